This design comes from an exercise in tuning for small area and a short achievable clock period on the open sky130 flow, not from production work. RTL that was checked went through simulation tests only; none was proved equivalent to the original. Order is by start time. A run may have started before the one above it ended, and the first run may already hold edits. Not every run is shown, and edits may drop behaviour that the tests do not exercise. The RTL of runs 4 and 5 was laid out without a check of its function.

===== design/flow/run.sh =====
#!/bin/bash
# synth_recipe.tcl (not shown) runs the flow's synth.tcl, then flattens the netlist and writes it again
# the make line also repeats each setting of config.mk as NAME=value (left out here)
make -C /OpenROAD-flow-scripts/flow DESIGN_CONFIG=/design/flow/config.mk WORK_HOME=/design/flow/orfs CLKGATE_MAP_FILE= SYNTH_SCRIPT=/design/flow/synth_recipe.tcl finish

===== design/flow/config.mk =====
export PLATFORM = sky130hd
export DESIGN_NAME = s64x7_core
export DESIGN_NICKNAME = s64x7_core
export VERILOG_FILES = /design/flow/design.v
export SDC_FILE = /design/flow/constraint.sdc
export NUM_CORES = 4
export LEC_CHECK = 0
export CAP_MARGIN = 20
export CORE_MARGIN = 2
export CORE_UTILIZATION = 40
export SLEW_MARGIN = 20

===== design/flow/constraint.sdc =====
create_clock -name core_clock -period 10.0 [get_ports {clk_i}]
set_input_delay 2.0000 -clock core_clock [delete_from_list [all_inputs] [get_ports {clk_i}]]
set_output_delay 2.0000 -clock core_clock [all_outputs]
set_load 0.01 [all_outputs]

===== design/flow/design.v =====
`timescale 1ns/10ps
package s64_pkg;
    typedef logic [63:0] word_t;
    typedef logic [60:0] pkt_addr_t;
    typedef logic [7:0]  sel_t;
    typedef logic [3:0]  slot_t;
    typedef enum logic [3:0] {
        OPC_NOP    = 4'd0,
        OPC_LIT8   = 4'd1,
        OPC_LIT16  = 4'd2,
        OPC_LIT32  = 4'd3,
        OPC_STORES = 4'd4,
        OPC_LOADS  = 4'd5,
        OPC_INTOPS = 4'd6,
        OPC_JUMPS  = 4'd7,
        OPC_RET    = 4'd8,
        OPC_STKOPS = 4'd9
    } opc_e;
    typedef enum logic [3:0] {
        ALU_ADD  = 4'd0,
        ALU_SUB  = 4'd1,
        ALU_SLL  = 4'd2,
        ALU_SLT  = 4'd3,
        ALU_SLTU = 4'd4,
        ALU_SGE  = 4'd5,
        ALU_SGEU = 4'd6,
        ALU_SEQ  = 4'd7,
        ALU_SNE  = 4'd8,
        ALU_XOR  = 4'd9,
        ALU_SRL  = 4'd10,
        ALU_SRA  = 4'd11,
        ALU_OR   = 4'd12,
        ALU_AND  = 4'd13,
        ALU_BIC  = 4'd14
    } alu_op_e;
    localparam logic [3:0] SUB_SDM   = 4'd0;
    localparam logic [3:0] SUB_LDM   = 4'd3;
    localparam logic [3:0] SUB_JT8   = 4'd0;
    localparam logic [3:0] SUB_JF8   = 4'd1;
    localparam logic [3:0] SUB_J8    = 4'd2;
    localparam logic [3:0] SUB_CALL8 = 4'd3;
    localparam logic [3:0] SUB_DROP  = 4'd0;
    localparam logic [3:0] SUB_DUP   = 4'd1;
    typedef enum logic [2:0] {
        OPND_HOLD, OPND_PUSH_LIT, OPND_LOAD, OPND_STORE_POP, OPND_ALU_POP, OPND_DROP, OPND_DUP
    } operand_op_e;
    typedef enum logic [2:0] {
        FLOW_HOLD, FLOW_FETCH, FLOW_JT, FLOW_JF, FLOW_JMP, FLOW_CALL, FLOW_RET
    } flow_op_e;
    localparam pkt_addr_t RESET_VECTOR = 61'h1C00_0000_0000_0000;
    localparam int        STACK_DEPTH  = 4;
endpackage
`timescale 1ns/10ps
module s64_spill_stack #(
    parameter int WIDTH = 64
) (
    input  logic     clk_i,
    input  logic     rst_n_i,
    input  logic     push_i,
    input  logic     pop_i,
    input  logic [WIDTH-1:0] dat_i,
    output logic [WIDTH-1:0] top_o
);
    logic [WIDTH-1:0] stk [s64_pkg::STACK_DEPTH];
    always_ff @(posedge clk_i or negedge rst_n_i) begin
        if (!rst_n_i) begin
            for (int i = 0; i < s64_pkg::STACK_DEPTH; i++) begin
                stk[i] <= '0;
            end
        end else if (push_i) begin
            stk[0] <= dat_i;
            for (int i = 1; i < s64_pkg::STACK_DEPTH; i++) begin
                stk[i] <= stk[i-1];
            end
        end else if (pop_i) begin
            for (int i = 0; i < s64_pkg::STACK_DEPTH - 1; i++) begin
                stk[i] <= stk[i+1];
            end
        end
    end
    assign top_o = stk[0];
endmodule
`timescale 1ns/10ps
module s64_alu (
    input  s64_pkg::word_t   a_i,
    input  s64_pkg::word_t   b_i,
    input  s64_pkg::alu_op_e op_i,
    output s64_pkg::word_t   result_o
);
    logic        sub_en;
    s64_pkg::word_t       b_eff;
    logic [64:0] sum;
    logic        carry;
    logic        zero;
    logic        overflow;
    logic        lt_signed;
    assign sub_en    = (op_i != s64_pkg::ALU_ADD);
    assign b_eff     = sub_en ? ~b_i : b_i;
    assign sum       = {1'b0, a_i} + {1'b0, b_eff} + {64'd0, sub_en};
    assign carry     = sum[64];
    assign zero      = (sum[63:0] == '0);
    assign overflow  = (a_i[63] == b_eff[63]) && (sum[63] != a_i[63]);
    assign lt_signed = sum[63] ^ overflow;
    always_comb begin
        case (op_i)
            s64_pkg::ALU_ADD, s64_pkg::ALU_SUB: result_o = sum[63:0];
            s64_pkg::ALU_SLL:  result_o = a_i << b_i[5:0];
            s64_pkg::ALU_SLT:  result_o = {63'd0, lt_signed};
            s64_pkg::ALU_SLTU: result_o = {63'd0, ~carry};
            s64_pkg::ALU_SGE:  result_o = {63'd0, ~lt_signed};
            s64_pkg::ALU_SGEU: result_o = {63'd0, carry};
            s64_pkg::ALU_SEQ:  result_o = {63'd0, zero};
            s64_pkg::ALU_SNE:  result_o = {63'd0, ~zero};
            s64_pkg::ALU_XOR:  result_o = a_i ^ b_i;
            s64_pkg::ALU_SRL:  result_o = a_i >> b_i[5:0];
            s64_pkg::ALU_SRA:  result_o = s64_pkg::word_t'($signed(a_i) >>> b_i[5:0]);
            s64_pkg::ALU_OR:   result_o = a_i | b_i;
            s64_pkg::ALU_AND:  result_o = a_i & b_i;
            s64_pkg::ALU_BIC:  result_o = a_i & ~b_i;
            default:  result_o = '0;
        endcase
    end
endmodule
`timescale 1ns/10ps
module s64_operand_unit (
    input  logic                 clk_i,
    input  logic                 rst_n_i,
    input  s64_pkg::operand_op_e op_i,
    input  s64_pkg::alu_op_e     alu_op_i,
    input  s64_pkg::word_t       lit_i,
    input  s64_pkg::word_t       rd_data_i,
    output s64_pkg::word_t       tos_o,
    output s64_pkg::word_t       nos_o
);
    s64_pkg::word_t x;
    s64_pkg::word_t y;
    s64_pkg::word_t z;
    s64_pkg::word_t ds_top;
    s64_pkg::word_t alu_result;
    logic  ds_push;
    logic  ds_pop;
    assign ds_push = (op_i == s64_pkg::OPND_PUSH_LIT) || (op_i == s64_pkg::OPND_DUP);
    assign ds_pop  = (op_i == s64_pkg::OPND_STORE_POP) || (op_i == s64_pkg::OPND_ALU_POP) ||
                     (op_i == s64_pkg::OPND_DROP);
    s64_spill_stack #(
        .WIDTH (64)
    ) i_data_stack (
        .clk_i   (clk_i),
        .rst_n_i (rst_n_i),
        .push_i  (ds_push),
        .pop_i   (ds_pop),
        .dat_i   (x),
        .top_o   (ds_top)
    );
    s64_alu i_alu (
        .a_i      (y),
        .b_i      (z),
        .op_i     (alu_op_i),
        .result_o (alu_result)
    );
    always_ff @(posedge clk_i or negedge rst_n_i) begin
        if (!rst_n_i) begin
            x <= '0;
            y <= '0;
            z <= '0;
        end else begin
            case (op_i)
                s64_pkg::OPND_PUSH_LIT: begin
                    x <= y;
                    y <= z;
                    z <= lit_i;
                end
                s64_pkg::OPND_DUP: begin
                    x <= y;
                    y <= z;
                end
                s64_pkg::OPND_LOAD: begin
                    z <= rd_data_i;
                end
                s64_pkg::OPND_ALU_POP: begin
                    x <= ds_top;
                    y <= x;
                    z <= alu_result;
                end
                s64_pkg::OPND_DROP: begin
                    x <= ds_top;
                    y <= x;
                    z <= y;
                end
                s64_pkg::OPND_STORE_POP: begin
                    x <= ds_top;
                    y <= x;
                    z <= x;
                end
                default: begin
                end
            endcase
        end
    end
    assign tos_o = z;
    assign nos_o = y;
endmodule
`timescale 1ns/10ps
module s64_flow_unit (
    input  logic               clk_i,
    input  logic               rst_n_i,
    input  s64_pkg::flow_op_e  op_i,
    input  logic [7:0]         offset_i,
    input  s64_pkg::word_t     tos_i,
    output s64_pkg::pkt_addr_t p_o,
    output logic               redirect_o
);
    s64_pkg::pkt_addr_t p;
    s64_pkg::pkt_addr_t ia;
    s64_pkg::pkt_addr_t rz;
    s64_pkg::pkt_addr_t rs_top;
    s64_pkg::pkt_addr_t target;
    logic      tos_nz;
    assign tos_nz = |tos_i;
    assign target = ia + s64_pkg::pkt_addr_t'(offset_i);
    always_comb begin
        case (op_i)
            s64_pkg::FLOW_JT:  redirect_o = tos_nz;
            s64_pkg::FLOW_JF:  redirect_o = !tos_nz;
            s64_pkg::FLOW_JMP, s64_pkg::FLOW_CALL, s64_pkg::FLOW_RET: redirect_o = 1'b1;
            default:  redirect_o = 1'b0;
        endcase
    end
    s64_spill_stack #(
        .WIDTH (61)
    ) i_return_stack (
        .clk_i   (clk_i),
        .rst_n_i (rst_n_i),
        .push_i  (op_i == s64_pkg::FLOW_CALL),
        .pop_i   (op_i == s64_pkg::FLOW_RET),
        .dat_i   (rz),
        .top_o   (rs_top)
    );
    always_ff @(posedge clk_i or negedge rst_n_i) begin
        if (!rst_n_i) begin
            p  <= s64_pkg::RESET_VECTOR;
            ia <= s64_pkg::RESET_VECTOR;
            rz <= '0;
        end else begin
            case (op_i)
                s64_pkg::FLOW_FETCH: begin
                    ia <= p;
                    p  <= p + 61'd1;
                end
                s64_pkg::FLOW_CALL: begin
                    rz <= p;
                    p  <= target;
                end
                s64_pkg::FLOW_RET: begin
                    rz <= rs_top;
                    p  <= rz;
                end
                default: begin
                    if (redirect_o) begin
                        p <= target;
                    end
                end
            endcase
        end
    end
    assign p_o = p;
endmodule
`timescale 1ns/10ps
module s64_slot_sequencer (
    input  logic                 clk_i,
    input  logic                 rst_n_i,
    input  s64_pkg::word_t       dat_i,
    input  s64_pkg::word_t       tos_i,
    input  s64_pkg::word_t       nos_i,
    input  s64_pkg::pkt_addr_t   p_i,
    input  logic                 redirect_i,
    output s64_pkg::operand_op_e operand_op_o,
    output s64_pkg::alu_op_e     alu_op_o,
    output s64_pkg::word_t       lit_o,
    output s64_pkg::flow_op_e    flow_op_o,
    output logic [7:0]           offset_o,
    output s64_pkg::pkt_addr_t   adr_o,
    output logic                 cyc_o,
    output logic                 we_o,
    output logic                 vpa_o,
    output s64_pkg::sel_t        sel_o,
    output s64_pkg::word_t       dat_o,
    output s64_pkg::opc_e        opc_o
);
    s64_pkg::slot_t      t;
    s64_pkg::word_t      ir;
    s64_pkg::word_t      dr;
    s64_pkg::word_t      dr_nxt;
    logic       is_fetch;
    logic [3:0] slot_field;
    s64_pkg::opc_e       opcode;
    logic [3:0] sub;
    logic       bus_rd;
    logic       bus_wr;
    assign is_fetch = (t == '0) || (t == ir[63:60]);
    always_comb begin
        case (t)
            4'd1:    slot_field = ir[59:56];
            4'd2:    slot_field = ir[55:52];
            4'd3:    slot_field = ir[51:48];
            4'd4:    slot_field = ir[47:44];
            4'd5:    slot_field = ir[43:40];
            4'd6:    slot_field = ir[39:36];
            4'd7:    slot_field = ir[35:32];
            default: slot_field = 4'd0;
        endcase
    end
    assign opcode = s64_pkg::opc_e'(slot_field);
    assign opc_o  = is_fetch ? s64_pkg::OPC_NOP : opcode;
    assign sub    = dr[3:0];
    always_comb begin
        operand_op_o = s64_pkg::OPND_HOLD;
        alu_op_o     = s64_pkg::alu_op_e'(sub);
        lit_o        = '0;
        flow_op_o    = s64_pkg::FLOW_HOLD;
        offset_o     = dr[11:4];
        dr_nxt       = dr;
        bus_rd       = 1'b0;
        bus_wr       = 1'b0;
        if (is_fetch) begin
            flow_op_o = s64_pkg::FLOW_FETCH;
        end else begin
            case (opcode)
                s64_pkg::OPC_LIT8: begin
                    operand_op_o = s64_pkg::OPND_PUSH_LIT;
                    lit_o        = {{56{dr[7]}}, dr[7:0]};
                    dr_nxt       = dr >> 8;
                end
                s64_pkg::OPC_LIT16: begin
                    operand_op_o = s64_pkg::OPND_PUSH_LIT;
                    lit_o        = {{48{dr[15]}}, dr[15:0]};
                    dr_nxt       = dr >> 16;
                end
                s64_pkg::OPC_LIT32: begin
                    operand_op_o = s64_pkg::OPND_PUSH_LIT;
                    lit_o        = {{32{dr[31]}}, dr[31:0]};
                    dr_nxt       = dr >> 32;
                end
                s64_pkg::OPC_STORES: begin
                    dr_nxt = dr >> 4;
                    if (sub == s64_pkg::SUB_SDM) begin
                        operand_op_o = s64_pkg::OPND_STORE_POP;
                        bus_wr       = 1'b1;
                    end
                end
                s64_pkg::OPC_LOADS: begin
                    dr_nxt = dr >> 4;
                    if (sub == s64_pkg::SUB_LDM) begin
                        operand_op_o = s64_pkg::OPND_LOAD;
                        bus_rd       = 1'b1;
                    end
                end
                s64_pkg::OPC_INTOPS: begin
                    operand_op_o = s64_pkg::OPND_ALU_POP;
                    dr_nxt       = dr >> 4;
                end
                s64_pkg::OPC_JUMPS: begin
                    dr_nxt = dr >> 4;
                    case (sub)
                        s64_pkg::SUB_JT8:   flow_op_o = s64_pkg::FLOW_JT;
                        s64_pkg::SUB_JF8:   flow_op_o = s64_pkg::FLOW_JF;
                        s64_pkg::SUB_J8:    flow_op_o = s64_pkg::FLOW_JMP;
                        s64_pkg::SUB_CALL8: flow_op_o = s64_pkg::FLOW_CALL;
                        default:   flow_op_o = s64_pkg::FLOW_HOLD;
                    endcase
                    if (flow_op_o != s64_pkg::FLOW_HOLD) begin
                        operand_op_o = s64_pkg::OPND_DROP;
                        dr_nxt       = dr >> 12;
                    end
                end
                s64_pkg::OPC_RET: begin
                    flow_op_o = s64_pkg::FLOW_RET;
                end
                s64_pkg::OPC_STKOPS: begin
                    dr_nxt = dr >> 4;
                    if (sub == s64_pkg::SUB_DROP) begin
                        operand_op_o = s64_pkg::OPND_DROP;
                    end else if (sub == s64_pkg::SUB_DUP) begin
                        operand_op_o = s64_pkg::OPND_DUP;
                    end
                end
                default: begin
                end
            endcase
        end
    end
    always_comb begin
        adr_o = '0;
        cyc_o = 1'b0;
        we_o  = 1'b0;
        vpa_o = 1'b0;
        sel_o = '0;
        dat_o = '0;
        if (is_fetch) begin
            adr_o = p_i;
            cyc_o = 1'b1;
            vpa_o = 1'b1;
            sel_o = 8'hFF;
        end else if (bus_rd || bus_wr) begin
            adr_o = tos_i[63:3];
            cyc_o = 1'b1;
            we_o  = bus_wr;
            sel_o = 8'hFF;
            dat_o = bus_wr ? nos_i : '0;
        end
    end
    always_ff @(posedge clk_i or negedge rst_n_i) begin
        if (!rst_n_i) begin
            t  <= '0;
            ir <= '0;
        end else if (is_fetch) begin
            t  <= 4'd1;
            ir <= dat_i;
        end else if (redirect_i) begin
            t <= '0;
        end else begin
            t <= t + 4'd1;
        end
    end
    always_ff @(posedge clk_i) begin
        if (is_fetch) begin
            dr <= dat_i;
        end else begin
            dr <= dr_nxt;
        end
    end
endmodule
`timescale 1ns/10ps
module s64x7_core (
    input  logic               clk_i,
    input  logic               rst_n_i,
    input  s64_pkg::word_t     dat_i,
    output s64_pkg::pkt_addr_t adr_o,
    output logic               cyc_o,
    output logic               we_o,
    output logic               vpa_o,
    output s64_pkg::sel_t      sel_o,
    output s64_pkg::word_t     dat_o,
    output s64_pkg::opc_e      opc_o
);
    s64_pkg::operand_op_e operand_op;
    s64_pkg::alu_op_e     alu_op;
    s64_pkg::word_t       lit;
    s64_pkg::flow_op_e    flow_op;
    logic [7:0]  offset;
    s64_pkg::word_t       tos;
    s64_pkg::word_t       nos;
    s64_pkg::pkt_addr_t   p;
    logic        redirect;
    s64_slot_sequencer i_slot_sequencer (
        .clk_i        (clk_i),
        .rst_n_i      (rst_n_i),
        .dat_i        (dat_i),
        .tos_i        (tos),
        .nos_i        (nos),
        .p_i          (p),
        .redirect_i   (redirect),
        .operand_op_o (operand_op),
        .alu_op_o     (alu_op),
        .lit_o        (lit),
        .flow_op_o    (flow_op),
        .offset_o     (offset),
        .adr_o        (adr_o),
        .cyc_o        (cyc_o),
        .we_o         (we_o),
        .vpa_o        (vpa_o),
        .sel_o        (sel_o),
        .dat_o        (dat_o),
        .opc_o        (opc_o)
    );
    s64_operand_unit i_operand_unit (
        .clk_i     (clk_i),
        .rst_n_i   (rst_n_i),
        .op_i      (operand_op),
        .alu_op_i  (alu_op),
        .lit_i     (lit),
        .rd_data_i (dat_i),
        .tos_o     (tos),
        .nos_o     (nos)
    );
    s64_flow_unit i_flow_unit (
        .clk_i      (clk_i),
        .rst_n_i    (rst_n_i),
        .op_i       (flow_op),
        .offset_i   (offset),
        .tos_i      (tos),
        .p_o        (p),
        .redirect_o (redirect)
    );
endmodule

==> results.toml, run 1 <==
[sta]
slew_headroom_pct = 13.2
rsz0062_at_grt = "false"
tns_ns = 0
min_period_ns = 7.92
skew_ns = 0.0540
max_freq_ghz = 0.126
drv_slew = 0
finalSetupViolCount = 0
worst_slew_pin_slew_ns = 1.29
finalHoldViolCount = 0
post-route-period-util_pct = 79.2

[routing]
drtIter0Drc = 8786
via_per_inst = 6.44
wl_per_cell_um = 31.8
vias = 63700
dr.pass1.iters = 14
drtAntennaViolNets = 0
drc = 0
wirelength_um = 315000

[logic_synthesis]
syn_inst = 7827
ys_ff_latch = 975
synth_most_common_cell = "nand2_1"
yosysTopAreaCell = "dfrtp_1"
synth-seq-area-share_pct = 38.7
synth_area_leaders = "dfrtp_1 35%, nand2_1 9.8%, nor2_1 4.6%, o21ai_0 4.3%, mux2i_1 3.7%"
synth_async_sr_flop_share_pct = 93.4
synth-edff-count = 64
syn_area_per_cell_um2 = 8.16
synth_top_area_share_pct = 35.5
synth_nets = 8042
synth_top_cells_by_count = "1675 x nand2_1, 905 x dfrtp_1, 787 x nor2_1"
syn-cell-area_um2 = 63800
synth_cell_types = 91
synth_flop_cell = "dfrtp_1"
synth_warnings = 8

[placement]
portBuffers = 205
place.gp.congestion = 1.09
hpwl_um = 232000

[cells_and_area]
filler_cell_count = 15700
areaGrowthSynthToFinish_pct = 12.7
drive_gt1_share_pct = 9.00
finalNetCount = 7920

[critical_path]
crit_buf_inv = 1
cp_top_family = "simple AND/OR/NAND/NOR gates"
crit_fanout = 33
crit_path_end_kind = "flip-flop"
cpMaxStageDelayCell = "or4_4"
path_cells = "or4_4 > xnor2_1 > inv_1 > fa_1 > nand2b_1 > a21o_1 > a211oi_1 > o21ai_0 > a221oi_1 > nand4_1 > nor4bb_1 > nand4_1 > nor4_1 > nand4_1 > o311a_1 > o32a_1"
start_kind = "flip-flop"
critPathArrivalTime_ns = 8.55
slowest_delay_ns = 0.96
worst_ep_required_time_ns = 10.63
critical_path_class = "flip-flop to flip-flop"
crit_path_frequent_cell = "nand4_1"

[floorplanning]
num_rows = 146
die_y_um = 403
die_x_um = 403
initial_core_util_pct = 40.3
io_pins = 206
fp.dieArea_um2 = 163000
fp.coreArea_um2 = 158000

[hold_path]
hold_class = "flip-flop to flip-flop"

[run_status]
outcome = "timing/DRC/antenna clean"

[global_route]
grt_pass1_vias = 59000
grt_max_degree = 227
grt_overflow_total = 0
grt_first_pass_wirelength_um = 446000
antenna_found_initial = 36
grt_use_total_pct = 37.7

[clocking]
clock_sinks = 975
cts_setup_buffers = 0
cts_resized = 0
cts_max_path_buffers = 3
cts_root_buf = "clkbuf_16"
htreeDepth = 3
numCtsBuffers = 112
cts_hold_buf = 0
cts.clk_slew.worst_paths_ns = 0.07
clk_latency_ns = 0.79
cts_tree = "done"

[run]
cap_viol_max_count = 0
area by class of cell:
cell class | instances | area, um2 | area share [%]
Multi-Input combinational cell | 6048 | 36300 | 50.4
Sequential cell | 975 | 24700 | 34.4
Timing Repair Buffer | 395 | 3590 | 4.99
Inverter | 173 | 661 | 0.918
Antenna cell | 22 | 55.1 | 0.0765
Clock inverter | 61 | 840 | 1.17
Clock buffer | 152 | 3200 | 4.45
Tap cell | 2072 | 2590 | 3.60
kinds of logic after synthesis:
group | after synthesis | synth area share, %
DFF | 975 | 38.7
xor gates and xnor gates | 246 | 3.38
adders and majority gates | 149 | 2.94
buffers and inverters | 804 | 4.82
AOI/OAI and AO/OA | 2188 | 22.0
muxes | 476 | 8.68
and+or+nand+nor | 2989 | 19.4
metrics by stage:
step | setup slack, ns | hold slack (ns) | utilization [%] | std cells | cell area (um2)
floorplan | 3.20 | 0.439 | - | 7827 | 63800
global placement | 2.13 | 0.456 | 42.8 | 9661 | 67800
detailed placement | 2.46 | 0.460 | 42.8 | 9663 | 67800
CTS | 2.24 | 0.467 | 45.4 | 9876 | 71900
global route | 1.91 | 0.490 | 45.4 | 9876 | 71900
finish | 2.08 | 0.472 | 45.4 | 9898 | 72000
layer usage:
metal	wire length (um)	global-route usage (%)
met5	153	0
met4	26600	26.4
met1	126000	49.5
met3	31300	9.95
met2	130000	53.6
layout by cell type (no fill, tap or decap), types with 85 or more instances in the layout:
cell type	n
ha_1	147
dfrtp_1	899
nand3_1	111
buf_4	180
nand2_1	1671
and2_1	95
mux2_2	197
a22oi_1	229
clkbuf_16	112
a21oi_1	455
xnor2_1	192
a31oi_1	280
inv_1	165
nor2_1	777
clkdlybuf4s50_1	204
a222oi_1	85
o21ai_0	550
mux2i_1	234
worst register-to-register path, delay by kind of cell (launching register included):
family / cells / cell delay, ns
adders and majority gates: 1 / 0.40
and+or+nand+nor: 7 / 3.58
DFF: 1 / 0.72
buffers and inverters: 1 / 0.09
AOI/OAI and AO/OA: 6 / 2.59
xor gates and xnor gates: 1 / 0.39
sequential cells by signal, indices dropped and copies added (netlist names):
register / flops
i_operand_unit.x: 64
i_slot_sequencer.ir: 32
i_operand_unit.z: 64
i_slot_sequencer.t: 4
i_flow_unit.ia: 61
i_flow_unit.p: 61
i_operand_unit.i_data_stack.stk: 256
i_flow_unit.rz: 61
i_flow_unit.i_return_stack.stk: 244
i_slot_sequencer.dr: 64
i_operand_unit.y: 64
final timing paths:
check	start	end	slack (ns)	cells past startpoint
hold / removal	i_flow_unit.ia[60]	i_flow_unit.ia[60]	0.47	2
max in group asynchronous	rst_n_i	i_operand_unit.i_data_stack.stk[2][28]	6.53	3
setup / recovery	i_slot_sequencer.dr[1]	i_operand_unit.z[0]	2.08	16
setup reg to reg	i_slot_sequencer.dr[1]	i_operand_unit.z[0]	2.08	16
min in group asynchronous	rst_n_i	i_flow_unit.i_return_stack.stk[1][12]	1.23	1
hold reg to reg	i_flow_unit.ia[60]	i_flow_unit.ia[60]	0.47	2
Power of run 1 is not shown: default switching activity piles up to over one toggle a cycle in this logic, so the estimate is an artifact.
==> run 2: changes to the inputs <==
==> design/flow/design.v (replaced) <==
`timescale 1ns/10ps
package s64_pkg;
    typedef logic [63:0] word_t;
    typedef logic [60:0] pkt_addr_t;
    typedef logic [7:0]  sel_t;
    typedef logic [3:0]  slot_t;
    typedef enum logic [3:0] {
        OPC_NOP    = 4'd0,
        OPC_LIT8   = 4'd1,
        OPC_LIT16  = 4'd2,
        OPC_LIT32  = 4'd3,
        OPC_STORES = 4'd4,
        OPC_LOADS  = 4'd5,
        OPC_INTOPS = 4'd6,
        OPC_JUMPS  = 4'd7,
        OPC_RET    = 4'd8,
        OPC_STKOPS = 4'd9
    } opc_e;
    typedef enum logic [3:0] {
        ALU_ADD  = 4'd0,
        ALU_SUB  = 4'd1,
        ALU_SLL  = 4'd2,
        ALU_SLT  = 4'd3,
        ALU_SLTU = 4'd4,
        ALU_SGE  = 4'd5,
        ALU_SGEU = 4'd6,
        ALU_SEQ  = 4'd7,
        ALU_SNE  = 4'd8,
        ALU_XOR  = 4'd9,
        ALU_SRL  = 4'd10,
        ALU_SRA  = 4'd11,
        ALU_OR   = 4'd12,
        ALU_AND  = 4'd13,
        ALU_BIC  = 4'd14
    } alu_op_e;
    localparam logic [3:0] SUB_SDM   = 4'd0;
    localparam logic [3:0] SUB_LDM   = 4'd3;
    localparam logic [3:0] SUB_JT8   = 4'd0;
    localparam logic [3:0] SUB_JF8   = 4'd1;
    localparam logic [3:0] SUB_J8    = 4'd2;
    localparam logic [3:0] SUB_CALL8 = 4'd3;
    localparam logic [3:0] SUB_DROP  = 4'd0;
    localparam logic [3:0] SUB_DUP   = 4'd1;
    typedef enum logic [2:0] {
        OPND_HOLD, OPND_PUSH_LIT, OPND_LOAD, OPND_STORE_POP, OPND_ALU_POP, OPND_DROP, OPND_DUP
    } operand_op_e;
    typedef enum logic [2:0] {
        FLOW_HOLD, FLOW_FETCH, FLOW_JT, FLOW_JF, FLOW_JMP, FLOW_CALL, FLOW_RET
    } flow_op_e;
    localparam pkt_addr_t RESET_VECTOR = 61'h1C00_0000_0000_0000;
    localparam int        STACK_DEPTH  = 4;
endpackage
`timescale 1ns/10ps
module s64_spill_stack #(
    parameter int WIDTH = 64
) (
    input  logic     clk_i,
    input  logic     rst_n_i,
    input  logic     push_i,
    input  logic     pop_i,
    input  logic [WIDTH-1:0] dat_i,
    output logic [WIDTH-1:0] top_o
);
    logic [WIDTH-1:0] stk [s64_pkg::STACK_DEPTH];
    always_ff @(posedge clk_i or negedge rst_n_i) begin
        if (!rst_n_i) begin
            for (int i = 0; i < s64_pkg::STACK_DEPTH; i++) begin
                stk[i] <= '0;
            end
        end else if (push_i) begin
            stk[0] <= dat_i;
            for (int i = 1; i < s64_pkg::STACK_DEPTH; i++) begin
                stk[i] <= stk[i-1];
            end
        end else if (pop_i) begin
            for (int i = 0; i < s64_pkg::STACK_DEPTH - 1; i++) begin
                stk[i] <= stk[i+1];
            end
        end
    end
    assign top_o = stk[0];
endmodule
`timescale 1ns/10ps
module s64_alu (
    input  s64_pkg::word_t   a_i,
    input  s64_pkg::word_t   b_i,
    input  s64_pkg::alu_op_e op_i,
    output s64_pkg::word_t   result_o
);
    logic           sub_en;
    s64_pkg::word_t b_eff;
    logic [64:0]    sum;
    logic           ltu;
    logic           lts;
    logic           eq;
    s64_pkg::word_t axb;
    assign sub_en = (op_i != s64_pkg::ALU_ADD);
    assign b_eff  = b_i ^ {64{sub_en}};
    assign sum    = {1'b0, a_i} + {1'b0, b_eff} + {64'd0, sub_en};
    assign axb    = a_i ^ b_i;
    assign eq     = ~|axb;
    assign ltu    = ~sum[64];
    assign lts    = (a_i[63] ^ b_i[63]) ? a_i[63] : ltu;
    logic           is_sll;
    logic           fill;
    s64_pkg::word_t sh_in;
    s64_pkg::word_t sh [7];
    s64_pkg::word_t sh_rev;
    assign is_sll = (op_i == s64_pkg::ALU_SLL);
    assign fill   = (op_i == s64_pkg::ALU_SRA) & a_i[63];
    always_comb begin
        for (int i = 0; i < 64; i++) begin
            sh_in[i] = is_sll ? a_i[63-i] : a_i[i];
        end
    end
    assign sh[0] = sh_in;
    for (genvar k = 0; k < 6; k++) begin : g_sh
        assign sh[k+1] = b_i[k] ? {{(1 << k){fill}}, sh[k][63:(1 << k)]} : sh[k];
    end
    always_comb begin
        for (int i = 0; i < 64; i++) begin
            sh_rev[i] = sh[6][63-i];
        end
    end
    always_comb begin
        case (op_i)
            s64_pkg::ALU_ADD, s64_pkg::ALU_SUB: result_o = sum[63:0];
            s64_pkg::ALU_SLL:  result_o = sh_rev;
            s64_pkg::ALU_SLT:  result_o = {63'd0, lts};
            s64_pkg::ALU_SLTU: result_o = {63'd0, ltu};
            s64_pkg::ALU_SGE:  result_o = {63'd0, ~lts};
            s64_pkg::ALU_SGEU: result_o = {63'd0, ~ltu};
            s64_pkg::ALU_SEQ:  result_o = {63'd0, eq};
            s64_pkg::ALU_SNE:  result_o = {63'd0, ~eq};
            s64_pkg::ALU_XOR:  result_o = axb;
            s64_pkg::ALU_SRL, s64_pkg::ALU_SRA: result_o = sh[6];
            s64_pkg::ALU_OR:   result_o = a_i | b_i;
            s64_pkg::ALU_AND:  result_o = a_i & b_i;
            s64_pkg::ALU_BIC:  result_o = a_i & ~b_i;
            default:  result_o = '0;
        endcase
    end
endmodule
`timescale 1ns/10ps
module s64_operand_unit (
    input  logic             clk_i,
    input  logic             rst_n_i,
    input  logic             lit_i,
    input  logic             load_i,
    input  logic             store_i,
    input  logic             alu_i,
    input  logic             drop_i,
    input  logic             dup_i,
    input  s64_pkg::alu_op_e alu_op_i,
    input  s64_pkg::word_t   lit_val_i,
    input  s64_pkg::word_t   rd_data_i,
    output s64_pkg::word_t   tos_o,
    output s64_pkg::word_t   nos_o
);
    s64_pkg::word_t x;
    s64_pkg::word_t y;
    s64_pkg::word_t z;
    s64_pkg::word_t ds_top;
    s64_pkg::word_t alu_result;
    logic  ds_push;
    logic  ds_pop;
    assign ds_push = lit_i || dup_i;
    assign ds_pop  = store_i || alu_i || drop_i;
    s64_spill_stack #(
        .WIDTH (64)
    ) i_data_stack (
        .clk_i   (clk_i),
        .rst_n_i (rst_n_i),
        .push_i  (ds_push),
        .pop_i   (ds_pop),
        .dat_i   (x),
        .top_o   (ds_top)
    );
    s64_alu i_alu (
        .a_i      (y),
        .b_i      (z),
        .op_i     (alu_op_i),
        .result_o (alu_result)
    );
    always_ff @(posedge clk_i or negedge rst_n_i) begin
        if (!rst_n_i) begin
            x <= '0;
            y <= '0;
            z <= '0;
        end else begin
            if (ds_push) begin
                x <= y;
                y <= z;
            end else if (ds_pop) begin
                x <= ds_top;
                y <= x;
            end
            if (lit_i)        z <= lit_val_i;
            else if (load_i)  z <= rd_data_i;
            else if (alu_i)   z <= alu_result;
            else if (drop_i)  z <= y;
            else if (store_i) z <= x;
        end
    end
    assign tos_o = z;
    assign nos_o = y;
endmodule
`timescale 1ns/10ps
module s64_flow_unit (
    input  logic               clk_i,
    input  logic               rst_n_i,
    input  logic               fetch_i,
    input  logic               jt_i,
    input  logic               jf_i,
    input  logic               jmp_i,
    input  logic               call_i,
    input  logic               ret_i,
    input  logic [7:0]         offset_i,
    input  s64_pkg::word_t     tos_i,
    output s64_pkg::pkt_addr_t p_o,
    output logic               redirect_o
);
    s64_pkg::pkt_addr_t p;
    s64_pkg::pkt_addr_t rz;
    s64_pkg::pkt_addr_t rs_top;
    s64_pkg::pkt_addr_t sum;
    logic [8:0]         step;
    logic               tos_nz;
    logic               jump;
    assign tos_nz = |tos_i;
    assign jump   = (jt_i && tos_nz) || (jf_i && !tos_nz) || jmp_i || call_i;
    assign redirect_o = jump || ret_i;
    assign step = fetch_i ? 9'd1 : ({1'b0, offset_i} - 9'd1);
    assign sum  = p + {{52{step[8]}}, step};
    s64_spill_stack #(
        .WIDTH (61)
    ) i_return_stack (
        .clk_i   (clk_i),
        .rst_n_i (rst_n_i),
        .push_i  (call_i),
        .pop_i   (ret_i),
        .dat_i   (rz),
        .top_o   (rs_top)
    );
    always_ff @(posedge clk_i or negedge rst_n_i) begin
        if (!rst_n_i) begin
            p  <= s64_pkg::RESET_VECTOR;
            rz <= '0;
        end else begin
            if (ret_i) begin
                p <= rz;
            end else if (fetch_i || jump) begin
                p <= sum;
            end
            if (call_i) begin
                rz <= p;
            end else if (ret_i) begin
                rz <= rs_top;
            end
        end
    end
    assign p_o = p;
endmodule
`timescale 1ns/10ps
module s64_slot_sequencer (
    input  logic               clk_i,
    input  logic               rst_n_i,
    input  s64_pkg::word_t     dat_i,
    input  s64_pkg::word_t     tos_i,
    input  s64_pkg::word_t     nos_i,
    input  s64_pkg::pkt_addr_t p_i,
    input  logic               redirect_i,
    output logic               fetch_o,
    output logic               lit_o,
    output logic               load_o,
    output logic               store_o,
    output logic               alu_o,
    output logic               drop_o,
    output logic               dup_o,
    output logic               jt_o,
    output logic               jf_o,
    output logic               jmp_o,
    output logic               call_o,
    output logic               ret_o,
    output logic [3:0]         sub_o,
    output s64_pkg::word_t     lit_val_o,
    output logic [7:0]         offset_o,
    output s64_pkg::pkt_addr_t adr_o,
    output logic               cyc_o,
    output logic               we_o,
    output logic               vpa_o,
    output s64_pkg::sel_t      sel_o,
    output s64_pkg::word_t     dat_o,
    output s64_pkg::opc_e      opc_o
);
    logic           f;
    logic [3:0]     r;
    logic [27:0]    ops;
    s64_pkg::word_t dr;
    s64_pkg::word_t dr_sh;
    logic [3:0]     opcode;
    logic [3:0]     sub;
    logic           op_lit8, op_lit16, op_lit32, op_jumps, op_nib;
    logic           jrel;
    assign opcode = ops[27:24];
    assign sub    = dr[3:0];
    assign op_lit8  = !f && (opcode == s64_pkg::OPC_LIT8);
    assign op_lit16 = !f && (opcode == s64_pkg::OPC_LIT16);
    assign op_lit32 = !f && (opcode == s64_pkg::OPC_LIT32);
    assign op_jumps = !f && (opcode == s64_pkg::OPC_JUMPS);
    assign jrel     = op_jumps && (sub[3:2] == 2'b00);
    assign op_nib   = !f && ((opcode == s64_pkg::OPC_STORES) || (opcode == s64_pkg::OPC_LOADS) ||
                             (opcode == s64_pkg::OPC_INTOPS) || (opcode == s64_pkg::OPC_STKOPS) ||
                             ((opcode == s64_pkg::OPC_JUMPS) && (sub[3:2] != 2'b00)));
    assign fetch_o = f;
    assign lit_o   = op_lit8 || op_lit16 || op_lit32;
    assign store_o = !f && (opcode == s64_pkg::OPC_STORES) && (sub == s64_pkg::SUB_SDM);
    assign load_o  = !f && (opcode == s64_pkg::OPC_LOADS) && (sub == s64_pkg::SUB_LDM);
    assign alu_o   = !f && (opcode == s64_pkg::OPC_INTOPS);
    assign dup_o   = !f && (opcode == s64_pkg::OPC_STKOPS) && (sub == s64_pkg::SUB_DUP);
    assign drop_o  = (!f && (opcode == s64_pkg::OPC_STKOPS) && (sub == s64_pkg::SUB_DROP)) || jrel;
    assign jt_o    = op_jumps && (sub == s64_pkg::SUB_JT8);
    assign jf_o    = op_jumps && (sub == s64_pkg::SUB_JF8);
    assign jmp_o   = op_jumps && (sub == s64_pkg::SUB_J8);
    assign call_o  = op_jumps && (sub == s64_pkg::SUB_CALL8);
    assign ret_o   = !f && (opcode == s64_pkg::OPC_RET);
    assign sub_o   = sub;
    assign offset_o = dr[11:4];
    always_comb begin
        lit_val_o = '0;
        if (op_lit8)  lit_val_o = {{56{dr[7]}}, dr[7:0]};
        if (op_lit16) lit_val_o = {{48{dr[15]}}, dr[15:0]};
        if (op_lit32) lit_val_o = {{32{dr[31]}}, dr[31:0]};
    end
    always_comb begin
        dr_sh = dr;
        if (op_nib)   dr_sh = dr >> 4;
        if (op_lit8)  dr_sh = dr >> 8;
        if (jrel)     dr_sh = dr >> 12;
        if (op_lit16) dr_sh = dr >> 16;
        if (op_lit32) dr_sh = dr >> 32;
    end
    assign cyc_o = f || load_o || store_o;
    assign we_o  = store_o;
    assign vpa_o = f;
    assign sel_o = {8{cyc_o}};
    assign dat_o = store_o ? nos_i : '0;
    assign opc_o = s64_pkg::opc_e'(f ? 4'd0 : opcode);
    assign adr_o = f ? p_i : ((load_o || store_o) ? tos_i[63:3] : '0);
    always_ff @(posedge clk_i or negedge rst_n_i) begin
        if (!rst_n_i) begin
            f <= 1'b1;
        end else if (f) begin
            f <= (dat_i[63:60] == 4'd1);
        end else begin
            f <= redirect_i || (r == 4'd1);
        end
    end
    always_ff @(posedge clk_i) begin
        if (f) begin
            r   <= dat_i[63:60] - 4'd1;
            ops <= dat_i[59:32];
            dr  <= dat_i;
        end else begin
            r   <= r - 4'd1;
            ops <= {ops[23:0], 4'd0};
            dr  <= dr_sh;
        end
    end
endmodule
`timescale 1ns/10ps
module s64x7_core (
    input  logic               clk_i,
    input  logic               rst_n_i,
    input  s64_pkg::word_t     dat_i,
    output s64_pkg::pkt_addr_t adr_o,
    output logic               cyc_o,
    output logic               we_o,
    output logic               vpa_o,
    output s64_pkg::sel_t      sel_o,
    output s64_pkg::word_t     dat_o,
    output s64_pkg::opc_e      opc_o
);
    logic               fetch, lit, load, store, alu, drop, dup;
    logic               jt, jf, jmp, call, ret;
    logic [3:0]         sub;
    s64_pkg::word_t     lit_val;
    logic [7:0]         offset;
    s64_pkg::word_t     tos;
    s64_pkg::word_t     nos;
    s64_pkg::pkt_addr_t p;
    logic               redirect;
    s64_slot_sequencer i_slot_sequencer (
        .clk_i      (clk_i),
        .rst_n_i    (rst_n_i),
        .dat_i      (dat_i),
        .tos_i      (tos),
        .nos_i      (nos),
        .p_i        (p),
        .redirect_i (redirect),
        .fetch_o    (fetch),
        .lit_o      (lit),
        .load_o     (load),
        .store_o    (store),
        .alu_o      (alu),
        .drop_o     (drop),
        .dup_o      (dup),
        .jt_o       (jt),
        .jf_o       (jf),
        .jmp_o      (jmp),
        .call_o     (call),
        .ret_o      (ret),
        .sub_o      (sub),
        .lit_val_o  (lit_val),
        .offset_o   (offset),
        .adr_o      (adr_o),
        .cyc_o      (cyc_o),
        .we_o       (we_o),
        .vpa_o      (vpa_o),
        .sel_o      (sel_o),
        .dat_o      (dat_o),
        .opc_o      (opc_o)
    );
    s64_operand_unit i_operand_unit (
        .clk_i     (clk_i),
        .rst_n_i   (rst_n_i),
        .lit_i     (lit),
        .load_i    (load),
        .store_i   (store),
        .alu_i     (alu),
        .drop_i    (drop),
        .dup_i     (dup),
        .alu_op_i  (s64_pkg::alu_op_e'(sub)),
        .lit_val_i (lit_val),
        .rd_data_i (dat_i),
        .tos_o     (tos),
        .nos_o     (nos)
    );
    s64_flow_unit i_flow_unit (
        .clk_i      (clk_i),
        .rst_n_i    (rst_n_i),
        .fetch_i    (fetch),
        .jt_i       (jt),
        .jf_i       (jf),
        .jmp_i      (jmp),
        .call_i     (call),
        .ret_i      (ret),
        .offset_i   (offset),
        .tos_i      (tos),
        .p_o        (p),
        .redirect_o (redirect)
    );
endmodule
==> results.toml, run 2 <==
[run_status]
outcome = "timing/DRC/antenna clean"

[global_route]
grt_max_degree = 191
grt_use_total_pct = 32.1
grt_pass1_vias = 55000
grt_overflow_total = 0
grt_first_pass_wirelength_um = 377000
antenna_found_initial = 22

[critical_path]
crit_path_end_kind = "output port"
crit_fanout = 80
critical_path_class = "flip-flop to output port"
worst_ep_required_time_ns = 8.00
start_kind = "flip-flop"
critPathArrivalTime_ns = 4.50

[routing]
vias = 58800
drtIter0Drc = 7895
drc = 0
wl_per_cell_um = 27.4
via_per_inst = 6.21
wirelength_um = 259000
dr.pass1.iters = 8
drtAntennaViolNets = 0

[clocking]
htreeDepth = 3
cts.clk_slew.worst_paths_ns = 0.07
clk_latency_ns = 0.78
numCtsBuffers = 106
cts_hold_buf = 0
cts_tree = "done"
clock_sinks = 911
cts_resized = 0
cts_max_path_buffers = 3
cts_root_buf = "clkbuf_16"
cts_setup_buffers = 0

[logic_synthesis]
synth_fa_ha_area_share_pct = 3.95
synth-edff-count = 64
syn_area_per_cell_um2 = 8.20
synth_mux_area_share_pct = 12.5
synth_area_leaders = "dfrtp_1 33%, nand2_1 7.5%, mux2i_1 7.1%, a21oi_1 6.3%, nor2_1 6.0%"
synth_comb_area_leader = "compound AO/OA/AOI/OAI gates"
synth_top_cells_by_count = "1240 x nand2_1, 986 x nor2_1, 811 x dfrtp_1"
ys_ff_latch = 911
synth_cell_types = 85
yosysTopAreaCell = "dfrtp_1"
synth-seq-area-share_pct = 37.1
synth-compound-area-share_pct = 20.0
yosys.area_share.simple_pct = 18.1
synth_nets = 7797
synth_warnings = 9
syn-cell-area_um2 = 61800
synth_xor_area_share_pct = 3.12
synth_top_area_share_pct = 32.8
synth_async_sr_flop_share_pct = 89.5
synth_flop_cell = "dfrtp_1"
synth_most_common_cell = "nand2_1"
syn_inst = 7537

[cells_and_area]
finalNetCount = 7609
drive_gt1_share_pct = 7.45
largest_register_ffs = 256
layout_common_cells = "1236 x nand2_1, 980 x nor2_1, 806 x dfrtp_1"
top_regs = "i_operand_unit.i_data_stack.stk x256, i_flow_unit.i_return_stack.stk x244"
final_common_cell = "nand2_1"
top_register = "i_operand_unit.i_data_stack.stk"
areaGrowthSynthToFinish_pct = 11.6
filler_cell_count = 15200

[sta]
worst_slew_pin_slew_ns = 1.33
min_period_ns = 6.50
rsz0062_at_grt = "false"
slew_headroom_pct = 11.6
finalHoldViolCount = 0
max_freq_ghz = 0.154
drv_slew = 0
skew_ns = 0.0662
finalSetupViolCount = 0
finalWorstSetupSlack_ns = 3.50
tns_ns = 0
post-route-period-util_pct = 65.0

[placement]
portBuffers = 205
place.gp.congestion = 1.12
pre_cts_slack_ns = 4.27
hpwl_um = 184000

[floorplanning]
fp.dieArea_um2 = 158000
die_y_um = 397
fp.coreArea_um2 = 154000
die_x_um = 397
io_pins = 206
initial_core_util_pct = 40.2
num_rows = 144

[run]
cap_viol_max_count = 0

[hold_path]
hold_class = "flip-flop to flip-flop"
==> run 2: worst paths after layout <==
path | depth (start not counted) | startpoint | slack (ns) | to
setup reg to reg | 11 | i_operand_unit.z[28] | 4.04 | i_flow_unit.p[57]
max in group asynchronous | 3 | rst_n_i | 6.44 | i_flow_unit.i_return_stack.stk[2][28]
hold reg to reg | 2 | i_slot_sequencer.ops[13] | 0.43 | i_slot_sequencer.ops[17]
setup / recovery | 7 | i_slot_sequencer.f | 3.50 | cyc_o
hold / removal | 2 | i_slot_sequencer.ops[13] | 0.43 | i_slot_sequencer.ops[17]
min in group asynchronous | 1 | rst_n_i | 1.23 | i_operand_unit.i_data_stack.stk[3][4]
==> run 2: final cells by class <==
type	instances	area [um2]	area share [%]
Multi-Input combinational cell	5785	35900	52.0
Sequential cell	911	23000	33.3
Timing Repair Buffer	338	3200	4.63
Clock buffer	151	2990	4.34
Tap cell	2044	2560	3.71
Inverter	207	777	1.13
Clock inverter	40	614	0.890
Antenna cell	7	17.5	0.0254
==> run 2: worst max-delay path, stage by stage, from the launching register on <==
cell,delay [ns]
dfstp_4,1.12
or3b_1,0.40
nor4_2,0.06
buf_4,0.32
nor3_2,0.29
buf_4,0.64
inv_1,0.29
clkdlybuf4s50_1,0.56
==> run 2: kinds of logic after synthesis <==
family,Yosys count
adders and majority gates,194
DFF,911
muxes,628
and+or+nand+nor,2699
AOI/OAI and AO/OA,2044
xor gates and xnor gates,220
buffers and inverters,841
==> run 2: stage by stage <==
stage | std cells | util [%] | hold slack, ns | instance area, um2
CTS | 9476 | 44.8 | 0.436 | 69000
floorplan | 7537 | - | 0.415 | 61800
global placement | 9284 | 42.5 | 0.421 | 65400
finish | 9483 | 44.8 | 0.432 | 69000
global route | 9476 | 44.8 | 0.449 | 69000
detailed placement | 9285 | 42.5 | 0.428 | 65400
==> run 2: layer usage <==
metal	GRT usage, %	wire length, um	vias up
met3	8.11	26300	771
met4	20.0	19000	14
met1	41.6	102000	28700
li1	-	-	26300
met5	0	77	-
met2	47.9	112000	3064
Power of run 2 is not shown: the default activity estimate is doubtful for this run.
==> run 3: changes to the inputs <==
--- a/design/flow/config.mk
+++ b/design/flow/config.mk
@@ -8,4 +8,5 @@
 export CAP_MARGIN = 20
 export CORE_MARGIN = 2
 export CORE_UTILIZATION = 40
+export SETUP_SLACK_MARGIN = 5
 export SLEW_MARGIN = 20
==> results.toml, run 3 <==
[logic_synthesis]
syn-cell-area_um2 = 61800
synth_most_common_cell = "nand2_1"
syn_inst = 7537
ys_ff_latch = 911
synth-seq-area-share_pct = 37.1
synth_async_sr_flop_share_pct = 89.5
synth_warnings = 9
synth_flop_cell = "dfrtp_1"
synth_cell_types = 85
yosysTopAreaCell = "dfrtp_1"
synth_area_leaders = "dfrtp_1 33%, nand2_1 7.5%, mux2i_1 7.1%, a21oi_1 6.3%, nor2_1 6.0%"
synth_top_cells_by_count = "1240 x nand2_1, 986 x nor2_1, 811 x dfrtp_1"
synth-edff-count = 64
synth_nets = 7797
synth_top_area_share_pct = 32.8
syn_area_per_cell_um2 = 8.20

[sta]
slew_headroom_pct = 14.5
whs_ns = 0.431
post-route-period-util_pct = 51.0
max_freq_ghz = 0.196
worst_slew_pin_slew_ns = 1.28
skew_ns = 0.0641
finalHoldViolCount = 0
min_period_ns = 5.10
drv_slew = 0
rsz0062_at_grt = "true"
finalWorstSetupSlack_ns = 4.90
finalSetupViolCount = 0
tns_ns = 0

[global_route]
grt_overflow_total = 0
grt_pass1_vias = 55000
grt_use_total_pct = 33.8
grt_max_degree = 219
antenna_found_initial = 26
grt_first_pass_wirelength_um = 393000

[clocking]
cts.clk_slew.worst_paths_ns = 0.06
clk_latency_ns = 0.77
cts_root_buf = "clkbuf_16"
cts_max_path_buffers = 3
clock_sinks = 911
htreeDepth = 3
cts_tree = "done"
numCtsBuffers = 106

[placement]
portBuffers = 205
hpwl_um = 191000
pre_cts_slack_ns = 4.31
place.gp.congestion = 1.08

[cells_and_area]
top_regs = "i_operand_unit.i_data_stack.stk x256, i_flow_unit.i_return_stack.stk x244"
layout_common_cells = "1234 x nand2_1, 920 x nor2_1, 806 x dfrtp_1"
areaGrowthSynthToFinish_pct = 15.1
top_register = "i_operand_unit.i_data_stack.stk"
finalNetCount = 7698
final_util_pct = 46.3
final_common_cell = "nand2_1"
largest_register_ffs = 256
drive_gt1_share_pct = 12.4

[floorplanning]
io_pins = 206
die_y_um = 397
die_x_um = 397
fp.dieArea_um2 = 158000
initial_core_util_pct = 40.2
num_rows = 144
fp.coreArea_um2 = 154000

[critical_path]
rr_worst_depth = 11
reg2reg_to = "i_operand_unit.z[18]"
critPathArrivalTime_ns = 3.10
critical_path_class = "flip-flop to output port"
crit_fanout = 8
path_cells = "or4_4 > nor4_4 > buf_4 > buf_12 > buf_12 > buf_6 > buf_12 > buf_16 > and2_4 > buf_6"
crit-reg2reg-launch = "i_slot_sequencer.dr[0]"
cpMaxStageDelayCell = "or4_4"
cp-startpoint = "i_slot_sequencer.dr[0]"
slowest_delay_ns = 0.62
crit_path_frequent_cell = "buf_12"
crit_path_end_kind = "output port"
regToRegSetupSlack_ns = 4.93
start_kind = "flip-flop"
worst_ep_required_time_ns = 8.00

[routing]
drtIter0Drc = 7499
wl_per_cell_um = 28.9
drtAntennaViolNets = 0
dr.pass1.iters = 9
wirelength_um = 276000
drc = 0
via_per_inst = 6.23
vias = 59600

[run]
cap_viol_max_count = 0

[hold_path]
min_path_cells = 2
whs_endpoint = "i_slot_sequencer.ops[18]"
hold_class = "flip-flop to flip-flop"
worstHoldStart = "i_slot_sequencer.ops[14]"

[run_status]
outcome = "timing/DRC/antenna clean"
[run 3: cell types whose count changed in the layout (fill, tap and decap cells not counted), sizes merged, moves of 2 or more]
cell,delta
buf,+205
clkdlybuf4s50,-135
clkbuf,+7
clkinvlp,+7
bufbuf,+3
bufinv,+2
clkinv,+2
inv,-2
[run 3: critical path, delay by kind of cell, from the launching register on]
kind          cells  cell delay (ns)
flops             1             0.43
simple gates      3             1.02
buf+inv           7             0.87
[run 3: per-layer routing]
metal / track usage, % / up-vias / routed length (um)
li1: - / 26500 / -
met1: 43.8 / 29300 / 109000
met2: 50.6 / 3084 / 120000
met3: 8.20 / 726 / 26600
met4: 21.5 / 20 / 20200
met5: 0.0303 / - / 134
[run 3: cell families (layout without fill, tap and decap cells)]
| kind of cell | Yosys count | in the layout | share of synthesized area [%] |
|---|---|---|---|
| flip-flops | 911 | 911 | 37.1 |
| multiplexers | 628 | 628 | 12.5 |
| adder cells (fa/ha/maj) | 194 | 194 | 3.95 |
| XOR/XNOR | 220 | 220 | 3.12 |
| buffers and inverters | 841 | 827 | 5.19 |
| AO/OA/AOI/OAI | 2044 | 2044 | 20.0 |
| AND/OR/NAND/NOR | 2699 | 2699 | 18.1 |
| other | 0 | 6 | 0 |
[run 3: through the flow]
stage / std cells / instance area, um2
floorplan: 7537 / 61900
global placement: 9287 / 65500
detailed placement: 9287 / 65500
CTS: 9541 / 69800
global route: 9567 / 71200
finish: 9573 / 71200
[run 3: layout make-up]
type	instances	area (um2)
repair buffers	427	4480
clock inverters	49	708
multi-input cells	5785	36700
inverters	207	785
flip-flops and latches	911	23000
clock buffers	144	2970
well taps	2044	2560
diodes	6	15.0
fillers	15100	82700
[run 3: what timing repair did]
item | CTS | global route
pin swaps | 15 | 51
resized for setup | 515 | 361
setup buffers | 48 | 21
setup endpoints to repair | 320 | 258
hold buffers | 0 | 0
cloned | 13 | 5
[run 3: how the worst max path moves through the flow]
| stage | end | slack (ns) |
|---|---|---|
| floorplan | i_flow_unit.p[60] | 4.65 |
| global placement | i_operand_unit.z[63] | 4.39 |
| detailed placement | i_operand_unit.z[63] | 4.31 |
| CTS | sel_o[7] | 4.81 |
| global route | dat_o[46] | 4.85 |
| finish | dat_o[46] | 4.90 |
Power of run 3 is not shown: the default activity estimate is doubtful for this run.
==> run 4: changes to the inputs <==
--- a/design/flow/design.v
+++ b/design/flow/design.v
@@ -82,35 +82,45 @@
 endmodule
 `timescale 1ns/10ps
 module s64_alu (
-    input  s64_pkg::word_t   a_i,
-    input  s64_pkg::word_t   b_i,
-    input  s64_pkg::alu_op_e op_i,
-    output s64_pkg::word_t   result_o
+    input  s64_pkg::word_t a_i,
+    input  s64_pkg::word_t b_i,
+    input  logic           sub_en_i,   
+    input  logic           s_sum_i,    
+    input  logic           s_sll_i,
+    input  logic           s_sr_i,     
+    input  logic           s_sra_i,
+    input  logic           s_xor_i,
+    input  logic           s_or_i,
+    input  logic           s_and_i,
+    input  logic           s_bic_i,
+    input  logic           s_slt_i,
+    input  logic           s_sltu_i,
+    input  logic           s_sge_i,
+    input  logic           s_sgeu_i,
+    input  logic           s_seq_i,
+    input  logic           s_sne_i,
+    output s64_pkg::word_t result_o
 );
-    logic           sub_en;
     s64_pkg::word_t b_eff;
     logic [64:0]    sum;
     logic           ltu;
     logic           lts;
     logic           eq;
     s64_pkg::word_t axb;
-    assign sub_en = (op_i != s64_pkg::ALU_ADD);
-    assign b_eff  = b_i ^ {64{sub_en}};
-    assign sum    = {1'b0, a_i} + {1'b0, b_eff} + {64'd0, sub_en};
-    assign axb    = a_i ^ b_i;
-    assign eq     = ~|axb;
-    assign ltu    = ~sum[64];
-    assign lts    = (a_i[63] ^ b_i[63]) ? a_i[63] : ltu;
-    logic           is_sll;
+    assign b_eff = b_i ^ {64{sub_en_i}};
+    assign sum   = {1'b0, a_i} + {1'b0, b_eff} + {64'd0, sub_en_i};
+    assign axb   = a_i ^ b_i;
+    assign eq    = ~|axb;
+    assign ltu   = ~sum[64];
+    assign lts   = (a_i[63] ^ b_i[63]) ? a_i[63] : ltu;
     logic           fill;
     s64_pkg::word_t sh_in;
     s64_pkg::word_t sh [7];
     s64_pkg::word_t sh_rev;
-    assign is_sll = (op_i == s64_pkg::ALU_SLL);
-    assign fill   = (op_i == s64_pkg::ALU_SRA) & a_i[63];
+    assign fill = s_sra_i & a_i[63];
     always_comb begin
         for (int i = 0; i < 64; i++) begin
-            sh_in[i] = is_sll ? a_i[63-i] : a_i[i];
+            sh_in[i] = s_sll_i ? a_i[63-i] : a_i[i];
         end
     end
     assign sh[0] = sh_in;
@@ -122,36 +132,30 @@
             sh_rev[i] = sh[6][63-i];
         end
     end
-    always_comb begin
-        case (op_i)
-            s64_pkg::ALU_ADD, s64_pkg::ALU_SUB: result_o = sum[63:0];
-            s64_pkg::ALU_SLL:  result_o = sh_rev;
-            s64_pkg::ALU_SLT:  result_o = {63'd0, lts};
-            s64_pkg::ALU_SLTU: result_o = {63'd0, ltu};
-            s64_pkg::ALU_SGE:  result_o = {63'd0, ~lts};
-            s64_pkg::ALU_SGEU: result_o = {63'd0, ~ltu};
-            s64_pkg::ALU_SEQ:  result_o = {63'd0, eq};
-            s64_pkg::ALU_SNE:  result_o = {63'd0, ~eq};
-            s64_pkg::ALU_XOR:  result_o = axb;
-            s64_pkg::ALU_SRL, s64_pkg::ALU_SRA: result_o = sh[6];
-            s64_pkg::ALU_OR:   result_o = a_i | b_i;
-            s64_pkg::ALU_AND:  result_o = a_i & b_i;
-            s64_pkg::ALU_BIC:  result_o = a_i & ~b_i;
-            default:  result_o = '0;
-        endcase
-    end
+    logic flag;
+    assign flag = (s_slt_i & lts) | (s_sltu_i & ltu) | (s_sge_i & ~lts) | (s_sgeu_i & ~ltu) |
+                  (s_seq_i & eq) | (s_sne_i & ~eq);
+    assign result_o = ({64{s_sum_i}} & sum[63:0]) |
+                      ({64{s_sll_i}} & sh_rev) |
+                      ({64{s_sr_i}}  & sh[6]) |
+                      ({64{s_xor_i}} & axb) |
+                      ({64{s_or_i}}  & (a_i | b_i)) |
+                      ({64{s_and_i}} & (a_i & b_i)) |
+                      ({64{s_bic_i}} & (a_i & ~b_i)) |
+                      {63'd0, flag};
 endmodule
 `timescale 1ns/10ps
 module s64_operand_unit (
     input  logic             clk_i,
     input  logic             rst_n_i,
+    input  logic             push_i,
+    input  logic             pop_i,
     input  logic             lit_i,
     input  logic             load_i,
     input  logic             store_i,
     input  logic             alu_i,
     input  logic             drop_i,
-    input  logic             dup_i,
-    input  s64_pkg::alu_op_e alu_op_i,
+    input  logic [14:0]      alu_sel_i,
     input  s64_pkg::word_t   lit_val_i,
     input  s64_pkg::word_t   rd_data_i,
     output s64_pkg::word_t   tos_o,
@@ -162,24 +166,34 @@
     s64_pkg::word_t z;
     s64_pkg::word_t ds_top;
     s64_pkg::word_t alu_result;
-    logic  ds_push;
-    logic  ds_pop;
-    assign ds_push = lit_i || dup_i;
-    assign ds_pop  = store_i || alu_i || drop_i;
     s64_spill_stack #(
         .WIDTH (64)
     ) i_data_stack (
         .clk_i   (clk_i),
         .rst_n_i (rst_n_i),
-        .push_i  (ds_push),
-        .pop_i   (ds_pop),
+        .push_i  (push_i),
+        .pop_i   (pop_i),
         .dat_i   (x),
         .top_o   (ds_top)
     );
     s64_alu i_alu (
         .a_i      (y),
         .b_i      (z),
-        .op_i     (alu_op_i),
+        .sub_en_i (alu_sel_i[0]),
+        .s_sum_i  (alu_sel_i[1]),
+        .s_sll_i  (alu_sel_i[2]),
+        .s_sr_i   (alu_sel_i[3]),
+        .s_sra_i  (alu_sel_i[4]),
+        .s_xor_i  (alu_sel_i[5]),
+        .s_or_i   (alu_sel_i[6]),
+        .s_and_i  (alu_sel_i[7]),
+        .s_bic_i  (alu_sel_i[8]),
+        .s_slt_i  (alu_sel_i[9]),
+        .s_sltu_i (alu_sel_i[10]),
+        .s_sge_i  (alu_sel_i[11]),
+        .s_sgeu_i (alu_sel_i[12]),
+        .s_seq_i  (alu_sel_i[13]),
+        .s_sne_i  (alu_sel_i[14]),
         .result_o (alu_result)
     );
     always_ff @(posedge clk_i or negedge rst_n_i) begin
@@ -188,18 +202,20 @@
             y <= '0;
             z <= '0;
         end else begin
-            if (ds_push) begin
+            if (push_i) begin
                 x <= y;
                 y <= z;
-            end else if (ds_pop) begin
+            end else if (pop_i) begin
                 x <= ds_top;
                 y <= x;
             end
-            if (lit_i)        z <= lit_val_i;
-            else if (load_i)  z <= rd_data_i;
-            else if (alu_i)   z <= alu_result;
-            else if (drop_i)  z <= y;
-            else if (store_i) z <= x;
+            if (lit_i || load_i || alu_i || drop_i || store_i) begin
+                z <= ({64{lit_i}}   & lit_val_i) |
+                     ({64{load_i}}  & rd_data_i) |
+                     ({64{alu_i}}   & alu_result) |
+                     ({64{drop_i}}  & y) |
+                     ({64{store_i}} & x);
+            end
         end
     end
     assign tos_o = z;
@@ -271,18 +287,19 @@
     input  s64_pkg::pkt_addr_t p_i,
     input  logic               redirect_i,
     output logic               fetch_o,
+    output logic               push_o,
+    output logic               pop_o,
     output logic               lit_o,
     output logic               load_o,
     output logic               store_o,
     output logic               alu_o,
     output logic               drop_o,
-    output logic               dup_o,
     output logic               jt_o,
     output logic               jf_o,
     output logic               jmp_o,
     output logic               call_o,
     output logic               ret_o,
-    output logic [3:0]         sub_o,
+    output logic [14:0]        alu_sel_o,
     output s64_pkg::word_t     lit_val_o,
     output logic [7:0]         offset_o,
     output s64_pkg::pkt_addr_t adr_o,
@@ -295,78 +312,140 @@
 );
     logic           f;
     logic [3:0]     r;
-    logic [27:0]    ops;
+    logic [23:0]    ops;
     s64_pkg::word_t dr;
+    logic           lit8, lit16, lit32, nib, jrel;
+    logic           push, pop, load, store, alu, drop, jt, jf, jmp, call, ret, mem, cyc;
+    logic [3:0]     opc;
+    logic [14:0]    alu_sel;
+    logic           f_n;
+    logic [3:0]     op_n;
+    logic [3:0]     sub_n;
     s64_pkg::word_t dr_sh;
-    logic [3:0]     opcode;
-    logic [3:0]     sub;
-    logic           op_lit8, op_lit16, op_lit32, op_jumps, op_nib;
-    logic           jrel;
-    assign opcode = ops[27:24];
-    assign sub    = dr[3:0];
-    assign op_lit8  = !f && (opcode == s64_pkg::OPC_LIT8);
-    assign op_lit16 = !f && (opcode == s64_pkg::OPC_LIT16);
-    assign op_lit32 = !f && (opcode == s64_pkg::OPC_LIT32);
-    assign op_jumps = !f && (opcode == s64_pkg::OPC_JUMPS);
-    assign jrel     = op_jumps && (sub[3:2] == 2'b00);
-    assign op_nib   = !f && ((opcode == s64_pkg::OPC_STORES) || (opcode == s64_pkg::OPC_LOADS) ||
-                             (opcode == s64_pkg::OPC_INTOPS) || (opcode == s64_pkg::OPC_STKOPS) ||
-                             ((opcode == s64_pkg::OPC_JUMPS) && (sub[3:2] != 2'b00)));
-    assign fetch_o = f;
-    assign lit_o   = op_lit8 || op_lit16 || op_lit32;
-    assign store_o = !f && (opcode == s64_pkg::OPC_STORES) && (sub == s64_pkg::SUB_SDM);
-    assign load_o  = !f && (opcode == s64_pkg::OPC_LOADS) && (sub == s64_pkg::SUB_LDM);
-    assign alu_o   = !f && (opcode == s64_pkg::OPC_INTOPS);
-    assign dup_o   = !f && (opcode == s64_pkg::OPC_STKOPS) && (sub == s64_pkg::SUB_DUP);
-    assign drop_o  = (!f && (opcode == s64_pkg::OPC_STKOPS) && (sub == s64_pkg::SUB_DROP)) || jrel;
-    assign jt_o    = op_jumps && (sub == s64_pkg::SUB_JT8);
-    assign jf_o    = op_jumps && (sub == s64_pkg::SUB_JF8);
-    assign jmp_o   = op_jumps && (sub == s64_pkg::SUB_J8);
-    assign call_o  = op_jumps && (sub == s64_pkg::SUB_CALL8);
-    assign ret_o   = !f && (opcode == s64_pkg::OPC_RET);
-    assign sub_o   = sub;
-    assign offset_o = dr[11:4];
+    logic           nf;
+    logic           n_lit8, n_lit16, n_lit32, n_jumps, n_jrel, n_nib;
+    logic           n_load, n_store, n_alu, n_drop, n_dup;
     always_comb begin
-        lit_val_o = '0;
-        if (op_lit8)  lit_val_o = {{56{dr[7]}}, dr[7:0]};
-        if (op_lit16) lit_val_o = {{48{dr[15]}}, dr[15:0]};
-        if (op_lit32) lit_val_o = {{32{dr[31]}}, dr[31:0]};
+        dr_sh = ({64{!(nib || lit8 || jrel || lit16 || lit32)}} & dr) |
+                ({64{nib}}   & (dr >> 4)) |
+                ({64{lit8}}  & (dr >> 8)) |
+                ({64{jrel}}  & (dr >> 12)) |
+                ({64{lit16}} & (dr >> 16)) |
+                ({64{lit32}} & (dr >> 32));
     end
-    always_comb begin
-        dr_sh = dr;
-        if (op_nib)   dr_sh = dr >> 4;
-        if (op_lit8)  dr_sh = dr >> 8;
-        if (jrel)     dr_sh = dr >> 12;
-        if (op_lit16) dr_sh = dr >> 16;
-        if (op_lit32) dr_sh = dr >> 32;
-    end
-    assign cyc_o = f || load_o || store_o;
-    assign we_o  = store_o;
-    assign vpa_o = f;
-    assign sel_o = {8{cyc_o}};
-    assign dat_o = store_o ? nos_i : '0;
-    assign opc_o = s64_pkg::opc_e'(f ? 4'd0 : opcode);
-    assign adr_o = f ? p_i : ((load_o || store_o) ? tos_i[63:3] : '0);
+    assign f_n   = f ? (dat_i[63:60] == 4'd1) : (redirect_i || (r == 4'd1));
+    assign op_n  = f ? dat_i[59:56] : ops[23:20];
+    assign sub_n = f ? dat_i[3:0] : dr_sh[3:0];
+    assign nf    = !f_n;
+    assign n_lit8  = nf && (op_n == s64_pkg::OPC_LIT8);
+    assign n_lit16 = nf && (op_n == s64_pkg::OPC_LIT16);
+    assign n_lit32 = nf && (op_n == s64_pkg::OPC_LIT32);
+    assign n_jumps = nf && (op_n == s64_pkg::OPC_JUMPS);
+    assign n_jrel  = n_jumps && (sub_n[3:2] == 2'b00);
+    assign n_nib   = nf && ((op_n == s64_pkg::OPC_STORES) || (op_n == s64_pkg::OPC_LOADS) ||
+                            (op_n == s64_pkg::OPC_INTOPS) || (op_n == s64_pkg::OPC_STKOPS) ||
+                            ((op_n == s64_pkg::OPC_JUMPS) && (sub_n[3:2] != 2'b00)));
+    assign n_store = nf && (op_n == s64_pkg::OPC_STORES) && (sub_n == s64_pkg::SUB_SDM);
+    assign n_load  = nf && (op_n == s64_pkg::OPC_LOADS) && (sub_n == s64_pkg::SUB_LDM);
+    assign n_alu   = nf && (op_n == s64_pkg::OPC_INTOPS);
+    assign n_dup   = nf && (op_n == s64_pkg::OPC_STKOPS) && (sub_n == s64_pkg::SUB_DUP);
+    assign n_drop  = (nf && (op_n == s64_pkg::OPC_STKOPS) && (sub_n == s64_pkg::SUB_DROP)) || n_jrel;
     always_ff @(posedge clk_i or negedge rst_n_i) begin
         if (!rst_n_i) begin
-            f <= 1'b1;
-        end else if (f) begin
-            f <= (dat_i[63:60] == 4'd1);
+            f     <= 1'b1;
+            cyc   <= 1'b1;
+            opc   <= 4'd0;
+            lit8  <= 1'b0;
+            lit16 <= 1'b0;
+            lit32 <= 1'b0;
+            nib   <= 1'b0;
+            jrel  <= 1'b0;
+            push  <= 1'b0;
+            pop   <= 1'b0;
+            load  <= 1'b0;
+            store <= 1'b0;
+            alu   <= 1'b0;
+            drop  <= 1'b0;
+            jt    <= 1'b0;
+            jf    <= 1'b0;
+            jmp   <= 1'b0;
+            call  <= 1'b0;
+            ret   <= 1'b0;
+            mem   <= 1'b0;
         end else begin
-            f <= redirect_i || (r == 4'd1);
+            f     <= f_n;
+            cyc   <= f_n || n_load || n_store;
+            opc   <= nf ? op_n : 4'd0;
+            lit8  <= n_lit8;
+            lit16 <= n_lit16;
+            lit32 <= n_lit32;
+            nib   <= n_nib;
+            jrel  <= n_jrel;
+            push  <= n_lit8 || n_lit16 || n_lit32 || n_dup;
+            pop   <= n_store || n_alu || n_drop;
+            load  <= n_load;
+            store <= n_store;
+            alu   <= n_alu;
+            drop  <= n_drop;
+            jt    <= n_jumps && (sub_n == s64_pkg::SUB_JT8);
+            jf    <= n_jumps && (sub_n == s64_pkg::SUB_JF8);
+            jmp   <= n_jumps && (sub_n == s64_pkg::SUB_J8);
+            call  <= n_jumps && (sub_n == s64_pkg::SUB_CALL8);
+            ret   <= nf && (op_n == s64_pkg::OPC_RET);
+            mem   <= n_load || n_store;
         end
     end
     always_ff @(posedge clk_i) begin
         if (f) begin
             r   <= dat_i[63:60] - 4'd1;
-            ops <= dat_i[59:32];
+            ops <= dat_i[55:32];
             dr  <= dat_i;
         end else begin
             r   <= r - 4'd1;
-            ops <= {ops[23:0], 4'd0};
+            ops <= {ops[19:0], 4'd0};
             dr  <= dr_sh;
         end
+        alu_sel[0]  <= (sub_n != s64_pkg::ALU_ADD);
+        alu_sel[1]  <= (sub_n == s64_pkg::ALU_ADD) || (sub_n == s64_pkg::ALU_SUB);
+        alu_sel[2]  <= (sub_n == s64_pkg::ALU_SLL);
+        alu_sel[3]  <= (sub_n == s64_pkg::ALU_SRL) || (sub_n == s64_pkg::ALU_SRA);
+        alu_sel[4]  <= (sub_n == s64_pkg::ALU_SRA);
+        alu_sel[5]  <= (sub_n == s64_pkg::ALU_XOR);
+        alu_sel[6]  <= (sub_n == s64_pkg::ALU_OR);
+        alu_sel[7]  <= (sub_n == s64_pkg::ALU_AND);
+        alu_sel[8]  <= (sub_n == s64_pkg::ALU_BIC);
+        alu_sel[9]  <= (sub_n == s64_pkg::ALU_SLT);
+        alu_sel[10] <= (sub_n == s64_pkg::ALU_SLTU);
+        alu_sel[11] <= (sub_n == s64_pkg::ALU_SGE);
+        alu_sel[12] <= (sub_n == s64_pkg::ALU_SGEU);
+        alu_sel[13] <= (sub_n == s64_pkg::ALU_SEQ);
+        alu_sel[14] <= (sub_n == s64_pkg::ALU_SNE);
     end
+    assign fetch_o   = f;
+    assign push_o    = push;
+    assign pop_o     = pop;
+    assign lit_o     = lit8 || lit16 || lit32;
+    assign load_o    = load;
+    assign store_o   = store;
+    assign alu_o     = alu;
+    assign drop_o    = drop;
+    assign jt_o      = jt;
+    assign jf_o      = jf;
+    assign jmp_o     = jmp;
+    assign call_o    = call;
+    assign ret_o     = ret;
+    assign alu_sel_o = alu_sel;
+    assign offset_o  = dr[11:4];
+    assign lit_val_o = ({64{lit8}}  & {{56{dr[7]}}, dr[7:0]}) |
+                       ({64{lit16}} & {{48{dr[15]}}, dr[15:0]}) |
+                       ({64{lit32}} & {{32{dr[31]}}, dr[31:0]});
+    assign cyc_o = cyc;
+    assign we_o  = (opc == s64_pkg::OPC_STORES) && (dr[3:0] == s64_pkg::SUB_SDM);
+    assign vpa_o = f;
+    assign sel_o = {8{cyc}};
+    assign dat_o = {64{store}} & nos_i;
+    assign opc_o = s64_pkg::opc_e'(opc);
+    assign adr_o = ({61{f}} & p_i) | ({61{mem}} & tos_i[63:3]);
 endmodule
 `timescale 1ns/10ps
 module s64x7_core (
@@ -381,9 +460,9 @@
     output s64_pkg::word_t     dat_o,
     output s64_pkg::opc_e      opc_o
 );
-    logic               fetch, lit, load, store, alu, drop, dup;
+    logic               fetch, push, pop, lit, load, store, alu, drop;
     logic               jt, jf, jmp, call, ret;
-    logic [3:0]         sub;
+    logic [14:0]        alu_sel;
     s64_pkg::word_t     lit_val;
     logic [7:0]         offset;
     s64_pkg::word_t     tos;
@@ -399,18 +478,19 @@
         .p_i        (p),
         .redirect_i (redirect),
         .fetch_o    (fetch),
+        .push_o     (push),
+        .pop_o      (pop),
         .lit_o      (lit),
         .load_o     (load),
         .store_o    (store),
         .alu_o      (alu),
         .drop_o     (drop),
-        .dup_o      (dup),
         .jt_o       (jt),
         .jf_o       (jf),
         .jmp_o      (jmp),
         .call_o     (call),
         .ret_o      (ret),
-        .sub_o      (sub),
+        .alu_sel_o  (alu_sel),
         .lit_val_o  (lit_val),
         .offset_o   (offset),
         .adr_o      (adr_o),
@@ -424,13 +504,14 @@
     s64_operand_unit i_operand_unit (
         .clk_i     (clk_i),
         .rst_n_i   (rst_n_i),
+        .push_i    (push),
+        .pop_i     (pop),
         .lit_i     (lit),
         .load_i    (load),
         .store_i   (store),
         .alu_i     (alu),
         .drop_i    (drop),
-        .dup_i     (dup),
-        .alu_op_i  (s64_pkg::alu_op_e'(sub)),
+        .alu_sel_i (alu_sel),
         .lit_val_i (lit_val),
         .rd_data_i (dat_i),
         .tos_o     (tos),
==> results.toml, run 4 <==
[cells_and_area]
layout_common_cells = "988 x nand2_1, 820 x dfrtp_1, 798 x o21ai_0"
final_util_pct = 45.3
top_regs = "i_operand_unit.i_data_stack.stk x256, i_flow_unit.i_return_stack.stk x244"
top_register = "i_operand_unit.i_data_stack.stk"
filler_cell_count = 14900
final_common_cell = "nand2_1"
drive_gt1_share_pct = 9.85
largest_register_ffs = 256
finalNetCount = 7069
areaGrowthSynthToFinish_pct = 12.4
fin_cells = 8828

[logic_synthesis]
synth_area_leaders = "dfrtp_1 34%, mux2i_1 11%, ha_1 6.5%, o21ai_0 6.4%, nand2_1 6.0%"
yosysTopAreaCell = "dfrtp_1"
synth-edff-count = 0
synth_top_cells_by_count = "988 x nand2_1, 832 x dfrtp_1, 800 x o21ai_0"
synth_cell_types = 93
synth_top_area_share_pct = 33.5
ys_ff_latch = 944
synth-seq-area-share_pct = 37.2
synth_async_sr_flop_share_pct = 88.7
synth_warnings = 9
syn_inst = 6754
syn_area_per_cell_um2 = 9.19
synth_most_common_cell = "nand2_1"
syn-cell-area_um2 = 62100
synth_flop_cell = "dfrtp_1"
synth_nets = 7143

[critical_path]
worst_ep_required_time_ns = 10.64
reg2reg_to = "i_operand_unit.z[49]"
critical_path_class = "flip-flop to flip-flop"
start_kind = "flip-flop"
rr_worst_depth = 13
crit_path_end_kind = "flip-flop"
crit_fanout = 51
critPathArrivalTime_ns = 5.64
regToRegSetupSlack_ns = 5.00
crit-reg2reg-launch = "i_slot_sequencer.lit16"

[routing]
wl_met1_um = 105000
wl_met2_um = 112000
dr.pass1.iters = 10
drc = 0
top_layer = "met5"
wl_per_cell_um = 29.7
drtAntennaViolNets = 0
via_per_inst = 6.30
vias = 55600
wl_met3_um = 27200
drtIter0Drc = 7401
wirelength_um = 262000

[run_status]
outcome = "timing/DRC/antenna clean"

[placement]
portBuffers = 205
place.gp.congestion = 1.12
place_inst = 8611
pre_cts_slack_ns = 4.69
hpwl_um = 190000

[sta]
post-route-period-util_pct = 50.0
finalHoldViolCount = 0
rsz0062_at_grt = "false"
skew_ns = 0.0420
drv_slew = 0
tns_ns = 0
min_period_ns = 5.00
finalSetupViolCount = 0
slew_headroom_pct = 15.1
max_freq_ghz = 0.200
worst_slew_pin_slew_ns = 1.27
finalWorstSetupSlack_ns = 5.00

[global_route]
grt_max_degree = 210
grt_pass1_vias = 52300
grt_first_pass_wirelength_um = 374000
grt_overflow_total = 0
antenna_found_initial = 23
grt_use_total_pct = 32.2

[floorplanning]
num_rows = 144
io_pins = 206
initial_core_util_pct = 40.3
fp.dieArea_um2 = 158000
die_x_um = 398
fp.coreArea_um2 = 154000
die_y_um = 398

[clocking]
numCtsBuffers = 108
clk_latency_ns = 0.77
cts_root_buf = "clkbuf_16"
htreeDepth = 3
cts.clk_slew.worst_paths_ns = 0.06
cts_max_path_buffers = 3
cts_tree = "done"
clock_sinks = 944

[hold_path]
whs_endpoint = "i_slot_sequencer.ops[14]"
worstHoldStart = "i_slot_sequencer.ops[10]"
hold_class = "flip-flop to flip-flop"
min_path_cells = 1

[run]
cap_viol_max_count = 0
-- run 4: worst max path at each step --
stage,start,to,slack [ns],cells past startpoint
after detailed placement,dat_i[49],i_operand_unit.z[49],4.69,6
after floorplan,i_slot_sequencer.f,i_flow_unit.p[54],5.09,15
after global placement,dat_i[49],i_operand_unit.z[49],4.77,6
final,i_slot_sequencer.lit16,i_operand_unit.z[49],5.00,13
after global routing,i_slot_sequencer.alu_sel[0],i_operand_unit.z[50],5.01,14
after CTS,i_slot_sequencer.f,adr_o[51],4.92,3
-- run 4: through the flow --
step,hold WS [ns],instance area (um2)
2_1_floorplan,0.434,62100
3_3_place_gp,0.436,65700
3_5_place_dp,0.442,65700
4_1_cts,0.456,69600
5_1_grt,0.465,69800
6_report,0.453,69800
-- run 4: layout make-up --
type	count	area, um2	area share (%)
Antenna cell	9	22.5	0.0323
Clock buffer	155	3150	4.52
Clock inverter	50	697	0.999
Inverter	245	920	1.32
Multi-Input combinational cell	5026	35900	51.5
Sequential cell	944	23100	33.2
Tap cell	2044	2560	3.67
Timing Repair Buffer	355	3340	4.78
-- run 4: kinds of logic (layout without fill, tap and decap cells) --
logic type	count (synthesis)	in the layout	share of synthesized area, %
compound gates	1927	1927	19.8
xor+xnor	178	178	2.51
buf+inv	784	805	5.06
fa+ha+maj	323	323	6.53
simple gates	1646	1646	11.5
mux	952	952	17.4
other cells	0	9	0
flops	944	944	37.2
-- run 4: per-layer routing --
metal	GRT usage, %	vias up
li1	-	24400
met5	0	-
met3	8.02	720
met4	18.3	14
met1	42.6	27500
met2	47.6	3014
-- run 4: critical path, stage by stage, from the launching register on --
cell	delay [ns]
dfrtp_1	0.34
buf_4	0.53
or3_1	0.44
nor2_2	0.13
a221oi_2	0.18
buf_4	0.32
a21boi_4	0.22
buf_4	0.45
a21boi_1	0.23
buf_4	0.33
nand4_1	0.40
a221oi_2	0.67
nor2_1	0.09
or3_1	0.39
-- run 4: what timing repair did --
| item | 4_1_cts | 5_1_grt |
|---|---|---|
| gates resized for setup | 6 | 14 |
| endpoints found under the hold margin | 0 | 0 |
| endpoints found under the setup margin | 81 | 23 |
| gates cloned | 0 | 1 |
| hold buffers | 0 | 0 |
| setup buffers | 1 | 1 |
Power of run 4 is not shown: the default activity estimate is doubtful for this run.
==> run 5: changes to the inputs <==
--- a/design/flow/design.v
+++ b/design/flow/design.v
@@ -84,15 +84,13 @@
 module s64_alu (
     input  s64_pkg::word_t a_i,
     input  s64_pkg::word_t b_i,
-    input  logic           sub_en_i,   
+    input  logic           b_inv_i,
     input  logic           s_sum_i,    
     input  logic           s_sll_i,
     input  logic           s_sr_i,     
     input  logic           s_sra_i,
-    input  logic           s_xor_i,
-    input  logic           s_or_i,
-    input  logic           s_and_i,
-    input  logic           s_bic_i,
+    input  logic           s_p_i,      
+    input  logic           s_g_i,      
     input  logic           s_slt_i,
     input  logic           s_sltu_i,
     input  logic           s_sge_i,
@@ -102,15 +100,17 @@
     output s64_pkg::word_t result_o
 );
     s64_pkg::word_t b_eff;
+    s64_pkg::word_t pp;
+    s64_pkg::word_t gg;
     logic [64:0]    sum;
     logic           ltu;
     logic           lts;
     logic           eq;
-    s64_pkg::word_t axb;
-    assign b_eff = b_i ^ {64{sub_en_i}};
-    assign sum   = {1'b0, a_i} + {1'b0, b_eff} + {64'd0, sub_en_i};
-    assign axb   = a_i ^ b_i;
-    assign eq    = ~|axb;
+    assign b_eff = b_i ^ {64{b_inv_i}};
+    assign pp    = a_i ^ b_eff;
+    assign gg    = a_i & b_eff;
+    assign sum   = {1'b0, a_i} + {1'b0, b_eff} + {64'd0, b_inv_i};
+    assign eq    = &pp;
     assign ltu   = ~sum[64];
     assign lts   = (a_i[63] ^ b_i[63]) ? a_i[63] : ltu;
     logic           fill;
@@ -138,10 +138,8 @@
     assign result_o = ({64{s_sum_i}} & sum[63:0]) |
                       ({64{s_sll_i}} & sh_rev) |
                       ({64{s_sr_i}}  & sh[6]) |
-                      ({64{s_xor_i}} & axb) |
-                      ({64{s_or_i}}  & (a_i | b_i)) |
-                      ({64{s_and_i}} & (a_i & b_i)) |
-                      ({64{s_bic_i}} & (a_i & ~b_i)) |
+                      ({64{s_p_i}}   & pp) |
+                      ({64{s_g_i}}   & gg) |
                       {63'd0, flag};
 endmodule
 `timescale 1ns/10ps
@@ -155,7 +153,7 @@
     input  logic             store_i,
     input  logic             alu_i,
     input  logic             drop_i,
-    input  logic [14:0]      alu_sel_i,
+    input  logic [12:0]      alu_sel_i,
     input  s64_pkg::word_t   lit_val_i,
     input  s64_pkg::word_t   rd_data_i,
     output s64_pkg::word_t   tos_o,
@@ -179,21 +177,19 @@
     s64_alu i_alu (
         .a_i      (y),
         .b_i      (z),
-        .sub_en_i (alu_sel_i[0]),
+        .b_inv_i  (alu_sel_i[0]),
         .s_sum_i  (alu_sel_i[1]),
         .s_sll_i  (alu_sel_i[2]),
         .s_sr_i   (alu_sel_i[3]),
         .s_sra_i  (alu_sel_i[4]),
-        .s_xor_i  (alu_sel_i[5]),
-        .s_or_i   (alu_sel_i[6]),
-        .s_and_i  (alu_sel_i[7]),
-        .s_bic_i  (alu_sel_i[8]),
-        .s_slt_i  (alu_sel_i[9]),
-        .s_sltu_i (alu_sel_i[10]),
-        .s_sge_i  (alu_sel_i[11]),
-        .s_sgeu_i (alu_sel_i[12]),
-        .s_seq_i  (alu_sel_i[13]),
-        .s_sne_i  (alu_sel_i[14]),
+        .s_p_i    (alu_sel_i[5]),
+        .s_g_i    (alu_sel_i[6]),
+        .s_slt_i  (alu_sel_i[7]),
+        .s_sltu_i (alu_sel_i[8]),
+        .s_sge_i  (alu_sel_i[9]),
+        .s_sgeu_i (alu_sel_i[10]),
+        .s_seq_i  (alu_sel_i[11]),
+        .s_sne_i  (alu_sel_i[12]),
         .result_o (alu_result)
     );
     always_ff @(posedge clk_i or negedge rst_n_i) begin
@@ -299,7 +295,7 @@
     output logic               jmp_o,
     output logic               call_o,
     output logic               ret_o,
-    output logic [14:0]        alu_sel_o,
+    output logic [12:0]        alu_sel_o,
     output s64_pkg::word_t     lit_val_o,
     output logic [7:0]         offset_o,
     output s64_pkg::pkt_addr_t adr_o,
@@ -317,7 +313,7 @@
     logic           lit8, lit16, lit32, nib, jrel;
     logic           push, pop, load, store, alu, drop, jt, jf, jmp, call, ret, mem, cyc;
     logic [3:0]     opc;
-    logic [14:0]    alu_sel;
+    logic [12:0]    alu_sel;
     logic           f_n;
     logic [3:0]     op_n;
     logic [3:0]     sub_n;
@@ -405,21 +401,21 @@
             ops <= {ops[19:0], 4'd0};
             dr  <= dr_sh;
         end
-        alu_sel[0]  <= (sub_n != s64_pkg::ALU_ADD);
+        alu_sel[0]  <= !((sub_n == s64_pkg::ALU_ADD) || (sub_n == s64_pkg::ALU_XOR) ||
+                         (sub_n == s64_pkg::ALU_OR) || (sub_n == s64_pkg::ALU_AND));
         alu_sel[1]  <= (sub_n == s64_pkg::ALU_ADD) || (sub_n == s64_pkg::ALU_SUB);
         alu_sel[2]  <= (sub_n == s64_pkg::ALU_SLL);
         alu_sel[3]  <= (sub_n == s64_pkg::ALU_SRL) || (sub_n == s64_pkg::ALU_SRA);
         alu_sel[4]  <= (sub_n == s64_pkg::ALU_SRA);
-        alu_sel[5]  <= (sub_n == s64_pkg::ALU_XOR);
-        alu_sel[6]  <= (sub_n == s64_pkg::ALU_OR);
-        alu_sel[7]  <= (sub_n == s64_pkg::ALU_AND);
-        alu_sel[8]  <= (sub_n == s64_pkg::ALU_BIC);
-        alu_sel[9]  <= (sub_n == s64_pkg::ALU_SLT);
-        alu_sel[10] <= (sub_n == s64_pkg::ALU_SLTU);
-        alu_sel[11] <= (sub_n == s64_pkg::ALU_SGE);
-        alu_sel[12] <= (sub_n == s64_pkg::ALU_SGEU);
-        alu_sel[13] <= (sub_n == s64_pkg::ALU_SEQ);
-        alu_sel[14] <= (sub_n == s64_pkg::ALU_SNE);
+        alu_sel[5]  <= (sub_n == s64_pkg::ALU_XOR) || (sub_n == s64_pkg::ALU_OR);
+        alu_sel[6]  <= (sub_n == s64_pkg::ALU_AND) || (sub_n == s64_pkg::ALU_OR) ||
+                       (sub_n == s64_pkg::ALU_BIC);
+        alu_sel[7]  <= (sub_n == s64_pkg::ALU_SLT);
+        alu_sel[8]  <= (sub_n == s64_pkg::ALU_SLTU);
+        alu_sel[9]  <= (sub_n == s64_pkg::ALU_SGE);
+        alu_sel[10] <= (sub_n == s64_pkg::ALU_SGEU);
+        alu_sel[11] <= (sub_n == s64_pkg::ALU_SEQ);
+        alu_sel[12] <= (sub_n == s64_pkg::ALU_SNE);
     end
     assign fetch_o   = f;
     assign push_o    = push;
==> design/flow/flow/run.sh (new file) <==
#!/bin/bash
# Layout: the standard flow (standard.sh, standard synthesis unchanged), with
# two changes to how the layout is made:
#  - the port buffers that buffer_ports inserts are buf_4 cells instead of the
#    library's default pick (a slow delay cell);
#  - the resizer may swap a cell for one with another footprint.
# All make and tool output goes to flow_make.log here; ORFS keeps each step's
# own log under orfs/logs/.
set -euo pipefail
bash standard.sh \
  "BUFFER_PORTS_ARGS=-buffer_cell sky130_fd_sc_hd__buf_4" \
  MATCH_CELL_FOOTPRINT=0 \
  finish > flow_make.log 2>&1
==> design/flow/standard.sh (new file) <==
#!/bin/bash
# synth_recipe.tcl (not shown) runs the flow's synth.tcl, then flattens the netlist and writes it again
# the make line also repeats each setting of config.mk as NAME=value (left out here)
make -C /OpenROAD-flow-scripts/flow DESIGN_CONFIG=/design/flow/config.mk WORK_HOME=/design/flow/orfs CLKGATE_MAP_FILE= SYNTH_SCRIPT=/design/flow/synth_recipe.tcl "${@:-finish}"
removed: design/flow/run.sh
==> results.toml, run 5 <==
[run_status]
outcome = "timing/DRC/antenna clean"

[critical_path]
critPathArrivalTime_ns = 5.53
crit_path_frequent_cell = "a211oi_1"
worst_ep_required_time_ns = 10.64
crit_path_end_kind = "flip-flop"
regToRegSetupSlack_ns = 5.11
path_depth = 11
crit_buf_inv = 0
reg2reg_to = "i_operand_unit.z[49]"
rr_worst_depth = 11
start_kind = "flip-flop"
crit-reg2reg-launch = "i_slot_sequencer.alu_sel[0]"
slowest_delay_ns = 0.99
critical_path_class = "flip-flop to flip-flop"
path_cells = "xor2_1 > ha_1 > a21oi_1 > o21ai_0 > a211oi_1 > a211oi_1 > nor3_1 > o31ai_1 > xnor2_1 > a221oi_1 > nor2_1"
cp_top_family = "compound AO/OA/AOI/OAI gates"
cpMaxStageDelayCell = "a211oi_1"
crit_fanout = 31

[floorplanning]
io_pins = 206
die_x_um = 387
fp.coreArea_um2 = 146000
num_rows = 140
fp.dieArea_um2 = 150000
die_y_um = 387
initial_core_util_pct = 40.3

[clocking]
cts.clk_slew.worst_paths_ns = 0.07
cts_max_path_buffers = 3
cts_root_buf = "clkbuf_16"
htreeDepth = 3
numCtsBuffers = 105
clk_latency_ns = 0.78
clock_sinks = 942
cts_tree = "done"

[routing]
drtIter0Drc = 6642
via_per_inst = 6.23
dr.pass1.iters = 13
top_layer = "met5"
vias = 51200
wl_per_cell_um = 27.2
wl_met3_um = 20100
drtAntennaViolNets = 0
wirelength_um = 224000
wl_met2_um = 95200
drc = 0
wl_met1_um = 92800

[sta]
finalHoldViolCount = 0
post-route-period-util_pct = 48.9
skew_ns = 0.0666
finalSetupViolCount = 0
drv_slew = 0
worst_slew_pin_slew_ns = 1.20
rsz0062_at_grt = "false"
slew_headroom_pct = 19.2
min_period_ns = 4.89
max_freq_ghz = 0.204
tns_ns = 0

[logic_synthesis]
synth_nets = 6523
yosys.area_share.simple_pct = 12.0
synth_mux_area_share_pct = 18.9
synth_top_area_share_pct = 35.4
synth_fa_ha_area_share_pct = 2.81
synth_comb_area_leader = "compound AO/OA/AOI/OAI gates"
syn_inst = 6326
synth-seq-area-share_pct = 39.2
synth_area_leaders = "dfrtp_1 35%, mux2i_1 12%, o21ai_0 6.1%, nand2_1 5.9%, mux2_2 4.0%"
synth_warnings = 11
synth-compound-area-share_pct = 20.4
synth_flop_cell = "dfrtp_1"
synth_cell_types = 95
synth_async_sr_flop_share_pct = 88.9
ys_ff_latch = 942
synth_top_cells_by_count = "918 x nand2_1, 832 x dfrtp_1, 716 x o21ai_0"
synth_xor_area_share_pct = 2.25
synth-edff-count = 0
synth_most_common_cell = "nand2_1"
yosysTopAreaCell = "dfrtp_1"
syn_area_per_cell_um2 = 9.29
syn-cell-area_um2 = 58800

[global_route]
grt_pass1_vias = 48400
grt_first_pass_wirelength_um = 328000
grt_overflow_total = 0
antenna_found_initial = 7
grt_use_total_pct = 28.8
grt_max_degree = 191

[cells_and_area]
fin_cells = 8231
final_common_cell = "nand2_1"
layout_common_cells = "917 x nand2_1, 820 x dfrtp_1, 713 x o21ai_0"
filler_cell_count = 14100
top_regs = "i_operand_unit.i_data_stack.stk x256, i_flow_unit.i_return_stack.stk x244"
finalNetCount = 6421
top_register = "i_operand_unit.i_data_stack.stk"
areaGrowthSynthToFinish_pct = 11.1
drive_gt1_share_pct = 13.1
largest_register_ffs = 256

[hold_path]
whs_endpoint = "i_slot_sequencer.ops[8]"
hold_class = "flip-flop to flip-flop"
worstHoldStart = "i_slot_sequencer.ops[4]"
min_path_cells = 1

[placement]
portBuffers = 205
place.gp.congestion = 1.04
hpwl_um = 159000
place_inst = 8031

[run]
cap_viol_max_count = 0
## run 5: changes by cell type after synthesis, sizes merged, moves of 27 or more
cell   previous run  this run
inv             241       126
nor3             35        64
ha              321       129
o21ai           807       727
nand4            75        48
nand2           988       918
## run 5: final cells by class
| cell class | count | area [um2] | share of cell area, % |
|---|---|---|---|
| Antenna cell | 3 | 7.51 | 0.0115 |
| Clock buffer | 157 | 3120 | 4.77 |
| Clock inverter | 37 | 500 | 0.766 |
| Inverter | 128 | 480 | 0.736 |
| Multi-Input combinational cell | 4736 | 33200 | 50.9 |
| Sequential cell | 942 | 23100 | 35.4 |
| Tap cell | 1917 | 2400 | 3.67 |
| Timing Repair Buffer | 311 | 2490 | 3.81 |
## run 5: routing by layer
metal | vias up | track usage [%]
met2 | 2303 | 42.5
li1 | 23100 | -
met1 | 25300 | 38.3
met4 | 6 | 17.1
met3 | 548 | 7.03
met5 | - | 0
## run 5: timing repair
| action | 4_1_cts | 5_1_grt |
|---|---|---|
| pin swaps | 1 | 1 |
| resized for setup | 5 | 8 |
| hold buffers | 0 | 0 |
| endpoints found under the setup margin | 71 | 22 |
| setup buffers | 0 | 3 |
## run 5: kinds of logic (layout without fill, tap and decap cells)
kind of cell | count (synthesis) | after routing
multiplexers | 978 | 978
adder cells (fa/ha/maj) | 131 | 131
flip-flops | 942 | 942
AO/OA/AOI/OAI | 1862 | 1862
buffers and inverters | 648 | 633
AND/OR/NAND/NOR | 1614 | 1614
other | 0 | 3
XOR/XNOR | 151 | 151
## run 5: stage by stage
stage / hold WS (ns) / setup WS (ns) / util (%) / area [um2]
floorplan: 0.434 / 4.96 / - / 58800
global placement: 0.437 / 4.76 / 42.3 / 61600
detailed placement: 0.441 / 4.70 / 42.3 / 61600
CTS: 0.439 / 5.01 / 44.8 / 65200
global route: 0.444 / 5.04 / 44.8 / 65300
finish: 0.448 / 5.11 / 44.8 / 65300
## run 5: worst max-delay path by stage
| stage | to | startpoint |
|---|---|---|
| after floorplan | i_flow_unit.p[35] | i_slot_sequencer.dr[4] |
| after global placement | i_flow_unit.p[55] | i_operand_unit.z[5] |
| after detailed placement | i_flow_unit.p[55] | i_operand_unit.z[5] |
| after CTS | adr_o[19] | i_slot_sequencer.f |
| after global routing | i_flow_unit.p[49] | i_slot_sequencer.dr[4] |
| final | i_operand_unit.z[49] | i_slot_sequencer.alu_sel[0] |
Power of run 5 is not shown: the default activity estimate is doubtful for this run.
==> run 6: changes to the inputs <==
--- a/design/flow/design.v
+++ b/design/flow/design.v
@@ -61,24 +61,48 @@
     input  logic [WIDTH-1:0] dat_i,
     output logic [WIDTH-1:0] top_o
 );
-    logic [WIDTH-1:0] stk [s64_pkg::STACK_DEPTH];
+    logic [1:0]       ptr;
+    logic [1:0]       cnt;    
+    logic [WIDTH-1:0] e0;
+    logic [WIDTH-1:0] e1;
+    logic [WIDTH-1:0] e2;
+    logic [WIDTH-1:0] e3;
+    logic [1:0]       wr;
+    assign wr = ptr + 2'd1;
     always_ff @(posedge clk_i or negedge rst_n_i) begin
         if (!rst_n_i) begin
-            for (int i = 0; i < s64_pkg::STACK_DEPTH; i++) begin
-                stk[i] <= '0;
-            end
+            ptr <= 2'd0;
+            cnt <= 2'd0;
         end else if (push_i) begin
-            stk[0] <= dat_i;
-            for (int i = 1; i < s64_pkg::STACK_DEPTH; i++) begin
-                stk[i] <= stk[i-1];
-            end
-        end else if (pop_i) begin
-            for (int i = 0; i < s64_pkg::STACK_DEPTH - 1; i++) begin
-                stk[i] <= stk[i+1];
+            ptr <= wr;
+            if (cnt != 2'd3) begin
+                cnt <= cnt + 2'd1;
             end
+        end else if (pop_i && (cnt != 2'd0)) begin
+            ptr <= ptr - 2'd1;
+            cnt <= cnt - 2'd1;
+        end
+    end
+    always_ff @(posedge clk_i or negedge rst_n_i) begin
+        if (!rst_n_i) begin
+            e0 <= '0;
+        end else if (push_i && (wr == 2'd0)) begin
+            e0 <= dat_i;
         end
     end
-    assign top_o = stk[0];
+    always_ff @(posedge clk_i) begin
+        if (push_i && (wr == 2'd1)) e1 <= dat_i;
+        if (push_i && (wr == 2'd2)) e2 <= dat_i;
+        if (push_i && (wr == 2'd3)) e3 <= dat_i;
+    end
+    always_comb begin
+        case (ptr)
+            2'd0:    top_o = e0;
+            2'd1:    top_o = e1;
+            2'd2:    top_o = e2;
+            default: top_o = e3;
+        endcase
+    end
 endmodule
 `timescale 1ns/10ps
 module s64_alu (
@@ -441,7 +465,7 @@
     assign sel_o = {8{cyc}};
     assign dat_o = {64{store}} & nos_i;
     assign opc_o = s64_pkg::opc_e'(opc);
-    assign adr_o = ({61{f}} & p_i) | ({61{mem}} & tos_i[63:3]);
+    assign adr_o = mem ? tos_i[63:3] : ({61{cyc}} & p_i);
 endmodule
 `timescale 1ns/10ps
 module s64x7_core (
--- a/design/flow/config.mk
+++ b/design/flow/config.mk
@@ -7,6 +7,6 @@
 export LEC_CHECK = 0
 export CAP_MARGIN = 20
 export CORE_MARGIN = 2
-export CORE_UTILIZATION = 40
+export CORE_UTILIZATION = 55
 export SETUP_SLACK_MARGIN = 5
 export SLEW_MARGIN = 20
==> results.toml, run 6 <==
[floorplanning]
num_rows = 117
fp.dieArea_um2 = 105000
die_x_um = 324
initial_core_util_pct = 55.3
die_y_um = 324
fp.coreArea_um2 = 102000
io_pins = 206

[placement]
portBuffers = 205
place.gp.congestion = 1.09
pre_cts_slack_ns = 4.92
place_area_um2 = 58400
hpwl_um = 152000

[sta]
worst_slew_pin_slew_ns = 1.20
post-route-period-util_pct = 49.5
rsz0062_at_grt = "true"
finalHoldViolCount = 0
min_period_ns = 4.95
finalSetupViolCount = 0
slew_headroom_pct = 18.9
max_freq_ghz = 0.202
drv_slew = 0
skew_ns = 0.0354
finalWorstSetupSlack_ns = 5.05
tns_ns = 0

[cells_and_area]
areaGrowthSynthToFinish_pct = 10.5
final_common_cell = "nand2_1"
multiInputGateArea_um2 = 28400
regArea_um2 = 25200
layout_common_cells = "718 x nand2_1, 449 x dfrtp_1, 445 x o21ai_0"
postLayoutCellArea_um2 = 62100
filler_cell_count = 8692
finalNetCount = 5879
drive_gt1_share_pct = 14.4

[routing]
via_per_inst = 6.96
wirelength_um = 223000
drtIter0Drc = 8162
wl_per_cell_um = 31.3
drc = 0
dr.pass1.iters = 14
drtAntennaViolNets = 0
vias = 49700

[global_route]
top_usage_layer = "met2"
grt_first_pass_wirelength_um = 320000
gr-usage-met3_pct = 12.0
grt_overflow_total = 0
grt_use_total_pct = 42.0
antenna_found_initial = 22
grt_pass1_vias = 45700
use_met1_pct = 55.7
grt_max_degree = 144
met2_usage_pct = 59.7

[logic_synthesis]
synth_warnings = 9
synth_nets = 5963
synth_cell_types = 93
syn_area_per_cell_um2 = 9.76
synth_async_sr_flop_share_pct = 49.5
synth-edff-count = 375
yosysTopAreaCell = "dfrtp_1"
synth_most_common_cell = "nand2_1"
synth_flop_cell = "dfrtp_1"
synth_area_leaders = "dfrtp_1 21%, edfxtp_1 20%, nand2_1 4.8%, o21ai_0 4.0%, a222oi_1 3.9%"
syn-cell-area_um2 = 56200
syn_inst = 5756
synth_top_area_share_pct = 20.7
synth_top_cells_by_count = "723 x nand2_1, 465 x dfrtp_1, 447 x o21ai_0"
synth-seq-area-share_pct = 44.7
ys_ff_latch = 950

[hold_path]
hold_class = "flip-flop to flip-flop"
min_path_cells = 1
worstHoldStart = "i_slot_sequencer.ops[11]"
whs_endpoint = "i_slot_sequencer.ops[15]"

[critical_path]
rr_worst_depth = 15
worst_ep_required_time_ns = 8.00
crit_path_end_kind = "output port"
reg2reg_to = "i_operand_unit.z[61]"
crit-reg2reg-launch = "i_slot_sequencer.lit8"
critPathArrivalTime_ns = 2.95
crit_fanout = 70
regToRegSetupSlack_ns = 5.24
start_kind = "flip-flop"
critical_path_class = "flip-flop to output port"

[clocking]
clock_sinks = 950
cts_root_buf = "clkbuf_16"
cts_tree = "done"
numCtsBuffers = 102
cts_setup_buffers = 0
htreeDepth = 3
cts_hold_buf = 0
cts_resized = 2
clk_latency_ns = 0.73
cts_max_path_buffers = 3
cts.clk_slew.worst_paths_ns = 0.06

[run_status]
outcome = "timing/DRC/antenna clean"

[run]
cap_viol_max_count = 0
run 6: cell types whose count changed after synthesis, sizes merged, moves of 132 or more:
| cell | previous run | this run |
|---|---|---|
| dfrtp | 832 | 465 |
| edfxtp | 0 | 375 |
| a222oi | 89 | 221 |
| a211oi | 61 | 205 |
| nand2 | 918 | 723 |
| o21ai | 727 | 457 |
| a21oi | 292 | 433 |
| mux2i | 683 | 183 |
run 6: cell families after synthesis:
| kind of cell | count (synthesis) | share of synthesized area (%) |
|---|---|---|
| simple gates | 1461 | 12.0 |
| compound gates | 1866 | 22.4 |
| xor+xnor | 171 | 2.67 |
| buf+inv | 726 | 5.00 |
| fa+ha+maj | 141 | 3.17 |
| flops | 950 | 44.7 |
| mux | 441 | 10.1 |
run 6: final cells by class:
cell class	count	area share, %
antenna	17	0.0685
clock buffer	132	4.53
clock inverter	62	1.12
inverter	245	1.48
multi-input combinational	4080	45.8
sequential	950	40.6
tap	1368	2.76
timing repair buffer	293	3.68
run 6: worst max path at each step:
stage | from | slack, ns | to | cells after the start
after detailed placement | i_slot_sequencer.dr[6] | 4.92 | i_flow_unit.p[41] | 17
final | i_slot_sequencer.cyc | 5.05 | adr_o[28] | 4
after floorplan | i_slot_sequencer.dr[5] | 4.72 | i_flow_unit.p[60] | 18
after global placement | i_slot_sequencer.dr[6] | 4.99 | i_flow_unit.p[41] | 17
after global routing | i_slot_sequencer.alu_sel[0] | 4.98 | i_operand_unit.z[0] | 14
after CTS | i_slot_sequencer.dr[6] | 5.03 | i_flow_unit.p[41] | 17
run 6: stage by stage:
stage / std cells / hold WS, ns / utilization, %
finish: 7147 / 0.455 / 61.1
global route: 7136 / 0.468 / 61.1
CTS: 7127 / 0.458 / 61.0
detailed placement: 6933 / 0.442 / 57.5
global placement: 6933 / 0.438 / 57.5
floorplan: 5756 / 0.434 / -
run 6: layer usage:
| metal | share of wire (%) | wire [um] |
|---|---|---|
| met5 | 0.039 | 87 |
| met4 | 7.7 | 17200 |
| met3 | 12 | 26300 |
| met2 | 42 | 94200 |
| met1 | 38 | 85600 |
run 6: critical path: stages, from the launching register on:
cell     delay, ns
dfstp_2       0.52
buf_4         0.64
nand2_1       0.12
o21ai_0       0.67
buf_4         0.25
Power of run 6 is not shown: the default activity estimate is doubtful for this run.
==> run 7: changes to the inputs <==
==> design/flow/flow/run.sh (replaced) <==
#!/bin/bash
set -euo pipefail
bash standard.sh \
  "BUFFER_PORTS_ARGS=-buffer_cell sky130_fd_sc_hd__buf_4" \
  MATCH_CELL_FOOTPRINT=0 \
  SETUP_SLACK_MARGIN=6.5 \
  finish > flow_make.log 2>&1
--- a/design/flow/config.mk
+++ b/design/flow/config.mk
@@ -8,5 +8,7 @@
 export CAP_MARGIN = 20
 export CORE_MARGIN = 2
 export CORE_UTILIZATION = 55
-export SETUP_SLACK_MARGIN = 5
+export CTS_CLUSTER_DIAMETER = 80
+export CTS_CLUSTER_SIZE = 20
 export SLEW_MARGIN = 20
+export TNS_END_PERCENT = 5
==> results.toml, run 7 <==
[run_status]
outcome = "timing/DRC/antenna clean"

[logic_synthesis]
synth_most_common_cell = "nand2_1"
synth_top_cells_by_count = "723 x nand2_1, 465 x dfrtp_1, 447 x o21ai_0"
synth-seq-area-share_pct = 44.7
synth_top_area_share_pct = 20.7
synth_nets = 5963
synth-edff-count = 375
synth_cell_types = 93
synth_warnings = 9
yosysTopAreaCell = "dfrtp_1"
syn_area_per_cell_um2 = 9.76
synth_async_sr_flop_share_pct = 49.5
synth_area_leaders = "dfrtp_1 21%, edfxtp_1 20%, nand2_1 4.8%, o21ai_0 4.0%, a222oi_1 3.9%"
synth_flop_cell = "dfrtp_1"
syn_inst = 5756
syn-cell-area_um2 = 56200
ys_ff_latch = 950

[routing]
wirelength_um = 237000
vias = 51200
dr.pass1.iters = 10
drtIter0Drc = 8552
via_per_inst = 7.08
wl_per_cell_um = 32.8
drc = 0
drtAntennaViolNets = 0

[clocking]
htreeDepth = 2
cts_tree = "done"
numCtsBuffers = 58
cts_max_path_buffers = 3
clock_sinks = 950
cts.clk_slew.worst_paths_ns = 0.09
cts_hold_buf = 0
cts_root_buf = "clkbuf_16"
clk_latency_ns = 0.71

[global_route]
grt_overflow_total = 0
antenna_found_initial = 27
grt_use_total_pct = 44.0
grt_pass1_vias = 46600
grt_first_pass_wirelength_um = 334000
grt_max_degree = 145

[critical_path]
cpMaxStageDelayCell = "dfrtp_4"
slowest_delay_ns = 0.57
regToRegSetupSlack_ns = 5.86
critical_path_class = "flip-flop to output port"
worst_ep_required_time_ns = 8.00
critPathArrivalTime_ns = 2.22
crit_path_end_kind = "output port"
reg2reg_to = "i_operand_unit.z[54]"
path_cells = "buf_8 > and2_1 > buf_4"
rr_worst_depth = 15
crit_fanout = 41
crit-reg2reg-launch = "i_slot_sequencer.alu_sel[0]"
start_kind = "flip-flop"

[sta]
min_period_ns = 4.22
finalSetupViolCount = 0
rsz0062_at_grt = "true"
finalHoldViolCount = 0
drv_slew = 0
skew_ns = 0.0206
max_freq_ghz = 0.237
post-route-period-util_pct = 42.2
slew_headroom_pct = 15.0
tns_ns = 0
worst_slew_pin_slew_ns = 1.26

[cells_and_area]
drive_gt1_share_pct = 19.6
layout_common_cells = "707 x nand2_1, 436 x dfrtp_1, 396 x a21oi_1"
final_common_cell = "nand2_1"
finalNetCount = 6001
fin_cells = 7235
areaGrowthSynthToFinish_pct = 14.0
multiInputGateArea_um2 = 30200
postLayoutCellArea_um2 = 64100
regArea_um2 = 25200
filler_cell_count = 8589

[hold_path]
worstHoldStart = "i_slot_sequencer.ops[0]"
min_path_cells = 1
hold_class = "flip-flop to flip-flop"
whs_endpoint = "i_slot_sequencer.ops[4]"

[placement]
portBuffers = 205
hpwl_um = 157000
place_inst = 6943
place.gp.congestion = 1.09
place_area_um2 = 58500

[floorplanning]
die_x_um = 324
die_y_um = 324
num_rows = 117
fp.coreArea_um2 = 102000
fp.dieArea_um2 = 105000
io_pins = 206
initial_core_util_pct = 55.3

[run]
cap_viol_max_count = 0
[run 7: layout make-up]
class / instances / area share (%)
clock inverters: 12 / 0.211
flip-flops and latches: 950 / 39.4
repair buffers: 457 / 6.52
multi-input cells: 4082 / 47.1
inverters: 245 / 1.45
diodes: 23 / 0.0898
clock buffers: 98 / 2.62
well taps: 1368 / 2.67
[run 7: kinds of logic (layout without fill, tap and decap cells)]
| family | Yosys count | count (layout) | synth area share [%] |
|---|---|---|---|
| xor+xnor | 171 | 171 | 2.67 |
| other cells | 0 | 23 | 0 |
| mux | 441 | 441 | 10.1 |
| compound gates | 1866 | 1866 | 22.4 |
| fa+ha+maj | 141 | 141 | 3.17 |
| simple gates | 1461 | 1463 | 12.0 |
| flops | 950 | 950 | 44.7 |
| buf+inv | 726 | 812 | 5.00 |
[run 7: worst max path at each step]
stage,from,endpoint,slack (ns),cells after the start
global placement,i_slot_sequencer.dr[6],i_flow_unit.p[41],4.93,17
CTS,i_slot_sequencer.cyc,adr_o[28],5.91,5
detailed placement,i_slot_sequencer.dr[6],i_flow_unit.p[41],4.84,17
finish,i_slot_sequencer.store,dat_o[1],5.78,3
global route,i_slot_sequencer.dr[5],i_flow_unit.p[58],5.78,22
floorplan,i_slot_sequencer.dr[5],i_flow_unit.p[60],4.72,18
[run 7: metal layers]
metal	global-route usage (%)	share of wire, %	wire length [um]	up-vias
li1	-	-	-	21700
met1	56.9	37	87500	25100
met2	63.9	42	101000	3493
met3	13.8	12	29500	897
met4	28.0	8.1	19100	30
met5	0	0.084	199	-
[run 7: per-stage QoR]
step	hold WS [ns]	util [%]	worst slack, ns
floorplan	0.434	-	4.72
global placement	0.437	57.6	4.93
detailed placement	0.443	57.6	4.84
CTS	0.460	61.6	5.91
global route	0.483	63.0	5.78
finish	0.460	63.1	5.78
[run 7: critical path: cells and delay by family, from the launching register on]
family        cells  cell delay [ns]
buf+inv           2             0.53
simple gates      1             0.38
flops             1             0.57
[run 7: what timing repair did]
item | in CTS | in global routing
setup endpoints to repair | 277 | 445
cloned | 16 | 6
setup buffers | 71 | 62
resized for setup | 361 | 173
pin swaps | 63 | 62
Power of run 7 is not shown: the default activity estimate is doubtful for this run.
==> run 8: changes to the inputs <==
--- a/design/flow/design.v
+++ b/design/flow/design.v
@@ -172,6 +172,8 @@
     input  logic             rst_n_i,
     input  logic             push_i,
     input  logic             pop_i,
+    input  logic             mv_i,     
+    input  logic             zen_i,    
     input  logic             lit_i,
     input  logic             load_i,
     input  logic             store_i,
@@ -222,14 +224,11 @@
             y <= '0;
             z <= '0;
         end else begin
-            if (push_i) begin
-                x <= y;
-                y <= z;
-            end else if (pop_i) begin
-                x <= ds_top;
-                y <= x;
+            if (mv_i) begin
+                x <= push_i ? y : ds_top;
+                y <= push_i ? z : x;
             end
-            if (lit_i || load_i || alu_i || drop_i || store_i) begin
+            if (zen_i) begin
                 z <= ({64{lit_i}}   & lit_val_i) |
                      ({64{load_i}}  & rd_data_i) |
                      ({64{alu_i}}   & alu_result) |
@@ -251,7 +250,7 @@
     input  logic               jmp_i,
     input  logic               call_i,
     input  logic               ret_i,
-    input  logic [7:0]         offset_i,
+    input  logic [8:0]         step_i,
     input  s64_pkg::word_t     tos_i,
     output s64_pkg::pkt_addr_t p_o,
     output logic               redirect_o
@@ -260,14 +259,12 @@
     s64_pkg::pkt_addr_t rz;
     s64_pkg::pkt_addr_t rs_top;
     s64_pkg::pkt_addr_t sum;
-    logic [8:0]         step;
     logic               tos_nz;
     logic               jump;
     assign tos_nz = |tos_i;
     assign jump   = (jt_i && tos_nz) || (jf_i && !tos_nz) || jmp_i || call_i;
     assign redirect_o = jump || ret_i;
-    assign step = fetch_i ? 9'd1 : ({1'b0, offset_i} - 9'd1);
-    assign sum  = p + {{52{step[8]}}, step};
+    assign sum = p + {{52{step_i[8]}}, step_i};
     s64_spill_stack #(
         .WIDTH (61)
     ) i_return_stack (
@@ -309,6 +306,8 @@
     output logic               fetch_o,
     output logic               push_o,
     output logic               pop_o,
+    output logic               mv_o,
+    output logic               zen_o,
     output logic               lit_o,
     output logic               load_o,
     output logic               store_o,
@@ -321,7 +320,7 @@
     output logic               ret_o,
     output logic [12:0]        alu_sel_o,
     output s64_pkg::word_t     lit_val_o,
-    output logic [7:0]         offset_o,
+    output logic [8:0]         step_o,
     output s64_pkg::pkt_addr_t adr_o,
     output logic               cyc_o,
     output logic               we_o,
@@ -335,12 +334,17 @@
     logic [23:0]    ops;
     s64_pkg::word_t dr;
     logic           lit8, lit16, lit32, nib, jrel;
-    logic           push, pop, load, store, alu, drop, jt, jf, jmp, call, ret, mem, cyc;
+    logic           push, pop, load, store, alu, drop, jt, jf, jmp, call, ret, mem;
+    logic           ncyc, nvpa;
+    logic           mem2;
+    logic           mv, zen;
     logic [3:0]     opc;
     logic [12:0]    alu_sel;
+    logic [8:0]     step;
     logic           f_n;
     logic [3:0]     op_n;
     logic [3:0]     sub_n;
+    logic [7:0]     off_n;
     s64_pkg::word_t dr_sh;
     logic           nf;
     logic           n_lit8, n_lit16, n_lit32, n_jumps, n_jrel, n_nib;
@@ -356,6 +360,7 @@
     assign f_n   = f ? (dat_i[63:60] == 4'd1) : (redirect_i || (r == 4'd1));
     assign op_n  = f ? dat_i[59:56] : ops[23:20];
     assign sub_n = f ? dat_i[3:0] : dr_sh[3:0];
+    assign off_n = f ? dat_i[11:4] : dr_sh[11:4];
     assign nf    = !f_n;
     assign n_lit8  = nf && (op_n == s64_pkg::OPC_LIT8);
     assign n_lit16 = nf && (op_n == s64_pkg::OPC_LIT16);
@@ -373,7 +378,8 @@
     always_ff @(posedge clk_i or negedge rst_n_i) begin
         if (!rst_n_i) begin
             f     <= 1'b1;
-            cyc   <= 1'b1;
+            ncyc  <= 1'b0;
+            nvpa  <= 1'b0;
             opc   <= 4'd0;
             lit8  <= 1'b0;
             lit16 <= 1'b0;
@@ -392,9 +398,14 @@
             call  <= 1'b0;
             ret   <= 1'b0;
             mem   <= 1'b0;
+            mem2  <= 1'b0;
+            mv    <= 1'b0;
+            zen   <= 1'b0;
+            step  <= 9'd1;
         end else begin
             f     <= f_n;
-            cyc   <= f_n || n_load || n_store;
+            ncyc  <= !(f_n || n_load || n_store);
+            nvpa  <= !f_n;
             opc   <= nf ? op_n : 4'd0;
             lit8  <= n_lit8;
             lit16 <= n_lit16;
@@ -413,6 +424,10 @@
             call  <= n_jumps && (sub_n == s64_pkg::SUB_CALL8);
             ret   <= nf && (op_n == s64_pkg::OPC_RET);
             mem   <= n_load || n_store;
+            mem2  <= n_load ^ n_store;
+            mv    <= n_lit8 || n_lit16 || n_lit32 || n_dup || n_store || n_alu || n_drop;
+            zen   <= n_lit8 || n_lit16 || n_lit32 || n_load || n_alu || n_drop || n_store;
+            step  <= f_n ? 9'd1 : ({1'b0, off_n} - 9'd1);
         end
     end
     always_ff @(posedge clk_i) begin
@@ -444,6 +459,8 @@
     assign fetch_o   = f;
     assign push_o    = push;
     assign pop_o     = pop;
+    assign mv_o      = mv;
+    assign zen_o     = zen;
     assign lit_o     = lit8 || lit16 || lit32;
     assign load_o    = load;
     assign store_o   = store;
@@ -455,17 +472,18 @@
     assign call_o    = call;
     assign ret_o     = ret;
     assign alu_sel_o = alu_sel;
-    assign offset_o  = dr[11:4];
+    assign step_o    = step;
     assign lit_val_o = ({64{lit8}}  & {{56{dr[7]}}, dr[7:0]}) |
                        ({64{lit16}} & {{48{dr[15]}}, dr[15:0]}) |
                        ({64{lit32}} & {{32{dr[31]}}, dr[31:0]});
-    assign cyc_o = cyc;
+    assign cyc_o = !ncyc;
     assign we_o  = (opc == s64_pkg::OPC_STORES) && (dr[3:0] == s64_pkg::SUB_SDM);
-    assign vpa_o = f;
-    assign sel_o = {8{cyc}};
+    assign vpa_o = !nvpa;
+    assign sel_o = {8{!ncyc}};
     assign dat_o = {64{store}} & nos_i;
     assign opc_o = s64_pkg::opc_e'(opc);
-    assign adr_o = mem ? tos_i[63:3] : ({61{cyc}} & p_i);
+    assign adr_o[30:0]  = mem  ? tos_i[33:3]  : ({31{!ncyc}} & p_i[30:0]);
+    assign adr_o[60:31] = mem2 ? tos_i[63:34] : ({30{!nvpa}} & p_i[60:31]);
 endmodule
 `timescale 1ns/10ps
 module s64x7_core (
@@ -480,11 +498,11 @@
     output s64_pkg::word_t     dat_o,
     output s64_pkg::opc_e      opc_o
 );
-    logic               fetch, push, pop, lit, load, store, alu, drop;
+    logic               fetch, push, pop, mv, zen, lit, load, store, alu, drop;
     logic               jt, jf, jmp, call, ret;
     logic [14:0]        alu_sel;
     s64_pkg::word_t     lit_val;
-    logic [7:0]         offset;
+    logic [8:0]         step;
     s64_pkg::word_t     tos;
     s64_pkg::word_t     nos;
     s64_pkg::pkt_addr_t p;
@@ -500,6 +518,8 @@
         .fetch_o    (fetch),
         .push_o     (push),
         .pop_o      (pop),
+        .mv_o       (mv),
+        .zen_o      (zen),
         .lit_o      (lit),
         .load_o     (load),
         .store_o    (store),
@@ -512,7 +532,7 @@
         .ret_o      (ret),
         .alu_sel_o  (alu_sel),
         .lit_val_o  (lit_val),
-        .offset_o   (offset),
+        .step_o     (step),
         .adr_o      (adr_o),
         .cyc_o      (cyc_o),
         .we_o       (we_o),
@@ -526,6 +546,8 @@
         .rst_n_i   (rst_n_i),
         .push_i    (push),
         .pop_i     (pop),
+        .mv_i      (mv),
+        .zen_i     (zen),
         .lit_i     (lit),
         .load_i    (load),
         .store_i   (store),
@@ -546,7 +568,7 @@
         .jmp_i      (jmp),
         .call_i     (call),
         .ret_i      (ret),
-        .offset_i   (offset),
+        .step_i     (step),
         .tos_i      (tos),
         .p_o        (p),
         .redirect_o (redirect)
==> results.toml, run 8 <==
[run_status]
outcome = "timing/DRC/antenna clean"

[floorplanning]
fp.coreArea_um2 = 102000
num_rows = 117
die_y_um = 325
die_x_um = 325
fp.dieArea_um2 = 106000
initial_core_util_pct = 55.6
io_pins = 206

[routing]
wirelength_um = 225000
wl_per_cell_um = 31.4
drc = 0
vias = 50500
drtAntennaViolNets = 0
drtIter0Drc = 8342
dr.pass1.iters = 14
via_per_inst = 7.03

[global_route]
grt_first_pass_wirelength_um = 323000
grt_use_total_pct = 41.2
antenna_found_initial = 11
grt_pass1_vias = 46600
grt_max_degree = 146
grt_overflow_total = 0

[critical_path]
rr_worst_depth = 9
crit_fanout = 51
critPathArrivalTime_ns = 4.59
crit_path_end_kind = "flip-flop"
reg2reg_to = "i_operand_unit.z[38]"
critical_path_class = "flip-flop to flip-flop"
regToRegSetupSlack_ns = 5.94
crit-reg2reg-launch = "i_slot_sequencer.alu_sel[2]"
worst_ep_required_time_ns = 10.53
start_kind = "flip-flop"

[logic_synthesis]
syn_area_per_cell_um2 = 9.80
synth_cell_types = 98
synth_nets = 5985
synth_flop_cell = "dfrtp_1"
synth_warnings = 9
syn_inst = 5777
synth_top_cells_by_count = "699 x nand2_1, 478 x dfrtp_1, 470 x a21oi_1"
ys_ff_latch = 963
yosysTopAreaCell = "dfrtp_1"
synth_most_common_cell = "nand2_1"
synth_area_leaders = "dfrtp_1 21%, edfxtp_1 20%, nand2_1 4.6%, a21oi_1 4.2%, mux2_2 3.8%"
synth-edff-count = 375
synth_top_area_share_pct = 21.1
syn-cell-area_um2 = 56600
synth_async_sr_flop_share_pct = 50.2
synth-seq-area-share_pct = 44.9

[clocking]
cts_root_buf = "clkbuf_16"
cts_hold_buf = 0
clk_latency_ns = 0.68
numCtsBuffers = 66
cts_max_path_buffers = 3
clock_sinks = 963
cts_tree = "done"
htreeDepth = 3
cts.clk_slew.worst_paths_ns = 0.09

[cells_and_area]
postLayoutCellArea_um2 = 63700
filler_cell_count = 8626
areaGrowthSynthToFinish_pct = 12.4
regArea_um2 = 25500
layout_common_cells = "688 x nand2_1, 462 x a21oi_1, 454 x dfrtp_1"
finalNetCount = 5965
final_common_cell = "nand2_1"
fin_cells = 7184
final_util_pct = 62.5
drive_gt1_share_pct = 17.4
multiInputGateArea_um2 = 30000

[sta]
rsz0062_at_grt = "true"
min_period_ns = 4.06
worst_slew_pin_slew_ns = 1.31
tns_ns = 0
drv_slew = 0
finalSetupViolCount = 0
skew_ns = 0.0338
slew_headroom_pct = 13.0
post-route-period-util_pct = 40.6
max_freq_ghz = 0.246
finalHoldViolCount = 0

[placement]
place.gp.congestion = 1.06
place_inst = 6964
portBuffers = 205
hpwl_um = 152000
place_area_um2 = 58900

[hold_path]
min_path_cells = 1
worstHoldStart = "i_slot_sequencer.ops[0]"
hold_class = "flip-flop to flip-flop"
whs_endpoint = "i_slot_sequencer.ops[4]"

[run]
cap_viol_max_count = 0
[run 8: worst max path at each step]
stage / start / end / cells after the start / slack, ns
finish: i_slot_sequencer.alu_sel[2] / i_operand_unit.z[38] / 9 / 5.94
global route: i_slot_sequencer.mem / adr_o[1] / 3 / 5.95
CTS: i_slot_sequencer.mem / adr_o[7] / 3 / 5.97
detailed placement: i_slot_sequencer.alu_sel[0] / i_operand_unit.z[0] / 12 / 5.13
global placement: i_slot_sequencer.alu_sel[0] / i_operand_unit.z[0] / 12 / 5.16
floorplan: i_operand_unit.z[2] / i_operand_unit.z[62] / 14 / 6.31
[run 8: metal layers]
| layer | vias up | part of all wire [%] | GRT usage, % |
|---|---|---|---|
| met5 | - | 0.010 | 0 |
| met4 | 4 | 7.9 | 26.2 |
| met3 | 679 | 11 | 8.48 |
| met2 | 3116 | 44 | 62.1 |
| met1 | 24900 | 38 | 54.4 |
| li1 | 21800 | - | - |
[run 8: per-stage QoR]
| stage | setup WS [ns] | hold WS (ns) |
|---|---|---|
| final | 5.94 | 0.463 |
| after CTS | 5.97 | 0.462 |
| after floorplan | 6.31 | 0.434 |
| after global routing | 5.95 | 0.482 |
| after global placement | 5.16 | 0.435 |
| after detailed placement | 5.13 | 0.443 |
[run 8: logic make-up after synthesis]
| family | after synthesis | share of synthesized area (%) |
|---|---|---|
| buffers and inverters | 685 | 4.78 |
| multiplexers | 452 | 10.1 |
| flip-flops | 963 | 44.9 |
| AO/OA/AOI/OAI | 1852 | 22.5 |
| XOR/XNOR | 175 | 2.71 |
| adder cells (fa/ha/maj) | 142 | 3.16 |
| AND/OR/NAND/NOR | 1508 | 11.9 |
[run 8: timing repair]
| action | CTS | global route |
|---|---|---|
| cloned | 9 | 6 |
| setup endpoints to repair | 293 | 291 |
| pin swaps | 33 | 42 |
| setup buffers | 50 | 26 |
| gates resized for setup | 197 | 131 |
[run 8: critical path, stage by stage (launching register included)]
cell and delay, ns:
dfxtp_4 0.42, buf_16 0.27, mux4_2 0.56, mux2_2 0.31, mux2i_1 0.30, mux2i_1 0.17
o21ai_0 0.64, a21oi_1 0.31, a221oi_1 0.68, a221oi_1 0.17
[run 8: layout make-up]
cell class | instances | area share, %
antenna | 6 | 0.0236
clock inverter | 22 | 0.428
multi-input combinational | 4131 | 47.1
clock buffer | 99 | 2.84
tap | 1368 | 2.69
sequential | 963 | 40.1
inverter | 199 | 1.18
timing repair buffer | 396 | 5.71
Power of run 8 is not shown: the default activity estimate is doubtful for this run.
==> run 9: changes to the inputs <==
==> design/flow/flow/run.sh (replaced) <==
#!/bin/bash
set -euo pipefail
bash standard.sh \
  "BUFFER_PORTS_ARGS=-buffer_cell sky130_fd_sc_hd__buf_2" \
  MATCH_CELL_FOOTPRINT=0 \
  SETUP_SLACK_MARGIN=6.2 \
  finish > flow_make.log 2>&1
--- a/design/flow/config.mk
+++ b/design/flow/config.mk
@@ -7,7 +7,7 @@
 export LEC_CHECK = 0
 export CAP_MARGIN = 20
 export CORE_MARGIN = 2
-export CORE_UTILIZATION = 55
+export CORE_UTILIZATION = 65
 export CTS_CLUSTER_DIAMETER = 80
 export CTS_CLUSTER_SIZE = 20
 export SLEW_MARGIN = 20
==> results.toml, run 9 <==
[hold_path]
worstHoldStart = "i_slot_sequencer.ops[19]"
hold_class = "flip-flop to flip-flop"

[logic_synthesis]
synth-seq-area-share_pct = 44.9
synth_fa_ha_area_share_pct = 3.16
yosysTopAreaCell = "dfrtp_1"
synth_mux_area_share_pct = 10.1
synth_top_cells_by_count = "699 x nand2_1, 478 x dfrtp_1, 470 x a21oi_1"
syn_inst = 5777
synth-compound-area-share_pct = 22.5
syn-cell-area_um2 = 56600
synth_nets = 5985
synth_xor_area_share_pct = 2.71
synth_async_sr_flop_share_pct = 50.2
synth_top_area_share_pct = 21.1
syn_area_per_cell_um2 = 9.80
ys_ff_latch = 963
synth_cell_types = 98
synth_flop_cell = "dfrtp_1"
synth-edff-count = 375
synth_warnings = 9
synth_comb_area_leader = "compound AO/OA/AOI/OAI gates"
synth_area_leaders = "dfrtp_1 21%, edfxtp_1 20%, nand2_1 4.6%, a21oi_1 4.2%, mux2_2 3.8%"
synth_most_common_cell = "nand2_1"
yosys.area_share.simple_pct = 11.9

[floorplanning]
die_y_um = 299
initial_core_util_pct = 65.4
fp.coreArea_um2 = 86600
die_x_um = 299
io_pins = 206
fp.dieArea_um2 = 89500
num_rows = 108

[placement]
hpwl_um = 147000
place.gp.congestion = 1.12
portBuffers = 205

[global_route]
use_met1_pct = 61.6
grt_overflow_total = 0
grt_first_pass_wirelength_um = 316000
gr-usage-met3_pct = 11.8
grt_pass1_vias = 47600
grt_use_total_pct = 47.3
grt_max_degree = 143
met2_usage_pct = 70.4
antenna_found_initial = 8
top_usage_layer = "met2"

[critical_path]
regToRegSetupSlack_ns = 6.00
slowest_delay_ns = 0.59
start_kind = "flip-flop"
critical_path_class = "flip-flop to output port"
worst_ep_required_time_ns = 8.00
cp-startpoint = "i_slot_sequencer.mem"
cpMaxStageDelayCell = "dfrtp_4"
path_cells = "buf_16 > nand2_1 > o31ai_4 > buf_2"
crit-reg2reg-launch = "i_slot_sequencer.step[1]"
critPathArrivalTime_ns = 2.11
crit_fanout = 16
crit_path_end_kind = "output port"

[cells_and_area]
drive_gt1_share_pct = 15.1
layout_common_cells = "687 x nand2_1, 466 x a21oi_1, 461 x dfrtp_1"
final_common_cell = "nand2_1"
finalNetCount = 5890
areaGrowthSynthToFinish_pct = 8.15

[sta]
slew_headroom_pct = 15.1
min_period_ns = 4.11
rsz0062_at_grt = "true"
tns_ns = 0
worst_slew_pin_slew_ns = 1.27
max_freq_ghz = 0.244
finalHoldViolCount = 0
drv_slew = 0
skew_ns = 0.0398
finalSetupViolCount = 0
post-route-period-util_pct = 41.1

[routing]
vias = 50900
via_per_inst = 7.39
wirelength_um = 217000
drtIter0Drc = 9035
wl_per_cell_um = 31.5
dr.pass1.iters = 10
drc = 0
drtAntennaViolNets = 0

[clocking]
cts_tree = "done"
cts.clk_slew.worst_paths_ns = 0.09
cts_root_buf = "clkbuf_16"
clock_sinks = 963
htreeDepth = 2
numCtsBuffers = 58
clk_latency_ns = 0.71
cts_max_path_buffers = 3

[run]
cap_viol_max_count = 0

[run_status]
outcome = "timing/DRC/antenna clean"
==> run 9: changes by cell type in the layout (fill, tap and decap cells not counted), sizes merged <==
cell,before,now
inv,211,205
diode,6,2
clkbuf,113,107
clkinvlp,2,1
buf,382,322
clkinv,8,4
nand3,81,80
==> run 9: cell families (layout without fill, tap and decap cells) <==
logic type | Yosys count | after routing
flops | 963 | 963
buf+inv | 685 | 639
mux | 452 | 452
compound gates | 1852 | 1852
other cells | 0 | 2
fa+ha+maj | 142 | 142
xor+xnor | 175 | 175
simple gates | 1508 | 1509
==> run 9: per-layer routing <==
layer  up-vias  share of wire, %
li1      21600                 -
met4        14               8.1
met2      3832                43
met5         -             0.047
met1     24700                35
met3       788                13
==> run 9: worst paths after layout <==
check                                                endpoint  cells after the start
setup / recovery                                     adr_o[2]                      4
hold / removal                       i_slot_sequencer.ops[23]                      1
setup reg to reg                            i_flow_unit.p[59]                     11
hold reg to reg                      i_slot_sequencer.ops[23]                      1
max in group asynchronous                   i_flow_unit.p[20]                      3
min in group asynchronous  i_operand_unit.i_data_stack.ptr[0]                      1
==> run 9: final cells by class <==
type                            count  area [um2]
Antenna cell                        2        5.00
Clock buffer                       99        1680
Clock inverter                     11         118
Fill cell                        6426       25400
Inverter                          199         749
Multi-Input combinational cell   4130       29400
Sequential cell                   963       25500
Tap cell                         1155        1450
Timing Repair Buffer              330        2330
==> run 9: what timing repair did <==
item,4_1_cts,5_1_grt
hold buffers,0,0
endpoints found under the setup margin,218,230
pin swaps,2,14
setup buffers,7,19
endpoints found under the hold margin,0,0
gates cloned,7,0
gates resized for setup,110,99
==> run 9: worst max-delay path: cells and delay by family, from the launching register on <==
kind	cells	cell delay, ns
AND/OR/NAND/NOR	1	0.26
buffers and inverters	2	0.39
flip-flops	1	0.59
AO/OA/AOI/OAI	1	0.15
==> run 9: per-stage QoR <==
| step | instance area (um2) | hold WS, ns | utilization [%] | instances | setup WS, ns |
|---|---|---|---|---|---|
| after floorplan | 56600 | 0.434 | - | 5777 | 6.20 |
| after global placement | 58000 | 0.436 | 67.0 | 6742 | 4.97 |
| after detailed placement | 58000 | 0.442 | 67.0 | 6742 | 5.08 |
| after CTS | 60600 | 0.465 | 70.0 | 6866 | 5.96 |
| after global routing | 61200 | 0.476 | 70.7 | 6887 | 5.95 |
| final | 61200 | 0.460 | 70.7 | 6889 | 5.89 |
Power of run 9 is not shown: the default activity estimate is doubtful for this run.
==> run 10: changes to the inputs <==
--- a/design/flow/design.v
+++ b/design/flow/design.v
@@ -264,7 +264,21 @@
     assign tos_nz = |tos_i;
     assign jump   = (jt_i && tos_nz) || (jf_i && !tos_nz) || jmp_i || call_i;
     assign redirect_o = jump || ret_i;
-    assign sum = p + {{52{step_i[8]}}, step_i};
+    logic [9:0]  lo;
+    logic [51:0] ph;
+    logic [51:0] ones;    
+    logic [51:0] zeros;   
+    assign lo   = {1'b0, p[8:0]} + {1'b0, step_i};
+    assign ph   = p[60:9];
+    always_comb begin
+        ones[0]  = 1'b1;
+        zeros[0] = 1'b1;
+        for (int i = 1; i < 52; i++) begin
+            ones[i]  = ones[i-1] & ph[i-1];
+            zeros[i] = zeros[i-1] & ~ph[i-1];
+        end
+    end
+    assign sum = {ph ^ (lo[9] ? ({52{!step_i[8]}} & ones) : ({52{step_i[8]}} & zeros)), lo[8:0]};
     s64_spill_stack #(
         .WIDTH (61)
     ) i_return_stack (
@@ -338,6 +352,7 @@
     logic           ncyc, nvpa;
     logic           mem2;
     logic           mv, zen;
+    logic           wr;
     logic [3:0]     opc;
     logic [12:0]    alu_sel;
     logic [8:0]     step;
@@ -401,6 +416,7 @@
             mem2  <= 1'b0;
             mv    <= 1'b0;
             zen   <= 1'b0;
+            wr    <= 1'b0;
             step  <= 9'd1;
         end else begin
             f     <= f_n;
@@ -427,6 +443,7 @@
             mem2  <= n_load ^ n_store;
             mv    <= n_lit8 || n_lit16 || n_lit32 || n_dup || n_store || n_alu || n_drop;
             zen   <= n_lit8 || n_lit16 || n_lit32 || n_load || n_alu || n_drop || n_store;
+            wr    <= n_store && !n_load;
             step  <= f_n ? 9'd1 : ({1'b0, off_n} - 9'd1);
         end
     end
@@ -480,7 +497,7 @@
     assign we_o  = (opc == s64_pkg::OPC_STORES) && (dr[3:0] == s64_pkg::SUB_SDM);
     assign vpa_o = !nvpa;
     assign sel_o = {8{!ncyc}};
-    assign dat_o = {64{store}} & nos_i;
+    assign dat_o = {64{wr}} & nos_i;
     assign opc_o = s64_pkg::opc_e'(opc);
     assign adr_o[30:0]  = mem  ? tos_i[33:3]  : ({31{!ncyc}} & p_i[30:0]);
     assign adr_o[60:31] = mem2 ? tos_i[63:34] : ({30{!nvpa}} & p_i[60:31]);
==> results.toml, run 10 <==
[logic_synthesis]
synth_flop_cell = "dfrtp_1"
synth_most_common_cell = "nand2_1"
synth-seq-area-share_pct = 46.9
synth_area_leaders = "dfrtp_1 22%, edfxtp_1 21%, nand2_1 4.4%, mux2_2 4.2%, dfxtp_1 3.9%"
synth_mux_area_share_pct = 10.6
synth_xor_area_share_pct = 2.11
syn-cell-area_um2 = 54300
synth_warnings = 9
ys_ff_latch = 964
synth-edff-count = 375
synth_async_sr_flop_share_pct = 50.2
synth_fa_ha_area_share_pct = 2.15
synth_nets = 5574
synth_cell_types = 88
synth_top_cells_by_count = "636 x nand2_1, 479 x dfrtp_1, 389 x nor2_1"
synth-compound-area-share_pct = 21.4
yosysTopAreaCell = "dfrtp_1"
synth_top_area_share_pct = 22.1
syn_area_per_cell_um2 = 10.0
syn_inst = 5416
yosys.area_share.simple_pct = 12.6
synth_comb_area_leader = "compound AO/OA/AOI/OAI gates"

[critical_path]
worst_ep_required_time_ns = 8.00
cpMaxStageDelayCell = "dfrtp_4"
crit_fanout = 15
start_kind = "flip-flop"
path_depth = 3
regToRegSetupSlack_ns = 5.98
critical_path_class = "flip-flop to output port"
crit_path_end_kind = "output port"
crit-reg2reg-launch = "i_operand_unit.y[53]"
critPathArrivalTime_ns = 2.03
reg2reg_to = "i_operand_unit.z[4]"
path_cells = "buf_12 > o31ai_1 > buf_2"
slowest_delay_ns = 0.61
cp_top_family = "flip-flops"
crit_buf_inv = 2
rr_worst_depth = 10

[routing]
wirelength_um = 217000
via_per_inst = 7.62
drtIter0Drc = 9062
drc = 0
vias = 49400
drtAntennaViolNets = 0
dr.pass1.iters = 14
wl_per_cell_um = 33.4

[sta]
max_freq_ghz = 0.248
post-route-period-util_pct = 40.3
skew_ns = 0.0372
slew_headroom_pct = 13.1
tns_ns = 0
min_period_ns = 4.03
worst_slew_pin_slew_ns = 1.29
rsz0062_at_grt = "true"
finalHoldViolCount = 0
finalSetupViolCount = 0
drv_slew = 0

[hold_path]
min_path_cells = 1
hold_class = "flip-flop to flip-flop"
worstHoldStart = "i_slot_sequencer.ops[8]"
whs_endpoint = "i_slot_sequencer.ops[12]"

[global_route]
grt_first_pass_wirelength_um = 310000
use_met1_pct = 64.6
grt_overflow_total = 0
antenna_found_initial = 19
grt_max_degree = 153
met2_usage_pct = 67.3
grt_use_total_pct = 49.1
gr-usage-met3_pct = 17.8
top_usage_layer = "met2"
grt_pass1_vias = 45500

[placement]
place_area_um2 = 55800
hpwl_um = 143000
portBuffers = 205
place.gp.congestion = 1.10

[run_status]
outcome = "timing/DRC/antenna clean"

[cells_and_area]
drive_gt1_share_pct = 16.1
finalNetCount = 5496
final_util_pct = 70.9
postLayoutCellArea_um2 = 58900
final_common_cell = "nand2_1"
areaGrowthSynthToFinish_pct = 8.46
layout_common_cells = "621 x nand2_1, 465 x dfrtp_1, 387 x nor2_1"

[floorplanning]
io_pins = 206
die_y_um = 293
initial_core_util_pct = 65.4
fp.coreArea_um2 = 83200
die_x_um = 293
num_rows = 106
fp.dieArea_um2 = 85900

[clocking]
clk_latency_ns = 0.70
clock_sinks = 964
cts_root_buf = "clkbuf_16"
cts.clk_slew.worst_paths_ns = 0.09
numCtsBuffers = 59
cts_max_path_buffers = 3
cts_tree = "done"
htreeDepth = 2

[run]
cap_viol_max_count = 0
-- run 10: cell count changes after synthesis, sizes merged, moves of 30 or more --
cell and delta:
a21oi -175, inv -70, nand2 -63, a211oi -54, ha -50, a41oi +31, xnor2 -30
-- run 10: worst max-delay path by stage --
stage	end	from
after floorplan	i_operand_unit.z[61]	i_operand_unit.z[4]
final	adr_o[21]	i_slot_sequencer.mem
after global routing	adr_o[21]	i_slot_sequencer.mem
after global placement	i_operand_unit.z[0]	i_slot_sequencer.alu_sel[0]
after CTS	adr_o[44]	i_slot_sequencer.mem2
after detailed placement	i_operand_unit.z[0]	i_slot_sequencer.alu_sel[0]
-- run 10: per-stage QoR --
step           std cells  hold slack [ns]  setup slack [ns]
6_report            6486            0.463              5.97
3_3_place_gp        6325            0.436              5.04
4_1_cts             6460            0.462              6.02
2_1_floorplan       5416            0.434              6.15
3_5_place_dp        6325            0.442              4.99
5_1_grt             6469            0.477              5.95
-- run 10: per-layer routing --
metal  vias to the layer above  wire (um)
li1                      20500          -
met1                     23900      76700
met2                      4169      88300
met3                       913      33200
met4                        14      18300
met5                         -        276
-- run 10: cell type report --
type	instances	area, um2
inverters	129	492
diodes	17	42.5
multi-input cells	3849	27300
well taps	1080	1350
clock buffers	96	1620
flip-flops and latches	964	25500
repair buffers	335	2420
clock inverters	16	193
fillers	6143	24200
-- run 10: what timing repair did --
action | 4_1_cts | 5_1_grt
setup buffers | 15 | 4
pin swaps | 2 | 8
setup endpoints to repair | 241 | 150
resized for setup | 112 | 61
hold buffers | 0 | 0
gates cloned | 8 | 3
-- run 10: logic make-up after synthesis --
kind of cell | count (synthesis)
and+or+nand+nor | 1509
DFF | 964
buffers and inverters | 603
AOI/OAI and AO/OA | 1655
xor gates and xnor gates | 131
muxes | 462
adders and majority gates | 92
Power of run 10 is not shown: the default activity estimate is doubtful for this run.
==> run 11: changes to the inputs <==
--- a/design/flow/config.mk
+++ b/design/flow/config.mk
@@ -7,7 +7,7 @@
 export LEC_CHECK = 0
 export CAP_MARGIN = 20
 export CORE_MARGIN = 2
-export CORE_UTILIZATION = 65
+export CORE_UTILIZATION = 55
 export CTS_CLUSTER_DIAMETER = 80
 export CTS_CLUSTER_SIZE = 20
 export SLEW_MARGIN = 20
==> results.toml, run 11 <==
[logic_synthesis]
syn-cell-area_um2 = 54300
syn_inst = 5416
yosysTopAreaCell = "dfrtp_1"
synth_top_area_share_pct = 22.1
synth_most_common_cell = "nand2_1"
synth-edff-count = 375
synth-seq-area-share_pct = 46.9
synth_top_cells_by_count = "636 x nand2_1, 479 x dfrtp_1, 389 x nor2_1"
synth_async_sr_flop_share_pct = 50.2
ys_ff_latch = 964
syn_area_per_cell_um2 = 10.0
synth_nets = 5574
synth_area_leaders = "dfrtp_1 22%, edfxtp_1 21%, nand2_1 4.4%, mux2_2 4.2%, dfxtp_1 3.9%"
synth_cell_types = 88
synth_flop_cell = "dfrtp_1"
synth_warnings = 9

[floorplanning]
initial_core_util_pct = 55.4
fp.dieArea_um2 = 101000
die_y_um = 318
io_pins = 206
fp.coreArea_um2 = 98100
num_rows = 115
die_x_um = 318

[cells_and_area]
fin_cells = 6689
regArea_um2 = 25500
postLayoutCellArea_um2 = 59100
areaGrowthSynthToFinish_pct = 8.72
multiInputGateArea_um2 = 27200
layout_common_cells = "623 x nand2_1, 459 x dfrtp_1, 387 x nor2_1"
finalNetCount = 5497
filler_cell_count = 8392
drive_gt1_share_pct = 16.3
final_common_cell = "nand2_1"

[clocking]
cts_max_path_buffers = 3
cts_hold_buf = 0
numCtsBuffers = 59
clk_latency_ns = 0.75
clock_sinks = 964
cts.clk_slew.worst_paths_ns = 0.09
cts_tree = "done"
cts_root_buf = "clkbuf_16"
htreeDepth = 2

[routing]
dr.pass1.iters = 14
wl_per_cell_um = 32.7
drc = 0
vias = 47900
drtIter0Drc = 7927
wirelength_um = 218000
via_per_inst = 7.17
drtAntennaViolNets = 0

[sta]
slew_headroom_pct = 24.4
skew_ns = 0.0480
finalWorstSetupSlack_ns = 5.90
finalSetupViolCount = 0
worst_slew_pin_slew_ns = 1.12
drv_slew = 0
tns_ns = 0
rsz0062_at_grt = "true"
max_freq_ghz = 0.244
finalHoldViolCount = 0
post-route-period-util_pct = 41.0
min_period_ns = 4.10

[placement]
hpwl_um = 150000
place_inst = 6539
pre_cts_slack_ns = 4.89
portBuffers = 205
place.gp.congestion = 1.08
place_area_um2 = 56100

[global_route]
grt_max_degree = 182
grt_pass1_vias = 44400
grt_overflow_total = 0
antenna_found_initial = 14
grt_first_pass_wirelength_um = 315000
grt_use_total_pct = 42.2

[critical_path]
crit_path_end_kind = "output port"
start_kind = "flip-flop"
worst_ep_required_time_ns = 8.00
regToRegSetupSlack_ns = 5.93
crit_fanout = 8
critPathArrivalTime_ns = 2.10
critical_path_class = "flip-flop to output port"

[run_status]
outcome = "timing/DRC/antenna clean"

[run]
cap_viol_max_count = 0

[hold_path]
hold_class = "flip-flop to flip-flop"
run 11: worst paths after layout:
path	end	from	cells after the start
worst min-delay path	i_slot_sequencer.ops[4]	i_slot_sequencer.ops[0]	1
worst max-delay path	adr_o[5]	i_slot_sequencer.mem	3
worst min register to register	i_slot_sequencer.ops[4]	i_slot_sequencer.ops[0]	1
min in group asynchronous	i_operand_unit.x[20]	rst_n_i	1
worst max register to register	i_operand_unit.z[16]	i_slot_sequencer.alu_sel[2]	11
max in group asynchronous	i_slot_sequencer.call	rst_n_i	3
run 11: logic make-up (layout without fill, tap and decap cells):
logic type                 Yosys count  count (layout)  synth area share (%)
and+or+nand+nor                   1509            1509                  12.6
xor gates and xnor gates           131             131                  2.11
muxes                              462             462                  10.6
buffers and inverters              603             577                  4.25
other                                0              12                     0
DFF                                964             964                  46.9
adders and majority gates           92              92                  2.15
AOI/OAI and AO/OA                 1655            1655                  21.4
run 11: routing by layer:
layer	track usage [%]	routed length [um]
met5	0	47
met4	24.2	14700
met3	11.9	26400
met2	59.5	90800
met1	58.2	86400
run 11: critical path: stages (launching register included):
cell and delay, ns:
dfrtp_4 0.60, clkbuf_16 0.24, o31ai_4 0.29, buf_2 0.20
run 11: repair_timing:
action	in CTS	in global routing
resized for setup	112	61
setup buffers	10	9
pin swaps	2	8
gates cloned	4	3
setup endpoints to repair	266	241
run 11: layout make-up:
cell class	count	share of cell area (%)
antenna	12	0.0508
clock buffer	98	2.84
clock inverter	14	0.318
inverter	129	0.824
multi-input combinational	3849	46.1
sequential	964	43.2
tap	1287	2.73
timing repair buffer	336	3.92
run 11: per-stage QoR:
stage / hold slack [ns] / utilization [%]
6_report: 0.455 / 60.2
5_1_grt: 0.469 / 60.2
4_1_cts: 0.437 / 59.8
3_5_place_dp: 0.441 / 57.2
3_3_place_gp: 0.436 / 57.2
2_1_floorplan: 0.434 / -
Power of run 11 is not shown: the default activity estimate is doubtful for this run.

## port drivers added, routing unchanged
No port has a modelled driver above. Below, the same layouts with a new extraction and two added sets of constraints.
Step 1 assumes that a clkbuf_16 drives the clock port and a buf_2 every other input.
Step 2 moves the port delays by t, midway between the first and last clock arrival at a register: inputs arrive t later, outputs are due t later. That takes back most of the time a late clock gives input paths.
Three values: ideal ports, drivers, drivers and shift; two values: the first two.
run	t, ns	setup slack, ns	pins driven straight from the clock port
run 1	0.847	2.081 / 2.019 / 2.081	1
run 2	0.833	3.502 / 3.418 / 4.039	1
run 3	0.820	4.895 / 4.811 / 4.926	1
run 4	0.837	4.998 / 4.955 / 4.768	1
run 5	0.829	5.105 / 5.105 / 5.105	1
run 6	0.786	5.053 / 4.976 / 5.236	1
run 7	0.782	5.779 / 5.699 / 5.492	1
run 8	0.752	5.939 / 5.870 / 5.799	1
run 9	0.769	5.894 / 5.816 / 5.611	1
run 10	0.755	5.967 / 5.889 / 5.686	1
run 11	0.802	5.900 / 5.824 / 5.542	1
After both steps every run listed still meets setup and hold. For run 11, which loses most, drivers alone change the setup slack by -0.076 ns; drivers and shift together by -0.358 ns.
